This is an optimization exercise on Yosys and OpenROAD, whose aim is small area, a short achievable clock period and few clock cycles per item, not a production implementation. At most, simulation tests tie the RTL to the original design; equivalence was not proved. Order is by start time. A run may have started before the one above it ended, and the first run may already hold edits. The series may have gaps, and a smaller design here may also do less where the tests do not look. Function not checked in runs 2 to 9, 12 and 30: the RTL went through the layout flow alone. Power is estimated from default activity; no workload was simulated.

===== config.mk =====
export PLATFORM = sky130hd
export DESIGN_NAME = mmu_top
export DESIGN_NICKNAME = mmu_top
export VERILOG_FILES = /design/flow/design.v
export SDC_FILE = /design/flow/constraint.sdc
export NUM_CORES = 4
export LEC_CHECK = 0
export CAP_MARGIN = 20
export CORE_MARGIN = 2
export CORE_UTILIZATION = 40
export SLEW_MARGIN = 20

===== design.v =====
package mmu_pkg;
  typedef logic [39-1:0]    vaddr_t;
  typedef logic [56-1:0]    paddr_t;
  typedef logic [44-1:0]    ppn_t;
  typedef logic [39-13:0]   vpn_t;
  typedef enum logic [1:0] {
    PRIV_LVL_U = 2'b00,
    PRIV_LVL_S = 2'b01,
    PRIV_LVL_M = 2'b11
  } priv_lvl_t;
  typedef struct packed {
    logic [9:0] rsvd;
    ppn_t       ppn;
    logic [1:0] rsw;
    logic       d;
    logic       a;
    logic       g;
    logic       u;
    logic       x;
    logic       w;
    logic       r;
    logic       v;
  } pte_t;
  typedef struct packed {
    logic valid;
    vpn_t vpn;
    pte_t pte;
    logic is_2m;
    logic is_1g;
  } tlb_entry_t;
  typedef struct packed {
    logic hit;
    pte_t pte;
    logic is_2m;
    logic is_1g;
  } tlb_rsp_t;
  typedef enum logic [3:0] {
    EXC_INSTR_ACCESS_FAULT = 4'd1,
    EXC_INSTR_PAGE_FAULT   = 4'd12,
    EXC_LOAD_PAGE_FAULT    = 4'd13,
    EXC_STORE_PAGE_FAULT   = 4'd15
  } exc_cause_t;
  typedef struct packed {
    logic        valid;
    exc_cause_t  cause;
    logic [63:0] tval;
  } exc_t;
  typedef struct packed {
    logic   valid;
    vaddr_t vaddr;
  } walk_req_t;
  typedef struct packed {
    logic       done;
    logic       error;
    vaddr_t     vaddr;
    tlb_entry_t entry;
  } walk_rsp_t;
  typedef enum logic [1:0] {
    IDLE,
    READ,
    WAIT,
    DONE
  } ptw_state_t;
  function automatic paddr_t merge_paddr(ppn_t ppn, vaddr_t vaddr, logic is_2m, logic is_1g);
    paddr_t paddr;
    paddr = {ppn, vaddr[11:0]};
    if (is_2m) begin
      paddr[20:12] = vaddr[20:12];
    end
    if (is_1g) begin
      paddr[29:12] = vaddr[29:12];
    end
    merge_paddr = paddr;
  endfunction
endpackage
`timescale 1ns/100ps
module mmu_top (
  input  logic        clk_i,
  input  logic        rst_ni,
  input  logic        enable_translation_i,
  input  logic        flush_tlb_i,
  input  logic [43:0] satp_ppn_i,
  input  logic [1:0]  priv_lvl_i,
  input  logic [1:0]  ld_st_priv_lvl_i,
  input  logic        sum_i,
  input  logic        fetch_req_i,
  input  logic [38:0] fetch_vaddr_i,
  output logic        fetch_valid_o,
  output logic [55:0] fetch_paddr_o,
  output logic [68:0] fetch_exc_o,
  input  logic        lsu_req_i,
  input  logic        lsu_is_store_i,
  input  logic [38:0] lsu_vaddr_i,
  output logic        lsu_dtlb_hit_o,
  output logic [43:0] lsu_dtlb_ppn_o,
  output logic        lsu_valid_o,
  output logic [55:0] lsu_paddr_o,
  output logic [68:0] lsu_exc_o,
  output logic        mem_req_o,
  output logic [55:0] mem_addr_o,
  input  logic        mem_rvalid_i,
  input  logic [63:0] mem_rdata_i
);
  logic en;
  assign en = enable_translation_i;
  logic        t_v, t_g, t_m, t_r, t_w, t_x, t_u, t_d;
  logic [26:0] t_vpn;
  logic [43:0] t_ppn;
  logic [26:0] f_vpn, l_vpn;
  logic        f_hit, l_hit, f_tflt, l_tflt;
  logic [43:0] f_tppn, l_tppn;
  assign f_vpn = fetch_vaddr_i[38:12];
  assign l_vpn = lsu_vaddr_i[38:12];
  assign f_hit = t_v && (t_vpn[26:18] == f_vpn[26:18])
                 && (t_g || (t_vpn[17:9] == f_vpn[17:9]))
                 && (t_g || t_m || (t_vpn[8:0] == f_vpn[8:0]));
  assign l_hit = t_v && (t_vpn[26:18] == l_vpn[26:18])
                 && (t_g || (t_vpn[17:9] == l_vpn[17:9]))
                 && (t_g || t_m || (t_vpn[8:0] == l_vpn[8:0]));
  assign f_tppn = t_ppn | {26'd0, {9{t_g}} & f_vpn[17:9], {9{t_g | t_m}} & f_vpn[8:0]};
  assign l_tppn = t_ppn | {26'd0, {9{t_g}} & l_vpn[17:9], {9{t_g | t_m}} & l_vpn[8:0]};
  assign f_tflt = !t_x || ((priv_lvl_i == 2'b00) && !t_u) || ((priv_lvl_i == 2'b01) && t_u);
  assign l_tflt = ((ld_st_priv_lvl_i == 2'b01) && t_u && !sum_i)
                  || ((ld_st_priv_lvl_i == 2'b00) && !t_u)
                  || (lsu_is_store_i ? (!t_w || !t_d) : !t_r);
  logic        busy_q;    
  logic        own_q;     
  logic [1:0]  lvl_q;     
  logic        arr, leaf, fault, done, cont, free;
  logic [38:0] w_va;
  logic        rd_v, rd_r, rd_w, rd_x, rd_u, rd_a, rd_d;
  logic [43:0] rd_ppn;
  assign rd_v   = mem_rdata_i[0];
  assign rd_r   = mem_rdata_i[1];
  assign rd_w   = mem_rdata_i[2];
  assign rd_x   = mem_rdata_i[3];
  assign rd_u   = mem_rdata_i[4];
  assign rd_a   = mem_rdata_i[6];
  assign rd_d   = mem_rdata_i[7];
  assign rd_ppn = mem_rdata_i[53:10];
  assign w_va = own_q ? lsu_vaddr_i : fetch_vaddr_i;
  always_comb begin
    leaf  = rd_r || rd_x;
    fault = !rd_v || (rd_w && !rd_r);
    if (leaf) begin
      if (!rd_a) fault = 1'b1;
      if (lvl_q == 2'd2 && rd_ppn[17:0] != '0) fault = 1'b1;
      if (lvl_q == 2'd1 && rd_ppn[8:0] != '0) fault = 1'b1;
    end else if (lvl_q == 2'd0) begin
      fault = 1'b1;
    end
  end
  assign arr  = busy_q && mem_rvalid_i;
  assign done = arr && (leaf || fault);
  assign cont = arr && !leaf && !fault;
  logic lv_q, l_keep;
  assign l_keep = lsu_req_i && l_hit && !lv_q;
  logic fill, side_ok, covered;
  assign side_ok = own_q ? (3 & 2) != 0 : (3 & 1) != 0;
  assign fill    = done && !fault && !flush_tlb_i && !l_keep && side_ok;
  assign covered = (fetch_vaddr_i[38:30] == lsu_vaddr_i[38:30])
                   && (lvl_q == 2'd2 || fetch_vaddr_i[29:21] == lsu_vaddr_i[29:21])
                   && (lvl_q != 2'd0 || fetch_vaddr_i[20:12] == lsu_vaddr_i[20:12]);
  logic l_need, f_need, l_go, f_go, start;
  logic canon;
  assign canon = (fetch_vaddr_i[38] == fetch_vaddr_i[37]);
  generate if (0 == 0) begin : g_cov
    assign free   = !busy_q || done;
    assign l_need = lsu_req_i && en && !l_hit && !lv_q && !(busy_q && own_q)
                    && !(fill && !own_q && covered);
    assign f_need = fetch_req_i && en && canon && !f_hit && !(busy_q && !own_q)
                    && !(fill && own_q && covered);
  end else begin : g_nofill
    assign free   = !busy_q || (done && !fill);
    assign l_need = lsu_req_i && en && !l_hit && !lv_q && !(busy_q && own_q);
    assign f_need = fetch_req_i && en && canon && !f_hit && !(busy_q && !own_q);
  end endgenerate
  assign l_go   = free && l_need;
  assign f_go   = free && !l_need && f_need;
  assign start  = l_go || f_go;
  logic [8:0] s_idx, c_idx;
  assign s_idx = l_go ? lsu_vaddr_i[38:30] : fetch_vaddr_i[38:30];
  assign c_idx = (lvl_q == 2'd2) ? w_va[29:21] : w_va[20:12];
  assign mem_req_o  = cont || start;
  assign mem_addr_o = cont ? {rd_ppn, c_idx, 3'b000} : {satp_ppn_i, s_idx, 3'b000};
  always_ff @(posedge clk_i or negedge rst_ni) begin
    if (!rst_ni) begin
      busy_q <= 1'b0;
    end else begin
      busy_q <= mem_req_o || (busy_q && !mem_rvalid_i);
    end
  end
  always_ff @(posedge clk_i) begin
    if (cont) begin
      lvl_q <= lvl_q - 2'd1;
    end else if (start) begin
      lvl_q <= 2'd2;
      own_q <= l_go;
    end
  end
  logic [55:0] fw_pa, lw_pa;
  assign fw_pa = {rd_ppn[43:18],
                  (lvl_q == 2'd2) ? fetch_vaddr_i[29:21] : rd_ppn[17:9],
                  (lvl_q != 2'd0) ? fetch_vaddr_i[20:12] : rd_ppn[8:0],
                  fetch_vaddr_i[11:0]};
  assign lw_pa = {rd_ppn[43:18],
                  (lvl_q == 2'd2) ? lsu_vaddr_i[29:21] : rd_ppn[17:9],
                  (lvl_q != 2'd0) ? lsu_vaddr_i[20:12] : rd_ppn[8:0],
                  lsu_vaddr_i[11:0]};
  logic w_sel_l, w_sel_f, wl_flt, wf_flt;
  assign w_sel_l = busy_q && own_q && mem_rvalid_i;
  assign w_sel_f = busy_q && !own_q && mem_rvalid_i;
  assign wf_flt  = fault || !rd_x || ((priv_lvl_i == 2'b00) && !rd_u)
                   || ((priv_lvl_i == 2'b01) && rd_u);
  assign wl_flt  = fault || ((ld_st_priv_lvl_i == 2'b01) && rd_u && !sum_i)
                   || ((ld_st_priv_lvl_i == 2'b00) && !rd_u)
                   || (lsu_is_store_i ? (!rd_w || !rd_d) : !rd_r);
  assign lsu_dtlb_hit_o = lsu_req_i && (!en || l_hit);
  assign lsu_dtlb_ppn_o = en ? l_tppn : {17'd0, l_vpn};
  always_ff @(posedge clk_i or negedge rst_ni) begin
    if (!rst_ni) begin
      lv_q <= 1'b0;
    end else begin
      lv_q <= lsu_dtlb_hit_o && !lsu_valid_o;
    end
  end
  assign lsu_valid_o          = lv_q || (done && own_q);
  assign lsu_paddr_o          = w_sel_l ? lw_pa : {lsu_dtlb_ppn_o, lsu_vaddr_i[11:0]};
  assign lsu_exc_o[68]        = en && (w_sel_l ? wl_flt : l_tflt);
  assign lsu_exc_o[67:64]     = lsu_is_store_i ? 4'd15 : 4'd13;
  assign lsu_exc_o[63:0]      = {25'd0, lsu_vaddr_i};
  assign fetch_valid_o        = fetch_req_i && (!en || !canon || f_hit || (done && !own_q));
  assign fetch_paddr_o        = !en ? {17'd0, fetch_vaddr_i}
                              : w_sel_f ? fw_pa : {f_tppn, fetch_vaddr_i[11:0]};
  assign fetch_exc_o[68]      = en && (!canon || (w_sel_f ? wf_flt : f_tflt));
  assign fetch_exc_o[67:64]   = canon ? 4'd12 : 4'd1;
  assign fetch_exc_o[63:0]    = {25'd0, fetch_vaddr_i};
  always_ff @(posedge clk_i or negedge rst_ni) begin
    if (!rst_ni) begin
      t_v <= 1'b0;
    end else if (flush_tlb_i) begin
      t_v <= 1'b0;
    end else if (fill) begin
      t_v <= 1'b1;
    end
  end
  always_ff @(posedge clk_i) begin
    if (fill) begin
      t_vpn <= w_va[38:12];
      t_ppn <= rd_ppn;
      t_g   <= (lvl_q == 2'd2);
      t_m   <= (lvl_q == 2'd1);
      t_r   <= rd_r;
      t_w   <= rd_w;
      t_x   <= rd_x;
      t_u   <= rd_u;
      t_d   <= rd_d;
    end
  end
endmodule

===== run.sh =====
#!/bin/bash
# synth_recipe.tcl (not shown) runs the flow's synth.tcl, then flattens the netlist and writes it again
# the make line also repeats each setting of config.mk as NAME=value (left out here)
make -C /OpenROAD-flow-scripts/flow DESIGN_CONFIG=/design/flow/config.mk WORK_HOME=/design/flow/orfs CLKGATE_MAP_FILE= SYNTH_SCRIPT=/design/flow/synth_recipe.tcl finish

===== constraint.sdc =====
create_clock -name core_clock -period 8.5 [get_ports {clk_i}]
set_input_delay 1.7000 -clock core_clock [delete_from_list [all_inputs] [get_ports {clk_i}]]
set_output_delay 1.7000 -clock core_clock [all_outputs]
set_load 0.01 [all_outputs]

==> impl_metrics.csv, run 1 <==
group,metric,value,unit
logic_synthesis,synth_top_area_cell,"edfxtp_1",
logic_synthesis,synth_commonest_cells,"buf_4 (163), nand2_1 (156), edfxtp_1 (81)",
logic_synthesis,synth_cell_types,52,
logic_synthesis,ys_seq_area_share,30.5,%
logic_synthesis,synthArstFlopShare,3.57,%
run_status,failing_step,"I/O pin placement (3_2_place_iop)",
logic_synthesis,syn_inst,960,
logic_synthesis,synth.top_cells.by_area,"edfxtp_1 (30%), buf_4 (15%), mux2_2 (9.7%), nand2_1 (7.1%), xor2_1 (6.2%)",
floorplanning,rows,52,
logic_synthesis,synth_top_flop_cell,"edfxtp_1",
run_status,tool.error,"[ERROR PPL-0024] Number of IO pins (553) exceeds maximum number of available positions (524). Increase the die perimeter from 589.42um to 752.08um.",
logic_synthesis,synth-edff-count,81,
run_status,outcome,"aborted with a tool error",
floorplanning,start_util,40.8,%
logic_synthesis,synth.most_common_cell,"buf_4",
logic_synthesis,synth_top_cell_area_share,29.6,%
floorplanning,die_y,147,µm
logic_synthesis,syn_area,8220,µm²
floorplanning,die_w,147,µm
logic_synthesis,ys_ff_latch,84,
logic_synthesis,synth-warning-count,1,
logic_synthesis,avgSynthCellArea,8.56,µm²
## kinds of logic after synthesis
group	share of synthesized area [%]
simple gates	17.7
buf+inv	18.4
mux	10.8
xor+xnor	8.95
flops	30.5
other cells	0.0914
compound gates	13.1
fa+ha+maj	0.457
Testbench counts, summed over its fixed seeds: cycles 80,429, items 23,040.
==> run 2, diff against run 1 <==
--- a/design.v
+++ b/design.v
@@ -158,5 +158,18 @@
   logic fill, side_ok, covered;
   assign side_ok = own_q ? (3 & 2) != 0 : (3 & 1) != 0;
-  assign fill    = done && !fault && !flush_tlb_i && !l_keep && side_ok;
+  logic pol_ok, used_q;
+  generate if (1 == 2) begin : g_p2
+    assign pol_ok = !(t_v && t_g && lvl_q != 2'd2);
+  end else if (1 == 3) begin : g_p3
+    assign pol_ok = !(t_v && used_q);
+  end else begin : g_p1
+    assign pol_ok = 1'b1;
+  end endgenerate
+  always_ff @(posedge clk_i) begin
+    if (fill) used_q <= 1'b0;
+    else if ((fetch_req_i && f_hit) || (lsu_req_i && l_hit)) used_q <= 1'b1;
+    else if (done && !fault) used_q <= 1'b0;
+  end
+  assign fill    = done && !fault && !flush_tlb_i && !l_keep && side_ok && pol_ok;
   assign covered = (fetch_vaddr_i[38:30] == lsu_vaddr_i[38:30])
                    && (lvl_q == 2'd2 || fetch_vaddr_i[29:21] == lsu_vaddr_i[29:21])
--- a/config.mk
+++ b/config.mk
@@ -7,5 +7,5 @@
 export LEC_CHECK = 0
 export CAP_MARGIN = 20
-export CORE_MARGIN = 2
-export CORE_UTILIZATION = 40
+export CORE_AREA = 2 2 193 193
+export DIE_AREA = 0 0 195 195
 export SLEW_MARGIN = 20
==> impl_metrics.csv, run 2 <==
group,metric,value,unit
worst_setup_path,critPathMaxFanout,19,
cts,cts_tree,"built",
cts,clkLatencyLatePin,0.35,ns
logic_synthesis,synth_top_area_cell,"edfxtp_1",
timing,post-route-period-util,83.8,%
route,vias,7896,
global_routing,grt-ovfl-total,0,
finish,layout_common_cells,"clkdlybuf4s50_1 (409), nand2_1 (156), edfxtp_1 (81), mux2_2 (71), nor2_1 (59)",
worst_setup_path,crit_chain,"clkdlybuf4s50_1 > xor2_1 > nor4_2 > a311oi_2 > nor3b_1 > or4_1 > o31a_1 > a22oi_1 > clkdlybuf4s50_1",
cts,cts_root_buffer,"clkbuf_16",
finish,largestRegisters,"t_ppn x44, t_vpn x27, lvl_q x2",
finish,final_common_cell,"clkdlybuf4s50_1",
cts,cts_setup_buffers,0,
logic_synthesis,syn_area,8220,µm²
worst_setup_path,cpMaxStageDelayCell,"clkdlybuf4s50_1",
global_routing,grtUsageTotal,19.7,%
floorplanning,core_region_area,35700,µm²
cts,clk_pin_slew,0.07,ns
floorplanning,start_util,23.0,%
cts,cts.path.max_buffers,2,
worst_setup_path,path_buf_inv,2,
route,detail-route-antenna-nets,0,
global_routing,grt_max_degree,61,
route,wl_met2,19100,µm
place,io_buffer_count,410,
global_routing,grt_antenna_before_repair,2,
cts,cts_resized,0,
worst_setup_path,slowest_delay,0.78,ns
floorplanning,die_w,195,µm
finish,drive_gt1_share,9.05,%
global_routing,grt_pass1_vias,7939,
timing,fin_tns_setup,0,ns
route,wl_met1,15700,µm
logic_synthesis,synth_cell_types,52,
route,drcViolationCount,0,
timing,setup_viol,0,
finish,largest_reg_flops,44,
logic_synthesis,synth.most_common_cell,"buf_4",
route,routed_wl,38900,µm
pwr,ir_drop,0.000102,V
worst_hold_path,hold_path.class,"reg2reg",
worst_setup_path,crit_path_start_kind,"input pin",
place,place_congestion,0.845,
logic_synthesis,syn_inst,960,
timing,worst_slew_pin_slew,0.924,ns
worst_setup_path,end_kind,"primary output",
logic_synthesis,synth_commonest_cells,"buf_4 (163), nand2_1 (156), edfxtp_1 (81)",
logic_synthesis,synth.top_cells.by_area,"edfxtp_1 (30%), buf_4 (15%), mux2_2 (9.7%), nand2_1 (7.1%), xor2_1 (6.2%)",
route,wl_met3,2950,µm
pwr,power_density,121,nW/µm²
logic_synthesis,synth_top_cell_area_share,29.6,%
finish,area_delta_synth_final,46.9,%
floorplanning,io_pins,553,
cts,clkSinkCount,84,
timing,clock_skew,0.0163,ns
run_status,outcome,"complete, no violations",
worst_setup_path,crit_arrival,5.42,ns
floorplanning,die_y,195,µm
pwr,leakage,4.56,nW
floorplanning,die_area,38000,µm²
logic_synthesis,ys_ff_latch,84,
worst_setup_path,crit_top_cell,"clkdlybuf4s50_1",
worst_setup_path,crit_family,"buffers and inverters",
route,wl_per_cell,22.9,µm
place,place_inst,1682,
finish,fillers,3733,
timing,slew_headroom,38.3,%
worst_setup_path,required,6.80,ns
global_routing,grt_first_pass_wirelength,55100,µm
finish,final_cells,1700,
logic_synthesis,avgSynthCellArea,8.56,µm²
logic_synthesis,ys_seq_area_share,30.5,%
timing,hold_viol,0,
logic_synthesis,synth-edff-count,81,
timing,grt_setup_unrepaired,"no",
logic_synthesis,synth_top_flop_cell,"edfxtp_1",
finish,regMostFlops,"t_ppn",
cts,htreeDepth,3,
logic_synthesis,synthArstFlopShare,3.57,%
logic_synthesis,synth-warning-count,1,
timing,slew_viol_final,0,
floorplanning,rows,69,
timing,max_freq,0.140,GHz
route,firstDrtPassIters,5,
cts,cts_buffers,9,
flow_run,max-cap-violations,0,
timing,fin_crit,7.12,ns
route,top_layer_used,"met4",
cts,cts_hold_buf,0,
worst_setup_path,path_class,"in2out",
place,hpwl,30700,µm
finish,nets,1434,
route,vias_per_cell,4.64,
route,drtIter0Drc,421,
run 2: cell counts after synthesis:
Identical to the previous run, type by type.
run 2: kinds of logic after synthesis:
family          after synthesis  share of synthesized area (%)
mux                          80                           10.8
compound gates              158                           13.1
other cells                   2                         0.0914
flops                        84                           30.5
xor+xnor                     84                           8.95
fa+ha+maj                     3                          0.457
buf+inv                     233                           18.4
simple gates                316                           17.7
run 2: through the flow:
step	util [%]	setup WS (ns)	hold slack (ns)	power (mW)	instance area (µm²)
after global routing	33.8	1.07	0.618	1.53	12100
after CTS	33.8	1.37	0.598	1.48	12100
final	33.8	1.38	0.606	1.46	12100
after global placement	32.9	1.42	0.562	1.03	11800
after detailed placement	32.9	1.38	0.568	1.03	11800
after floorplan	-	3.27	0.528	0.755	8430
run 2: worst min-delay path, stage by stage (launching register included):
cell and delay (ns):
dfrtp_1 0.39, inv_1 0.08, o21ai_0 0.09
run 2: per-layer routing:
layer,global-route usage [%],vias to the layer above
met2,34.4,384
met4,6.16,0
met5,0,-
met3,5.03,55
li1,-,3659
met1,23.7,3798
run 2: final cells by class:
cell class	count	area (µm²)	area share, %
multi-input cells	698	4410	36.6
repair buffers	421	4180	34.6
flip-flops and latches	84	2510	20.8
well taps	461	577	4.78
clock buffers	12	267	2.21
inverters	18	68.8	0.570
clock inverters	4	53.8	0.446
diodes	2	5.00	0.0414
run 2: where the power goes:
part           internal (mW)  switching, mW  total [mW]
clock                  0.254          0.184       0.437
sequential             0.460        0.00281       0.463
combinational          0.277          0.280       0.557
run 2: path summary, 6_finish.rpt:
kind / startpoint / end / slack (ns) / depth (start not counted)
max: lsu_vaddr_i[12] / mem_addr_o[8] / 1.38 / 9
min: t_v / t_v / 0.61 / 2
min reg2reg: t_v / t_v / 0.61 / 2
max in group asynchronous: rst_ni / t_v / 6.82 / 1
max reg2reg: t_vpn[17] / t_ppn[3] / 5.05 / 7
min in group asynchronous: rst_ni / lv_q / 1.53 / 1
==> run 3, diff against run 2 <==
--- a/design.v
+++ b/design.v
@@ -108,6 +108,5 @@
   logic [43:0] t_ppn;
   logic [26:0] f_vpn, l_vpn;
-  logic        f_hit, l_hit, f_tflt, l_tflt;
-  logic [43:0] f_tppn, l_tppn;
+  logic        f_hit, l_hit;
   assign f_vpn = fetch_vaddr_i[38:12];
   assign l_vpn = lsu_vaddr_i[38:12];
@@ -118,10 +117,4 @@
                  && (t_g || (t_vpn[17:9] == l_vpn[17:9]))
                  && (t_g || t_m || (t_vpn[8:0] == l_vpn[8:0]));
-  assign f_tppn = t_ppn | {26'd0, {9{t_g}} & f_vpn[17:9], {9{t_g | t_m}} & f_vpn[8:0]};
-  assign l_tppn = t_ppn | {26'd0, {9{t_g}} & l_vpn[17:9], {9{t_g | t_m}} & l_vpn[8:0]};
-  assign f_tflt = !t_x || ((priv_lvl_i == 2'b00) && !t_u) || ((priv_lvl_i == 2'b01) && t_u);
-  assign l_tflt = ((ld_st_priv_lvl_i == 2'b01) && t_u && !sum_i)
-                  || ((ld_st_priv_lvl_i == 2'b00) && !t_u)
-                  || (lsu_is_store_i ? (!t_w || !t_d) : !t_r);
   logic        busy_q;    
   logic        own_q;     
@@ -140,6 +133,10 @@
   assign rd_ppn = mem_rdata_i[53:10];
   assign w_va = own_q ? lsu_vaddr_i : fetch_vaddr_i;
+  assign leaf = rd_r || rd_x;
+  assign arr  = busy_q && mem_rvalid_i;
+  assign cont = arr && rd_v && !rd_r && !rd_w && !rd_x && (lvl_q != 2'd0);
+  assign done = arr && !cont;
+  assign free = !busy_q || done;
   always_comb begin
-    leaf  = rd_r || rd_x;
     fault = !rd_v || (rd_w && !rd_r);
     if (leaf) begin
@@ -151,47 +148,22 @@
     end
   end
-  assign arr  = busy_q && mem_rvalid_i;
-  assign done = arr && (leaf || fault);
-  assign cont = arr && !leaf && !fault;
-  logic lv_q, l_keep;
-  assign l_keep = lsu_req_i && l_hit && !lv_q;
-  logic fill, side_ok, covered;
+  logic lv_q, l_keep, fill, side_ok;
+  assign l_keep  = lsu_req_i && l_hit && !lv_q;
   assign side_ok = own_q ? (3 & 2) != 0 : (3 & 1) != 0;
-  logic pol_ok, used_q;
-  generate if (1 == 2) begin : g_p2
-    assign pol_ok = !(t_v && t_g && lvl_q != 2'd2);
-  end else if (1 == 3) begin : g_p3
-    assign pol_ok = !(t_v && used_q);
-  end else begin : g_p1
-    assign pol_ok = 1'b1;
-  end endgenerate
-  always_ff @(posedge clk_i) begin
-    if (fill) used_q <= 1'b0;
-    else if ((fetch_req_i && f_hit) || (lsu_req_i && l_hit)) used_q <= 1'b1;
-    else if (done && !fault) used_q <= 1'b0;
-  end
-  assign fill    = done && !fault && !flush_tlb_i && !l_keep && side_ok && pol_ok;
-  assign covered = (fetch_vaddr_i[38:30] == lsu_vaddr_i[38:30])
+  assign fill    = done && !fault && !flush_tlb_i && !l_keep && side_ok;
+  logic covered;
+  assign covered = done && leaf
+                   && (fetch_vaddr_i[38:30] == lsu_vaddr_i[38:30])
                    && (lvl_q == 2'd2 || fetch_vaddr_i[29:21] == lsu_vaddr_i[29:21])
                    && (lvl_q != 2'd0 || fetch_vaddr_i[20:12] == lsu_vaddr_i[20:12]);
-  logic l_need, f_need, l_go, f_go, start;
-  logic canon;
+  logic l_sel, f_sel, l_go, f_go, start, canon;
   assign canon = (fetch_vaddr_i[38] == fetch_vaddr_i[37]);
-  generate if (0 == 0) begin : g_cov
-    assign free   = !busy_q || done;
-    assign l_need = lsu_req_i && en && !l_hit && !lv_q && !(busy_q && own_q)
-                    && !(fill && !own_q && covered);
-    assign f_need = fetch_req_i && en && canon && !f_hit && !(busy_q && !own_q)
-                    && !(fill && own_q && covered);
-  end else begin : g_nofill
-    assign free   = !busy_q || (done && !fill);
-    assign l_need = lsu_req_i && en && !l_hit && !lv_q && !(busy_q && own_q);
-    assign f_need = fetch_req_i && en && canon && !f_hit && !(busy_q && !own_q);
-  end endgenerate
-  assign l_go   = free && l_need;
-  assign f_go   = free && !l_need && f_need;
-  assign start  = l_go || f_go;
+  assign l_sel = lsu_req_i && en && !lv_q && !(busy_q && own_q);
+  assign f_sel = fetch_req_i && en && canon && !(busy_q && !own_q);
+  assign l_go  = l_sel && !l_hit;
+  assign f_go  = !l_sel && f_sel && !f_hit;
+  assign start = free && !covered && (l_go || f_go);
   logic [8:0] s_idx, c_idx;
-  assign s_idx = l_go ? lsu_vaddr_i[38:30] : fetch_vaddr_i[38:30];
+  assign s_idx = l_sel ? lsu_vaddr_i[38:30] : fetch_vaddr_i[38:30];
   assign c_idx = (lvl_q == 2'd2) ? w_va[29:21] : w_va[20:12];
   assign mem_req_o  = cont || start;
@@ -209,26 +181,40 @@
     end else if (start) begin
       lvl_q <= 2'd2;
-      own_q <= l_go;
-    end
-  end
-  logic [55:0] fw_pa, lw_pa;
-  assign fw_pa = {rd_ppn[43:18],
-                  (lvl_q == 2'd2) ? fetch_vaddr_i[29:21] : rd_ppn[17:9],
-                  (lvl_q != 2'd0) ? fetch_vaddr_i[20:12] : rd_ppn[8:0],
-                  fetch_vaddr_i[11:0]};
-  assign lw_pa = {rd_ppn[43:18],
-                  (lvl_q == 2'd2) ? lsu_vaddr_i[29:21] : rd_ppn[17:9],
-                  (lvl_q != 2'd0) ? lsu_vaddr_i[20:12] : rd_ppn[8:0],
-                  lsu_vaddr_i[11:0]};
-  logic w_sel_l, w_sel_f, wl_flt, wf_flt;
-  assign w_sel_l = busy_q && own_q && mem_rvalid_i;
-  assign w_sel_f = busy_q && !own_q && mem_rvalid_i;
-  assign wf_flt  = fault || !rd_x || ((priv_lvl_i == 2'b00) && !rd_u)
-                   || ((priv_lvl_i == 2'b01) && rd_u);
-  assign wl_flt  = fault || ((ld_st_priv_lvl_i == 2'b01) && rd_u && !sum_i)
-                   || ((ld_st_priv_lvl_i == 2'b00) && !rd_u)
-                   || (lsu_is_store_i ? (!rd_w || !rd_d) : !rd_r);
-  assign lsu_dtlb_hit_o = lsu_req_i && (!en || l_hit);
-  assign lsu_dtlb_ppn_o = en ? l_tppn : {17'd0, l_vpn};
+      own_q <= l_sel;
+    end
+  end
+  logic        fw, lw;
+  logic [43:0] f_src, l_src, f_ppn, l_ppn;
+  logic        f_g, f_gm, l_g, l_gm;
+  logic        fw_flt, lw_flt, ft_flt, lt_flt;
+  assign fw    = busy_q && !own_q && mem_rvalid_i;
+  assign lw    = busy_q && own_q && mem_rvalid_i;
+  assign f_src = fw ? rd_ppn : t_ppn;
+  assign l_src = lw ? rd_ppn : t_ppn;
+  assign f_g   = fw ? (lvl_q == 2'd2) : t_g;
+  assign l_g   = lw ? (lvl_q == 2'd2) : t_g;
+  assign f_gm  = fw ? (lvl_q != 2'd0) : (t_g || t_m);
+  assign l_gm  = lw ? (lvl_q != 2'd0) : (t_g || t_m);
+  assign f_ppn = {f_src[43:27] & {17{en}},
+                  (f_src[26:18] & {9{en}}) | (f_vpn[26:18] & {9{!en}}),
+                  (f_src[17:9]  & {9{en}}) | (f_vpn[17:9]  & {9{!en || f_g}}),
+                  (f_src[8:0]   & {9{en}}) | (f_vpn[8:0]   & {9{!en || f_gm}})};
+  assign l_ppn = {l_src[43:27] & {17{en}},
+                  (l_src[26:18] & {9{en}}) | (l_vpn[26:18] & {9{!en}}),
+                  (l_src[17:9]  & {9{en}}) | (l_vpn[17:9]  & {9{!en || l_g}}),
+                  (l_src[8:0]   & {9{en}}) | (l_vpn[8:0]   & {9{!en || l_gm}})};
+  logic fx, fu, lr, lwd, lu;
+  assign fx  = fw ? rd_x : t_x;
+  assign fu  = fw ? rd_u : t_u;
+  assign lu  = lw ? rd_u : t_u;
+  assign lr  = lw ? rd_r : t_r;
+  assign lwd = lw ? (rd_w && rd_d) : (t_w && t_d);
+  assign fw_flt = (fw && fault) || !fx || ((priv_lvl_i == 2'b00) && !fu)
+                  || ((priv_lvl_i == 2'b01) && fu);
+  assign lw_flt = (lw && fault) || ((ld_st_priv_lvl_i == 2'b01) && lu && !sum_i)
+                  || ((ld_st_priv_lvl_i == 2'b00) && !lu)
+                  || (lsu_is_store_i ? !lwd : !lr);
+  assign lsu_dtlb_hit_o     = lsu_req_i && (!en || l_hit);
+  assign lsu_dtlb_ppn_o     = l_ppn;
   always_ff @(posedge clk_i or negedge rst_ni) begin
     if (!rst_ni) begin
@@ -238,15 +224,14 @@
     end
   end
-  assign lsu_valid_o          = lv_q || (done && own_q);
-  assign lsu_paddr_o          = w_sel_l ? lw_pa : {lsu_dtlb_ppn_o, lsu_vaddr_i[11:0]};
-  assign lsu_exc_o[68]        = en && (w_sel_l ? wl_flt : l_tflt);
-  assign lsu_exc_o[67:64]     = lsu_is_store_i ? 4'd15 : 4'd13;
-  assign lsu_exc_o[63:0]      = {25'd0, lsu_vaddr_i};
-  assign fetch_valid_o        = fetch_req_i && (!en || !canon || f_hit || (done && !own_q));
-  assign fetch_paddr_o        = !en ? {17'd0, fetch_vaddr_i}
-                              : w_sel_f ? fw_pa : {f_tppn, fetch_vaddr_i[11:0]};
-  assign fetch_exc_o[68]      = en && (!canon || (w_sel_f ? wf_flt : f_tflt));
-  assign fetch_exc_o[67:64]   = canon ? 4'd12 : 4'd1;
-  assign fetch_exc_o[63:0]    = {25'd0, fetch_vaddr_i};
+  assign lsu_valid_o        = lv_q || lw && !cont;
+  assign lsu_paddr_o        = {l_ppn, lsu_vaddr_i[11:0]};
+  assign lsu_exc_o[68]      = en && lw_flt;
+  assign lsu_exc_o[67:64]   = lsu_is_store_i ? 4'd15 : 4'd13;
+  assign lsu_exc_o[63:0]    = {25'd0, lsu_vaddr_i};
+  assign fetch_valid_o      = fetch_req_i && (!en || !canon || f_hit || (fw && !cont));
+  assign fetch_paddr_o      = {f_ppn, fetch_vaddr_i[11:0]};
+  assign fetch_exc_o[68]    = en && (!canon || fw_flt);
+  assign fetch_exc_o[67:64] = canon ? 4'd12 : 4'd1;
+  assign fetch_exc_o[63:0]  = {25'd0, fetch_vaddr_i};
   always_ff @(posedge clk_i or negedge rst_ni) begin
     if (!rst_ni) begin
==> flow/run.sh (new file) <==
#!/bin/bash
# The standard layout, with the port buffers made from the smallest
# buffer cell instead of the delay cell buffer_ports picks by default.
set -euo pipefail
export BUFFER_PORTS_ARGS="-buffer_cell sky130_fd_sc_hd__buf_1"
bash standard.sh finish > standard_flow.log 2>&1
==> standard.sh (new file) <==
#!/bin/bash
# synth_recipe.tcl (not shown) runs the flow's synth.tcl, then flattens the netlist and writes it again
# the make line also repeats each setting of config.mk as NAME=value (left out here)
make -C /OpenROAD-flow-scripts/flow DESIGN_CONFIG=/design/flow/config.mk WORK_HOME=/design/flow/orfs CLKGATE_MAP_FILE= SYNTH_SCRIPT=/design/flow/synth_recipe.tcl "${@:-finish}"
removed: run.sh
==> impl_metrics.csv, run 3 <==
group,metric,value,unit
worst_setup_path,r2r-end,"t_ppn[29]",
timing,grt_setup_unrepaired,"no",
global_routing,grt_pass1_vias,7440,
flow_run,max-cap-violations,0,
worst_setup_path,crit_path_start_kind,"input pin",
pwr,leakage,3.48,nW
place,hpwl,28800,µm
cts,clkLatencyLatePin,0.37,ns
route,drtIter0Drc,438,
timing,clock_skew,0.0141,ns
logic_synthesis,syn_area,8360,µm²
route,drcViolationCount,0,
cts,cts_hold_buf,0,
cts,clkSinkCount,84,
global_routing,grt-ovfl-total,0,
worst_setup_path,critPathMaxFanout,7,
route,routed_wl,36000,µm
worst_hold_path,hold_path.class,"reg2reg",
finish,layout_common_cells,"buf_1 (409), nand2_1 (355), edfxtp_1 (81), xnor2_1 (63), conb_1 (57)",
logic_synthesis,synth-warning-count,1,
place,place_congestion,0.875,
worst_setup_path,slowest_delay,0.62,ns
logic_synthesis,synth_cell_types,50,
worst_setup_path,crit_arrival,4.20,ns
floorplanning,rows,69,
worst_setup_path,startpoint,"fetch_vaddr_i[38]",
place,dp_slack,2.58,ns
logic_synthesis,synth_top_area_cell,"edfxtp_1",
floorplanning,die_area,38000,µm²
global_routing,grtUsageTotal,18.2,%
finish,final_common_cell,"buf_1",
floorplanning,core_region_area,35700,µm²
logic_synthesis,ys_ff_latch,84,
worst_setup_path,crit_top_cell,"buf_1",
cts,cts_tree,"built",
timing,max_freq,0.170,GHz
timing,hold_viol,0,
finish,largest_reg_flops,44,
finish,regMostFlops,"t_ppn",
pwr,ir_drop,0.0000850,V
logic_synthesis,synth.top_cells.by_area,"edfxtp_1 (29%), buf_4 (19%), nand2_1 (16%), xnor2_1 (6.6%), a22o_1 (3.8%)",
timing,worst_slew_pin_slew,0.927,ns
logic_synthesis,ys_seq_area_share,30.0,%
cts,cts_root_buffer,"clkbuf_16",
worst_setup_path,crit_chain,"buf_1 > xnor2_1 > nand4_1 > nor4_1 > o221ai_1 > a21oi_1 > o21ai_1 > buf_1",
timing,slew_headroom,37.8,%
timing,setup_viol,0,
finish,largestRegisters,"t_ppn x44, t_vpn x27, lvl_q x2",
finish,fillers,3956,
floorplanning,io_pins,553,
worst_setup_path,reg2reg_from,"lvl_q[0]",
logic_synthesis,synth-edff-count,81,
place,io_buffer_count,410,
logic_synthesis,synthArstFlopShare,3.57,%
finish,nets,1477,
worst_setup_path,path_class,"in2out",
finish,drive_gt1_share,5.94,%
logic_synthesis,synth_top_flop_cell,"edfxtp_1",
logic_synthesis,synth_top_cell_area_share,29.1,%
global_routing,grt_antenna_before_repair,0,
timing,post-route-period-util,69.4,%
route,vias,8061,
timing,slew_viol_final,0,
cts,cts_setup_buffers,0,
floorplanning,start_util,23.4,%
floorplanning,die_w,195,µm
route,detail-route-antenna-nets,0,
route,wl_per_cell,20.7,µm
worst_setup_path,r2r_setup_slack,4.83,ns
timing,fin_crit,5.90,ns
global_routing,grt_max_degree,74,
worst_setup_path,required,6.80,ns
pwr,power_density,141,nW/µm²
finish,fin_util,26.3,%
run_status,outcome,"complete, no violations",
floorplanning,die_y,195,µm
timing,fin_tns_setup,0,ns
logic_synthesis,synth.most_common_cell,"nand2_1",
route,vias_per_cell,4.63,
cts,clk_pin_slew,0.07,ns
finish,diodes,0,
logic_synthesis,syn_inst,1041,
cts,cts_buffers,9,
worst_setup_path,cpMaxStageDelayCell,"nor4_1",
cts,htreeDepth,3,
finish,area_delta_synth_final,12.2,%
timing,setup_ws,2.60,ns
cts,cts_resized,0,
route,firstDrtPassIters,5,
logic_synthesis,synth_commonest_cells,"nand2_1 (355), buf_4 (208), edfxtp_1 (81)",
cts,cts.path.max_buffers,2,
global_routing,grt_first_pass_wirelength,50400,µm
worst_setup_path,end_kind,"primary output",
logic_synthesis,avgSynthCellArea,8.03,µm²
worst_setup_path,rr_worst_depth,9,
worst_setup_path,crit_end,"mem_req_o",
[run 3: layout make-up]
cell class | instances | area, µm² | area share (%)
repair buffers | 423 | 1660 | 17.7
clock inverters | 7 | 100 | 1.07
multi-input cells | 748 | 4280 | 45.6
clock buffers | 9 | 225 | 2.40
well taps | 461 | 577 | 6.15
inverters | 9 | 33.8 | 0.360
flip-flops and latches | 84 | 2510 | 26.7
[run 3: how the worst min path moves through the flow]
stage,startpoint,cells past startpoint,endpoint,slack [ns]
floorplan,t_v,2,t_v,0.50
global placement,t_v,2,t_v,0.52
detailed placement,t_v,2,t_v,0.53
CTS,t_v,2,t_v,0.55
global route,lv_q,2,lv_q,0.60
finish,t_v,2,t_v,0.54
[run 3: worst max-delay path: cells and delay by family]
kind,cells,cell delay [ns]
XOR/XNOR,1,0.17
AO/OA/AOI/OAI,3,0.99
buffers and inverters,2,0.58
AND/OR/NAND/NOR,2,0.75
[run 3: cells by family after synthesis]
| logic type | count (synthesis) | share of synthesized area, % |
|---|---|---|
| multiplexers | 56 | 7.12 |
| other | 2 | 0.0898 |
| adder cells (fa/ha/maj) | 3 | 0.449 |
| XOR/XNOR | 83 | 8.92 |
| buffers and inverters | 264 | 21.7 |
| flip-flops | 84 | 30.0 |
| AO/OA/AOI/OAI | 122 | 11.1 |
| AND/OR/NAND/NOR | 427 | 20.6 |
[run 3: power by group]
part | leakage (nW) | internal (mW) | total (mW) | switching, mW
Combinational | 2.55 | 0.129 | 0.400 | 0.271
Sequential | 0.767 | 0.461 | 0.468 | 0.00750
Clock | 0.160 | 0.260 | 0.455 | 0.195
Total | 3.48 | 0.850 | 1.32 | 0.473
[run 3: stage by stage]
step | area, µm² | total power [mW] | hold WS, ns | cells
after floorplan | 8570 | 0.774 | 0.502 | 1096
after global placement | 9030 | 0.877 | 0.523 | 1724
after detailed placement | 9030 | 0.880 | 0.529 | 1724
after CTS | 9360 | 1.34 | 0.547 | 1740
after global routing | 9390 | 1.38 | 0.596 | 1741
final | 9390 | 1.32 | 0.544 | 1741
[run 3: routing by layer]
metal	GRT usage (%)	vias to the layer above	share of wire [%]	wire length, µm
met1	20.9	3826	40	14200
li1	-	3694	-	-
met4	7.46	0	3.6	1300
met2	33.2	473	50	18200
met5	0	-	0	0
met3	3.13	68	6.4	2300
==> run 4, diff against run 3 <==
--- a/config.mk
+++ b/config.mk
@@ -9,3 +9,4 @@
 export CORE_AREA = 2 2 193 193
 export DIE_AREA = 0 0 195 195
+export SETUP_SLACK_MARGIN = 2.5
 export SLEW_MARGIN = 20
==> impl_metrics.csv, run 4 <==
group,metric,value,unit
floorplanning,start_util,23.4,%
route,wl_met3,2450,µm
place,place_congestion,0.922,
timing,slew_viol_final,0,
worst_setup_path,crit_arrival,4.10,ns
worst_setup_path,path_class,"in2out",
finish,final_cells,1742,
pwr,leakage,3.45,nW
floorplanning,die_area,38000,µm²
cts,cts_root_buffer,"clkbuf_16",
pwr,power_density,135,nW/µm²
place,place_inst,1723,
global_routing,grt_pass1_vias,7530,
timing,clock_skew,0.0139,ns
global_routing,grt_antenna_before_repair,2,
route,vias,7973,
place,io_buffer_count,410,
timing,max_freq,0.172,GHz
place,hpwl,29300,µm
pwr,power_frac_seq,36.9,%
finish,area_delta_synth_final,11.7,%
floorplanning,io_pins,553,
finish,largestRegisters,"t_ppn x44, t_vpn x27, lvl_q x2",
global_routing,grtUsageTotal,18.5,%
worst_hold_path,hold_path.class,"reg2reg",
logic_synthesis,synth_top_flop_cell,"edfxtp_1",
worst_setup_path,crit_family,"buffers and inverters",
worst_setup_path,reg2reg_from,"lvl_q[0]",
route,detail-route-antenna-nets,0,
worst_hold_path,hold_depth,2,
cts,cts_hold_buf,0,
worst_setup_path,required,6.80,ns
route,wl_met1,14800,µm
logic_synthesis,avgSynthCellArea,8.03,µm²
pwr,report.power.total,1.27,mW
timing,post-route-period-util,68.3,%
worst_setup_path,r2r-end,"t_ppn[36]",
place,dp_slack,2.56,ns
route,vias_per_cell,4.58,
finish,layout_common_cells,"buf_1 (409), nand2_1 (355), edfxtp_1 (81), xnor2_1 (63), conb_1 (57)",
worst_setup_path,critPathMaxFanout,30,
route,wl_per_cell,21.3,µm
floorplanning,rows,69,
timing,slew_headroom,22.2,%
worst_setup_path,crit_top_cell,"buf_1",
route,top_layer_used,"met5",
timing,fin_crit,5.80,ns
cts,cts.path.max_buffers,2,
logic_synthesis,synth_top_area_cell,"edfxtp_1",
logic_synthesis,synth-warning-count,1,
finish,regMostFlops,"t_ppn",
route,drtIter0Drc,351,
flow_run,max-cap-violations,0,
logic_synthesis,syn_inst,1041,
cts,htreeDepth,3,
worst_setup_path,cpMaxStageDelayCell,"nand3_2",
route,drcViolationCount,0,
pwr,switchingPower,476,µW
worst_hold_path,hold_end,"t_v",
logic_synthesis,synth_commonest_cells,"nand2_1 (355), buf_4 (208), edfxtp_1 (81)",
worst_setup_path,rr_worst_depth,9,
logic_synthesis,synth-edff-count,81,
cts,clkSinkCount,84,
timing,setup_ws,2.70,ns
logic_synthesis,ys_seq_area_share,30.0,%
finish,drive_gt1_share,5.86,%
timing,worst_slew_pin_slew,1.17,ns
place,dpl_cell_area,9030,µm²
pwr,combinationalPowerShare,32.1,%
pwr,power.internal,790,µW
route,firstDrtPassIters,5,
cts,cts_tree,"built",
logic_synthesis,ys_ff_latch,84,
timing,hold_viol,0,
finish,fillers,3924,
worst_setup_path,crit_path_start_kind,"input pin",
global_routing,grt_first_pass_wirelength,51600,µm
logic_synthesis,synthArstFlopShare,3.57,%
cts,clk_pin_slew,0.07,ns
run_status,outcome,"complete, no violations",
logic_synthesis,synth_top_cell_area_share,29.1,%
global_routing,grt_max_degree,46,
pwr,ir_drop,0.0000905,V
finish,postLayoutCellArea,9340,µm²
logic_synthesis,synth.top_cells.by_area,"edfxtp_1 (29%), buf_4 (19%), nand2_1 (16%), xnor2_1 (6.6%), a22o_1 (3.8%)",
worst_setup_path,r2r_setup_slack,4.77,ns
global_routing,grt-ovfl-total,0,
route,routed_wl,37000,µm
worst_setup_path,crit_cells,8,
logic_synthesis,syn_area,8360,µm²
pwr,p_clk_share,31.0,%
logic_synthesis,synth.most_common_cell,"nand2_1",
route,wl_met2,17900,µm
cts,clkLatencyLatePin,0.36,ns
cts,cts_setup_buffers,0,
worst_hold_path,hp-start,"t_v",
cts,cts_buffers,9,
floorplanning,die_y,195,µm
worst_setup_path,slowest_delay,0.71,ns
worst_setup_path,path_buf_inv,3,
floorplanning,core_region_area,35700,µm²
timing,fin_tns_setup,0,ns
logic_synthesis,synth_cell_types,50,
timing,grt_setup_unrepaired,"yes",
finish,largest_reg_flops,44,
pwr,swShare,37.6,%
finish,final_common_cell,"buf_1",
worst_setup_path,crit_chain,"buf_1 > nand3_2 > buf_4 > mux2_2 > o21a_1 > o221ai_1 > and2_1 > buf_1",
timing,setup_viol,0,
finish,nets,1477,
worst_setup_path,end_kind,"primary output",
floorplanning,die_w,195,µm
==> run 4: cell counts after synthesis <==
No cell type changed its count.
==> run 4: area by class of cell <==
class / count / area [µm²] / area share (%)
Antenna cell: 1 / 2.50 / 0.0268
Tap cell: 461 / 577 / 6.17
Timing Repair Buffer: 422 / 1650 / 17.7
Sequential cell: 84 / 2510 / 26.8
Multi-Input combinational cell: 749 / 4300 / 46.0
Clock inverter: 7 / 50.0 / 0.536
Inverter: 9 / 33.8 / 0.362
Clock buffer: 9 / 225 / 2.41
==> run 4: metal layers <==
layer | GRT usage [%] | vias to the layer above
li1 | - | 3694
met1 | 21.5 | 3719
met2 | 32.1 | 465
met3 | 3.90 | 93
met4 | 9.67 | 2
met5 | 0 | -
==> run 4: worst max-delay path by stage <==
| stage | slack [ns] | startpoint | end |
|---|---|---|---|
| after floorplan | 3.39 | mem_rdata_i[23] | t_d |
| after global placement | 2.59 | mem_rvalid_i | lsu_exc_o[68] |
| after detailed placement | 2.56 | mem_rvalid_i | lsu_exc_o[68] |
| after CTS | 2.55 | mem_rvalid_i | lsu_exc_o[68] |
| after global routing | 2.48 | mem_rvalid_i | fetch_paddr_o[16] |
| final | 2.70 | mem_rvalid_i | lsu_exc_o[68] |
==> run 4: what timing repair did <==
| item | 4_1_cts | 5_1_grt |
|---|---|---|
| hold endpoints to repair | 0 | 0 |
| resized for setup | 0 | 1 |
| setup endpoints to repair | 0 | 4 |
==> run 4: through the flow <==
stage	util [%]	hold WS, ns
finish	26.1	0.553
CTS	26.0	0.552
global placement	25.3	0.517
detailed placement	25.3	0.534
global route	26.1	0.593
floorplan	-	0.502
==> run 4: cell families (layout without fill, tap and decap cells) <==
| group | after synthesis | count (layout) | share of synthesized area, % |
|---|---|---|---|
| AOI/OAI and AO/OA | 122 | 122 | 11.1 |
| xor gates and xnor gates | 83 | 83 | 8.92 |
| adders and majority gates | 3 | 3 | 0.449 |
| buffers and inverters | 264 | 447 | 21.7 |
| DFF | 84 | 84 | 30.0 |
| muxes | 56 | 56 | 7.12 |
| other | 2 | 58 | 0.0898 |
| and+or+nand+nor | 427 | 428 | 20.6 |
==> run 4: worst reg2reg max path: stages, from the launching register on <==
cell and delay (ns):
edfxtp_1 0.39, inv_1 0.08, ha_1 0.49, nor2_1 0.20
a31oi_1 0.06, a211oi_1 0.35, o221a_2 0.38, o311ai_1 0.21
nor2_4 0.54, buf_4 0.60
==> run 4: power by group through the flow <==
stage	clock, mW	combinational [mW]	sequential [mW]
after detailed placement	0	0.408	0.476
after CTS	0.407	0.410	0.466
after global routing	0.422	0.443	0.467
after global placement	0	0.406	0.476
final	0.392	0.407	0.466
after floorplan	0	0.302	0.473
==> run 5, diff against run 4 <==
--- a/design.v
+++ b/design.v
@@ -148,8 +148,6 @@
     end
   end
-  logic lv_q, l_keep, fill, side_ok;
-  assign l_keep  = lsu_req_i && l_hit && !lv_q;
-  assign side_ok = own_q ? (3 & 2) != 0 : (3 & 1) != 0;
-  assign fill    = done && !fault && !flush_tlb_i && !l_keep && side_ok;
+  logic lv_q, lf_q, fill;
+  assign fill    = done && !fault && !flush_tlb_i;
   logic covered;
   assign covered = done && leaf
@@ -185,34 +183,21 @@
   end
   logic        fw, lw;
-  logic [43:0] f_src, l_src, f_ppn, l_ppn;
-  logic        f_g, f_gm, l_g, l_gm;
-  logic        fw_flt, lw_flt, ft_flt, lt_flt;
+  logic [43:0] f_ppn, l_ppn;
+  logic        fw_flt, lw_flt;
   assign fw    = busy_q && !own_q && mem_rvalid_i;
   assign lw    = busy_q && own_q && mem_rvalid_i;
-  assign f_src = fw ? rd_ppn : t_ppn;
-  assign l_src = lw ? rd_ppn : t_ppn;
-  assign f_g   = fw ? (lvl_q == 2'd2) : t_g;
-  assign l_g   = lw ? (lvl_q == 2'd2) : t_g;
-  assign f_gm  = fw ? (lvl_q != 2'd0) : (t_g || t_m);
-  assign l_gm  = lw ? (lvl_q != 2'd0) : (t_g || t_m);
-  assign f_ppn = {f_src[43:27] & {17{en}},
-                  (f_src[26:18] & {9{en}}) | (f_vpn[26:18] & {9{!en}}),
-                  (f_src[17:9]  & {9{en}}) | (f_vpn[17:9]  & {9{!en || f_g}}),
-                  (f_src[8:0]   & {9{en}}) | (f_vpn[8:0]   & {9{!en || f_gm}})};
-  assign l_ppn = {l_src[43:27] & {17{en}},
-                  (l_src[26:18] & {9{en}}) | (l_vpn[26:18] & {9{!en}}),
-                  (l_src[17:9]  & {9{en}}) | (l_vpn[17:9]  & {9{!en || l_g}}),
-                  (l_src[8:0]   & {9{en}}) | (l_vpn[8:0]   & {9{!en || l_gm}})};
-  logic fx, fu, lr, lwd, lu;
-  assign fx  = fw ? rd_x : t_x;
-  assign fu  = fw ? rd_u : t_u;
-  assign lu  = lw ? rd_u : t_u;
-  assign lr  = lw ? rd_r : t_r;
-  assign lwd = lw ? (rd_w && rd_d) : (t_w && t_d);
-  assign fw_flt = (fw && fault) || !fx || ((priv_lvl_i == 2'b00) && !fu)
-                  || ((priv_lvl_i == 2'b01) && fu);
-  assign lw_flt = (lw && fault) || ((ld_st_priv_lvl_i == 2'b01) && lu && !sum_i)
-                  || ((ld_st_priv_lvl_i == 2'b00) && !lu)
-                  || (lsu_is_store_i ? !lwd : !lr);
+  assign f_ppn = {t_ppn[43:27] & {17{en}},
+                  (t_ppn[26:18] & {9{en}}) | (f_vpn[26:18] & {9{!en}}),
+                  (t_ppn[17:9]  & {9{en}}) | (f_vpn[17:9]  & {9{!en || t_g}}),
+                  (t_ppn[8:0]   & {9{en}}) | (f_vpn[8:0]   & {9{!en || t_g || t_m}})};
+  assign l_ppn = {t_ppn[43:27] & {17{en}},
+                  (t_ppn[26:18] & {9{en}}) | (l_vpn[26:18] & {9{!en}}),
+                  (t_ppn[17:9]  & {9{en}}) | (l_vpn[17:9]  & {9{!en || t_g}}),
+                  (t_ppn[8:0]   & {9{en}}) | (l_vpn[8:0]   & {9{!en || t_g || t_m}})};
+  assign fw_flt = (fw && fault) || !t_x || ((priv_lvl_i == 2'b00) && !t_u)
+                  || ((priv_lvl_i == 2'b01) && t_u);
+  assign lw_flt = (lw && fault) || ((ld_st_priv_lvl_i == 2'b01) && t_u && !sum_i)
+                  || ((ld_st_priv_lvl_i == 2'b00) && !t_u)
+                  || (lsu_is_store_i ? !(t_w && t_d) : !t_r);
   assign lsu_dtlb_hit_o     = lsu_req_i && (!en || l_hit);
   assign lsu_dtlb_ppn_o     = l_ppn;
@@ -220,14 +205,16 @@
     if (!rst_ni) begin
       lv_q <= 1'b0;
+      lf_q <= 1'b0;
     end else begin
-      lv_q <= lsu_dtlb_hit_o && !lsu_valid_o;
-    end
-  end
-  assign lsu_valid_o        = lv_q || lw && !cont;
+      lv_q <= lsu_dtlb_hit_o && !lsu_valid_o && !(fill && !covered);
+      lf_q <= fill && own_q;
+    end
+  end
+  assign lsu_valid_o        = lv_q || lf_q || (lw && fault);
   assign lsu_paddr_o        = {l_ppn, lsu_vaddr_i[11:0]};
   assign lsu_exc_o[68]      = en && lw_flt;
   assign lsu_exc_o[67:64]   = lsu_is_store_i ? 4'd15 : 4'd13;
   assign lsu_exc_o[63:0]    = {25'd0, lsu_vaddr_i};
-  assign fetch_valid_o      = fetch_req_i && (!en || !canon || f_hit || (fw && !cont));
+  assign fetch_valid_o      = fetch_req_i && (!en || !canon || f_hit || (fw && fault));
   assign fetch_paddr_o      = {f_ppn, fetch_vaddr_i[11:0]};
   assign fetch_exc_o[68]    = en && (!canon || fw_flt);
--- a/config.mk
+++ b/config.mk
@@ -9,4 +9,4 @@
 export CORE_AREA = 2 2 193 193
 export DIE_AREA = 0 0 195 195
-export SETUP_SLACK_MARGIN = 2.5
+export SETUP_SLACK_MARGIN = 4
 export SLEW_MARGIN = 20
==> impl_metrics.csv, run 5 <==
group,metric,value,unit
run_status,outcome,"complete, no violations",
place,hpwl,24300,µm
logic_synthesis,synth.top_cells.by_area,"edfxtp_1 (33%), buf_4 (23%), nand2_1 (8.8%), xor2_1 (6.5%), a22o_1 (4.3%)",
logic_synthesis,ys_seq_area_share,34.8,%
worst_hold_path,hold_path.class,"reg2reg",
worst_setup_path,path_class,"in2out",
finish,regMostFlops,"t_ppn",
cts,cts.path.max_buffers,2,
place,place_congestion,0.780,
finish,nets,1321,
worst_setup_path,slowest_delay,0.36,ns
route,drcViolationCount,0,
timing,hold_viol,0,
timing,fin_crit,5.17,ns
floorplanning,start_util,20.4,%
worst_setup_path,crit_family,"compound AO/OA/AOI/OAI gates",
worst_setup_path,required,6.80,ns
logic_synthesis,syn_area,7290,µm²
route,vias,6880,
cts,htreeDepth,3,
logic_synthesis,synth_cell_types,43,
timing,clock_skew,0.00772,ns
worst_setup_path,startpoint,"fetch_vaddr_i[26]",
floorplanning,die_y,195,µm
pwr,ir_drop,0.0000950,V
route,routed_wl,34000,µm
flow_run,max-cap-violations,0,
logic_synthesis,avgSynthCellArea,8.77,µm²
timing,worst_slew_pin_slew,0.773,ns
timing,post-route-period-util,60.8,%
route,top_layer_used,"met4",
floorplanning,core_region_area,35700,µm²
finish,fillers,3776,
route,vias_per_cell,4.34,
global_routing,grtUsageTotal,16.5,%
worst_setup_path,crit_chain,"clkbuf_2 > xor2_1 > nor3_1 > a41oi_2 > a211oi_2 > o32a_1 > o21ai_2 > buf_2",
logic_synthesis,synth_top_flop_cell,"edfxtp_1",
route,drtIter0Drc,343,
global_routing,grt_antenna_before_repair,2,
place,dp_slack,2.58,ns
floorplanning,die_area,38000,µm²
logic_synthesis,syn_inst,831,
place,io_buffer_count,410,
timing,slew_viol_final,0,
finish,largestRegisters,"t_ppn x44, t_vpn x27, lvl_q x2",
worst_setup_path,path_buf_inv,2,
route,wl_met2,17500,µm
worst_setup_path,reg2reg_from,"lvl_q[0]",
timing,fin_tns_setup,0,ns
worst_setup_path,crit_arrival,3.47,ns
logic_synthesis,synth.most_common_cell,"buf_4",
cts,cts_root_buffer,"clkbuf_16",
global_routing,grt-ovfl-total,0,
logic_synthesis,ys_ff_latch,85,
cts,cts_buffers,9,
timing,grt_setup_unrepaired,"yes",
cts,cts_hold_buf,0,
finish,area_delta_synth_final,39.3,%
route,wl_per_cell,21.4,µm
pwr,power_density,131,nW/µm²
worst_setup_path,end_kind,"primary output",
floorplanning,rows,69,
logic_synthesis,synth_top_cell_area_share,33.4,%
route,detail-route-antenna-nets,0,
pwr,leakage,4.16,nW
global_routing,grt_pass1_vias,6410,
route,wl_met3,2210,µm
finish,largest_reg_flops,44,
logic_synthesis,synthArstFlopShare,4.71,%
worst_setup_path,cpMaxStageDelayCell,"a211oi_2",
finish,layout_common_cells,"buf_1 (298), nand2_1 (112), edfxtp_1 (81), conb_1 (57), buf_2 (49)",
timing,slew_headroom,48.5,%
worst_setup_path,critPathMaxFanout,5,
timing,max_freq,0.193,GHz
timing,setup_viol,0,
timing,setup_ws,3.33,ns
logic_synthesis,synth-edff-count,81,
floorplanning,io_pins,553,
global_routing,grt_first_pass_wirelength,45000,µm
logic_synthesis,synth_top_area_cell,"edfxtp_1",
floorplanning,die_w,195,µm
route,firstDrtPassIters,5,
global_routing,grt_max_degree,55,
logic_synthesis,synth-warning-count,1,
finish,drive_gt1_share,31.1,%
cts,clkSinkCount,85,
route,wl_met1,12700,µm
cts,clkLatencyLatePin,0.34,ns
cts,cts_tree,"built",
finish,final_common_cell,"buf_1",
logic_synthesis,synth_commonest_cells,"buf_4 (223), nand2_1 (170), edfxtp_1 (81)",
cts,clk_pin_slew,0.07,ns
worst_setup_path,crit_path_start_kind,"input pin",
worst_hold_path,hp-start,"lf_q",
## run 5: cell count changes after synthesis, sizes merged, moves of 17 or more
cell    delta
nand2    -186
a21boi    -34
xnor2     -34
xor2      +34
o21ai     +32
a31oi     -19
mux2i     -19
inv       +17
## run 5: path summary, 6_finish.rpt
kind	slack (ns)	endpoint	depth (start not counted)
setup / recovery	3.33	mem_req_o	8
hold / removal	0.53	lv_q	2
setup reg to reg	5.63	t_ppn[10]	8
hold reg to reg	0.53	lv_q	2
max in group asynchronous	7.10	busy_q	1
min in group asynchronous	1.19	lf_q	1
## run 5: report_power, final
group / switching [mW] / leakage (nW) / internal (mW) / total, mW
combinational: 0.264 / 3.23 / 0.169 / 0.433
sequential: 0.00653 / 0.780 / 0.469 / 0.475
clock: 0.170 / 0.153 / 0.256 / 0.426
## run 5: worst register-to-register path, stage by stage, from the launching register on
cell and delay (ns):
edfxtp_1 0.39, inv_1 0.08, ha_1 0.22, buf_4 0.22, a2111oi_4 0.41, buf_4 0.20, buf_4 0.11, nor3b_4 0.18
buf_4 0.60
## run 5: cells by family after synthesis
family | count (synthesis) | synth area share [%]
xor gates and xnor gates | 83 | 9.98
other | 2 | 0.103
muxes | 27 | 4.02
buffers and inverters | 279 | 25.9
DFF | 85 | 34.8
adders and majority gates | 3 | 0.515
and+or+nand+nor | 253 | 15.1
AOI/OAI and AO/OA | 99 | 9.60
## run 5: per-stage QoR
stage	total power, mW	instance area (µm²)	cells	util [%]	hold slack, ns
after CTS	1.31	9180	1568	25.7	0.526
after floorplan	0.739	7550	886	-	0.471
final	1.33	10100	1587	28.4	0.531
after global placement	0.814	7930	1513	22.2	0.496
after global routing	1.40	10100	1586	28.4	0.543
after detailed placement	0.818	7930	1513	22.2	0.502
## run 5: area by class of cell
cell class | count | area, µm² | share of cell area (%)
inverter | 27 | 106 | 1.05
multi-input combinational | 526 | 3900 | 38.5
tap | 461 | 577 | 5.69
sequential | 85 | 2530 | 25.0
antenna | 2 | 5.00 | 0.0493
timing repair buffer | 470 | 2710 | 26.7
clock inverter | 7 | 88.8 | 0.876
clock buffer | 9 | 225 | 2.22
## run 5: repair_timing
item / in CTS / in global routing
gates resized for setup: 175 / 258
cloned: 8 / 2
pin swaps: 37 / 81
endpoints found under the setup margin: 136 / 93
setup buffers: 31 / 15
## run 5: metal layers
metal	global-route usage, %	vias to the layer above
li1	-	3082
met1	18.4	3318
met2	30.9	392
met3	3.09	88
met4	6.64	0
met5	0	-
==> run 6, diff against run 5 <==
--- a/design.v
+++ b/design.v
@@ -157,11 +157,13 @@
   logic l_sel, f_sel, l_go, f_go, start, canon;
   assign canon = (fetch_vaddr_i[38] == fetch_vaddr_i[37]);
-  assign l_sel = lsu_req_i && en && !lv_q && !(busy_q && own_q);
+  assign l_sel = lsu_req_i && en && !lv_q && !lf_q && !(busy_q && own_q);
   assign f_sel = fetch_req_i && en && canon && !(busy_q && !own_q);
-  assign l_go  = l_sel && !l_hit;
-  assign f_go  = !l_sel && f_sel && !f_hit;
+  logic l_pri;
+  assign l_pri = l_sel;
+  assign l_go  = l_pri && !l_hit;
+  assign f_go  = !l_pri && f_sel && !f_hit;
   assign start = free && !covered && (l_go || f_go);
   logic [8:0] s_idx, c_idx;
-  assign s_idx = l_sel ? lsu_vaddr_i[38:30] : fetch_vaddr_i[38:30];
+  assign s_idx = l_pri ? lsu_vaddr_i[38:30] : fetch_vaddr_i[38:30];
   assign c_idx = (lvl_q == 2'd2) ? w_va[29:21] : w_va[20:12];
   assign mem_req_o  = cont || start;
@@ -179,5 +181,5 @@
     end else if (start) begin
       lvl_q <= 2'd2;
-      own_q <= l_sel;
+      own_q <= l_pri;
     end
   end
--- a/config.mk
+++ b/config.mk
@@ -8,5 +8,6 @@
 export CAP_MARGIN = 20
 export CORE_AREA = 2 2 193 193
+export CTS_BUF_LIST = sky130_fd_sc_hd__clkbuf_8
 export DIE_AREA = 0 0 195 195
-export SETUP_SLACK_MARGIN = 4
+export SETUP_SLACK_MARGIN = 3.2
 export SLEW_MARGIN = 20
==> impl_metrics.csv, run 6 <==
group,metric,value,unit
run_status,outcome,"complete, no violations",
cts,htreeDepth,3,
pwr,power_density,126,nW/µm²
logic_synthesis,synth_top_cell_area_share,32.3,%
cts,cts_tree,"built",
timing,slew_headroom,47.9,%
timing,clock_skew,0.0135,ns
global_routing,grt_antenna_before_repair,2,
pwr,ir_drop,0.0000736,V
route,wl_per_cell,21.7,µm
finish,layout_common_cells,"buf_1 (383), edfxtp_1 (81), xor2_1 (65), conb_1 (57), mux2_4 (40)",
cts,cts_root_buffer,"clkbuf_8",
cts,clk_pin_slew,0.10,ns
route,detail-route-antenna-nets,0,
global_routing,grt-ovfl-total,0,
finish,largestRegisters,"t_ppn x44, t_vpn x27, lvl_q x2",
logic_synthesis,syn_area,7520,µm²
worst_setup_path,crit_arrival,3.63,ns
worst_setup_path,path_class,"in2out",
route,vias_per_cell,4.17,
route,drtIter0Drc,293,
cts,cts_buffers,9,
worst_setup_path,crit_path_start_kind,"input pin",
worst_hold_path,hold_path.class,"reg2reg",
worst_setup_path,r2r_setup_slack,5.18,ns
floorplanning,rows,69,
worst_setup_path,end_kind,"primary output",
route,drcViolationCount,0,
place,io_buffer_count,410,
logic_synthesis,ys_seq_area_share,33.7,%
logic_synthesis,synth-edff-count,81,
finish,postLayoutCellArea,8700,µm²
worst_setup_path,crit_top_cell,"buf_2",
logic_synthesis,synth_cell_types,50,
worst_setup_path,slowest_delay,0.40,ns
floorplanning,io_pins,553,
logic_synthesis,synth_top_flop_cell,"edfxtp_1",
floorplanning,die_y,195,µm
pwr,power.internal,713,µW
floorplanning,start_util,21.0,%
flow_run,max-cap-violations,0,
logic_synthesis,syn_inst,724,
logic_synthesis,synth.most_common_cell,"buf_4",
floorplanning,core_region_area,35700,µm²
cts,cts_hold_buf,0,
timing,hold_viol,0,
timing,fin_crit,5.33,ns
route,routed_wl,31200,µm
finish,nets,1173,
pwr,switchingPower,380,µW
pwr,swShare,34.8,%
pwr,combinationalPowerShare,27.7,%
pwr,p_clk_share,29.5,%
finish,largest_reg_flops,44,
timing,worst_slew_pin_slew,0.781,ns
global_routing,grtUsageTotal,15.3,%
logic_synthesis,synth.top_cells.by_area,"edfxtp_1 (32%), buf_4 (22%), mux2_4 (8.0%), xor2_1 (7.8%), a22o_1 (4.2%)",
timing,post-route-period-util,62.7,%
global_routing,grt_pass1_vias,5655,
pwr,leakage,3.37,nW
worst_setup_path,cpMaxStageDelayCell,"nor4_1",
logic_synthesis,synth-warning-count,1,
place,dpl_cell_area,8080,µm²
timing,fin_tns_setup,0,ns
place,place_congestion,0.872,
worst_setup_path,required,6.80,ns
logic_synthesis,synth_top_area_cell,"edfxtp_1",
finish,final_common_cell,"buf_1",
cts,clkSinkCount,85,
route,vias,6003,
logic_synthesis,synthArstFlopShare,4.71,%
logic_synthesis,synth_commonest_cells,"buf_4 (223), edfxtp_1 (81), xor2_1 (67)",
pwr,power_frac_seq,42.8,%
finish,fillers,3866,
finish,drive_gt1_share,15.0,%
timing,setup_ws,3.17,ns
timing,grt_setup_unrepaired,"yes",
finish,area_delta_synth_final,15.7,%
logic_synthesis,ys_ff_latch,85,
finish,regMostFlops,"t_ppn",
place,dp_slack,2.66,ns
cts,clkLatencyLatePin,0.39,ns
global_routing,grt_first_pass_wirelength,41100,µm
timing,max_freq,0.188,GHz
worst_setup_path,crit_chain,"buf_2 > xor2_1 > nor4_1 > a41oi_2 > a2111oi_4 > o32a_1 > a221oi_4 > buf_2",
floorplanning,die_area,38000,µm²
timing,slew_viol_final,0,
worst_setup_path,critPathMaxFanout,5,
route,firstDrtPassIters,5,
floorplanning,die_w,195,µm
logic_synthesis,avgSynthCellArea,10.4,µm²
cts,cts.path.max_buffers,2,
timing,setup_viol,0,
global_routing,grt_max_degree,51,
place,hpwl,24800,µm
==> run 6: path summary, 6_finish.rpt <==
kind                                 startpoint        end  depth (start not counted)
worst max-delay path            lsu_vaddr_i[28]  mem_req_o                          8
worst min-delay path                       lv_q       lv_q                          2
worst max register to register         lvl_q[0]  t_vpn[10]                          9
worst min register to register             lv_q       lv_q                          2
min in group asynchronous                rst_ni       lv_q                          1
max in group asynchronous                rst_ni        t_v                          1
==> run 6: kinds of logic (layout without fill, tap and decap cells) <==
group,after synthesis,after routing,share of synthesized area (%)
xor+xnor,83,83,9.67
buf+inv,276,473,25.4
compound gates,85,85,8.70
flops,85,85,33.7
simple gates,101,101,7.10
fa+ha+maj,3,3,0.499
other cells,2,59,0.0999
mux,89,89,14.9
==> run 6: timing repair <==
| item | in CTS | in global routing |
|---|---|---|
| pin swaps | 2 | 9 |
| cloned | 3 | 4 |
| endpoints found under the setup margin | 85 | 51 |
| gates resized for setup | 19 | 44 |
| setup buffers | 1 | 7 |
==> run 6: critical path: cells and delay by family <==
family,cells,cell delay [ns]
simple gates,1,0.40
buf+inv,2,0.33
compound gates,4,1.01
xor+xnor,1,0.18
==> run 6: per-layer routing <==
layer	vias to the layer above	wire length, µm	track usage, %
met1	2905	12600	17.9
met3	38	1810	3.25
met2	336	16000	27.1
met4	0	808	6.39
met5	-	0	0
li1	2724	-	-
==> run 6: metrics by stage <==
step                utilization, %  std cells  hold slack (ns)  power [mW]
finish                        24.4       1439            0.572        1.09
detailed placement            22.6       1406            0.564       0.770
global route                  24.4       1439            0.607        1.14
CTS                           23.6       1426            0.577        1.10
floorplan                        -        779            0.525       0.704
global placement              22.6       1406            0.558       0.770
==> run 6: area by class of cell <==
class / instances / area, µm² / area share [%]
inverter: 27 / 103 / 1.18
clock buffer: 9 / 124 / 1.42
tap: 461 / 577 / 6.63
timing repair buffer: 430 / 1900 / 21.9
clock inverter: 7 / 78.8 / 0.906
antenna: 2 / 5.00 / 0.0575
multi-input combinational: 418 / 3380 / 38.8
sequential: 85 / 2530 / 29.1
==> run 6: power by group through the flow <==
| stage | registers [mW] | logic (mW) | clock network, mW |
|---|---|---|---|
| after floorplan | 0.474 | 0.230 | 0 |
| after global placement | 0.477 | 0.293 | 0 |
| after detailed placement | 0.477 | 0.293 | 0 |
| after CTS | 0.467 | 0.299 | 0.335 |
| after global routing | 0.469 | 0.328 | 0.347 |
| final | 0.468 | 0.302 | 0.322 |
==> run 7, diff against run 6 <==
--- a/config.mk
+++ b/config.mk
@@ -10,4 +10,4 @@
 export CTS_BUF_LIST = sky130_fd_sc_hd__clkbuf_8
 export DIE_AREA = 0 0 195 195
-export SETUP_SLACK_MARGIN = 3.2
+export SETUP_SLACK_MARGIN = 2.5
 export SLEW_MARGIN = 20
==> impl_metrics.csv, run 7 <==
group,metric,value,unit
run_status,outcome,"complete, no violations",
global_routing,grt_max_degree,51,
logic_synthesis,syn_area,7520,µm²
finish,postLayoutCellArea,8280,µm²
route,detail-route-antenna-nets,0,
route,vias,5900,
logic_synthesis,synth_cell_types,50,
finish,nets,1158,
logic_synthesis,syn_inst,724,
timing,post-route-period-util,67.9,%
cts,clk_pin_slew,0.10,ns
place,dpl_cell_area,8080,µm²
route,routed_wl,29900,µm
pwr,p_clk_share,29.8,%
worst_setup_path,required,6.80,ns
finish,largestRegisters,"t_ppn x44, t_vpn x27, lvl_q x2",
global_routing,grtUsageTotal,14.9,%
finish,drive_gt1_share,9.99,%
logic_synthesis,synth-edff-count,81,
logic_synthesis,ys_seq_area_share,33.7,%
cts,cts_hold_buf,0,
worst_hold_path,hold_path.class,"reg2reg",
timing,max_freq,0.173,GHz
pwr,report.power.total,1.08,mW
timing,clock_skew,0.0135,ns
floorplanning,die_area,38000,µm²
global_routing,grt-ovfl-total,0,
logic_synthesis,synth.most_common_cell,"buf_4",
place,hpwl,24800,µm
timing,holdWs,0.572,ns
logic_synthesis,ys_ff_latch,85,
place,dp_slack,2.66,ns
logic_synthesis,synthArstFlopShare,4.71,%
pwr,ir_drop,0.0000728,V
cts,cts_resized,0,
pwr,leakage,3.15,nW
timing,slew_headroom,40.3,%
cts,cts_tree,"built",
floorplanning,rows,69,
floorplanning,io_pins,553,
global_routing,grt_pass1_vias,5561,
floorplanning,core_region_area,35700,µm²
pwr,swShare,34.7,%
timing,slew_viol_final,0,
logic_synthesis,synth-warning-count,1,
cts,cts_setup_buffers,0,
route,vias_per_cell,4.14,
finish,regMostFlops,"t_ppn",
logic_synthesis,synth_commonest_cells,"buf_4 (223), edfxtp_1 (81), xor2_1 (67)",
pwr,power.internal,705,µW
worst_setup_path,crit_arrival,4.07,ns
finish,fin_util,23.2,%
cts,clkLatencyLatePin,0.39,ns
cts,cts_buffers,9,
pwr,combinationalPowerShare,26.9,%
floorplanning,die_w,195,µm
logic_synthesis,synth_top_cell_area_share,32.3,%
cts,cts.path.max_buffers,2,
finish,layout_common_cells,"buf_1 (409), edfxtp_1 (81), xor2_1 (67), conb_1 (57), mux2_4 (40)",
route,firstDrtPassIters,4,
finish,final_cells,1424,
timing,worst_slew_pin_slew,0.896,ns
route,wl_per_cell,21.0,µm
place,io_buffer_count,410,
logic_synthesis,synth_top_area_cell,"edfxtp_1",
cts,cts_root_buffer,"clkbuf_8",
pwr,power_frac_seq,43.3,%
pwr,switchingPower,375,µW
route,drcViolationCount,0,
global_routing,grt_first_pass_wirelength,40000,µm
worst_setup_path,end_kind,"primary output",
finish,area_delta_synth_final,10.1,%
logic_synthesis,synth.top_cells.by_area,"edfxtp_1 (32%), buf_4 (22%), mux2_4 (8.0%), xor2_1 (7.8%), a22o_1 (4.2%)",
finish,largest_reg_flops,44,
cts,htreeDepth,3,
flow_run,max-cap-violations,0,
cts,clkSinkCount,85,
timing,setup_viol,0,
logic_synthesis,avgSynthCellArea,10.4,µm²
worst_setup_path,critPathMaxFanout,39,
route,drtIter0Drc,339,
floorplanning,die_y,195,µm
worst_setup_path,crit_path_start_kind,"input pin",
floorplanning,start_util,21.0,%
timing,setup_ws,2.73,ns
place,place_inst,1406,
logic_synthesis,synth_top_flop_cell,"edfxtp_1",
worst_setup_path,path_class,"in2out",
timing,fin_tns_setup,0,ns
pwr,power_density,130,nW/µm²
timing,hold_viol,0,
global_routing,grt_antenna_before_repair,2,
timing,grt_setup_unrepaired,"no",
timing,fin_crit,5.77,ns
place,place_congestion,0.872,
finish,final_common_cell,"buf_1",
==> run 7: cell count changes in the layout (fill, tap and decap cells not counted), sizes merged <==
| cell | delta |
|---|---|
| buf | +4 |
| clkbuf | -19 |
==> run 7: area by class of cell <==
cell class | count | area, µm²
fillers | 3905 | 27500
multi-input cells | 418 | 3290
flip-flops and latches | 85 | 2530
repair buffers | 415 | 1580
well taps | 461 | 577
clock buffers | 9 | 124
inverters | 27 | 103
clock inverters | 7 | 78.8
diodes | 2 | 5.00
==> run 7: worst max-delay path, cell delays in order <==
cell and delay, ns:
buf_2 0.60, nand2b_1 0.65, or2_2 0.65, a22o_1 0.30
buf_1 0.14
==> run 7: worst paths after layout <==
kind | slack (ns) | cells past startpoint | from | end
setup reg to reg | 5.21 | 9 | lvl_q[0] | t_ppn[16]
hold reg to reg | 0.57 | 2 | lv_q | lv_q
max in group asynchronous | 7.17 | 1 | rst_ni | t_v
hold / removal | 0.57 | 2 | lv_q | lv_q
min in group asynchronous | 1.14 | 1 | rst_ni | lv_q
setup / recovery | 2.73 | 5 | enable_translation_i | lsu_dtlb_ppn_o[6]
==> run 7: cells by family after synthesis <==
group	Yosys count	share of synthesized area, %
other cells	2	0.0999
flops	85	33.7
xor+xnor	83	9.67
mux	89	14.9
buf+inv	276	25.4
fa+ha+maj	3	0.499
compound gates	85	8.70
simple gates	101	7.10
==> run 7: power by group through the flow <==
stage          logic, mW  clock network [mW]  registers [mW]
2_1_floorplan      0.230                   0           0.474
3_3_place_gp       0.293                   0           0.477
3_5_place_dp       0.293                   0           0.477
4_1_cts            0.295               0.335           0.467
5_1_grt            0.316               0.347           0.468
6_report           0.291               0.321           0.467
==> run 7: routing by layer <==
| metal | part of all wire [%] | wire length (µm) | vias up | global-route usage (%) |
|---|---|---|---|---|
| met3 | 6.3 | 1890 | 38 | 3.02 |
| li1 | - | - | 2694 | - |
| met4 | 3.0 | 890 | 0 | 5.51 |
| met1 | 40 | 12100 | 2846 | 17.8 |
| met5 | 0 | 0 | - | 0 |
| met2 | 50 | 15100 | 322 | 26.2 |
==> run 8, diff against run 7 <==
--- a/design.v
+++ b/design.v
@@ -104,5 +104,5 @@
   logic en;
   assign en = enable_translation_i;
-  logic        t_v, t_g, t_m, t_r, t_w, t_x, t_u, t_d;
+  logic        t_v, t_id, t_k1, t_k0, t_r, t_w, t_x, t_u, t_d;
   logic [26:0] t_vpn;
   logic [43:0] t_ppn;
@@ -112,9 +112,9 @@
   assign l_vpn = lsu_vaddr_i[38:12];
   assign f_hit = t_v && (t_vpn[26:18] == f_vpn[26:18])
-                 && (t_g || (t_vpn[17:9] == f_vpn[17:9]))
-                 && (t_g || t_m || (t_vpn[8:0] == f_vpn[8:0]));
+                 && (t_k1 || (t_vpn[17:9] == f_vpn[17:9]))
+                 && (t_k0 || (t_vpn[8:0] == f_vpn[8:0]));
   assign l_hit = t_v && (t_vpn[26:18] == l_vpn[26:18])
-                 && (t_g || (t_vpn[17:9] == l_vpn[17:9]))
-                 && (t_g || t_m || (t_vpn[8:0] == l_vpn[8:0]));
+                 && (t_k1 || (t_vpn[17:9] == l_vpn[17:9]))
+                 && (t_k0 || (t_vpn[8:0] == l_vpn[8:0]));
   logic        busy_q;    
   logic        own_q;     
@@ -189,12 +189,12 @@
   assign fw    = busy_q && !own_q && mem_rvalid_i;
   assign lw    = busy_q && own_q && mem_rvalid_i;
-  assign f_ppn = {t_ppn[43:27] & {17{en}},
-                  (t_ppn[26:18] & {9{en}}) | (f_vpn[26:18] & {9{!en}}),
-                  (t_ppn[17:9]  & {9{en}}) | (f_vpn[17:9]  & {9{!en || t_g}}),
-                  (t_ppn[8:0]   & {9{en}}) | (f_vpn[8:0]   & {9{!en || t_g || t_m}})};
-  assign l_ppn = {t_ppn[43:27] & {17{en}},
-                  (t_ppn[26:18] & {9{en}}) | (l_vpn[26:18] & {9{!en}}),
-                  (t_ppn[17:9]  & {9{en}}) | (l_vpn[17:9]  & {9{!en || t_g}}),
-                  (t_ppn[8:0]   & {9{en}}) | (l_vpn[8:0]   & {9{!en || t_g || t_m}})};
+  assign f_ppn = {t_ppn[43:27],
+                  t_ppn[26:18] | (f_vpn[26:18] & {9{t_id}}),
+                  t_ppn[17:9]  | (f_vpn[17:9]  & {9{t_k1}}),
+                  t_ppn[8:0]   | (f_vpn[8:0]   & {9{t_k0}})};
+  assign l_ppn = {t_ppn[43:27],
+                  t_ppn[26:18] | (l_vpn[26:18] & {9{t_id}}),
+                  t_ppn[17:9]  | (l_vpn[17:9]  & {9{t_k1}}),
+                  t_ppn[8:0]   | (l_vpn[8:0]   & {9{t_k0}})};
   assign fw_flt = (fw && fault) || !t_x || ((priv_lvl_i == 2'b00) && !t_u)
                   || ((priv_lvl_i == 2'b01) && t_u);
@@ -226,5 +226,5 @@
     if (!rst_ni) begin
       t_v <= 1'b0;
-    end else if (flush_tlb_i) begin
+    end else if (flush_tlb_i || !en) begin
       t_v <= 1'b0;
     end else if (fill) begin
@@ -233,9 +233,16 @@
   end
   always_ff @(posedge clk_i) begin
+    t_id <= !en;
+    if (!en) begin
+      t_ppn <= '0;
+      t_k1  <= 1'b1;
+      t_k0  <= 1'b1;
+    end else if (fill) begin
+      t_ppn <= rd_ppn;
+      t_k1  <= (lvl_q == 2'd2);
+      t_k0  <= (lvl_q != 2'd0);
+    end
     if (fill) begin
       t_vpn <= w_va[38:12];
-      t_ppn <= rd_ppn;
-      t_g   <= (lvl_q == 2'd2);
-      t_m   <= (lvl_q == 2'd1);
       t_r   <= rd_r;
       t_w   <= rd_w;
--- a/config.mk
+++ b/config.mk
@@ -10,4 +10,4 @@
 export CTS_BUF_LIST = sky130_fd_sc_hd__clkbuf_8
 export DIE_AREA = 0 0 195 195
-export SETUP_SLACK_MARGIN = 2.5
+export SETUP_SLACK_MARGIN = 3.2
 export SLEW_MARGIN = 20
==> impl_metrics.csv, run 8 <==
group,metric,value,unit
pwr,power_frac_seq,39.7,%
cts,cts_root_buffer,"clkbuf_8",
finish,drive_gt1_share,10.2,%
timing,holdWs,0.494,ns
route,vias,7458,
cts,clk_pin_slew,0.09,ns
worst_setup_path,reg2reg_from,"lvl_q[0]",
timing,fin_crit,5.26,ns
logic_synthesis,ys_seq_area_share,26.5,%
pwr,switchingPower,415,µW
finish,regMostFlops,"t_ppn",
logic_synthesis,synthArstFlopShare,4.65,%
worst_setup_path,path_class,"in2out",
logic_synthesis,syn_area,7910,µm²
logic_synthesis,synth_top_flop_cell,"dfxtp_1",
worst_setup_path,crit_arrival,3.56,ns
cts,clkLatencyLatePin,0.41,ns
logic_synthesis,synth_top_cell_area_share,23.2,%
logic_synthesis,synth-warning-count,1,
finish,largestRegisters,"t_ppn x44, t_vpn x27, lvl_q x2",
route,drtIter0Drc,554,
floorplanning,io_pins,553,
timing,slew_headroom,28.6,%
timing,worst_slew_pin_slew,1.07,ns
logic_synthesis,synth.top_cells.by_area,"buf_4 (23%), edfxtp_1 (13%), dfxtp_1 (12%), nand2_1 (7.6%), xor2_1 (6.4%)",
flow_run,max-cap-violations,0,
worst_setup_path,end_kind,"primary output",
pwr,combinationalPowerShare,29.7,%
finish,largest_reg_flops,44,
timing,hold_viol,0,
floorplanning,die_y,195,µm
global_routing,grt_antenna_before_repair,1,
global_routing,grt_max_degree,51,
worst_setup_path,crit_path_start_kind,"input pin",
timing,slew_viol_final,0,
cts,clkSinkCount,86,
pwr,p_clk_share,30.6,%
logic_synthesis,synth.most_common_cell,"buf_4",
timing,max_freq,0.190,GHz
pwr,ir_drop,0.0000643,V
pwr,leakage,3.36,nW
timing,post-route-period-util,61.9,%
global_routing,grt-ovfl-total,0,
place,hpwl,25100,µm
finish,diodes,0,
global_routing,grtUsageTotal,17.2,%
worst_hold_path,hold_path.class,"reg2reg",
finish,nets,1367,
logic_synthesis,synth-edff-count,35,
cts,cts.path.max_buffers,2,
timing,clock_skew,0.0101,ns
logic_synthesis,synth_commonest_cells,"buf_4 (244), nand2_1 (161), xor2_1 (58)",
place,place_congestion,0.812,
global_routing,grt_first_pass_wirelength,46800,µm
worst_setup_path,required,6.80,ns
floorplanning,die_w,195,µm
route,wl_per_cell,21.1,µm
timing,setup_viol,0,
worst_hold_path,hp-start,"t_ppn[26]",
pwr,power.internal,700,µW
timing,fin_tns_setup,0,ns
floorplanning,die_area,38000,µm²
cts,cts_buffers,9,
finish,area_delta_synth_final,10.2,%
logic_synthesis,ys_ff_latch,86,
timing,grt_setup_unrepaired,"yes",
route,drcViolationCount,0,
logic_synthesis,avgSynthCellArea,8.19,µm²
floorplanning,core_region_area,35700,µm²
route,routed_wl,34400,µm
route,firstDrtPassIters,5,
pwr,swShare,37.3,%
worst_setup_path,startpoint,"fetch_vaddr_i[21]",
pwr,power_density,128,nW/µm²
finish,final_common_cell,"buf_1",
cts,htreeDepth,3,
global_routing,grt_pass1_vias,6696,
finish,fillers,4002,
cts,cts_tree,"built",
logic_synthesis,syn_inst,965,
logic_synthesis,synth_top_area_cell,"buf_4",
finish,layout_common_cells,"buf_1 (391), nand2_1 (159), xor2_1 (58), conb_1 (57), a21oi_1 (55)",
floorplanning,start_util,22.1,%
finish,fin_util,24.4,%
place,io_buffer_count,410,
worst_setup_path,critPathMaxFanout,5,
floorplanning,rows,69,
route,detail-route-antenna-nets,0,
route,vias_per_cell,4.57,
logic_synthesis,synth_cell_types,47,
run_status,outcome,"complete, no violations",
==> run 8: cell count changes after synthesis, sizes merged, moves of 24 or more <==
| cell | before | now |
|---|---|---|
| nand2 | 29 | 161 |
| a21o | 0 | 54 |
| a21oi | 2 | 55 |
| dfxtp | 0 | 47 |
| edfxtp | 81 | 35 |
| nand4 | 5 | 50 |
| o31ai | 0 | 45 |
| a22o | 36 | 0 |
| mux2 | 62 | 27 |
| clkbuf | 16 | 43 |
| o21ai | 30 | 4 |
| buf | 233 | 257 |
==> run 8: cells by family after synthesis <==
family	share of synthesized area, %
AO/OA/AOI/OAI	15.9
other	0.0950
flip-flops	26.5
AND/OR/NAND/NOR	16.0
XOR/XNOR	9.29
buffers and inverters	26.8
multiplexers	4.98
adder cells (fa/ha/maj)	0.475
==> run 8: final cells by class <==
| type | instances | area (µm²) | share of cell area, % |
|---|---|---|---|
| timing repair buffer | 431 | 1740 | 19.9 |
| multi-input combinational | 628 | 4070 | 46.7 |
| inverter | 9 | 37.5 | 0.431 |
| tap | 461 | 577 | 6.62 |
| clock buffer | 9 | 124 | 1.42 |
| clock inverter | 7 | 83.8 | 0.962 |
| sequential | 86 | 2090 | 24.0 |
==> run 8: timing repair <==
item / 4_1_cts / 5_1_grt
gates cloned: 3 / 0
setup endpoints to repair: 41 / 18
setup buffers: 7 / 3
pin swaps: 6 / 3
gates resized for setup: 22 / 17
hold buffers: 0 / 0
==> run 8: worst paths after layout <==
check	end	slack (ns)	cells past startpoint
min reg2reg	t_ppn[26]	0.49	2
min	t_ppn[26]	0.49	2
max reg2reg	t_vpn[17]	5.55	8
max in group asynchronous	lv_q	7.14	1
min in group asynchronous	t_v	1.13	1
max	mem_req_o	3.24	7
==> run 8: routing by layer <==
metal / wire (µm) / vias up / global-route usage, %
li1: - / 3450 / -
met1: 14100 / 3526 / 21.1
met2: 16400 / 417 / 28.3
met3: 2600 / 63 / 3.85
met4: 1280 / 2 / 8.71
met5: 13 / - / 0
==> run 8: power by group through the flow <==
stage	Combinational (mW)	Sequential [mW]	Clock, mW
after floorplan	0.244	0.447	0
after global placement	0.315	0.450	0
after global routing	0.357	0.443	0.370
final	0.331	0.442	0.342
after detailed placement	0.317	0.450	0
after CTS	0.330	0.442	0.358
==> run 8: through the flow <==
stage / cells / area, µm² / worst slack [ns] / total power [mW]
2_1_floorplan: 1020 / 8110 / 3.52 / 0.691
3_3_place_gp: 1601 / 8250 / 2.34 / 0.765
3_5_place_dp: 1602 / 8270 / 2.34 / 0.768
4_1_cts: 1628 / 8630 / 3.21 / 1.13
5_1_grt: 1631 / 8720 / 3.13 / 1.17
6_report: 1631 / 8720 / 3.24 / 1.11
==> run 8: worst max-delay path, cell delays in order <==
cell and delay, ns:
buf_1 0.31, xor2_1 0.11, nor4_1 0.42, a41oi_1 0.27, a2111oi_4 0.42, o31ai_4 0.16
clkbuf_2 0.18
==> run 9, diff against run 8 <==
--- a/config.mk
+++ b/config.mk
@@ -10,4 +10,4 @@
 export CTS_BUF_LIST = sky130_fd_sc_hd__clkbuf_8
 export DIE_AREA = 0 0 195 195
-export SETUP_SLACK_MARGIN = 3.2
+export SETUP_SLACK_MARGIN = 2.5
 export SLEW_MARGIN = 20
==> impl_metrics.csv, run 9 <==
group,metric,value,unit
floorplanning,start_util,22.1,%
logic_synthesis,synth_comb_area_leader,"buffers and inverters",
global_routing,grt_first_pass_wirelength,44500,µm
finish,fin_util,23.7,%
logic_synthesis,synthArstFlopShare,4.65,%
logic_synthesis,avgSynthCellArea,8.19,µm²
timing,post-route-period-util,68.3,%
timing,clock_skew,0.0102,ns
finish,area_delta_synth_final,7.22,%
timing,fin_tns_setup,0,ns
global_routing,grt_pass1_vias,6587,
timing,worst_slew_pin_slew,1.17,ns
finish,drive_gt1_share,6.48,%
cts,clkSinkCount,86,
logic_synthesis,synth_top_cell_area_share,23.2,%
cts,cts_buffers,9,
timing,setup_viol,0,
cts,clk_pin_slew,0.10,ns
global_routing,grt-ovfl-total,0,
logic_synthesis,syn_area,7910,µm²
logic_synthesis,ys_ff_latch,86,
finish,layout_common_cells,"buf_1 (409), nand2_1 (160), xor2_1 (58), conb_1 (57), a21oi_1 (55)",
pwr,power_density,130,nW/µm²
pwr,report.power.total,1.10,mW
finish,fillers,4018,
logic_synthesis,synth-edff-count,35,
floorplanning,rows,69,
logic_synthesis,syn_inst,965,
pwr,ir_drop,0.0000606,V
logic_synthesis,synth-warning-count,1,
worst_setup_path,critPathMaxFanout,47,
logic_synthesis,synth.most_common_cell,"buf_4",
cts,cts_setup_buffers,0,
floorplanning,core_region_area,35700,µm²
floorplanning,die_w,195,µm
timing,slew_viol_final,0,
timing,slew_headroom,21.9,%
logic_synthesis,synth-compound-area-share,15.9,%
cts,cts_tree,"built",
timing,holdWs,0.495,ns
finish,largest_reg_flops,44,
worst_setup_path,required,6.80,ns
place,hpwl,25100,µm
timing,setup_ws,2.69,ns
worst_setup_path,crit_arrival,4.11,ns
logic_synthesis,synth-simple-area-share,16.0,%
worst_hold_path,hold_path.class,"reg2reg",
finish,nets,1354,
timing,hold_viol,0,
finish,final_common_cell,"buf_1",
worst_setup_path,path_class,"in2out",
cts,cts.path.max_buffers,2,
worst_setup_path,crit_path_start_kind,"input pin",
route,drcViolationCount,0,
finish,postLayoutCellArea,8480,µm²
timing,grt_setup_unrepaired,"no",
place,place_inst,1602,
finish,final_cells,1618,
finish,regMostFlops,"t_ppn",
finish,diodes,0,
logic_synthesis,synth-xor-area-share,9.29,%
worst_setup_path,end_kind,"primary output",
worst_setup_path,r2r_setup_slack,5.22,ns
place,io_buffer_count,410,
route,vias_per_cell,4.51,
floorplanning,die_y,195,µm
logic_synthesis,synthMuxAreaShare,4.98,%
floorplanning,io_pins,553,
logic_synthesis,synth_fa_ha_area_share,0.475,%
global_routing,grtUsageTotal,16.1,%
global_routing,grt_max_degree,51,
place,dpl_cell_area,8270,µm²
route,wl_per_cell,20.0,µm
global_routing,grt_antenna_before_repair,0,
finish,largestRegisters,"t_ppn x44, t_vpn x27, lvl_q x2",
floorplanning,die_area,38000,µm²
route,drtIter0Drc,406,
timing,max_freq,0.172,GHz
logic_synthesis,synth_cell_types,47,
route,detail-route-antenna-nets,0,
route,firstDrtPassIters,7,
run_status,outcome,"complete, no violations",
pwr,leakage,3.24,nW
flow_run,max-cap-violations,0,
logic_synthesis,synth.top_cells.by_area,"buf_4 (23%), edfxtp_1 (13%), dfxtp_1 (12%), nand2_1 (7.6%), xor2_1 (6.4%)",
logic_synthesis,synth_top_flop_cell,"dfxtp_1",
cts,clkLatencyLatePin,0.41,ns
logic_synthesis,synth_top_area_cell,"buf_4",
place,place_congestion,0.812,
route,vias,7304,
logic_synthesis,ys_seq_area_share,26.5,%
cts,cts_root_buffer,"clkbuf_8",
route,routed_wl,32300,µm
place,dp_slack,2.34,ns
cts,htreeDepth,3,
timing,fin_crit,5.81,ns
logic_synthesis,synth_commonest_cells,"buf_4 (244), nand2_1 (161), xor2_1 (58)",
## run 9: cell counts after synthesis
Identical to the previous run, type by type.
## run 9: where the power goes
| part | internal [mW] | leakage, nW | total [mW] | switching (mW) |
|---|---|---|---|---|
| Clock | 0.162 | 0.113 | 0.341 | 0.179 |
| Combinational | 0.0974 | 2.38 | 0.317 | 0.219 |
| Sequential | 0.435 | 0.746 | 0.441 | 0.00614 |
| Total | 0.694 | 3.24 | 1.10 | 0.405 |
## run 9: per-layer routing
layer | part of all wire [%] | global-route usage, %
met2 | 47 | 26.7
met3 | 7.2 | 3.30
met4 | 4.3 | 8.57
met1 | 41 | 19.7
met5 | 0 | 0
## run 9: worst paths after layout
check	startpoint	to	cells past startpoint
max in group asynchronous	rst_ni	lv_q	1
worst min register to register	t_ppn[26]	t_ppn[26]	2
worst min-delay path	t_ppn[26]	t_ppn[26]	2
worst max-delay path	mem_rdata_i[13]	fetch_valid_o	8
min in group asynchronous	rst_ni	busy_q	1
worst max register to register	lvl_q[0]	t_vpn[9]	7
## run 9: kinds of logic after synthesis
kind of cell,after synthesis
flip-flops,86
AND/OR/NAND/NOR,270
AO/OA/AOI/OAI,176
buffers and inverters,309
other,2
adder cells (fa/ha/maj),3
multiplexers,36
XOR/XNOR,83
## run 9: worst max-delay path, stage by stage
cell and delay (ns):
buf_1 0.18, nor4_1 0.42, nand3_1 0.22, a211oi_2 0.31, and2_4 0.62, nor3_1 0.20
o31a_1 0.29, buf_1 0.15
## run 9: final cells by class
class	count	area (µm²)	area share, %
clock inverters	7	83.8	0.989
clock buffers	9	124	1.46
well taps	461	577	6.80
repair buffers	421	1630	19.2
multi-input cells	625	3940	46.4
inverters	9	33.8	0.399
flip-flops and latches	86	2090	24.7
## run 9: timing repair
action | CTS | global route
hold buffers | 0 | 0
resized for setup | 1 | 0
setup endpoints to repair | 2 | 0
==> run 10, diff against run 9 <==
--- a/design.v
+++ b/design.v
@@ -104,5 +104,5 @@
   logic en;
   assign en = enable_translation_i;
-  logic        t_v, t_id, t_k1, t_k0, t_r, t_w, t_x, t_u, t_d;
+  logic        t_v, t_id, t_k1, t_k0, t_fok, t_lok, t_sok;
   logic [26:0] t_vpn;
   logic [43:0] t_ppn;
@@ -197,9 +197,12 @@
                   t_ppn[17:9]  | (l_vpn[17:9]  & {9{t_k1}}),
                   t_ppn[8:0]   | (l_vpn[8:0]   & {9{t_k0}})};
-  assign fw_flt = (fw && fault) || !t_x || ((priv_lvl_i == 2'b00) && !t_u)
-                  || ((priv_lvl_i == 2'b01) && t_u);
-  assign lw_flt = (lw && fault) || ((ld_st_priv_lvl_i == 2'b01) && t_u && !sum_i)
-                  || ((ld_st_priv_lvl_i == 2'b00) && !t_u)
-                  || (lsu_is_store_i ? !(t_w && t_d) : !t_r);
+  logic w_fok, w_lok, w_sok, w_lpriv;
+  assign w_fok   = rd_x && !((priv_lvl_i == 2'b00) && !rd_u) && !((priv_lvl_i == 2'b01) && rd_u);
+  assign w_lpriv = !((ld_st_priv_lvl_i == 2'b01) && rd_u && !sum_i)
+                   && !((ld_st_priv_lvl_i == 2'b00) && !rd_u);
+  assign w_lok   = rd_r && w_lpriv;
+  assign w_sok   = rd_w && rd_d && w_lpriv;
+  assign fw_flt = (fw && fault) || !t_fok;
+  assign lw_flt = (lw && fault) || (lsu_is_store_i ? !t_sok : !t_lok);
   assign lsu_dtlb_hit_o     = lsu_req_i && (!en || l_hit);
   assign lsu_dtlb_ppn_o     = l_ppn;
@@ -226,5 +229,5 @@
     if (!rst_ni) begin
       t_v <= 1'b0;
-    end else if (flush_tlb_i || !en) begin
+    end else if (flush_tlb_i || !en || (!fetch_req_i && !lsu_req_i)) begin
       t_v <= 1'b0;
     end else if (fill) begin
@@ -245,9 +248,7 @@
     if (fill) begin
       t_vpn <= w_va[38:12];
-      t_r   <= rd_r;
-      t_w   <= rd_w;
-      t_x   <= rd_x;
-      t_u   <= rd_u;
-      t_d   <= rd_d;
+      t_fok <= w_fok;
+      t_lok <= w_lok;
+      t_sok <= w_sok;
     end
   end
--- a/config.mk
+++ b/config.mk
@@ -10,4 +10,4 @@
 export CTS_BUF_LIST = sky130_fd_sc_hd__clkbuf_8
 export DIE_AREA = 0 0 195 195
-export SETUP_SLACK_MARGIN = 2.5
+export SETUP_SLACK_MARGIN = 3.8
 export SLEW_MARGIN = 20
==> impl_metrics.csv, run 10 <==
group,metric,value,unit
global_routing,grt_antenna_before_repair,0,
timing,fin_tns_setup,0,ns
logic_synthesis,syn_area,7420,µm²
global_routing,grt_util_met3,2.97,%
floorplanning,rows,69,
cts,htreeDepth,3,
floorplanning,core_region_area,35700,µm²
timing,slew_headroom,31.8,%
logic_synthesis,synth_top_area_cell,"buf_4",
cts,cts_tree,"built",
route,detail-route-antenna-nets,0,
global_routing,grt_max_degree,50,
global_routing,grt_first_pass_wirelength,43600,µm
route,vias,6658,
logic_synthesis,ys_ff_latch,84,
floorplanning,die_w,195,µm
logic_synthesis,synth_commonest_cells,"buf_4 (244), nand2_1 (90), mux2i_1 (73)",
finish,fillers,3867,
worst_setup_path,crit_path_start_kind,"input pin",
timing,post-route-period-util,59.8,%
finish,drive_gt1_share,26.8,%
finish,postLayoutCellArea,9550,µm²
route,drtIter0Drc,276,
global_routing,grt-ovfl-total,0,
timing,slew_viol_final,0,
cts,cts_root_buffer,"clkbuf_8",
worst_setup_path,required,6.80,ns
logic_synthesis,synth_top_flop_cell,"dfxtp_1",
finish,nets,1311,
route,firstDrtPassIters,4,
logic_synthesis,synth-warning-count,1,
place,hpwl,23300,µm
pwr,ir_drop,0.0000819,V
place,dpl_cell_area,7840,µm²
cts,cts.path.max_buffers,2,
finish,layout_common_cells,"buf_1 (309), mux2i_1 (73), nand2_1 (61), conb_1 (57), nor2_1 (56)",
finish,final_common_cell,"buf_1",
logic_synthesis,synth.top_cells.by_area,"buf_4 (25%), edfxtp_1 (13%), dfxtp_1 (13%), mux2i_1 (9.8%), xor2_1 (6.8%)",
timing,worst_slew_pin_slew,1.02,ns
logic_synthesis,synth.most_common_cell,"buf_4",
place,place_inst,1493,
cts,cts_buffers,9,
finish,largest_reg_flops,44,
run_status,outcome,"complete, no violations",
route,wl_per_cell,20.5,µm
cts,clkSinkCount,84,
timing,clock_skew,0.0239,ns
finish,diodes,0,
place,io_buffer_count,410,
route,vias_per_cell,4.23,
timing,grt_setup_unrepaired,"yes",
route,routed_wl,32400,µm
pwr,power_density,121,nW/µm²
cts,cts_hold_buf,0,
timing,setup_viol,0,
floorplanning,die_y,195,µm
finish,largestRegisters,"t_ppn x44, t_vpn x27, lvl_q x2",
floorplanning,io_pins,553,
logic_synthesis,avgSynthCellArea,8.89,µm²
worst_hold_path,hold_path.class,"reg2reg",
place,place_congestion,0.857,
floorplanning,start_util,20.8,%
timing,fin_crit,5.08,ns
global_routing,grtUsageTotal,16.2,%
global_routing,grt_pass1_vias,6290,
pwr,leakage,4.38,nW
logic_synthesis,syn_inst,835,
worst_setup_path,end_kind,"primary output",
finish,area_delta_synth_final,28.6,%
finish,final_cells,1575,
place,dp_slack,2.73,ns
floorplanning,die_area,38000,µm²
flow_run,max-cap-violations,0,
global_routing,use_met2,28.5,%
logic_synthesis,ys_seq_area_share,27.4,%
cts,clk_pin_slew,0.10,ns
timing,holdWs,0.543,ns
logic_synthesis,synthArstFlopShare,4.76,%
timing,setup_ws,3.42,ns
logic_synthesis,synth-edff-count,33,
timing,hold_viol,0,
global_routing,grtUsageMet1,19.5,%
finish,regMostFlops,"t_ppn",
worst_setup_path,crit_arrival,3.38,ns
route,drcViolationCount,0,
logic_synthesis,synth_cell_types,45,
logic_synthesis,synth_top_cell_area_share,24.7,%
cts,clkLatencyLatePin,0.43,ns
worst_setup_path,path_class,"in2out",
timing,max_freq,0.197,GHz
global_routing,grt_busiest_layer,"met2",
worst_setup_path,critPathMaxFanout,7,
-- run 10: cell count changes in the layout (fill, tap and decap cells not counted), moves of 18 or more --
cell      delta
buf_1      -100
nand2_1     -99
mux2i_1     +64
a21oi_1     -55
buf_6       +52
nor2_1      +47
nand4_1     -44
buf_2       +43
o31ai_1     -35
buf_4       +22
clkbuf_2    +18
mux2_2      +18
nand2_2     +18
-- run 10: final timing paths --
kind / from / to / slack, ns / cells after the start
min in group asynchronous: rst_ni / busy_q / 1.08 / 1
min: t_ppn[22] / t_ppn[22] / 0.54 / 2
max: fetch_vaddr_i[37] / mem_req_o / 3.42 / 8
min reg2reg: t_ppn[22] / t_ppn[22] / 0.54 / 2
max in group asynchronous: rst_ni / t_v / 7.24 / 1
max reg2reg: t_vpn[18] / lv_q / 4.58 / 26
-- run 10: cells by family after synthesis --
kind of cell / count (synthesis) / synth area share (%)
DFF: 84 / 27.4
other: 2 / 0.101
and+or+nand+nor: 186 / 10.8
muxes: 118 / 16.7
xor gates and xnor gates: 83 / 9.79
AOI/OAI and AO/OA: 78 / 8.04
buffers and inverters: 281 / 26.7
adders and majority gates: 3 / 0.506
-- run 10: through the flow --
stage               power [mW]  utilization (%)
finish                    1.15             26.7
global route              1.22             26.7
CTS                       1.15             25.5
global placement         0.780             21.9
detailed placement       0.784             21.9
floorplan                0.701                -
-- run 10: cell type report --
cell class	instances	area, µm²	share of cell area [%]
Multi-Input combinational cell	529	4050	42.4
Timing Repair Buffer	476	2680	28.0
Clock inverter	7	51.3	0.537
Inverter	9	36.3	0.380
Tap cell	461	577	6.04
Clock buffer	9	124	1.30
Sequential cell	84	2030	21.3
-- run 10: critical path, stage by stage --
cell and delay, ns:
buf_4 0.16, xor2_1 0.18, nor4_1 0.29, nand4_1 0.28, nor3_2 0.26, o22ai_2 0.13, a31o_2 0.23, buf_6 0.13
-- run 10: layer usage --
layer / wire length [µm] / part of all wire, %
met4: 1090 / 3.4
met1: 13300 / 41
met2: 16100 / 50
met5: 0 / 0
met3: 1930 / 6.0
-- run 10: timing repair --
| item | 4_1_cts | 5_1_grt |
|---|---|---|
| cloned | 5 | 0 |
| gates resized for setup | 187 | 123 |
| endpoints found under the setup margin | 59 | 60 |
| setup buffers | 53 | 8 |
| pin swaps | 33 | 42 |
-- run 10: report_power, final --
part	total [mW]	internal, mW	switching (mW)
sequential	0.450	0.429	0.0210
combinational	0.409	0.170	0.239
clock	0.295	0.108	0.187
total	1.15	0.707	0.447
Testbench counts for the RTL of run 10, summed over its fixed seeds: cycles 85,496, items 23,040.
==> run 11, diff against run 10 <==
--- a/config.mk
+++ b/config.mk
@@ -10,4 +10,4 @@
 export CTS_BUF_LIST = sky130_fd_sc_hd__clkbuf_8
 export DIE_AREA = 0 0 195 195
-export SETUP_SLACK_MARGIN = 3.8
+export SETUP_SLACK_MARGIN = 3.4
 export SLEW_MARGIN = 20
==> impl_metrics.csv, run 11 <==
group,metric,value,unit
run_status,outcome,"complete, no violations",
worst_setup_path,crit_path_start_kind,"input pin",
route,drtIter0Drc,290,
timing,clock_skew,0.0155,ns
global_routing,grt_first_pass_wirelength,40400,µm
route,wl_per_cell,19.7,µm
logic_synthesis,synthMuxAreaShare,16.7,%
worst_setup_path,cpMaxStageDelayCell,"nor3_4",
pwr,leakage,3.88,nW
worst_setup_path,end_kind,"primary output",
place,place_congestion,0.859,
finish,postLayoutCellArea,8770,µm²
timing,slew_headroom,31.6,%
floorplanning,start_util,20.8,%
floorplanning,io_pins,553,
worst_setup_path,critPathMaxFanout,5,
global_routing,grt_pass1_vias,5785,
flow_run,max-cap-violations,0,
cts,clk_pin_slew,0.10,ns
global_routing,grtUsageTotal,15.0,%
place,dp_slack,2.63,ns
place,place_inst,1494,
cts,clkLatencyLatePin,0.41,ns
route,vias,6362,
worst_setup_path,path_class,"in2out",
timing,max_freq,0.195,GHz
floorplanning,die_y,195,µm
floorplanning,die_w,195,µm
route,vias_per_cell,4.15,
cts,clkSinkCount,84,
worst_setup_path,crit_chain,"buf_2 > xor2_1 > nor4_1 > a41oi_1 > nor3_4 > o22ai_4 > a31o_4 > buf_6",
finish,area_delta_synth_final,18.1,%
logic_synthesis,synthArstFlopShare,4.76,%
timing,setup_viol,0,
worst_setup_path,crit_arrival,3.44,ns
route,routed_wl,30200,µm
timing,fin_crit,5.14,ns
finish,largest_reg_flops,44,
timing,setup_ws,3.36,ns
worst_setup_path,slowest_delay,0.34,ns
worst_setup_path,rr_worst_depth,8,
logic_synthesis,synth_top_flop_cell,"dfxtp_1",
worst_setup_path,r2r-end,"t_vpn[16]",
cts,cts.path.max_buffers,2,
logic_synthesis,synth_cell_types,45,
place,hpwl,23000,µm
logic_synthesis,synth-warning-count,1,
finish,drive_gt1_share,16.1,%
logic_synthesis,synth-edff-count,33,
logic_synthesis,synth_top_area_cell,"buf_4",
cts,cts_buffers,9,
logic_synthesis,synth.most_common_cell,"buf_4",
timing,fin_tns_setup,0,ns
timing,hold_viol,0,
floorplanning,rows,69,
worst_setup_path,reg2reg_from,"lvl_q[0]",
place,dpl_cell_area,7860,µm²
finish,final_common_cell,"buf_1",
cts,cts_root_buffer,"clkbuf_8",
logic_synthesis,synth.top_cells.by_area,"buf_4 (25%), edfxtp_1 (13%), dfxtp_1 (13%), mux2i_1 (9.8%), xor2_1 (6.8%)",
timing,post-route-period-util,60.5,%
logic_synthesis,syn_inst,835,
place,io_buffer_count,410,
logic_synthesis,synth_comb_area_leader,"buffers and inverters",
finish,nets,1266,
finish,largestRegisters,"t_ppn x44, t_vpn x27, lvl_q x2",
floorplanning,core_region_area,35700,µm²
worst_hold_path,hp-start,"t_ppn[3]",
route,drcViolationCount,0,
worst_setup_path,required,6.80,ns
cts,cts_tree,"built",
logic_synthesis,ys_ff_latch,84,
timing,grt_setup_unrepaired,"yes",
pwr,power_density,132,nW/µm²
cts,htreeDepth,3,
pwr,ir_drop,0.0000742,V
global_routing,grt_antenna_before_repair,4,
worst_hold_path,hold_path.class,"reg2reg",
cts,cts_hold_buf,0,
timing,worst_slew_pin_slew,1.03,ns
route,firstDrtPassIters,4,
floorplanning,die_area,38000,µm²
worst_hold_path,hold_end,"t_ppn[3]",
logic_synthesis,synth-xor-area-share,9.79,%
global_routing,grt_max_degree,50,
worst_setup_path,r2r_setup_slack,5.39,ns
logic_synthesis,synth-compound-area-share,8.04,%
timing,slew_viol_final,0,
pwr,report.power.total,1.16,mW
logic_synthesis,avgSynthCellArea,8.89,µm²
finish,layout_common_cells,"buf_1 (360), nand2_1 (89), mux2i_1 (73), conb_1 (57), nor2_1 (56)",
logic_synthesis,synth_commonest_cells,"buf_4 (244), nand2_1 (90), mux2i_1 (73)",
global_routing,grt-ovfl-total,0,
finish,regMostFlops,"t_ppn",
logic_synthesis,syn_area,7420,µm²
finish,final_cells,1533,
route,detail-route-antenna-nets,0,
logic_synthesis,synth_fa_ha_area_share,0.506,%
worst_hold_path,hold_depth,2,
logic_synthesis,ys_seq_area_share,27.4,%
logic_synthesis,synth_top_cell_area_share,24.7,%
logic_synthesis,synth-simple-area-share,10.8,%
-- run 11: cell counts after synthesis --
Identical to the previous run, type by type.
-- run 11: critical path, delay by kind of cell --
kind            cells  cell delay, ns
compound gates      3            0.65
simple gates        2            0.61
buf+inv             2            0.28
xor+xnor            1            0.18
-- run 11: area by class of cell --
type	instances	area (µm²)
Fill cell	3928	27000
Inverter	9	36.3
Antenna cell	3	7.51
Multi-Input combinational cell	528	3930
Clock inverter	7	92.6
Sequential cell	84	2030
Clock buffer	9	124
Tap cell	461	577
Timing Repair Buffer	432	1970
-- run 11: kinds of logic (layout without fill, tap and decap cells) --
group,after synthesis,count (layout)
XOR/XNOR,83,83
AND/OR/NAND/NOR,186,189
other,2,60
AO/OA/AOI/OAI,78,78
multiplexers,118,118
buffers and inverters,281,457
flip-flops,84,84
adder cells (fa/ha/maj),3,3
-- run 11: timing repair --
item,in CTS,in global routing
endpoints found under the setup margin,59,14
pin swaps,28,14
resized for setup,119,27
cloned,2,1
setup buffers,10,7
-- run 11: per-stage QoR --
step,hold slack (ns),utilization (%)
finish,0.540,24.5
global route,0.562,24.5
CTS,0.545,24.0
detailed placement,0.519,22.0
global placement,0.504,21.9
floorplan,0.490,-
-- run 11: power breakdown --
group	internal, mW	switching (mW)
Sequential	0.429	0.0192
Combinational	0.141	0.227
Clock	0.165	0.178
Total	0.735	0.424
-- run 11: layer usage --
metal / GRT usage [%] / wire, µm
met1: 19.3 / 13200
met2: 24.6 / 14300
met3: 3.51 / 2020
met4: 5.26 / 761
met5: 0 / 13
-- run 11: worst max path at each step --
stage,start,to,depth (start not counted)
finish,lsu_vaddr_i[17],mem_req_o,8
global route,fetch_vaddr_i[38],mem_req_o,8
CTS,fetch_vaddr_i[34],mem_req_o,8
detailed placement,mem_rdata_i[1],mem_addr_o[25],5
global placement,mem_rdata_i[1],mem_req_o,6
floorplan,mem_rdata_i[1],mem_addr_o[10],5
==> run 12, diff against run 11 <==
--- a/design.v
+++ b/design.v
@@ -118,4 +118,5 @@
                  && (t_k0 || (t_vpn[8:0] == l_vpn[8:0]));
   logic        busy_q;    
+  logic        live_q;    
   logic        own_q;     
   logic [1:0]  lvl_q;     
@@ -135,5 +136,5 @@
   assign leaf = rd_r || rd_x;
   assign arr  = busy_q && mem_rvalid_i;
-  assign cont = arr && rd_v && !rd_r && !rd_w && !rd_x && (lvl_q != 2'd0);
+  assign cont = arr && live_q && rd_v && !rd_r && !rd_w && !rd_x && (lvl_q != 2'd0);
   assign done = arr && !cont;
   assign free = !busy_q || done;
@@ -148,20 +149,31 @@
     end
   end
-  logic lv_q, lf_q, fill;
-  assign fill    = done && !fault && !flush_tlb_i;
-  logic covered;
-  assign covered = done && leaf
-                   && (fetch_vaddr_i[38:30] == lsu_vaddr_i[38:30])
-                   && (lvl_q == 2'd2 || fetch_vaddr_i[29:21] == lsu_vaddr_i[29:21])
-                   && (lvl_q != 2'd0 || fetch_vaddr_i[20:12] == lsu_vaddr_i[20:12]);
-  logic l_sel, f_sel, l_go, f_go, start, canon;
+  logic lv_q, lf_q, ff_q, fill;
+  assign fill    = done && live_q && !fault && !flush_tlb_i;
+  logic eq2_q, eq1_q, eq0_q, fc_q, lc_q, eqcov, cov;
+  always_ff @(posedge clk_i) begin
+    eq2_q <= (fetch_vaddr_i[38:30] == lsu_vaddr_i[38:30]);
+    eq1_q <= (fetch_vaddr_i[29:21] == lsu_vaddr_i[29:21]);
+    eq0_q <= (fetch_vaddr_i[20:12] == lsu_vaddr_i[20:12]);
+  end
+  always_ff @(posedge clk_i or negedge rst_ni) begin
+    if (!rst_ni) begin
+      fc_q <= 1'b0;
+      lc_q <= 1'b0;
+    end else begin
+      fc_q <= fetch_req_i && !fetch_valid_o;
+      lc_q <= lsu_req_i && !lsu_valid_o;
+    end
+  end
+  assign eqcov = (own_q ? fc_q : lc_q)
+                 && eq2_q && (lvl_q == 2'd2 || eq1_q) && (lvl_q != 2'd0 || eq0_q);
+  assign cov = done && live_q && leaf && (eqcov || !(own_q ? fc_q : lc_q));
+  logic l_sel, f_sel, l_pri, start, live_d, canon;
   assign canon = (fetch_vaddr_i[38] == fetch_vaddr_i[37]);
-  assign l_sel = lsu_req_i && en && !lv_q && !lf_q && !(busy_q && own_q);
-  assign f_sel = fetch_req_i && en && canon && !(busy_q && !own_q);
-  logic l_pri;
-  assign l_pri = l_sel;
-  assign l_go  = l_pri && !l_hit;
-  assign f_go  = !l_pri && f_sel && !f_hit;
-  assign start = free && !covered && (l_go || f_go);
+  assign l_sel  = lsu_req_i && en && !lv_q && !lf_q && !(busy_q && own_q);
+  assign f_sel  = fetch_req_i && en && canon && !ff_q && !(busy_q && !own_q);
+  assign l_pri  = l_sel;
+  assign start  = free && !cov && (l_sel || f_sel);
+  assign live_d = l_pri ? !l_hit : !f_hit;
   logic [8:0] s_idx, c_idx;
   assign s_idx = l_pri ? lsu_vaddr_i[38:30] : fetch_vaddr_i[38:30];
@@ -172,6 +184,8 @@
     if (!rst_ni) begin
       busy_q <= 1'b0;
+      live_q <= 1'b0;
     end else begin
       busy_q <= mem_req_o || (busy_q && !mem_rvalid_i);
+      if (start) live_q <= live_d;
     end
   end
@@ -187,6 +201,6 @@
   logic [43:0] f_ppn, l_ppn;
   logic        fw_flt, lw_flt;
-  assign fw    = busy_q && !own_q && mem_rvalid_i;
-  assign lw    = busy_q && own_q && mem_rvalid_i;
+  assign fw    = busy_q && live_q && !own_q && mem_rvalid_i;
+  assign lw    = busy_q && live_q && own_q && mem_rvalid_i;
   assign f_ppn = {t_ppn[43:27],
                   t_ppn[26:18] | (f_vpn[26:18] & {9{t_id}}),
@@ -211,7 +225,9 @@
       lv_q <= 1'b0;
       lf_q <= 1'b0;
+      ff_q <= 1'b0;
     end else begin
-      lv_q <= lsu_dtlb_hit_o && !lsu_valid_o && !(fill && !covered);
+      lv_q <= lsu_dtlb_hit_o && !lsu_valid_o && !(fill && !eqcov);
       lf_q <= fill && own_q;
+      ff_q <= fill && !own_q;
     end
   end
==> impl_metrics.csv, run 12 <==
group,metric,value,unit
finish,final_cells,1574,
worst_hold_path,hold_path.class,"reg2reg",
cts,cts_root_buffer,"clkbuf_8",
finish,regMostFlops,"t_ppn",
timing,slew_headroom,30.6,%
pwr,power_density,129,nW/µm²
worst_setup_path,crit_chain,"buf_1 > xor2_1 > nor4_1 > nand4_1 > buf_4 > o31ai_2 > and2_1 > buf_1",
finish,multi_input_area,3850,µm²
route,vias_per_cell,4.23,
route,drtIter0Drc,272,
route,routed_wl,29900,µm
finish,final_common_cell,"buf_1",
logic_synthesis,synth_top_cell_area_share,23.4,%
worst_setup_path,r2r-end,"t_vpn[23]",
logic_synthesis,syn_area,7700,µm²
finish,seqCellArea,2190,µm²
logic_synthesis,syn_inst,892,
worst_setup_path,critPathMaxFanout,6,
global_routing,grt_pass1_vias,6171,
route,drcViolationCount,0,
worst_setup_path,crit_path_start_kind,"input pin",
place,place_inst,1547,
logic_synthesis,synth_commonest_cells,"buf_4 (240), nand2_1 (141), mux2i_1 (72)",
worst_setup_path,end_kind,"primary output",
logic_synthesis,synth_top_area_cell,"buf_4",
timing,hold_viol,0,
worst_setup_path,r2r_setup_slack,4.99,ns
finish,layout_common_cells,"buf_1 (389), nand2_1 (141), mux2i_1 (72), nor2_1 (60), conb_1 (57)",
cts,clkLatencyLatePin,0.41,ns
finish,area_delta_synth_final,10.9,%
route,detail-route-antenna-nets,0,
timing,fin_tns_setup,0,ns
floorplanning,core_region_area,35700,µm²
timing,worst_slew_pin_slew,1.04,ns
worst_setup_path,rr_worst_depth,7,
logic_synthesis,synth_cell_types,42,
worst_hold_path,hold_end,"t_ppn[6]",
timing,post-route-period-util,60.5,%
logic_synthesis,synth-edff-count,33,
timing,grt_setup_unrepaired,"yes",
worst_hold_path,hp-start,"t_ppn[6]",
place,place_congestion,0.850,
global_routing,grt-ovfl-total,0,
floorplanning,io_pins,553,
cts,cts.path.max_buffers,2,
timing,slew_viol_final,0,
logic_synthesis,synth.most_common_cell,"buf_4",
route,firstDrtPassIters,4,
global_routing,grt_max_degree,54,
global_routing,grt_first_pass_wirelength,40000,µm
floorplanning,rows,69,
route,vias,6659,
pwr,ir_drop,0.0000619,V
worst_setup_path,crit_arrival,3.44,ns
cts,cts_tree,"built",
flow_run,max-cap-violations,0,
cts,cts_buffers,9,
cts,htreeDepth,3,
logic_synthesis,synthArstFlopShare,8.79,%
logic_synthesis,synth_top_flop_cell,"dfxtp_1",
logic_synthesis,synth-warning-count,1,
cts,clk_pin_slew,0.10,ns
worst_setup_path,cpMaxStageDelayCell,"nor4_1",
floorplanning,die_area,38000,µm²
route,wl_per_cell,19.0,µm
place,hpwl,22300,µm
cts,clkSinkCount,91,
timing,setup_viol,0,
timing,fin_crit,5.14,ns
finish,nets,1310,
run_status,outcome,"complete, no violations",
finish,largestRegisters,"t_ppn x44, t_vpn x27, lvl_q x2",
finish,fillers,3984,
finish,diodes,0,
worst_setup_path,reg2reg_from,"lvl_q[0]",
place,io_buffer_count,410,
worst_setup_path,slowest_delay,0.36,ns
floorplanning,start_util,21.5,%
global_routing,grtUsageTotal,14.7,%
worst_setup_path,required,6.80,ns
worst_setup_path,crit_top_cell,"buf_1",
global_routing,grt_antenna_before_repair,0,
worst_setup_path,path_class,"in2out",
logic_synthesis,ys_ff_latch,91,
floorplanning,die_y,195,µm
timing,clock_skew,0.0197,ns
finish,largest_reg_flops,44,
timing,max_freq,0.194,GHz
pwr,leakage,3.80,nW
worst_hold_path,hold_depth,2,
finish,drive_gt1_share,9.16,%
logic_synthesis,synth.top_cells.by_area,"buf_4 (23%), dfxtp_1 (13%), edfxtp_1 (13%), mux2i_1 (9.4%), nand2_1 (6.9%)",
floorplanning,die_w,195,µm
logic_synthesis,avgSynthCellArea,8.63,µm²
logic_synthesis,ys_seq_area_share,28.5,%
==> run 12: changes by cell type in the layout (fill, tap and decap cells not counted), sizes merged, moves of 4 or more <==
cell	before	now
inv	10	17
buf	427	414
and3	2	7
dfrtp	4	8
xor2	58	51
nand2	90	141
nand4	10	5
xnor2	25	32
mux2	45	28
==> run 12: critical path, delay by kind of cell <==
kind | cells | cell delay, ns
xor+xnor | 1 | 0.14
simple gates | 3 | 0.67
buf+inv | 3 | 0.71
compound gates | 1 | 0.22
==> run 12: how the worst max path moves through the flow <==
stage	endpoint	startpoint	depth (start not counted)	slack [ns]
final	lsu_dtlb_hit_o	lsu_vaddr_i[36]	8	3.36
after global placement	mem_req_o	enable_translation_i	6	2.73
after CTS	mem_req_o	fetch_vaddr_i[37]	7	3.39
after global routing	mem_addr_o[53]	mem_rdata_i[1]	8	3.35
after detailed placement	mem_req_o	mem_rdata_i[1]	6	2.68
after floorplan	mem_req_o	fetch_vaddr_i[38]	6	3.75
==> run 12: per-stage QoR <==
| step | power, mW | util, % | hold WS (ns) | cell area, µm² | setup slack (ns) |
|---|---|---|---|---|---|
| CTS | 1.13 | 23.7 | 0.551 | 8470 | 3.39 |
| global route | 1.16 | 23.9 | 0.573 | 8540 | 3.35 |
| detailed placement | 0.763 | 22.6 | 0.524 | 8070 | 2.68 |
| global placement | 0.761 | 22.6 | 0.505 | 8070 | 2.73 |
| finish | 1.10 | 23.9 | 0.542 | 8540 | 3.36 |
| floorplan | 0.698 | - | 0.482 | 7900 | 3.75 |
==> run 12: report_power, final <==
part	switching, mW	leakage [nW]	internal, mW	total (mW)
combinational	0.192	2.89	0.107	0.299
sequential	0.00595	0.803	0.459	0.465
clock	0.197	0.107	0.142	0.339
==> run 12: logic make-up after synthesis <==
logic type	Yosys count	share of synthesized area (%)
other	2	0.0976
adders and majority gates	3	0.488
xor gates and xnor gates	83	9.45
muxes	100	13.5
AOI/OAI and AO/OA	81	8.16
DFF	91	28.5
buffers and inverters	287	26.5
and+or+nand+nor	245	13.4
==> run 12: cell type report <==
class / count / share of cell area, %
flip-flops and latches: 91 / 25.7
multi-input cells: 572 / 45.1
clock inverters: 7 / 0.967
inverters: 12 / 0.528
well taps: 461 / 6.76
repair buffers: 422 / 19.5
clock buffers: 9 / 1.45
==> run 12: timing repair <==
action	in CTS	in global routing
resized for setup	35	13
cloned	2	1
setup buffers	6	2
hold buffers	0	0
pin swaps	6	2
endpoints found under the setup margin	59	38
==> run 12: metal layers <==
metal,global-route usage (%),part of all wire [%],vias up
li1,-,-,3102
met1,17.2,41,3136
met2,25.2,49,356
met3,2.63,6.0,65
met4,8.17,4.2,0
met5,0,0,-
==> run 13, diff against run 12 <==
==> design.v: back to that of run 10 <==
--- a/config.mk
+++ b/config.mk
@@ -10,4 +10,5 @@
 export CTS_BUF_LIST = sky130_fd_sc_hd__clkbuf_8
 export DIE_AREA = 0 0 195 195
-export SETUP_SLACK_MARGIN = 3.4
+export SETUP_SLACK_MARGIN = 4.2
 export SLEW_MARGIN = 20
+export TNS_END_PERCENT = 5
==> impl_metrics.csv, run 13 <==
group,metric,value,unit
worst_hold_path,hp-start,"t_ppn[4]",
logic_synthesis,synth-warning-count,1,
cts,cts.path.max_buffers,2,
cts,cts_root_buffer,"clkbuf_8",
finish,regMostFlops,"t_ppn",
worst_setup_path,path_buf_inv,2,
timing,slew_viol_final,0,
place,place_congestion,0.841,
worst_setup_path,rr_worst_depth,8,
timing,max_freq,0.194,GHz
worst_setup_path,end_kind,"primary output",
logic_synthesis,syn_area,7420,µm²
route,vias_per_cell,4.15,
place,hpwl,22800,µm
logic_synthesis,synth-edff-count,33,
worst_setup_path,crit_path_start_kind,"input pin",
floorplanning,die_w,195,µm
cts,clkLatencyLatePin,0.42,ns
logic_synthesis,synth_top_area_cell,"buf_4",
timing,post-route-period-util,60.8,%
floorplanning,die_y,195,µm
route,routed_wl,29600,µm
finish,fillers,3969,
cts,cts_buffers,9,
global_routing,grt_max_degree,50,
route,drtIter0Drc,349,
timing,fin_tns_setup,0,ns
finish,largestRegisters,"t_ppn x44, t_vpn x27, lvl_q x2",
global_routing,grt_antenna_before_repair,1,
finish,final_common_cell,"buf_1",
floorplanning,io_pins,553,
logic_synthesis,synth_top_flop_cell,"dfxtp_1",
finish,nets,1260,
finish,drive_gt1_share,14.5,%
timing,setup_viol,0,
worst_setup_path,crit_family,"simple AND/OR/NAND/NOR gates",
logic_synthesis,synth.top_cells.by_area,"buf_4 (25%), edfxtp_1 (13%), dfxtp_1 (13%), mux2i_1 (9.8%), xor2_1 (6.8%)",
timing,clock_skew,0.0107,ns
worst_setup_path,reg2reg_from,"lvl_q[0]",
floorplanning,die_area,38000,µm²
route,wl_per_cell,19.4,µm
worst_hold_path,hold_path.class,"reg2reg",
floorplanning,start_util,20.8,%
logic_synthesis,avgSynthCellArea,8.89,µm²
worst_hold_path,hold_depth,2,
worst_setup_path,slowest_delay,0.33,ns
timing,grt_setup_unrepaired,"yes",
cts,clk_pin_slew,0.10,ns
worst_setup_path,crit_chain,"buf_12 > xor2_2 > nor4_2 > nand4_1 > nor3_2 > o22ai_2 > a31o_4 > buf_6",
finish,layout_common_cells,"buf_1 (365), nand2_1 (89), mux2i_1 (71), conb_1 (57)",
timing,worst_slew_pin_slew,0.980,ns
worst_setup_path,path_class,"in2out",
worst_hold_path,hold_end,"t_ppn[4]",
logic_synthesis,synth_cell_types,45,
global_routing,grt-ovfl-total,0,
cts,cts_tree,"built",
cts,htreeDepth,3,
run_status,outcome,"complete, no violations",
route,firstDrtPassIters,4,
flow_run,max-cap-violations,0,
route,vias,6334,
timing,holdWs,0.543,ns
finish,seqCellArea,2030,µm²
logic_synthesis,ys_seq_area_share,27.4,%
timing,fin_crit,5.17,ns
place,io_buffer_count,410,
timing,hold_viol,0,
logic_synthesis,ys_ff_latch,84,
timing,slew_headroom,34.7,%
cts,clkSinkCount,84,
logic_synthesis,synth.most_common_cell,"buf_4",
pwr,power_density,133,nW/µm²
pwr,leakage,3.81,nW
route,detail-route-antenna-nets,0,
floorplanning,core_region_area,35700,µm²
floorplanning,rows,69,
finish,multi_input_area,3840,µm²
logic_synthesis,syn_inst,835,
worst_setup_path,r2r_setup_slack,5.48,ns
logic_synthesis,synth_commonest_cells,"buf_4 (244), nand2_1 (90), mux2i_1 (73)",
logic_synthesis,synth_top_cell_area_share,24.7,%
worst_setup_path,cpMaxStageDelayCell,"nor3_2",
global_routing,grt_pass1_vias,5884,
worst_setup_path,required,6.80,ns
pwr,report.power.total,1.14,mW
finish,largest_reg_flops,44,
pwr,ir_drop,0.0000674,V
worst_setup_path,critPathMaxFanout,7,
logic_synthesis,synthArstFlopShare,4.76,%
global_routing,grtUsageTotal,15.1,%
finish,area_delta_synth_final,14.9,%
worst_setup_path,r2r-end,"t_vpn[0]",
route,drcViolationCount,0,
worst_setup_path,crit_arrival,3.47,ns
global_routing,grt_first_pass_wirelength,40900,µm
run 13: worst max path at each step:
stage / startpoint / end / slack, ns / cells past startpoint
2_1_floorplan: lsu_vaddr_i[21] / mem_req_o / 3.95 / 6
4_1_cts: fetch_vaddr_i[27] / mem_req_o / 3.38 / 8
6_report: fetch_vaddr_i[38] / mem_req_o / 3.33 / 8
3_5_place_dp: fetch_vaddr_i[24] / mem_req_o / 2.83 / 8
5_1_grt: fetch_vaddr_i[26] / mem_req_o / 3.25 / 8
3_3_place_gp: enable_translation_i / mem_req_o / 2.88 / 5
run 13: area by class of cell:
cell class                      instances  area share [%]
Timing Repair Buffer                  427            21.5
Sequential cell                        84            23.8
Multi-Input combinational cell        527            45.0
Clock buffer                            9            1.45
Inverter                                9           0.425
Clock inverter                          7           0.953
Antenna cell                            2          0.0587
Tap cell                              461            6.76
run 13: logic make-up after synthesis:
family | count (synthesis) | synth area share, %
buffers and inverters | 281 | 26.7
and+or+nand+nor | 186 | 10.8
muxes | 118 | 16.7
adders and majority gates | 3 | 0.506
AOI/OAI and AO/OA | 78 | 8.04
DFF | 84 | 27.4
xor gates and xnor gates | 83 | 9.79
other | 2 | 0.101
run 13: routing by layer:
metal	vias up	GRT usage [%]	wire length, µm
li1	2963	-	-
met1	3003	18.6	12200
met2	321	25.8	14400
met3	45	3.28	2210
met4	2	5.71	688
met5	-	0	13
run 13: what timing repair did:
action | 4_1_cts | 5_1_grt
setup endpoints to repair | 62 | 60
setup buffers | 9 | 3
pin swaps | 18 | 12
gates resized for setup | 77 | 28
gates cloned | 2 | 0
hold buffers | 0 | 0
run 13: metrics by stage:
stage               cells  worst slack (ns)  utilization [%]  area [µm²]
floorplan             890              3.95                -        7700
global placement     1494              2.88             22.0        7870
detailed placement   1494              2.83             22.0        7870
CTS                  1521              3.38             23.6        8430
global route         1524              3.25             23.9        8530
finish               1526              3.33             23.9        8530
run 13: tightest hold or removal path, delay by kind of cell, from the launching register on:
kind | cells | cell delay (ns)
simple gates | 1 | 0.07
mux | 1 | 0.08
flops | 1 | 0.36
run 13: power by group:
part	switching, mW	internal (mW)
registers	0.0183	0.429
clock network	0.196	0.140
logic	0.220	0.133
total	0.434	0.703
Testbench counts for the RTL of run 13, summed over its fixed seeds: cycles 85,496, items 23,040.
==> run 14, diff against run 13 <==
--- a/config.mk
+++ b/config.mk
@@ -10,5 +10,5 @@
 export CTS_BUF_LIST = sky130_fd_sc_hd__clkbuf_8
 export DIE_AREA = 0 0 195 195
-export SETUP_SLACK_MARGIN = 4.2
+export SETUP_SLACK_MARGIN = 3.6
 export SLEW_MARGIN = 20
-export TNS_END_PERCENT = 5
+export TNS_END_PERCENT = 10
==> impl_metrics.csv, run 14 <==
group,metric,value,unit
timing,hold_viol,0,
pwr,power_frac_seq,38.7,%
timing,grt_setup_unrepaired,"yes",
route,drcViolationCount,0,
pwr,leakage,3.90,nW
finish,largest_reg_flops,44,
logic_synthesis,synth-edff-count,33,
logic_synthesis,synth.most_common_cell,"buf_4",
place,dpl_cell_area,7860,µm²
logic_synthesis,syn_inst,835,
finish,multi_input_area,3930,µm²
timing,slew_headroom,33.4,%
logic_synthesis,synth_commonest_cells,"buf_4 (244), nand2_1 (90), mux2i_1 (73)",
worst_setup_path,slowest_delay,0.34,ns
timing,post-route-period-util,60.7,%
route,vias,6348,
worst_setup_path,cpMaxStageDelayCell,"nand4_1",
finish,nets,1267,
floorplanning,io_pins,553,
pwr,power_density,132,nW/µm²
global_routing,grt_first_pass_wirelength,40400,µm
floorplanning,core_region_area,35700,µm²
route,detail-route-antenna-nets,0,
worst_hold_path,hold_path.class,"reg2reg",
finish,drive_gt1_share,16.3,%
pwr,combinationalPowerShare,31.8,%
finish,final_common_cell,"buf_1",
floorplanning,die_area,38000,µm²
worst_setup_path,required,6.80,ns
cts,cts.path.max_buffers,2,
worst_setup_path,reg2reg_from,"lvl_q[0]",
logic_synthesis,synth_top_cell_area_share,24.7,%
run_status,outcome,"complete, no violations",
floorplanning,start_util,20.8,%
pwr,power.internal,736,µW
global_routing,grt_antenna_before_repair,4,
pwr,swShare,36.5,%
global_routing,grt_max_degree,50,
timing,worst_slew_pin_slew,0.998,ns
pwr,report.power.total,1.16,mW
timing,max_freq,0.194,GHz
logic_synthesis,synth_top_area_cell,"buf_4",
place,dp_slack,2.63,ns
timing,setup_viol,0,
pwr,switchingPower,423,µW
finish,area_delta_synth_final,18.6,%
timing,slew_viol_final,0,
place,io_buffer_count,410,
timing,holdWs,0.541,ns
cts,clkSinkCount,84,
cts,cts_buffers,9,
pwr,ir_drop,0.0000740,V
worst_setup_path,r2r_setup_slack,5.41,ns
cts,clk_pin_slew,0.10,ns
place,hpwl,23000,µm
logic_synthesis,synth_cell_types,45,
global_routing,grtUsageTotal,15.0,%
route,firstDrtPassIters,4,
route,routed_wl,30200,µm
logic_synthesis,avgSynthCellArea,8.89,µm²
worst_setup_path,critPathMaxFanout,6,
route,wl_per_cell,19.7,µm
global_routing,grt-ovfl-total,0,
flow_run,max-cap-violations,0,
timing,clock_skew,0.0166,ns
timing,setup_ws,3.34,ns
cts,htreeDepth,3,
logic_synthesis,synthArstFlopShare,4.76,%
logic_synthesis,ys_ff_latch,84,
worst_setup_path,rr_worst_depth,8,
finish,seqCellArea,2030,µm²
timing,fin_tns_setup,0,ns
logic_synthesis,synth_top_flop_cell,"dfxtp_1",
cts,cts_hold_buf,0,
worst_setup_path,crit_path_start_kind,"input pin",
worst_setup_path,path_class,"in2out",
worst_setup_path,crit_arrival,3.46,ns
worst_setup_path,crit_chain,"buf_4 > xor2_1 > nor4_1 > nand4_1 > nor3_4 > o22ai_4 > a31o_4 > buf_6",
worst_hold_path,hp-start,"t_ppn[3]",
floorplanning,rows,69,
finish,regMostFlops,"t_ppn",
floorplanning,die_y,195,µm
floorplanning,die_w,195,µm
logic_synthesis,ys_seq_area_share,27.4,%
finish,largestRegisters,"t_ppn x44, t_vpn x27, lvl_q x2",
finish,layout_common_cells,"buf_1 (359), nand2_1 (89), mux2i_1 (73), conb_1 (57), nor2_1 (56)",
worst_setup_path,end_kind,"primary output",
logic_synthesis,synth-warning-count,1,
logic_synthesis,syn_area,7420,µm²
cts,clkLatencyLatePin,0.41,ns
cts,cts_root_buffer,"clkbuf_8",
route,drtIter0Drc,266,
finish,postLayoutCellArea,8800,µm²
cts,cts_tree,"built",
logic_synthesis,synth.top_cells.by_area,"buf_4 (25%), edfxtp_1 (13%), dfxtp_1 (13%), mux2i_1 (9.8%), xor2_1 (6.8%)",
finish,fillers,3926,
worst_hold_path,hold_end,"t_ppn[3]",
pwr,p_clk_share,29.5,%
route,vias_per_cell,4.14,
timing,fin_crit,5.16,ns
worst_setup_path,r2r-end,"t_vpn[16]",
place,place_congestion,0.859,
worst_hold_path,hold_depth,2,
global_routing,grt_pass1_vias,5782,
[run 14: worst max path at each step]
| stage | slack [ns] | to | startpoint | depth (start not counted) |
|---|---|---|---|---|
| 2_1_floorplan | 3.78 | mem_addr_o[10] | mem_rdata_i[1] | 5 |
| 3_3_place_gp | 2.47 | mem_req_o | mem_rdata_i[1] | 6 |
| 3_5_place_dp | 2.63 | mem_addr_o[25] | mem_rdata_i[1] | 5 |
| 4_1_cts | 3.38 | mem_req_o | fetch_vaddr_i[34] | 8 |
| 5_1_grt | 3.29 | mem_req_o | fetch_vaddr_i[38] | 8 |
| 6_report | 3.34 | mem_req_o | lsu_vaddr_i[37] | 8 |
[run 14: power by group through the flow]
stage / sequential [mW] / clock (mW) / combinational (mW)
3_3_place_gp: 0.450 / 0 / 0.328
4_1_cts: 0.448 / 0.368 / 0.360
6_report: 0.448 / 0.342 / 0.369
5_1_grt: 0.451 / 0.379 / 0.395
3_5_place_dp: 0.451 / 0 / 0.332
2_1_floorplan: 0.442 / 0 / 0.259
[run 14: metrics by stage]
step                      util [%]  std cells
after CTS                     24.0       1523
after floorplan                  -        890
after detailed placement      22.0       1494
final                         24.6       1534
after global routing          24.6       1531
after global placement        21.9       1493
[run 14: timing repair]
action                                  CTS  global route
pin swaps                                27            16
setup buffers                            11             7
gates cloned                              2             1
endpoints found under the setup margin   59            47
gates resized for setup                 118            38
[run 14: critical path: cells and delay by family]
family	cells	cell delay (ns)
AO/OA/AOI/OAI	2	0.39
XOR/XNOR	1	0.17
buffers and inverters	2	0.28
AND/OR/NAND/NOR	3	0.91
[run 14: cells by family after synthesis]
group                    share of synthesized area, %
buffers and inverters                            26.7
AND/OR/NAND/NOR                                  10.8
multiplexers                                     16.7
flip-flops                                       27.4
XOR/XNOR                                         9.79
AO/OA/AOI/OAI                                    8.04
adder cells (fa/ha/maj)                         0.506
other                                           0.101
[run 14: layout make-up]
| type | count | share of cell area (%) |
|---|---|---|
| Clock buffer | 9 | 1.41 |
| Inverter | 9 | 0.412 |
| Multi-Input combinational cell | 528 | 44.7 |
| Clock inverter | 7 | 1.05 |
| Tap cell | 461 | 6.55 |
| Antenna cell | 3 | 0.0853 |
| Timing Repair Buffer | 433 | 22.8 |
| Sequential cell | 84 | 23.1 |
[run 14: per-layer routing]
layer | vias to the layer above | part of all wire [%] | routed length (µm) | GRT usage (%)
met5 | - | 0.043 | 13 | 0
met4 | 2 | 2.6 | 773 | 5.26
met3 | 36 | 7.3 | 2210 | 3.70
met2 | 348 | 47 | 14200 | 24.5
met1 | 2983 | 43 | 13000 | 19.2
li1 | 2979 | - | - | -
==> run 15, diff against run 14 <==
--- a/config.mk
+++ b/config.mk
@@ -10,5 +10,5 @@
 export CTS_BUF_LIST = sky130_fd_sc_hd__clkbuf_8
 export DIE_AREA = 0 0 195 195
-export SETUP_SLACK_MARGIN = 3.6
+export SETUP_SLACK_MARGIN = 5
 export SLEW_MARGIN = 20
-export TNS_END_PERCENT = 10
+export TNS_END_PERCENT = 2
==> impl_metrics.csv, run 15 <==
group,metric,value,unit
logic_synthesis,synth_top_cell_area_share,24.7,%
global_routing,grt_max_degree,50,
logic_synthesis,synth_commonest_cells,"buf_4 (244), nand2_1 (90), mux2i_1 (73)",
cts,clkSinkCount,84,
finish,fillers,3920,
floorplanning,core_region_area,35700,µm²
floorplanning,start_util,20.8,%
logic_synthesis,synth-warning-count,1,
route,drtIter0Drc,385,
timing,fin_tns_setup,0,ns
timing,hold_viol,0,
cts,cts_buffers,9,
flow_run,max-cap-violations,0,
finish,multi_input_area,3960,µm²
logic_synthesis,ys_ff_latch,84,
cts,cts_tree,"built",
finish,layout_common_cells,"buf_1 (350), nand2_1 (88), mux2i_1 (70), conb_1 (57), nor2_1 (55)",
floorplanning,die_y,195,µm
global_routing,grtUsageTotal,15.0,%
route,drcViolationCount,0,
timing,grt_setup_unrepaired,"yes",
pwr,power.internal,744,µW
cts,htreeDepth,3,
cts,clkLatencyLatePin,0.42,ns
finish,fin_util,24.9,%
finish,largestRegisters,"t_ppn x44, t_vpn x27, lvl_q x2",
worst_setup_path,required,6.80,ns
logic_synthesis,ys_seq_area_share,27.4,%
floorplanning,rows,69,
pwr,power_frac_seq,37.7,%
finish,drive_gt1_share,18.0,%
pwr,ir_drop,0.0000698,V
pwr,p_clk_share,30.9,%
route,vias_per_cell,4.17,
cts,cts.path.max_buffers,2,
timing,slew_viol_final,0,
finish,final_common_cell,"buf_1",
global_routing,grt_first_pass_wirelength,40200,µm
logic_synthesis,synthArstFlopShare,4.76,%
finish,nets,1270,
pwr,power_density,133,nW/µm²
timing,setup_viol,0,
floorplanning,die_w,195,µm
finish,largest_reg_flops,44,
timing,post-route-period-util,61.2,%
logic_synthesis,avgSynthCellArea,8.89,µm²
route,firstDrtPassIters,4,
finish,area_delta_synth_final,19.8,%
worst_hold_path,hold_path.class,"reg2reg",
pwr,switchingPower,440,µW
timing,slew_headroom,34.8,%
route,routed_wl,30100,µm
timing,max_freq,0.192,GHz
pwr,swShare,37.2,%
logic_synthesis,synth.most_common_cell,"buf_4",
global_routing,grt_antenna_before_repair,2,
logic_synthesis,synth.top_cells.by_area,"buf_4 (25%), edfxtp_1 (13%), dfxtp_1 (13%), mux2i_1 (9.8%), xor2_1 (6.8%)",
pwr,leakage,3.97,nW
place,hpwl,22700,µm
cts,cts_root_buffer,"clkbuf_8",
worst_setup_path,crit_arrival,3.50,ns
pwr,combinationalPowerShare,31.3,%
logic_synthesis,synth_cell_types,45,
place,dpl_cell_area,7870,µm²
place,io_buffer_count,410,
logic_synthesis,synth_top_area_cell,"buf_4",
timing,worst_slew_pin_slew,0.978,ns
worst_setup_path,crit_path_start_kind,"input pin",
route,wl_per_cell,19.6,µm
logic_synthesis,syn_inst,835,
finish,postLayoutCellArea,8890,µm²
pwr,report.power.total,1.18,mW
route,vias,6401,
cts,clk_pin_slew,0.10,ns
run_status,outcome,"complete, no violations",
route,detail-route-antenna-nets,0,
timing,fin_crit,5.20,ns
floorplanning,die_area,38000,µm²
global_routing,grt-ovfl-total,0,
worst_setup_path,path_class,"in2out",
place,place_congestion,0.840,
floorplanning,io_pins,553,
timing,holdWs,0.539,ns
worst_setup_path,critPathMaxFanout,6,
logic_synthesis,syn_area,7420,µm²
logic_synthesis,synth_top_flop_cell,"dfxtp_1",
finish,regMostFlops,"t_ppn",
finish,seqCellArea,2030,µm²
timing,clock_skew,0.0116,ns
global_routing,grt_pass1_vias,5815,
worst_setup_path,end_kind,"primary output",
logic_synthesis,synth-edff-count,33,
## run 15: cells by family (layout without fill, tap and decap cells)
family	count (synthesis)	after routing	synth area share [%]
AO/OA/AOI/OAI	78	78	8.04
XOR/XNOR	83	83	9.79
adder cells (fa/ha/maj)	3	3	0.506
buffers and inverters	281	462	26.7
flip-flops	84	84	27.4
multiplexers	118	118	16.7
other	2	58	0.101
AND/OR/NAND/NOR	186	188	10.8
## run 15: power groups by stage
stage / clock (mW) / combinational [mW] / sequential [mW]
after global routing: 0.398 / 0.400 / 0.448
after CTS: 0.387 / 0.359 / 0.447
final: 0.366 / 0.371 / 0.447
after global placement: 0 / 0.329 / 0.451
after floorplan: 0 / 0.262 / 0.442
after detailed placement: 0 / 0.332 / 0.451
## run 15: worst paths after layout
kind,from,end,slack [ns],cells past startpoint
max in group asynchronous,rst_ni,busy_q,7.18,1
min in group asynchronous,rst_ni,lf_q,1.11,1
min reg2reg,t_ppn[4],t_ppn[4],0.54,2
max,lsu_vaddr_i[32],mem_req_o,3.30,8
min,t_ppn[4],t_ppn[4],0.54,2
max reg2reg,lvl_q[0],t_vpn[4],5.35,8
## run 15: final cells by class
type | count | area share (%)
clock inverter | 7 | 1.17
antenna | 1 | 0.0281
inverter | 9 | 0.408
sequential | 84 | 22.8
clock buffer | 9 | 1.39
multi-input combinational | 527 | 44.5
tap | 461 | 6.49
timing repair buffer | 437 | 23.2
## run 15: metrics by stage
step | instances | worst slack [ns]
5_1_grt | 1534 | 3.30
6_report | 1535 | 3.30
2_1_floorplan | 890 | 3.95
3_5_place_dp | 1494 | 2.86
3_3_place_gp | 1494 | 2.88
4_1_cts | 1524 | 3.46
## run 15: timing repair
item / 4_1_cts / 5_1_grt
resized for setup: 110 / 61
hold buffers: 0 / 0
endpoints found under the setup margin: 276 / 261
setup buffers: 12 / 8
pin swaps: 25 / 21
cloned: 2 / 2
## run 15: layer usage
metal	vias to the layer above	track usage, %	share of wire [%]
met3	54	2.88	5.6
li1	2982	-	-
met5	-	0	0.043
met2	321	24.7	48
met4	2	6.96	3.4
met1	3042	18.8	43
## run 15: critical path, cell delays in order
cell and delay [ns]:
buf_12 0.11, xor2_1 0.15, nor4_1 0.32, nand4_1 0.33
nor3_2 0.36, o22ai_2 0.15, a31o_2 0.24, buf_6 0.13
==> run 16, diff against run 15 <==
==> flow/run.sh (replaced) <==
#!/bin/bash
# The standard layout, with the port buffers made from the smallest
# buffer cell instead of the delay cell buffer_ports picks by default, and
# the constant outputs left on synthesis's shared tie cells.
set -euo pipefail
export BUFFER_PORTS_ARGS="-buffer_cell sky130_fd_sc_hd__buf_1"
export SKIP_REPAIR_TIE_FANOUT=1
bash standard.sh finish > standard_flow.log 2>&1
--- a/config.mk
+++ b/config.mk
@@ -10,5 +10,5 @@
 export CTS_BUF_LIST = sky130_fd_sc_hd__clkbuf_8
 export DIE_AREA = 0 0 195 195
-export SETUP_SLACK_MARGIN = 5
+export SETUP_SLACK_MARGIN = 4.2
 export SLEW_MARGIN = 20
-export TNS_END_PERCENT = 2
+export TNS_END_PERCENT = 5
==> impl_metrics.csv, run 16 <==
group,metric,value,unit
run_status,outcome,"complete, no violations",
route,routed_wl,29600,µm
pwr,ir_drop,0.0000729,V
logic_synthesis,synth_commonest_cells,"buf_4 (244), nand2_1 (90), mux2i_1 (73)",
floorplanning,die_y,195,µm
logic_synthesis,syn_area,7420,µm²
logic_synthesis,synth-warning-count,1,
logic_synthesis,ys_seq_area_share,27.4,%
cts,clkSinkCount,84,
finish,area_delta_synth_final,15.4,%
finish,layout_common_cells,"buf_1 (362), nand2_1 (89), mux2i_1 (71), nor2_1 (55), a21o_1 (54)",
place,io_buffer_count,410,
route,wl_per_cell,20.1,µm
route,detail-route-antenna-nets,0,
timing,max_freq,0.197,GHz
place,place_congestion,0.836,
finish,final_common_cell,"buf_1",
worst_setup_path,crit_path_start_kind,"input pin",
pwr,power_density,134,nW/µm²
floorplanning,core_region_area,35700,µm²
floorplanning,die_w,195,µm
global_routing,grt_max_degree,55,
place,place_inst,1440,
timing,post-route-period-util,59.8,%
finish,multi_input_area,3730,µm²
finish,largest_reg_flops,44,
cts,htreeDepth,3,
worst_setup_path,r2r_setup_slack,4.77,ns
finish,nets,1210,
timing,hold_viol,0,
route,drtIter0Drc,326,
global_routing,grt-ovfl-total,0,
flow_run,max-cap-violations,0,
global_routing,grt_first_pass_wirelength,40800,µm
logic_synthesis,synth-edff-count,33,
timing,fin_tns_setup,0,ns
logic_synthesis,synth.top_cells.by_area,"buf_4 (25%), edfxtp_1 (13%), dfxtp_1 (13%), mux2i_1 (9.8%), xor2_1 (6.8%)",
cts,cts_root_buffer,"clkbuf_8",
worst_setup_path,crit_arrival,3.39,ns
logic_synthesis,syn_inst,835,
cts,clk_pin_slew,0.09,ns
timing,grt_setup_unrepaired,"yes",
cts,cts_buffers,9,
logic_synthesis,synth_top_area_cell,"buf_4",
finish,drive_gt1_share,17.5,%
cts,cts_hold_buf,0,
cts,clkLatencyLatePin,0.42,ns
logic_synthesis,ys_ff_latch,84,
logic_synthesis,synthArstFlopShare,4.76,%
logic_synthesis,avgSynthCellArea,8.89,µm²
global_routing,grt_pass1_vias,5848,
route,vias,6256,
global_routing,grtUsageTotal,14.9,%
pwr,leakage,3.72,nW
place,hpwl,22100,µm
timing,slew_headroom,35.6,%
logic_synthesis,synth_top_cell_area_share,24.7,%
floorplanning,rows,69,
worst_hold_path,hold_path.class,"reg2reg",
timing,setup_viol,0,
cts,cts.path.max_buffers,2,
logic_synthesis,synth_top_flop_cell,"dfxtp_1",
logic_synthesis,synth.most_common_cell,"buf_4",
finish,final_cells,1475,
global_routing,grt_antenna_before_repair,2,
route,vias_per_cell,4.24,
floorplanning,die_area,38000,µm²
timing,slew_viol_final,0,
finish,fin_util,24.0,%
cts,cts_tree,"built",
floorplanning,io_pins,553,
timing,clock_skew,0.0204,ns
finish,largestRegisters,"t_ppn x44, t_vpn x27, lvl_q x2",
finish,regMostFlops,"t_ppn",
finish,fillers,3941,
timing,worst_slew_pin_slew,0.966,ns
finish,seqCellArea,2030,µm²
timing,fin_crit,5.09,ns
worst_setup_path,critPathMaxFanout,7,
worst_setup_path,required,6.80,ns
worst_setup_path,end_kind,"primary output",
route,drcViolationCount,0,
route,firstDrtPassIters,5,
worst_setup_path,path_class,"in2out",
logic_synthesis,synth_cell_types,45,
floorplanning,start_util,20.8,%
run 16: cell types whose count changed in the layout (fill, tap and decap cells not counted), sizes merged:
| cell | change |
|---|---|
| buf | -9 |
| bufbuf | +1 |
| bufinv | -1 |
| clkbuf | +3 |
| clkinv | +1 |
| clkinvlp | +1 |
| conb | -55 |
| inv | -1 |
run 16: cell families after synthesis:
group,count (synthesis),synth area share (%)
DFF,84,27.4
adders and majority gates,3,0.506
and+or+nand+nor,186,10.8
xor gates and xnor gates,83,9.79
muxes,118,16.7
buffers and inverters,281,26.7
other,2,0.101
AOI/OAI and AO/OA,78,8.04
run 16: cell type report:
| type | count | share of cell area [%] |
|---|---|---|
| diodes | 1 | 0.0292 |
| clock buffers | 9 | 1.45 |
| clock inverters | 7 | 0.979 |
| inverters | 9 | 0.394 |
| multi-input cells | 472 | 43.6 |
| flip-flops and latches | 84 | 23.7 |
| well taps | 461 | 6.73 |
| repair buffers | 432 | 23.1 |
run 16: per-stage QoR:
step	setup slack (ns)	hold WS (ns)	cell area (µm²)	power, mW
2_1_floorplan	3.95	0.490	7490	0.705
3_3_place_gp	2.79	0.503	7670	0.778
3_5_place_dp	2.78	0.524	7670	0.781
4_1_cts	3.37	0.549	8240	1.15
5_1_grt	3.36	0.580	8560	1.21
6_report	3.41	0.542	8560	1.15
run 16: worst max-delay path, stage by stage:
cell and delay (ns):
buf_12 0.12, xor2_2 0.14, nor4_2 0.28, nand4_1 0.31, nor3_2 0.30, o22ai_2 0.14
a31o_4 0.25, buf_6 0.13
run 16: worst paths after layout:
check / cells past startpoint / startpoint / to
setup / recovery: 8 / fetch_vaddr_i[38] / mem_req_o
hold / removal: 2 / t_ppn[16] / t_ppn[16]
setup reg to reg: 10 / lvl_q[0] / lv_q
hold reg to reg: 2 / t_ppn[16] / t_ppn[16]
max in group asynchronous: 1 / rst_ni / busy_q
min in group asynchronous: 1 / rst_ni / t_v
run 16: power breakdown:
group / internal [mW] / leakage (nW) / switching [mW]
Sequential: 0.429 / 0.727 / 0.0183
Combinational: 0.142 / 2.89 / 0.223
Clock: 0.141 / 0.102 / 0.192
run 16: per-layer routing:
| layer | part of all wire, % | up-vias | track usage, % |
|---|---|---|---|
| li1 | - | 2905 | - |
| met1 | 42 | 3019 | 18.7 |
| met2 | 48 | 297 | 24.9 |
| met3 | 7.2 | 33 | 4.21 |
| met4 | 2.2 | 2 | 4.55 |
| met5 | 0.027 | - | 0 |
run 16: what timing repair did:
action                     4_1_cts  5_1_grt
cloned                           3        0
resized for setup               70       88
pin swaps                       14       25
setup endpoints to repair       81       79
setup buffers                   10        5
==> run 17, diff against run 16 <==
--- a/config.mk
+++ b/config.mk
@@ -6,4 +6,5 @@
 export NUM_CORES = 4
 export LEC_CHECK = 0
+export ABC_AREA = 1
 export CAP_MARGIN = 20
 export CORE_AREA = 2 2 193 193
==> impl_metrics.csv, run 17 <==
group,metric,value,unit
floorplanning,core_region_area,35700,µm²
timing,hold_viol,0,
global_routing,grtUsageMet1,22.4,%
finish,largest_reg_flops,44,
route,wl_per_cell,19.4,µm
logic_synthesis,syn_inst,1158,
floorplanning,die_area,38000,µm²
cts,cts_buffers,9,
finish,nets,1543,
worst_setup_path,r2r_setup_slack,5.79,ns
finish,layout_common_cells,"buf_1 (350), nand2_1 (212), o21ai_0 (150), inv_1 (128), nor2_1 (67)",
logic_synthesis,synth.top_cells.by_area,"buf_4 (24%), edfxtp_1 (13%), dfxtp_1 (12%), o21ai_0 (11%), nand2_1 (11%)",
worst_setup_path,crit_arrival,2.99,ns
logic_synthesis,synth_top_cell_area_share,23.6,%
global_routing,use_met2,27.5,%
cts,clkSinkCount,84,
logic_synthesis,synth-edff-count,33,
floorplanning,die_y,195,µm
pwr,leakage,3.82,nW
pwr,report.power.total,1.08,mW
global_routing,grt-ovfl-total,0,
worst_setup_path,crit_path_start_kind,"input pin",
route,routed_wl,35000,µm
logic_synthesis,synth_top_flop_cell,"dfxtp_1",
finish,seqCellArea,2030,µm²
logic_synthesis,ys_ff_latch,84,
place,place_inst,1756,
place,io_buffer_count,410,
route,vias,7924,
worst_setup_path,end_kind,"primary output",
pwr,power_density,118,nW/µm²
route,vias_per_cell,4.38,
global_routing,grtUsageTotal,17.0,%
finish,area_delta_synth_final,19.0,%
cts,cts.path.max_buffers,2,
global_routing,grt_pass1_vias,7310,
global_routing,grt_max_degree,74,
worst_setup_path,critPathMaxFanout,5,
timing,slew_viol_final,0,
worst_setup_path,path_class,"in2out",
cts,htreeDepth,3,
timing,fin_tns_setup,0,ns
place,place_congestion,0.906,
global_routing,grt_util_met3,3.92,%
cts,cts_hold_buf,0,
timing,fin_crit,4.69,ns
logic_synthesis,syn_area,7670,µm²
global_routing,grt_first_pass_wirelength,47000,µm
finish,fillers,4038,
timing,post-route-period-util,55.2,%
logic_synthesis,synthArstFlopShare,4.76,%
cts,clk_pin_slew,0.09,ns
timing,setup_viol,0,
route,firstDrtPassIters,6,
route,drtIter0Drc,605,
run_status,outcome,"complete, no violations",
logic_synthesis,ys_seq_area_share,26.5,%
global_routing,grt_busiest_layer,"met2",
logic_synthesis,synth-warning-count,1,
logic_synthesis,synth_commonest_cells,"buf_4 (241), nand2_1 (231), o21ai_0 (174)",
timing,grt_setup_unrepaired,"yes",
finish,final_cells,1808,
worst_hold_path,hold_path.class,"reg2reg",
timing,clock_skew,0.0143,ns
finish,largestRegisters,"t_ppn x44, t_vpn x27, lvl_q x2",
floorplanning,die_w,195,µm
timing,max_freq,0.213,GHz
cts,cts_tree,"built",
logic_synthesis,synth_cell_types,33,
timing,worst_slew_pin_slew,0.833,ns
logic_synthesis,synth_top_area_cell,"buf_4",
floorplanning,rows,69,
route,detail-route-antenna-nets,0,
place,hpwl,24100,µm
logic_synthesis,synth.most_common_cell,"buf_4",
global_routing,grt_antenna_before_repair,2,
route,drcViolationCount,0,
finish,multi_input_area,3670,µm²
floorplanning,io_pins,553,
finish,regMostFlops,"t_ppn",
timing,slew_headroom,44.4,%
finish,drive_gt1_share,16.3,%
logic_synthesis,avgSynthCellArea,6.63,µm²
floorplanning,start_util,21.5,%
flow_run,max-cap-violations,0,
pwr,ir_drop,0.0000492,V
cts,cts_root_buffer,"clkbuf_8",
cts,clkLatencyLatePin,0.39,ns
worst_setup_path,required,6.80,ns
finish,final_common_cell,"buf_1",
run 17: cell count changes in the layout (fill, tap and decap cells not counted), moves of 14 or more:
| cell | delta |
|---|---|
| a21o_1 | -54 |
| a21oi_1 | +44 |
| buf_2 | +17 |
| buf_4 | +14 |
| inv_1 | +120 |
| inv_2 | +20 |
| mux2_2 | -42 |
| mux2i_1 | -71 |
| nand2_1 | +123 |
| o21ai_0 | +149 |
| o21ai_1 | +24 |
| xor2_1 | -31 |
run 17: power breakdown:
part | leakage, nW | switching (mW) | total (mW) | internal, mW
Combinational | 3.00 | 0.239 | 0.362 | 0.123
Sequential | 0.728 | 0.00658 | 0.433 | 0.426
Clock | 0.0950 | 0.173 | 0.285 | 0.112
run 17: layout make-up:
type | instances | area share (%)
clock inverter | 6 | 0.343
timing repair inverter | 1 | 0.0959
clock buffer | 10 | 1.51
inverter | 153 | 6.61
tap | 461 | 6.32
timing repair buffer | 440 | 22.7
multi-input combinational | 652 | 40.2
sequential | 84 | 22.3
antenna | 1 | 0.0274
run 17: kinds of logic (layout without fill, tap and decap cells):
family / after synthesis / after routing / synth area share (%)
AO/OA/AOI/OAI: 241 / 241 / 16.1
XOR/XNOR: 43 / 43 / 4.91
adder cells (fa/ha/maj): 3 / 3 / 0.489
buffers and inverters: 431 / 610 / 33.4
flip-flops: 84 / 84 / 26.5
multiplexers: 1 / 1 / 0.147
other: 2 / 3 / 0.0979
AND/OR/NAND/NOR: 353 / 362 / 18.4
run 17: worst paths after layout:
kind | startpoint | end | depth (start not counted)
max | fetch_vaddr_i[34] | mem_req_o | 13
min | t_ppn[0] | t_ppn[0] | 2
max reg2reg | lvl_q[0] | t_ppn[7] | 14
min reg2reg | t_ppn[0] | t_ppn[0] | 2
max in group asynchronous | rst_ni | busy_q | 1
min in group asynchronous | rst_ni | lv_q | 1
run 17: stage by stage:
stage	cell area (µm²)	hold WS, ns	utilization, %	worst slack (ns)
finish	9130	0.527	25.5	3.81
global route	9130	0.535	25.5	3.71
CTS	8800	0.527	24.6	3.79
detailed placement	7860	0.511	22.0	2.41
global placement	7860	0.507	22.0	2.52
floorplan	7690	0.490	-	4.21
run 17: critical path: stages:
cell and delay (ns):
buf_2 0.16, inv_2 0.08, nand2_1 0.06, o21ai_0 0.08, nor2_1 0.11, nand4_1 0.12
nor2_2 0.17, nand3_4 0.10, nand2_1 0.09, nand2_2 0.07, nand2_4 0.08, nand2_4 0.05
buf_6 0.13
run 17: layer usage:
layer | vias up | wire length, µm
met3 | 57 | 2390
met1 | 3663 | 15300
li1 | 3775 | -
met5 | - | 13
met4 | 2 | 921
met2 | 427 | 16400
run 17: repair_timing:
item,CTS,global route
gates cloned,11,4
gates resized for setup,180,81
pin swaps,31,35
endpoints found under the setup margin,106,67
setup buffers,14,6
==> run 18, diff against run 17 <==
--- a/config.mk
+++ b/config.mk
@@ -6,5 +6,5 @@
 export NUM_CORES = 4
 export LEC_CHECK = 0
-export ABC_AREA = 1
+export ABC_CLOCK_PERIOD_IN_PS = 2000
 export CAP_MARGIN = 20
 export CORE_AREA = 2 2 193 193
==> impl_metrics.csv, run 18 <==
group,metric,value,unit
logic_synthesis,synth_top_cell_area_share,24.7,%
floorplanning,die_y,195,µm
cts,clkLatencyLatePin,0.42,ns
logic_synthesis,synth.top_cells.by_area,"buf_4 (25%), edfxtp_1 (13%), dfxtp_1 (13%), mux2i_1 (9.8%), xor2_1 (6.8%)",
global_routing,grt_first_pass_wirelength,40800,µm
route,routed_wl,29600,µm
finish,regMostFlops,"t_ppn",
logic_synthesis,synth_commonest_cells,"buf_4 (244), nand2_1 (90), mux2i_1 (73)",
timing,slew_viol_final,0,
place,dp_slack,2.78,ns
floorplanning,rows,69,
place,io_buffer_count,410,
global_routing,grt_max_degree,55,
worst_setup_path,slowest_delay,0.31,ns
global_routing,grtUsageTotal,14.9,%
timing,slew_headroom,35.6,%
timing,clock_skew,0.0204,ns
worst_setup_path,end_kind,"primary output",
logic_synthesis,ys_seq_area_share,27.4,%
timing,worst_slew_pin_slew,0.966,ns
floorplanning,die_area,38000,µm²
finish,largestRegisters,"t_ppn x44, t_vpn x27, lvl_q x2",
worst_setup_path,crit_family,"simple AND/OR/NAND/NOR gates",
timing,setup_viol,0,
logic_synthesis,avgSynthCellArea,8.89,µm²
logic_synthesis,synth_cell_types,45,
floorplanning,die_w,195,µm
timing,setup_ws,3.41,ns
logic_synthesis,synthArstFlopShare,4.76,%
flow_run,max-cap-violations,0,
route,drtIter0Drc,326,
finish,drive_gt1_share,17.5,%
floorplanning,core_region_area,35700,µm²
cts,cts.path.max_buffers,2,
logic_synthesis,synth_top_flop_cell,"dfxtp_1",
worst_setup_path,path_buf_inv,2,
finish,largest_reg_flops,44,
worst_setup_path,required,6.80,ns
finish,area_delta_synth_final,15.4,%
run_status,outcome,"complete, no violations",
worst_hold_path,hold_path.class,"reg2reg",
cts,cts_tree,"built",
timing,fin_crit,5.09,ns
worst_setup_path,critPathMaxFanout,7,
place,dpl_cell_area,7670,µm²
worst_setup_path,crit_chain,"buf_12 > xor2_2 > nor4_2 > nand4_1 > nor3_2 > o22ai_2 > a31o_4 > buf_6",
logic_synthesis,synth-warning-count,1,
logic_synthesis,syn_inst,835,
cts,cts_buffers,9,
timing,grt_setup_unrepaired,"yes",
pwr,ir_drop,0.0000729,V
global_routing,grt-ovfl-total,0,
cts,clk_pin_slew,0.09,ns
finish,postLayoutCellArea,8560,µm²
logic_synthesis,syn_area,7420,µm²
worst_setup_path,crit_path_start_kind,"input pin",
logic_synthesis,ys_ff_latch,84,
worst_setup_path,cpMaxStageDelayCell,"nand4_1",
timing,post-route-period-util,59.8,%
route,vias_per_cell,4.24,
route,wl_per_cell,20.1,µm
finish,nets,1210,
timing,hold_viol,0,
logic_synthesis,synth.most_common_cell,"buf_4",
cts,htreeDepth,3,
timing,fin_tns_setup,0,ns
route,drcViolationCount,0,
place,place_congestion,0.836,
cts,cts_root_buffer,"clkbuf_8",
route,detail-route-antenna-nets,0,
global_routing,grt_antenna_before_repair,2,
timing,max_freq,0.197,GHz
floorplanning,start_util,20.8,%
route,firstDrtPassIters,5,
place,hpwl,22100,µm
logic_synthesis,synth_top_area_cell,"buf_4",
pwr,power_density,134,nW/µm²
route,vias,6256,
worst_setup_path,crit_arrival,3.39,ns
worst_setup_path,path_class,"in2out",
floorplanning,io_pins,553,
pwr,leakage,3.72,nW
finish,final_common_cell,"buf_1",
cts,clkSinkCount,84,
global_routing,grt_pass1_vias,5848,
finish,layout_common_cells,"buf_1 (362), nand2_1 (89), mux2i_1 (71), nor2_1 (55), a21o_1 (54)",
logic_synthesis,synth-edff-count,33,
-- run 18: final timing paths --
kind | from | end | slack, ns | depth (start not counted)
min | t_ppn[16] | t_ppn[16] | 0.54 | 2
max in group asynchronous | rst_ni | busy_q | 7.24 | 1
max | fetch_vaddr_i[38] | mem_req_o | 3.41 | 8
max reg2reg | lvl_q[0] | lv_q | 4.77 | 10
min in group asynchronous | rst_ni | t_v | 1.08 | 1
min reg2reg | t_ppn[16] | t_ppn[16] | 0.54 | 2
-- run 18: area by class of cell --
| class | count | area [µm²] |
|---|---|---|
| Antenna cell | 1 | 2.50 |
| Multi-Input combinational cell | 472 | 3730 |
| Timing Repair Buffer | 432 | 1980 |
| Clock inverter | 7 | 83.8 |
| Clock buffer | 9 | 124 |
| Inverter | 9 | 33.8 |
| Fill cell | 3941 | 27200 |
| Tap cell | 461 | 577 |
| Sequential cell | 84 | 2030 |
-- run 18: per-stage QoR --
stage          instances  hold slack (ns)  utilization [%]  power (mW)
3_3_place_gp        1440            0.503             21.5       0.778
4_1_cts             1469            0.549             23.0        1.15
3_5_place_dp        1440            0.524             21.5       0.781
6_report            1475            0.542             24.0        1.15
2_1_floorplan        835            0.490                -       0.705
5_1_grt             1474            0.580             24.0        1.21
-- run 18: worst register-to-register path, cell delays in order, from the launching register on --
cell and delay, ns:
edfxtp_1 0.40, inv_1 0.08, ha_1 0.32, nor4_4 0.38, buf_4 0.20, a21oi_1 0.15
nand4b_1 0.15, buf_4 0.74, inv_1 0.62, buf_4 0.40, a211oi_1 0.23
-- run 18: timing repair --
| action | 4_1_cts | 5_1_grt |
|---|---|---|
| endpoints found under the setup margin | 81 | 79 |
| cloned | 3 | 0 |
| hold buffers | 0 | 0 |
| pin swaps | 14 | 25 |
| resized for setup | 70 | 88 |
| hold endpoints to repair | 0 | 0 |
| setup buffers | 10 | 5 |
-- run 18: kinds of logic after synthesis --
group | Yosys count | synth area share (%)
other cells | 2 | 0.101
flops | 84 | 27.4
fa+ha+maj | 3 | 0.506
xor+xnor | 83 | 9.79
buf+inv | 281 | 26.7
compound gates | 78 | 8.04
mux | 118 | 16.7
simple gates | 186 | 10.8
-- run 18: per-layer routing --
layer | GRT usage (%) | part of all wire (%) | vias up | routed length (µm)
li1 | - | - | 2905 | -
met1 | 18.7 | 42 | 3019 | 12500
met2 | 24.9 | 48 | 297 | 14300
met3 | 4.21 | 7.2 | 33 | 2130
met4 | 4.55 | 2.2 | 2 | 656
met5 | 0 | 0.027 | - | 8
-- run 18: power breakdown --
group	switching, mW	internal, mW
clock	0.192	0.141
sequential	0.0183	0.429
combinational	0.223	0.142
==> run 19, diff against run 18 <==
--- a/config.mk
+++ b/config.mk
@@ -6,10 +6,10 @@
 export NUM_CORES = 4
 export LEC_CHECK = 0
-export ABC_CLOCK_PERIOD_IN_PS = 2000
+export ABC_AREA = 1
 export CAP_MARGIN = 20
 export CORE_AREA = 2 2 193 193
 export CTS_BUF_LIST = sky130_fd_sc_hd__clkbuf_8
 export DIE_AREA = 0 0 195 195
-export SETUP_SLACK_MARGIN = 4.2
+export SETUP_SLACK_MARGIN = 4.6
 export SLEW_MARGIN = 20
 export TNS_END_PERCENT = 5
==> impl_metrics.csv, run 19 <==
group,metric,value,unit
run_status,outcome,"complete, no violations",
place,io_buffer_count,410,
finish,largest_reg_flops,44,
global_routing,grt_antenna_before_repair,1,
timing,slew_viol_final,0,
timing,setup_ws,3.85,ns
pwr,swShare,37.2,%
finish,layout_common_cells,"buf_1 (324), nand2_1 (204), o21ai_0 (129), inv_1 (114), nor2_1 (66)",
floorplanning,die_area,38000,µm²
timing,slew_headroom,52.3,%
cts,cts.path.max_buffers,2,
global_routing,grt-ovfl-total,0,
cts,cts_buffers,9,
global_routing,grt_first_pass_wirelength,48200,µm
pwr,power.internal,706,µW
timing,grt_setup_unrepaired,"yes",
pwr,leakage,4.21,nW
place,place_congestion,0.888,
timing,hold_viol,0,
cts,cts_hold_buf,0,
place,hpwl,23700,µm
pwr,p_clk_share,26.1,%
cts,clkSinkCount,84,
pwr,switchingPower,419,µW
logic_synthesis,synth-edff-count,33,
finish,area_delta_synth_final,28.9,%
finish,largestRegisters,"t_ppn x44, t_vpn x27, lvl_q x2",
route,vias,7998,
logic_synthesis,synth-warning-count,1,
cts,htreeDepth,3,
timing,post-route-period-util,54.7,%
logic_synthesis,syn_area,7670,µm²
finish,postLayoutCellArea,9890,µm²
finish,nets,1571,
worst_setup_path,r2r_setup_slack,4.41,ns
worst_setup_path,crit_path_start_kind,"input pin",
floorplanning,die_w,195,µm
pwr,power_density,114,nW/µm²
route,firstDrtPassIters,5,
floorplanning,core_region_area,35700,µm²
worst_setup_path,rr_worst_depth,33,
worst_setup_path,required,6.80,ns
worst_setup_path,crit_end,"mem_req_o",
flow_run,max-cap-violations,0,
timing,max_freq,0.215,GHz
worst_setup_path,startpoint,"lsu_vaddr_i[14]",
route,routed_wl,35100,µm
route,drtIter0Drc,589,
logic_synthesis,syn_inst,1158,
pwr,combinationalPowerShare,35.5,%
route,vias_per_cell,4.36,
finish,final_common_cell,"buf_1",
global_routing,grtUsageTotal,17.3,%
route,detail-route-antenna-nets,0,
logic_synthesis,synth_commonest_cells,"buf_4 (241), nand2_1 (231), o21ai_0 (174)",
finish,diodes,0,
finish,drive_gt1_share,23.5,%
route,wl_per_cell,19.1,µm
cts,clk_pin_slew,0.08,ns
logic_synthesis,avgSynthCellArea,6.63,µm²
floorplanning,die_y,195,µm
pwr,power_frac_seq,38.4,%
logic_synthesis,ys_ff_latch,84,
worst_setup_path,path_class,"in2out",
worst_setup_path,crit_arrival,2.95,ns
pwr,report.power.total,1.12,mW
cts,clkLatencyLatePin,0.39,ns
logic_synthesis,synthArstFlopShare,4.76,%
worst_setup_path,r2r-end,"lv_q",
logic_synthesis,synth_top_cell_area_share,23.6,%
floorplanning,io_pins,553,
worst_setup_path,critPathMaxFanout,4,
logic_synthesis,synth_top_flop_cell,"dfxtp_1",
logic_synthesis,synth.top_cells.by_area,"buf_4 (24%), edfxtp_1 (13%), dfxtp_1 (12%), o21ai_0 (11%), nand2_1 (11%)",
timing,fin_crit,4.65,ns
global_routing,grt_max_degree,58,
finish,fillers,3960,
place,dp_slack,2.62,ns
timing,clock_skew,0.0220,ns
floorplanning,start_util,21.5,%
worst_setup_path,reg2reg_from,"lvl_q[0]",
cts,cts_tree,"built",
timing,fin_tns_setup,0,ns
timing,worst_slew_pin_slew,0.715,ns
logic_synthesis,synth_top_area_cell,"buf_4",
floorplanning,rows,69,
worst_hold_path,hold_path.class,"reg2reg",
logic_synthesis,synth_cell_types,33,
worst_setup_path,end_kind,"primary output",
timing,setup_viol,0,
pwr,ir_drop,0.0000460,V
cts,cts_root_buffer,"clkbuf_8",
route,drcViolationCount,0,
finish,regMostFlops,"t_ppn",
place,dpl_cell_area,7920,µm²
global_routing,grt_pass1_vias,7439,
logic_synthesis,ys_seq_area_share,26.5,%
timing,holdWs,0.528,ns
logic_synthesis,synth.most_common_cell,"buf_4",
## run 19: cell types whose count changed in the layout (fill, tap and decap cells not counted), moves of 42 or more
cell	before	now
o21ai_0	1	129
nand2_1	89	204
inv_1	8	114
mux2i_1	71	0
a21o_1	54	0
o21ai_1	0	44
mux2_2	43	1
## run 19: logic make-up (layout without fill, tap and decap cells)
logic type / count (synthesis) / count (layout) / synth area share, %
adders and majority gates: 3 / 3 / 0.489
DFF: 84 / 84 / 26.5
xor gates and xnor gates: 43 / 43 / 4.91
and+or+nand+nor: 353 / 362 / 18.4
other: 2 / 2 / 0.0979
AOI/OAI and AO/OA: 241 / 241 / 16.1
buffers and inverters: 431 / 638 / 33.4
muxes: 1 / 1 / 0.147
## run 19: critical path, stage by stage
cell	delay (ns)
buf_2	0.13
inv_1	0.08
nand2_1	0.06
nand4_1	0.10
nor2_2	0.17
nand3_4	0.13
nand2_4	0.10
nand3_4	0.09
nand2_2	0.08
inv_2	0.04
nand2_4	0.06
nand2_4	0.05
buf_6	0.13
## run 19: metrics by stage
step           std cells  utilization, %
6_report            1835            27.7
5_1_grt             1835            27.7
3_3_place_gp        1756            22.2
2_1_floorplan       1158               -
3_5_place_dp        1756            22.2
4_1_cts             1821            25.9
## run 19: power groups by stage
stage                     registers (mW)  logic, mW  clock network, mW
after global routing               0.433      0.434              0.325
final                              0.432      0.399              0.294
after CTS                          0.432      0.365              0.309
after detailed placement           0.440      0.299                  0
after floorplan                    0.439      0.234                  0
after global placement             0.440      0.298                  0
## run 19: layout make-up
cell class | instances | area [µm²] | area share (%)
clock buffers | 9 | 124 | 1.25
well taps | 461 | 577 | 5.83
repair buffers | 468 | 2590 | 26.2
flip-flops and latches | 84 | 2030 | 20.5
clock inverters | 7 | 55.1 | 0.556
inverters | 153 | 646 | 6.53
repair inverters | 1 | 11.3 | 0.114
multi-input cells | 652 | 3860 | 39.0
## run 19: worst min-delay path by stage
stage                         start   endpoint  depth (start not counted)  slack (ns)
after floorplan            t_ppn[4]   t_ppn[4]                          2        0.49
after CTS                 t_ppn[26]  t_ppn[26]                          2        0.53
after global placement     t_ppn[6]   t_ppn[6]                          2        0.51
after detailed placement   t_ppn[5]   t_ppn[5]                          2        0.51
after global routing      t_ppn[19]  t_ppn[19]                          2        0.56
final                     t_ppn[26]  t_ppn[26]                          2        0.53
## run 19: timing repair
action | CTS | global route
pin swaps | 69 | 67
resized for setup | 271 | 169
setup buffers | 38 | 10
cloned | 11 | 4
setup endpoints to repair | 225 | 184
## run 19: layer usage
metal	track usage [%]	routed length, µm	vias up
li1	-	-	3846
met1	22.6	15100	3703
met2	28.4	16500	405
met3	4.46	2660	42
met4	4.16	737	2
met5	0	13	-
==> run 20, diff against run 19 <==
--- a/config.mk
+++ b/config.mk
@@ -11,5 +11,5 @@
 export CTS_BUF_LIST = sky130_fd_sc_hd__clkbuf_8
 export DIE_AREA = 0 0 195 195
-export SETUP_SLACK_MARGIN = 4.6
+export SETUP_SLACK_MARGIN = 3.9
 export SLEW_MARGIN = 20
 export TNS_END_PERCENT = 5
==> impl_metrics.csv, run 20 <==
group,metric,value,unit
pwr,ir_drop,0.0000556,V
worst_hold_path,hold_path.class,"reg2reg",
cts,cts_tree,"built",
finish,regMostFlops,"t_ppn",
logic_synthesis,synth.most_common_cell,"buf_4",
worst_hold_path,hold_depth,2,
route,detail-route-antenna-nets,0,
place,io_buffer_count,410,
floorplanning,die_area,38000,µm²
global_routing,grt_max_degree,55,
cts,cts_root_buffer,"clkbuf_8",
logic_synthesis,avgSynthCellArea,6.63,µm²
route,routed_wl,34000,µm
worst_setup_path,path_class,"in2out",
floorplanning,die_w,195,µm
worst_setup_path,path_buf_inv,3,
worst_setup_path,critPathMaxFanout,5,
timing,slew_headroom,44.3,%
cts,cts_hold_buf,0,
logic_synthesis,synth-edff-count,33,
logic_synthesis,ys_ff_latch,84,
floorplanning,core_region_area,35700,µm²
timing,fin_crit,4.68,ns
logic_synthesis,synth_top_flop_cell,"dfxtp_1",
timing,clock_skew,0.0167,ns
logic_synthesis,syn_inst,1158,
logic_synthesis,synth-warning-count,1,
timing,grt_setup_unrepaired,"yes",
cts,clkSinkCount,84,
finish,nets,1541,
logic_synthesis,ys_seq_area_share,26.5,%
worst_setup_path,end_kind,"primary output",
timing,fin_tns_setup,0,ns
worst_setup_path,crit_path_start_kind,"input pin",
worst_hold_path,hold_end,"t_ppn[3]",
logic_synthesis,synthArstFlopShare,4.76,%
global_routing,grt_first_pass_wirelength,45900,µm
cts,cts.path.max_buffers,2,
logic_synthesis,synth_top_cell_area_share,23.6,%
floorplanning,start_util,21.5,%
logic_synthesis,synth_top_area_cell,"buf_4",
timing,post-route-period-util,55.1,%
global_routing,grt_pass1_vias,7065,
logic_synthesis,synth.top_cells.by_area,"buf_4 (24%), edfxtp_1 (13%), dfxtp_1 (12%), o21ai_0 (11%), nand2_1 (11%)",
pwr,leakage,3.85,nW
finish,layout_common_cells,"buf_1 (351), nand2_1 (208), o21ai_0 (142), inv_1 (124), nor2_1 (71)",
floorplanning,io_pins,553,
timing,slew_viol_final,0,
worst_hold_path,hp-start,"t_ppn[3]",
cts,cts_buffers,9,
floorplanning,die_y,195,µm
timing,hold_viol,0,
pwr,combinationalPowerShare,33.1,%
finish,final_cells,1806,
finish,largest_reg_flops,44,
global_routing,grt-ovfl-total,0,
pwr,swShare,38.3,%
timing,worst_slew_pin_slew,0.834,ns
floorplanning,rows,69,
logic_synthesis,synth_cell_types,33,
route,drtIter0Drc,562,
cts,clkLatencyLatePin,0.40,ns
route,drcViolationCount,0,
global_routing,grt_antenna_before_repair,2,
pwr,p_clk_share,26.2,%
pwr,power.internal,656,µW
finish,fin_util,25.4,%
timing,max_freq,0.214,GHz
timing,setup_viol,0,
worst_setup_path,reg2reg_from,"lvl_q[0]",
finish,final_common_cell,"buf_1",
place,hpwl,23900,µm
worst_setup_path,r2r-end,"t_ppn[10]",
worst_setup_path,crit_family,"simple AND/OR/NAND/NOR gates",
worst_setup_path,crit_chain,"buf_6 > inv_2 > nand2_1 > o21ai_0 > nor2_1 > nand3_1 > nor2_2 > nand3_2 > nand2_1 > nand2_1 > nand2_2 > nand2_2 > buf_6",
route,vias,7859,
worst_setup_path,rr_worst_depth,13,
logic_synthesis,syn_area,7670,µm²
worst_setup_path,slowest_delay,0.16,ns
finish,area_delta_synth_final,18.1,%
route,firstDrtPassIters,5,
pwr,switchingPower,408,µW
place,place_congestion,0.887,
place,place_inst,1755,
finish,drive_gt1_share,17.0,%
run_status,outcome,"complete, no violations",
worst_setup_path,crit_arrival,2.98,ns
worst_setup_path,required,6.80,ns
pwr,report.power.total,1.06,mW
worst_setup_path,cpMaxStageDelayCell,"nor2_2",
route,vias_per_cell,4.35,
logic_synthesis,synth_commonest_cells,"buf_4 (241), nand2_1 (231), o21ai_0 (174)",
finish,largestRegisters,"t_ppn x44, t_vpn x27, lvl_q x2",
worst_setup_path,crit_top_cell,"nand2_1",
pwr,power_density,117,nW/µm²
worst_setup_path,r2r_setup_slack,5.34,ns
route,wl_per_cell,18.8,µm
pwr,power_frac_seq,40.7,%
flow_run,max-cap-violations,0,
cts,htreeDepth,3,
global_routing,grtUsageTotal,16.6,%
cts,clk_pin_slew,0.08,ns
==> run 20: cell counts after synthesis <==
Identical to the previous run, type by type.
==> run 20: worst register-to-register path: stages (launching register included) <==
cell and delay (ns):
edfxtp_1 0.43, inv_1 0.10, ha_1 0.19, inv_1 0.11
nand2_1 0.13, nor2_4 0.07, nand2_8 0.12, inv_16 0.06
nor2_4 0.16, nand2_2 0.09, nor2_4 0.66, buf_4 0.62
o21ai_0 0.22, a21oi_1 0.14
==> run 20: how the worst max path moves through the flow <==
| stage | startpoint | to | slack, ns | cells after the start |
|---|---|---|---|---|
| after global placement | mem_rdata_i[3] | mem_req_o | 2.38 | 15 |
| after detailed placement | mem_rdata_i[3] | mem_req_o | 2.36 | 15 |
| after global routing | mem_rdata_i[3] | mem_addr_o[18] | 3.74 | 10 |
| after floorplan | fetch_vaddr_i[37] | mem_req_o | 4.11 | 9 |
| final | fetch_vaddr_i[37] | mem_req_o | 3.82 | 13 |
| after CTS | fetch_vaddr_i[15] | mem_addr_o[6] | 3.75 | 6 |
==> run 20: logic make-up (layout without fill, tap and decap cells) <==
kind of cell,Yosys count,in the layout,synth area share [%]
multiplexers,1,1,0.147
AO/OA/AOI/OAI,241,241,16.1
flip-flops,84,84,26.5
adder cells (fa/ha/maj),3,3,0.489
AND/OR/NAND/NOR,353,359,18.4
XOR/XNOR,43,43,4.91
buffers and inverters,431,611,33.4
other,2,3,0.0979
==> run 20: power groups by stage <==
stage | logic, mW | registers [mW] | clock network [mW]
6_report | 0.352 | 0.433 | 0.278
5_1_grt | 0.385 | 0.434 | 0.304
4_1_cts | 0.323 | 0.434 | 0.292
3_5_place_dp | 0.291 | 0.443 | 0
3_3_place_gp | 0.290 | 0.443 | 0
2_1_floorplan | 0.230 | 0.439 | 0
==> run 20: layer usage <==
metal	vias to the layer above	part of all wire [%]	GRT usage [%]
li1	3764	-	-
met3	46	8.2	3.96
met5	-	0.038	0
met2	437	46	26.0
met1	3610	44	22.1
met4	2	2.2	5.97
==> run 20: through the flow <==
stage	area, µm²	setup WS, ns	hold WS (ns)
detailed placement	7840	2.36	0.515
floorplan	7670	4.11	0.490
CTS	8490	3.75	0.527
global route	9070	3.74	0.538
finish	9070	3.82	0.531
global placement	7840	2.38	0.511
==> run 20: cell type report <==
type,count,area [µm²]
clock buffer,10,138
clock inverter,6,25.0
fill,4025,26700
timing repair inverter,1,8.76
inverter,153,611
sequential,84,2030
antenna,1,2.50
tap,461,577
multi-input combinational,649,3610
timing repair buffer,441,2070
==> run 20: what timing repair did <==
item | CTS | global route
endpoints found under the setup margin | 119 | 59
endpoints found under the hold margin | 0 | 0
resized for setup | 127 | 176
gates cloned | 8 | 1
setup buffers | 12 | 13
pin swaps | 18 | 72
==> run 21, diff against run 20 <==
--- a/config.mk
+++ b/config.mk
@@ -11,5 +11,5 @@
 export CTS_BUF_LIST = sky130_fd_sc_hd__clkbuf_8
 export DIE_AREA = 0 0 195 195
-export SETUP_SLACK_MARGIN = 3.9
+export SETUP_SLACK_MARGIN = 3.3
 export SLEW_MARGIN = 20
 export TNS_END_PERCENT = 5
==> impl_metrics.csv, run 21 <==
group,metric,value,unit
cts,cts.path.max_buffers,2,
route,vias_per_cell,4.30,
logic_synthesis,synth_commonest_cells,"buf_4 (241), nand2_1 (231), o21ai_0 (174)",
finish,largestRegisters,"t_ppn x44, t_vpn x27, lvl_q x2",
cts,clkLatencyLatePin,0.40,ns
global_routing,grt-ovfl-total,0,
route,detail-route-antenna-nets,0,
logic_synthesis,avgSynthCellArea,6.63,µm²
global_routing,grt_first_pass_wirelength,43200,µm
worst_hold_path,hold_path.class,"reg2reg",
worst_setup_path,required,6.80,ns
logic_synthesis,ys_seq_area_share,26.5,%
logic_synthesis,synthArstFlopShare,4.76,%
worst_setup_path,critPathMaxFanout,5,
finish,largest_reg_flops,44,
logic_synthesis,ys_ff_latch,84,
logic_synthesis,syn_area,7670,µm²
floorplanning,die_y,195,µm
floorplanning,die_w,195,µm
pwr,leakage,3.43,nW
timing,hold_viol,0,
timing,max_freq,0.196,GHz
worst_setup_path,end_kind,"primary output",
finish,postLayoutCellArea,8140,µm²
place,io_buffer_count,410,
finish,final_common_cell,"buf_1",
route,wl_per_cell,17.5,µm
run_status,outcome,"complete, no violations",
cts,clkSinkCount,84,
logic_synthesis,synth_cell_types,33,
pwr,power_density,124,nW/µm²
finish,nets,1517,
floorplanning,core_region_area,35700,µm²
finish,regMostFlops,"t_ppn",
worst_setup_path,crit_arrival,3.40,ns
worst_hold_path,hold_depth,2,
logic_synthesis,synth.top_cells.by_area,"buf_4 (24%), edfxtp_1 (13%), dfxtp_1 (12%), o21ai_0 (11%), nand2_1 (11%)",
route,vias,7656,
global_routing,grt_max_degree,55,
logic_synthesis,syn_inst,1158,
timing,fin_crit,5.10,ns
worst_setup_path,crit_cells,12,
logic_synthesis,synthMuxAreaShare,0.147,%
logic_synthesis,synth_fa_ha_area_share,0.489,%
logic_synthesis,synth_top_cell_area_share,23.6,%
global_routing,grt_antenna_before_repair,1,
timing,slew_headroom,45.9,%
floorplanning,die_area,38000,µm²
logic_synthesis,synth_top_area_cell,"buf_4",
cts,htreeDepth,3,
logic_synthesis,synth-edff-count,33,
logic_synthesis,synth_comb_area_leader,"buffers and inverters",
finish,drive_gt1_share,3.79,%
route,drcViolationCount,0,
logic_synthesis,synth-warning-count,1,
logic_synthesis,synth-xor-area-share,4.91,%
cts,cts_buffers,9,
cts,cts_root_buffer,"clkbuf_8",
worst_setup_path,crit_top_cell,"nand2_1",
logic_synthesis,synth.most_common_cell,"buf_4",
timing,fin_tns_setup,0,ns
worst_setup_path,path_buf_inv,3,
global_routing,grtUsageTotal,15.4,%
worst_setup_path,crit_path_start_kind,"input pin",
place,place_congestion,0.887,
route,firstDrtPassIters,5,
place,dpl_cell_area,7840,µm²
finish,diodes,0,
timing,clock_skew,0.0162,ns
cts,cts_tree,"built",
timing,grt_setup_unrepaired,"yes",
pwr,ir_drop,0.0000545,V
global_routing,grt_pass1_vias,6818,
finish,fillers,4114,
logic_synthesis,synth-compound-area-share,16.1,%
place,hpwl,23900,µm
finish,layout_common_cells,"buf_1 (405), nand2_1 (231), o21ai_0 (174), inv_1 (149), nor2_1 (84)",
worst_setup_path,path_class,"in2out",
worst_setup_path,slowest_delay,0.29,ns
finish,area_delta_synth_final,6.06,%
worst_setup_path,cpMaxStageDelayCell,"buf_1",
floorplanning,rows,69,
worst_setup_path,rr_worst_depth,13,
floorplanning,start_util,21.5,%
cts,clk_pin_slew,0.09,ns
cts,cts_hold_buf,0,
logic_synthesis,synth-simple-area-share,18.4,%
timing,setup_viol,0,
worst_setup_path,crit_chain,"buf_1 > xnor2_1 > nand2_1 > nor2_1 > nand3_1 > nand2_1 > nand3_1 > nand2_1 > inv_1 > nand2_1 > nand2_1 > buf_2",
worst_setup_path,r2r_setup_slack,5.37,ns
route,routed_wl,31200,µm
timing,slew_viol_final,0,
logic_synthesis,synth_top_flop_cell,"dfxtp_1",
timing,post-route-period-util,60.0,%
worst_setup_path,crit_family,"simple AND/OR/NAND/NOR gates",
floorplanning,io_pins,553,
flow_run,max-cap-violations,0,
route,drtIter0Drc,559,
timing,worst_slew_pin_slew,0.810,ns
run 21: per-stage QoR:
stage / instances / total power, mW / hold slack, ns / util [%] / setup slack, ns
final: 1781 / 1.01 / 0.534 / 22.8 / 3.40
after floorplan: 1158 / 0.668 / 0.490 / - / 4.11
after global placement: 1755 / 0.733 / 0.511 / 21.9 / 2.38
after CTS: 1775 / 1.02 / 0.533 / 22.6 / 3.30
after detailed placement: 1755 / 0.734 / 0.515 / 21.9 / 2.36
after global routing: 1781 / 1.07 / 0.539 / 22.8 / 3.26
run 21: cell families (layout without fill, tap and decap cells):
kind of cell             after synthesis  in the layout
AND/OR/NAND/NOR                      353            356
buffers and inverters                431            590
flip-flops                            84             84
other                                  2              2
adder cells (fa/ha/maj)                3              3
AO/OA/AOI/OAI                        241            241
multiplexers                           1              1
XOR/XNOR                              43             43
run 21: layout make-up:
class / instances / area [µm²] / share of cell area (%)
multi-input cells: 646 / 3140 / 38.6
flip-flops and latches: 84 / 2030 / 25.0
repair buffers: 421 / 1630 / 20.1
inverters: 153 / 593 / 7.29
well taps: 461 / 577 / 7.09
clock buffers: 10 / 138 / 1.69
clock inverters: 6 / 25.0 / 0.307
run 21: final timing paths:
path	to	from
min	t_ppn[26]	t_ppn[26]
max reg2reg	t_ppn[10]	lvl_q[0]
max in group asynchronous	lf_q	rst_ni
min in group asynchronous	busy_q	rst_ni
max	mem_req_o	fetch_vaddr_i[15]
min reg2reg	t_ppn[26]	t_ppn[26]
run 21: timing repair:
item                                    CTS  global route
endpoints found under the setup margin   31             5
setup buffers                             2             5
gates resized for setup                  11             6
pin swaps                                 3             2
endpoints found under the hold margin     0             0
cloned                                    2             1
run 21: tightest hold or removal path, delay by kind of cell (launching register included):
| family | cells | cell delay (ns) |
|---|---|---|
| compound gates | 2 | 0.18 |
| flops | 1 | 0.32 |
run 21: layer usage:
metal | wire length [µm] | vias up | GRT usage (%)
met1 | 14300 | 3516 | 21.2
li1 | - | 3706 | -
met4 | 561 | 2 | 5.06
met2 | 14000 | 400 | 24.0
met5 | 16 | - | 0
met3 | 2340 | 32 | 3.16
run 21: power breakdown:
part	internal, mW	switching, mW	total (mW)
sequential	0.426	0.00723	0.433
combinational	0.0876	0.210	0.298
clock	0.110	0.166	0.276
total	0.623	0.384	1.01
==> run 22, diff against run 21 <==
--- a/config.mk
+++ b/config.mk
@@ -11,5 +11,5 @@
 export CTS_BUF_LIST = sky130_fd_sc_hd__clkbuf_8
 export DIE_AREA = 0 0 195 195
-export SETUP_SLACK_MARGIN = 3.3
+export SETUP_SLACK_MARGIN = 3.6
 export SLEW_MARGIN = 20
 export TNS_END_PERCENT = 5
==> impl_metrics.csv, run 22 <==
group,metric,value,unit
run_status,outcome,"complete, no violations",
logic_synthesis,synth-warning-count,1,
finish,regMostFlops,"t_ppn",
worst_setup_path,path_buf_inv,4,
timing,hold_viol,0,
finish,seqCellArea,2030,µm²
cts,htreeDepth,3,
logic_synthesis,synth_cell_types,33,
worst_setup_path,rr_worst_depth,13,
cts,cts_buffers,9,
logic_synthesis,synthArstFlopShare,4.76,%
route,routed_wl,31400,µm
finish,area_delta_synth_final,6.98,%
worst_setup_path,reg2reg_from,"lvl_q[0]",
finish,multi_input_area,3180,µm²
route,detail-route-antenna-nets,0,
cts,clk_pin_slew,0.09,ns
pwr,report.power.total,1.01,mW
timing,fin_tns_setup,0,ns
route,drcViolationCount,0,
timing,fin_crit,4.92,ns
floorplanning,io_pins,553,
route,drtIter0Drc,535,
pwr,ir_drop,0.0000539,V
worst_setup_path,crit_chain,"buf_1 > inv_1 > nand2_1 > nand4_1 > nor2_1 > nand3_1 > nand2_1 > nand3_1 > nand2_1 > inv_1 > nand2_2 > nand2_2 > buf_4",
worst_setup_path,slowest_delay,0.22,ns
worst_setup_path,critPathMaxFanout,5,
finish,final_common_cell,"buf_1",
floorplanning,core_region_area,35700,µm²
finish,largestRegisters,"t_ppn x44, t_vpn x27, lvl_q x2",
logic_synthesis,avgSynthCellArea,6.63,µm²
timing,post-route-period-util,57.8,%
logic_synthesis,ys_seq_area_share,26.5,%
logic_synthesis,syn_area,7670,µm²
global_routing,grt_max_degree,55,
worst_setup_path,crit_top_cell,"nand2_1",
worst_setup_path,path_class,"in2out",
route,wl_per_cell,17.6,µm
floorplanning,die_y,195,µm
cts,clkSinkCount,84,
finish,fillers,4101,
logic_synthesis,ys_ff_latch,84,
worst_hold_path,hp-start,"t_ppn[26]",
floorplanning,rows,69,
finish,nets,1515,
worst_setup_path,required,6.80,ns
flow_run,max-cap-violations,0,
logic_synthesis,synth_top_cell_area_share,23.6,%
global_routing,grtUsageTotal,15.7,%
pwr,leakage,3.49,nW
worst_setup_path,crit_path_start_kind,"input pin",
timing,setup_viol,0,
cts,cts.path.max_buffers,2,
cts,cts_tree,"built",
timing,clock_skew,0.0178,ns
worst_setup_path,cpMaxStageDelayCell,"buf_1",
logic_synthesis,synth.most_common_cell,"buf_4",
cts,cts_hold_buf,0,
worst_setup_path,crit_cells,13,
floorplanning,die_w,195,µm
worst_setup_path,crit_arrival,3.22,ns
pwr,power_density,124,nW/µm²
place,place_congestion,0.887,
finish,layout_common_cells,"buf_1 (379), nand2_1 (224), o21ai_0 (170), inv_1 (146), nor2_1 (83)",
logic_synthesis,synth.top_cells.by_area,"buf_4 (24%), edfxtp_1 (13%), dfxtp_1 (12%), o21ai_0 (11%), nand2_1 (11%)",
worst_hold_path,hold_path.class,"reg2reg",
worst_setup_path,r2r-end,"t_ppn[10]",
place,io_buffer_count,410,
finish,drive_gt1_share,6.53,%
global_routing,grt_antenna_before_repair,1,
logic_synthesis,synth_top_area_cell,"buf_4",
logic_synthesis,synth-edff-count,33,
cts,clkLatencyLatePin,0.40,ns
timing,max_freq,0.203,GHz
finish,largest_reg_flops,44,
place,hpwl,23900,µm
logic_synthesis,synth_top_flop_cell,"dfxtp_1",
route,vias,7635,
global_routing,grt-ovfl-total,0,
floorplanning,start_util,21.5,%
route,vias_per_cell,4.29,
worst_setup_path,crit_end,"mem_req_o",
logic_synthesis,syn_inst,1158,
timing,grt_setup_unrepaired,"yes",
finish,diodes,0,
global_routing,grt_first_pass_wirelength,43800,µm
timing,slew_viol_final,0,
worst_setup_path,startpoint,"fetch_vaddr_i[16]",
worst_setup_path,end_kind,"primary output",
floorplanning,die_area,38000,µm²
finish,fin_util,23.0,%
logic_synthesis,synth_commonest_cells,"buf_4 (241), nand2_1 (231), o21ai_0 (174)",
cts,cts_root_buffer,"clkbuf_8",
timing,worst_slew_pin_slew,0.810,ns
global_routing,grt_pass1_vias,6836,
timing,slew_headroom,45.8,%
worst_setup_path,crit_family,"simple AND/OR/NAND/NOR gates",
route,firstDrtPassIters,5,
worst_setup_path,r2r_setup_slack,5.42,ns
## run 22: cell types whose count changed in the layout (fill, tap and decap cells not counted), moves of 4 or more
| cell | previous run | this run |
|---|---|---|
| buf_1 | 405 | 379 |
| buf_2 | 1 | 22 |
| nand2_1 | 231 | 224 |
| nand2_2 | 2 | 9 |
| clkbuf_2 | 3 | 7 |
| o21ai_0 | 174 | 170 |
| o21ai_1 | 7 | 11 |
## run 22: where the power goes
group / switching [mW] / total, mW / internal [mW]
sequential: 0.00735 / 0.434 / 0.426
clock: 0.167 / 0.276 / 0.110
combinational: 0.212 / 0.304 / 0.0919
total: 0.386 / 1.01 / 0.628
## run 22: area by class of cell
type	instances	area share, %
Clock buffer	10	1.68
Clock inverter	6	0.305
Inverter	153	7.22
Multi-Input combinational cell	646	38.7
Sequential cell	84	24.7
Tap cell	461	7.03
Timing Repair Buffer	419	20.3
## run 22: cells by family after synthesis
| logic type | share of synthesized area (%) |
|---|---|
| AND/OR/NAND/NOR | 18.4 |
| adder cells (fa/ha/maj) | 0.489 |
| buffers and inverters | 33.4 |
| XOR/XNOR | 4.91 |
| multiplexers | 0.147 |
| other | 0.0979 |
| AO/OA/AOI/OAI | 16.1 |
| flip-flops | 26.5 |
## run 22: worst register-to-register path, stage by stage (launching register included)
cell and delay, ns:
edfxtp_1 0.42, inv_1 0.10, ha_1 0.17, inv_1 0.10, nand2_1 0.12, nor2_4 0.07
nand2_8 0.11, inv_16 0.10, nor2_4 0.13, nand2_2 0.08, nor2_4 0.64, buf_4 0.61
o21ai_0 0.22, a21oi_1 0.14
## run 22: worst min path at each step
stage                      to  cells after the start
CTS                  t_ppn[0]                      2
finish              t_ppn[26]                      2
global placement     t_ppn[3]                      2
floorplan            t_ppn[4]                      2
global route        t_ppn[26]                      2
detailed placement   t_ppn[0]                      2
## run 22: stage by stage
stage               setup slack, ns  std cells  area [µm²]  hold slack [ns]
finish                         3.58       1779        8210            0.530
global route                   3.47       1779        8210            0.537
CTS                            3.59       1779        8190            0.529
detailed placement             2.36       1755        7840            0.515
global placement               2.38       1755        7840            0.511
floorplan                      4.11       1158        7670            0.490
## run 22: repair_timing
action	CTS	global route
setup endpoints to repair	93	28
pin swaps	3	1
cloned	3	0
setup buffers	5	0
resized for setup	52	9
## run 22: metal layers
metal | vias to the layer above | GRT usage [%] | part of all wire [%]
li1 | 3701 | - | -
met1 | 3519 | 21.4 | 46
met2 | 385 | 24.6 | 45
met3 | 28 | 3.59 | 7.1
met4 | 2 | 4.78 | 1.5
met5 | - | 0 | 0.041
==> run 23, diff against run 22 <==
--- a/config.mk
+++ b/config.mk
@@ -8,7 +8,8 @@
 export ABC_AREA = 1
 export CAP_MARGIN = 20
-export CORE_AREA = 2 2 193 193
+export CORE_AREA = 2 2 188 188
 export CTS_BUF_LIST = sky130_fd_sc_hd__clkbuf_8
-export DIE_AREA = 0 0 195 195
+export DIE_AREA = 0 0 190 190
+export PLACE_DENSITY = 0.85
 export SETUP_SLACK_MARGIN = 3.6
 export SLEW_MARGIN = 20
==> impl_metrics.csv, run 23 <==
group,metric,value,unit
worst_setup_path,critPathMaxFanout,13,
global_routing,grt_antenna_before_repair,3,
pwr,leakage,3.53,nW
timing,fin_tns_setup,0,ns
timing,fin_crit,4.94,ns
worst_setup_path,crit_arrival,3.24,ns
finish,drive_gt1_share,7.41,%
route,wl_per_cell,18.3,µm
finish,multi_input_area,3220,µm²
cts,cts_root_buffer,"clkbuf_8",
cts,clkLatencyLatePin,0.39,ns
global_routing,grt_max_degree,80,
worst_setup_path,crit_path_start_kind,"input pin",
finish,regMostFlops,"t_ppn",
logic_synthesis,ys_ff_latch,84,
route,firstDrtPassIters,5,
worst_setup_path,r2r_setup_slack,5.74,ns
global_routing,grt-ovfl-total,0,
cts,cts_tree,"built",
worst_setup_path,r2r-end,"t_vpn[4]",
worst_hold_path,hold_path.class,"reg2reg",
finish,seqCellArea,2030,µm²
logic_synthesis,avgSynthCellArea,6.63,µm²
timing,setup_viol,0,
place,hpwl,24000,µm
global_routing,grt_first_pass_wirelength,43000,µm
timing,max_freq,0.202,GHz
worst_hold_path,hold_depth,2,
place,io_buffer_count,410,
logic_synthesis,synthArstFlopShare,4.76,%
worst_setup_path,path_class,"in2out",
logic_synthesis,synth.top_cells.by_area,"buf_4 (24%), edfxtp_1 (13%), dfxtp_1 (12%), o21ai_0 (11%), nand2_1 (11%)",
timing,slew_headroom,43.8,%
finish,nets,1520,
timing,setup_ws,3.56,ns
logic_synthesis,syn_inst,1158,
flow_run,max-cap-violations,0,
worst_setup_path,reg2reg_from,"lvl_q[0]",
finish,layout_common_cells,"buf_1 (379), nand2_1 (226), o21ai_0 (169), inv_1 (148), nor2_1 (78)",
floorplanning,io_pins,553,
timing,clock_skew,0.0172,ns
timing,worst_slew_pin_slew,0.834,ns
place,dpl_cell_area,7840,µm²
floorplanning,core_region_area,34300,µm²
finish,largest_reg_flops,44,
finish,largestRegisters,"t_ppn x44, t_vpn x27, lvl_q x2",
place,dp_slack,2.44,ns
logic_synthesis,synth_top_flop_cell,"dfxtp_1",
finish,final_common_cell,"buf_1",
route,top_layer_used,"met4",
finish,fillers,3853,
timing,slew_viol_final,0,
floorplanning,rows,68,
finish,postLayoutCellArea,8360,µm²
route,routed_wl,32700,µm
route,drcViolationCount,0,
cts,clk_pin_slew,0.09,ns
logic_synthesis,synth_cell_types,33,
route,wl_met3,3120,µm
timing,grt_setup_unrepaired,"yes",
logic_synthesis,synth_commonest_cells,"buf_4 (241), nand2_1 (231), o21ai_0 (174)",
global_routing,grtUsageTotal,16.7,%
timing,post-route-period-util,58.2,%
worst_setup_path,required,6.80,ns
worst_hold_path,hp-start,"t_ppn[26]",
logic_synthesis,synth_top_cell_area_share,23.6,%
route,vias_per_cell,4.35,
route,vias,7751,
logic_synthesis,synth-edff-count,33,
cts,cts.path.max_buffers,2,
pwr,power_density,125,nW/µm²
logic_synthesis,synth.most_common_cell,"buf_4",
cts,cts_buffers,9,
worst_setup_path,rr_worst_depth,11,
finish,area_delta_synth_final,8.90,%
floorplanning,die_y,190,µm
run_status,outcome,"complete, no violations",
global_routing,grt_pass1_vias,6544,
route,detail-route-antenna-nets,0,
logic_synthesis,ys_seq_area_share,26.5,%
logic_synthesis,synth-warning-count,1,
timing,hold_viol,0,
worst_setup_path,end_kind,"primary output",
cts,htreeDepth,3,
floorplanning,die_area,36100,µm²
floorplanning,start_util,22.4,%
logic_synthesis,syn_area,7670,µm²
route,wl_met2,15100,µm
logic_synthesis,synth_top_area_cell,"buf_4",
place,place_congestion,0.889,
pwr,ir_drop,0.0000563,V
route,wl_met1,14100,µm
route,drtIter0Drc,783,
cts,clkSinkCount,84,
floorplanning,die_w,190,µm
worst_hold_path,hold_end,"t_ppn[26]",
[run 23: cell count changes in the layout (fill, tap and decap cells not counted), moves of 5 or more]
cell,before,now
nor2_1,83,78
buf_2,22,11
clkbuf_2,7,18
nor2_2,1,6
[run 23: how the worst max path moves through the flow]
stage | startpoint | to | slack (ns) | cells after the start
floorplan | fetch_vaddr_i[37] | mem_req_o | 4.11 | 9
global placement | mem_rdata_i[1] | mem_req_o | 2.45 | 15
detailed placement | mem_rdata_i[1] | mem_req_o | 2.44 | 15
CTS | fetch_vaddr_i[29] | mem_req_o | 3.53 | 12
global route | enable_translation_i | mem_addr_o[8] | 3.50 | 9
finish | enable_translation_i | mem_addr_o[8] | 3.56 | 9
[run 23: what timing repair did]
action                                  in CTS  in global routing
cloned                                       4                  3
endpoints found under the setup margin      59                 38
setup buffers                                6                  0
hold buffers                                 0                  0
resized for setup                           29                 45
pin swaps                                    3                  0
[run 23: per-layer routing]
metal	global-route usage [%]	vias to the layer above
li1	-	3715
met1	22.7	3532
met2	26.5	469
met3	3.50	35
met4	4.47	0
met5	0	-
[run 23: cell type report]
cell class / count / area share (%)
flip-flops and latches: 84 / 24.3
repair inverters: 1 / 0.105
multi-input cells: 646 / 38.5
inverters: 153 / 7.10
well taps: 455 / 6.81
clock buffers: 9 / 1.48
repair buffers: 423 / 20.9
clock inverters: 7 / 0.734
diodes: 2 / 0.0599
[run 23: stage by stage]
step | cells | hold WS, ns | utilization, % | power, mW
finish | 1780 | 0.522 | 24.4 | 1.05
global route | 1780 | 0.555 | 24.4 | 1.10
CTS | 1775 | 0.527 | 23.9 | 1.05
floorplan | 1158 | 0.490 | - | 0.668
detailed placement | 1749 | 0.514 | 22.9 | 0.732
global placement | 1749 | 0.507 | 22.9 | 0.731
[run 23: power breakdown]
part | internal, mW | total [mW] | switching (mW)
sequential | 0.426 | 0.434 | 0.00785
clock | 0.133 | 0.300 | 0.167
combinational | 0.0951 | 0.311 | 0.216
[run 23: kinds of logic after synthesis]
family	after synthesis	synth area share, %
buf+inv	431	33.4
simple gates	353	18.4
compound gates	241	16.1
flops	84	26.5
xor+xnor	43	4.91
fa+ha+maj	3	0.489
other cells	2	0.0979
mux	1	0.147
[run 23: worst max-delay path, stage by stage]
cell and delay, ns:
clkbuf_4 0.20, buf_12 0.18, nand3_1 0.13, a21oi_4 0.20, buf_6 0.19, a21oi_1 0.07
o21ai_1 0.21, o21ai_0 0.18, buf_1 0.16
==> run 24, diff against run 23 <==
--- a/config.mk
+++ b/config.mk
@@ -9,7 +9,8 @@
 export CAP_MARGIN = 20
 export CORE_AREA = 2 2 188 188
-export CTS_BUF_LIST = sky130_fd_sc_hd__clkbuf_8
+export CTS_BUF_LIST = sky130_fd_sc_hd__clkbuf_16
+export CTS_CLUSTER_DIAMETER = 150
+export CTS_CLUSTER_SIZE = 30
 export DIE_AREA = 0 0 190 190
-export PLACE_DENSITY = 0.85
 export SETUP_SLACK_MARGIN = 3.6
 export SLEW_MARGIN = 20
==> impl_metrics.csv, run 24 <==
group,metric,value,unit
timing,grt_setup_unrepaired,"yes",
worst_hold_path,hp-start,"t_ppn[3]",
route,wl_met3,2260,µm
floorplanning,core_region_area,34300,µm²
floorplanning,die_y,190,µm
global_routing,grt_max_degree,74,
logic_synthesis,synth.most_common_cell,"buf_4",
worst_setup_path,crit_path_start_kind,"input pin",
worst_setup_path,path_class,"in2out",
worst_hold_path,hold_path.class,"reg2reg",
place,hpwl,23400,µm
logic_synthesis,syn_inst,1158,
logic_synthesis,avgSynthCellArea,6.63,µm²
logic_synthesis,synth_commonest_cells,"buf_4 (241), nand2_1 (231), o21ai_0 (174)",
route,vias_per_cell,4.29,
cts,cts_tree,"built",
finish,final_common_cell,"buf_1",
logic_synthesis,synth-warning-count,1,
place,place_inst,1750,
place,place_congestion,0.882,
finish,area_delta_synth_final,9.54,%
route,drcViolationCount,0,
timing,fin_tns_setup,0,ns
run_status,outcome,"complete, no violations",
cts,clk_pin_slew,0.06,ns
global_routing,grt_pass1_vias,6657,
route,wl_met2,13900,µm
timing,setup_ws,3.67,ns
place,io_buffer_count,410,
finish,fin_util,24.5,%
finish,layout_common_cells,"buf_1 (367), nand2_1 (223), o21ai_0 (171), inv_1 (144), nor2_1 (74)",
floorplanning,rows,68,
worst_setup_path,required,6.80,ns
pwr,ir_drop,0.0000696,V
pwr,report.power.total,1.12,mW
route,routed_wl,29900,µm
flow_run,max-cap-violations,0,
place,dp_slack,2.65,ns
cts,cts_root_buffer,"clkbuf_16",
route,top_layer_used,"met4",
timing,hold_viol,0,
cts,cts.path.max_buffers,2,
worst_setup_path,crit_arrival,3.13,ns
worst_setup_path,r2r-end,"t_ppn[17]",
finish,final_cells,1777,
logic_synthesis,synth.top_cells.by_area,"buf_4 (24%), edfxtp_1 (13%), dfxtp_1 (12%), o21ai_0 (11%), nand2_1 (11%)",
cts,cts_hold_buf,0,
finish,nets,1518,
route,firstDrtPassIters,5,
timing,post-route-period-util,56.8,%
logic_synthesis,ys_ff_latch,84,
floorplanning,start_util,22.4,%
logic_synthesis,synth_top_area_cell,"buf_4",
worst_hold_path,hold_depth,2,
global_routing,grt-ovfl-total,0,
cts,htreeDepth,3,
finish,largestRegisters,"t_ppn x44, t_vpn x27, lvl_q x2",
pwr,leakage,3.58,nW
global_routing,grtUsageTotal,15.8,%
route,wl_met1,13300,µm
global_routing,grt_first_pass_wirelength,41900,µm
cts,clkSinkCount,84,
route,wl_per_cell,16.8,µm
timing,max_freq,0.207,GHz
logic_synthesis,ys_seq_area_share,26.5,%
timing,slew_viol_final,0,
route,detail-route-antenna-nets,0,
worst_hold_path,hold_end,"t_ppn[3]",
timing,clock_skew,0.00838,ns
finish,largest_reg_flops,44,
worst_setup_path,end_kind,"primary output",
worst_setup_path,reg2reg_from,"lvl_q[0]",
timing,slew_headroom,45.0,%
route,vias,7623,
logic_synthesis,syn_area,7670,µm²
finish,drive_gt1_share,9.01,%
floorplanning,io_pins,553,
worst_setup_path,rr_worst_depth,14,
logic_synthesis,synth_top_cell_area_share,23.6,%
worst_setup_path,critPathMaxFanout,5,
timing,fin_crit,4.83,ns
global_routing,grt_antenna_before_repair,0,
route,drtIter0Drc,500,
logic_synthesis,synth_top_flop_cell,"dfxtp_1",
floorplanning,die_w,190,µm
cts,cts_buffers,9,
cts,clkLatencyLatePin,0.35,ns
logic_synthesis,synth_cell_types,33,
floorplanning,die_area,36100,µm²
worst_setup_path,r2r_setup_slack,5.80,ns
finish,regMostFlops,"t_ppn",
pwr,power_density,133,nW/µm²
logic_synthesis,synthArstFlopShare,4.76,%
logic_synthesis,synth-edff-count,33,
timing,worst_slew_pin_slew,0.824,ns
timing,setup_viol,0,
## run 24: logic make-up after synthesis
group / Yosys count / share of synthesized area (%)
AOI/OAI and AO/OA: 241 / 16.1
xor gates and xnor gates: 43 / 4.91
adders and majority gates: 3 / 0.489
buffers and inverters: 431 / 33.4
DFF: 84 / 26.5
muxes: 1 / 0.147
other: 2 / 0.0979
and+or+nand+nor: 353 / 18.4
## run 24: metal layers
layer	up-vias	track usage, %
met5	-	0
met4	0	4.71
met3	33	3.82
met2	380	25.0
met1	3492	21.3
li1	3718	-
## run 24: critical path, cell delays in order
cell	delay, ns
buf_1	0.17
inv_2	0.11
nand2_1	0.07
nand4_1	0.13
nor2_4	0.20
nand2_1	0.09
nor2_2	0.12
nand3_2	0.09
nand2_1	0.07
inv_1	0.04
nand2_2	0.09
nand2_2	0.08
buf_4	0.17
## run 24: worst max-delay path by stage
stage                            from         to  slack (ns)
floorplan           fetch_vaddr_i[37]  mem_req_o        4.11
global placement       mem_rdata_i[1]  mem_req_o        2.70
detailed placement     mem_rdata_i[3]  mem_req_o        2.65
CTS                    mem_rdata_i[3]  mem_req_o        3.59
global route           mem_rdata_i[3]  mem_req_o        3.54
finish                lsu_vaddr_i[35]  mem_req_o        3.67
## run 24: repair_timing
action                     CTS  global route
gates cloned                 2             0
pin swaps                    3            12
setup buffers                6             2
setup endpoints to repair   40            11
gates resized for setup     53            42
## run 24: layout make-up
cell class | instances | area [µm²]
Antenna cell | 1 | 2.50
Clock inverter | 7 | 36.3
Fill cell | 3921 | 25900
Clock buffer | 9 | 225
Inverter | 153 | 593
Sequential cell | 84 | 2030
Tap cell | 455 | 569
Multi-Input combinational cell | 645 | 3230
Timing Repair Buffer | 423 | 1720
## run 24: through the flow
stage | hold WS (ns) | instance area, µm²
after global routing | 0.546 | 8400
after floorplan | 0.490 | 7670
after detailed placement | 0.511 | 7840
after CTS | 0.525 | 8300
final | 0.524 | 8410
after global placement | 0.509 | 7840
## run 24: power by group
part	total, mW	switching, mW	internal, mW
clock	0.377	0.182	0.195
combinational	0.305	0.211	0.0942
sequential	0.433	0.00701	0.426
==> run 25, diff against run 24 <==
--- a/config.mk
+++ b/config.mk
@@ -9,7 +9,5 @@
 export CAP_MARGIN = 20
 export CORE_AREA = 2 2 188 188
-export CTS_BUF_LIST = sky130_fd_sc_hd__clkbuf_16
-export CTS_CLUSTER_DIAMETER = 150
-export CTS_CLUSTER_SIZE = 30
+export CTS_BUF_LIST = sky130_fd_sc_hd__clkbuf_8
 export DIE_AREA = 0 0 190 190
 export SETUP_SLACK_MARGIN = 3.6
==> impl_metrics.csv, run 25 <==
group,metric,value,unit
worst_setup_path,crit_path_start_kind,"input pin",
cts,clkLatencyLatePin,0.38,ns
logic_synthesis,synth_top_cell_area_share,23.6,%
timing,grt_setup_unrepaired,"yes",
worst_setup_path,critPathMaxFanout,5,
place,place_congestion,0.882,
place,place_inst,1750,
logic_synthesis,synth.top_cells.by_area,"buf_4 (24%), edfxtp_1 (13%), dfxtp_1 (12%), o21ai_0 (11%), nand2_1 (11%)",
route,detail-route-antenna-nets,0,
timing,worst_slew_pin_slew,0.843,ns
timing,fin_tns_setup,0,ns
timing,clock_skew,0.0130,ns
pwr,swShare,38.3,%
logic_synthesis,synth-warning-count,1,
timing,max_freq,0.208,GHz
global_routing,grt_pass1_vias,6664,
pwr,report.power.total,1.01,mW
floorplanning,rows,68,
cts,cts.path.max_buffers,2,
route,wl_per_cell,16.8,µm
worst_setup_path,end_kind,"primary output",
route,drtIter0Drc,510,
finish,largestRegisters,"t_ppn x44, t_vpn x27, lvl_q x2",
route,vias,7578,
worst_setup_path,r2r-end,"t_ppn[17]",
worst_setup_path,path_class,"in2out",
floorplanning,die_w,190,µm
logic_synthesis,synth.most_common_cell,"buf_4",
worst_hold_path,hold_path.class,"reg2reg",
floorplanning,io_pins,553,
pwr,combinationalPowerShare,30.3,%
route,routed_wl,29900,µm
pwr,power.internal,623,µW
floorplanning,start_util,22.4,%
worst_setup_path,required,6.80,ns
cts,cts_hold_buf,0,
logic_synthesis,syn_area,7670,µm²
route,firstDrtPassIters,5,
global_routing,grt_antenna_before_repair,0,
cts,cts_root_buffer,"clkbuf_8",
logic_synthesis,ys_seq_area_share,26.5,%
place,io_buffer_count,410,
timing,slew_headroom,43.8,%
pwr,p_clk_share,26.8,%
logic_synthesis,avgSynthCellArea,6.63,µm²
finish,final_cells,1777,
finish,layout_common_cells,"buf_1 (367), nand2_1 (223), o21ai_0 (171), inv_1 (144), nor2_1 (74)",
logic_synthesis,ys_ff_latch,84,
logic_synthesis,synth-edff-count,33,
logic_synthesis,synth_cell_types,33,
pwr,power_frac_seq,42.9,%
logic_synthesis,synthArstFlopShare,4.76,%
floorplanning,die_y,190,µm
global_routing,grt_first_pass_wirelength,42000,µm
cts,clk_pin_slew,0.08,ns
cts,clkSinkCount,84,
cts,cts_buffers,9,
worst_setup_path,r2r_setup_slack,5.77,ns
logic_synthesis,synth_top_area_cell,"buf_4",
finish,drive_gt1_share,9.01,%
timing,hold_viol,0,
timing,setup_ws,3.68,ns
pwr,switchingPower,386,µW
logic_synthesis,synth_top_flop_cell,"dfxtp_1",
floorplanning,die_area,36100,µm²
run_status,outcome,"complete, no violations",
global_routing,grt-ovfl-total,0,
timing,fin_crit,4.82,ns
pwr,leakage,3.54,nW
worst_setup_path,startpoint,"lsu_vaddr_i[35]",
route,drcViolationCount,0,
finish,regMostFlops,"t_ppn",
finish,area_delta_synth_final,8.22,%
worst_setup_path,crit_end,"mem_req_o",
finish,largest_reg_flops,44,
timing,setup_viol,0,
worst_setup_path,crit_arrival,3.12,ns
global_routing,grtUsageTotal,15.8,%
timing,slew_viol_final,0,
logic_synthesis,syn_inst,1158,
cts,cts_tree,"built",
worst_setup_path,reg2reg_from,"lvl_q[0]",
route,vias_per_cell,4.26,
place,dp_slack,2.65,ns
cts,htreeDepth,3,
logic_synthesis,synth_commonest_cells,"buf_4 (241), nand2_1 (231), o21ai_0 (174)",
worst_setup_path,rr_worst_depth,14,
pwr,power_density,122,nW/µm²
finish,final_common_cell,"buf_1",
timing,post-route-period-util,56.7,%
flow_run,max-cap-violations,0,
place,hpwl,23400,µm
pwr,ir_drop,0.0000511,V
floorplanning,core_region_area,34300,µm²
finish,nets,1518,
global_routing,grt_max_degree,74,
## run 25: layer usage
metal	vias up	GRT usage, %	share of wire (%)	wire [µm]
li1	3713	-	-	-
met1	3471	21.2	45	13500
met2	359	24.8	46	13600
met3	35	3.97	7.2	2140
met4	0	5.34	2.2	666
met5	-	0	0	0
## run 25: kinds of logic after synthesis
logic type / after synthesis / share of synthesized area [%]
compound gates: 241 / 16.1
flops: 84 / 26.5
buf+inv: 431 / 33.4
xor+xnor: 43 / 4.91
simple gates: 353 / 18.4
other cells: 2 / 0.0979
fa+ha+maj: 3 / 0.489
mux: 1 / 0.147
## run 25: worst min path at each step
stage	startpoint	endpoint	slack, ns	cells past startpoint
after floorplan	t_ppn[4]	t_ppn[4]	0.49	2
after global placement	t_ppn[3]	t_ppn[3]	0.51	2
after detailed placement	t_ppn[0]	t_ppn[0]	0.51	2
after CTS	t_ppn[0]	t_ppn[0]	0.53	2
after global routing	t_ppn[5]	t_ppn[5]	0.55	2
final	t_ppn[0]	t_ppn[0]	0.53	2
## run 25: power by group through the flow
stage	logic (mW)	registers, mW	clock network, mW
2_1_floorplan	0.230	0.439	0
3_3_place_gp	0.290	0.442	0
3_5_place_dp	0.292	0.442	0
4_1_cts	0.306	0.433	0.287
5_1_grt	0.340	0.434	0.300
6_report	0.306	0.433	0.270
## run 25: cell type report
| type | count | area (µm²) |
|---|---|---|
| Sequential cell | 84 | 2030 |
| Inverter | 153 | 593 |
| Fill cell | 3926 | 26000 |
| Multi-Input combinational cell | 645 | 3230 |
| Timing Repair Buffer | 423 | 1720 |
| Tap cell | 455 | 569 |
| Antenna cell | 1 | 2.50 |
| Clock buffer | 9 | 124 |
| Clock inverter | 7 | 36.3 |
## run 25: stage by stage
| stage | hold slack [ns] | utilization [%] | area [µm²] |
|---|---|---|---|
| floorplan | 0.490 | - | 7670 |
| global placement | 0.509 | 22.9 | 7840 |
| detailed placement | 0.511 | 22.9 | 7840 |
| CTS | 0.529 | 23.9 | 8200 |
| global route | 0.550 | 24.2 | 8300 |
| finish | 0.527 | 24.2 | 8310 |
## run 25: repair_timing
action                     4_1_cts  5_1_grt
setup endpoints to repair       40       11
pin swaps                        3       12
gates resized for setup         53       42
setup buffers                    6        2
gates cloned                     2        0
## run 25: critical path, cell delays in order
cell and delay [ns]:
buf_1 0.17, inv_2 0.11, nand2_1 0.07, nand4_1 0.13, nor2_4 0.20, nand2_1 0.09, nor2_2 0.11, nand3_2 0.09
nand2_1 0.06, inv_1 0.04, nand2_2 0.09, nand2_2 0.07, buf_4 0.17
==> run 26, diff against run 25 <==
--- a/config.mk
+++ b/config.mk
@@ -11,5 +11,5 @@
 export CTS_BUF_LIST = sky130_fd_sc_hd__clkbuf_8
 export DIE_AREA = 0 0 190 190
-export SETUP_SLACK_MARGIN = 3.6
+export SETUP_SLACK_MARGIN = 3.7
 export SLEW_MARGIN = 20
 export TNS_END_PERCENT = 5
==> impl_metrics.csv, run 26 <==
group,metric,value,unit
logic_synthesis,syn_area,7670,µm²
finish,largestRegisters,"t_ppn x44, t_vpn x27, lvl_q x2",
route,vias,7590,
worst_setup_path,cpMaxStageDelayCell,"clkbuf_16",
logic_synthesis,avgSynthCellArea,6.63,µm²
logic_synthesis,synth_top_cell_area_share,23.6,%
place,io_buffer_count,410,
cts,clkSinkCount,84,
floorplanning,io_pins,553,
worst_setup_path,rr_worst_depth,14,
global_routing,grt-ovfl-total,0,
worst_setup_path,required,6.80,ns
worst_setup_path,r2r_setup_slack,5.80,ns
timing,clock_skew,0.0144,ns
global_routing,grt_antenna_before_repair,0,
timing,setup_viol,0,
logic_synthesis,ys_seq_area_share,26.5,%
finish,largest_reg_flops,44,
worst_hold_path,hold_path.class,"reg2reg",
worst_setup_path,path_class,"in2out",
floorplanning,die_w,190,µm
logic_synthesis,synth-edff-count,33,
logic_synthesis,synth_top_area_cell,"buf_4",
global_routing,grtUsageTotal,15.9,%
global_routing,grt_pass1_vias,6673,
worst_setup_path,crit_arrival,3.10,ns
floorplanning,rows,68,
worst_setup_path,crit_top_cell,"o21ai_0",
worst_setup_path,crit_chain,"clkbuf_16 > nand3_1 > a21oi_4 > buf_6 > a21oi_1 > o21ai_0 > o21ai_0 > buf_1",
pwr,ir_drop,0.0000507,V
worst_setup_path,end_kind,"primary output",
cts,cts_tree,"built",
cts,clk_pin_slew,0.08,ns
floorplanning,start_util,22.4,%
finish,drive_gt1_share,11.1,%
timing,hold_viol,0,
pwr,power_density,120,nW/µm²
worst_setup_path,crit_family,"compound AO/OA/AOI/OAI gates",
timing,post-route-period-util,56.5,%
cts,cts.path.max_buffers,2,
floorplanning,die_area,36100,µm²
worst_setup_path,r2r-end,"t_ppn[17]",
route,drtIter0Drc,522,
route,routed_wl,30300,µm
worst_setup_path,slowest_delay,0.24,ns
finish,nets,1526,
worst_setup_path,critPathMaxFanout,50,
logic_synthesis,synth_top_flop_cell,"dfxtp_1",
worst_setup_path,path_buf_inv,3,
worst_setup_path,reg2reg_from,"lvl_q[0]",
run_status,outcome,"complete, no violations",
timing,slew_headroom,44.3,%
logic_synthesis,synth_commonest_cells,"buf_4 (241), nand2_1 (231), o21ai_0 (174)",
worst_hold_path,hold_end,"t_ppn[0]",
floorplanning,core_region_area,34300,µm²
place,hpwl,23400,µm
global_routing,grt_max_degree,74,
worst_setup_path,crit_path_start_kind,"input pin",
logic_synthesis,synth-warning-count,1,
cts,cts_root_buffer,"clkbuf_8",
logic_synthesis,synth_cell_types,33,
logic_synthesis,synthArstFlopShare,4.76,%
cts,clkLatencyLatePin,0.38,ns
logic_synthesis,syn_inst,1158,
route,detail-route-antenna-nets,0,
timing,max_freq,0.208,GHz
logic_synthesis,ys_ff_latch,84,
logic_synthesis,synth.top_cells.by_area,"buf_4 (24%), edfxtp_1 (13%), dfxtp_1 (12%), o21ai_0 (11%), nand2_1 (11%)",
cts,cts_buffers,9,
timing,slew_viol_final,0,
finish,layout_common_cells,"buf_1 (364), nand2_1 (222), o21ai_0 (166), inv_1 (139), nor2_1 (71)",
route,wl_per_cell,17.0,µm
pwr,leakage,3.62,nW
global_routing,grt_first_pass_wirelength,42100,µm
worst_hold_path,hold_depth,2,
timing,grt_setup_unrepaired,"yes",
cts,htreeDepth,3,
finish,final_common_cell,"buf_1",
place,place_inst,1750,
timing,worst_slew_pin_slew,0.835,ns
finish,fin_util,24.7,%
timing,fin_crit,4.80,ns
place,place_congestion,0.882,
finish,regMostFlops,"t_ppn",
cts,cts_hold_buf,0,
finish,final_cells,1786,
route,drcViolationCount,0,
worst_hold_path,hp-start,"t_ppn[0]",
logic_synthesis,synth.most_common_cell,"buf_4",
timing,fin_tns_setup,0,ns
floorplanning,die_y,190,µm
flow_run,max-cap-violations,0,
route,firstDrtPassIters,5,
route,vias_per_cell,4.25,
finish,area_delta_synth_final,10.5,%
-- run 26: changes by cell type in the layout (fill, tap and decap cells not counted), moves of 3 or more --
| cell | change |
|---|---|
| buf_4 | +5 |
| inv_1 | -5 |
| inv_2 | +5 |
| o21ai_0 | -5 |
| xnor2_1 | -5 |
| xnor2_2 | +5 |
| o21ai_1 | +4 |
| buf_1 | -3 |
| clkbuf_4 | +3 |
| nor2_1 | -3 |
-- run 26: final cells by class --
| cell class | count | area, µm² |
|---|---|---|
| multi-input combinational | 645 | 3310 |
| tap | 455 | 569 |
| clock inverter | 7 | 36.3 |
| sequential | 84 | 2030 |
| antenna | 2 | 5.00 |
| clock buffer | 9 | 124 |
| timing repair inverter | 1 | 11.3 |
| fill | 3908 | 25800 |
| timing repair buffer | 430 | 1790 |
| inverter | 153 | 603 |
-- run 26: layer usage --
metal / track usage, % / routed length (µm) / up-vias / share of wire (%)
li1: - / - / 3736 / -
met1: 21.4 / 13500 / 3481 / 45
met2: 25.1 / 14100 / 348 / 46
met3: 3.67 / 2190 / 25 / 7.2
met4: 4.86 / 532 / 0 / 1.8
met5: 0 / 0 / - / 0
-- run 26: kinds of logic after synthesis --
family                     share of synthesized area, %
AOI/OAI and AO/OA                                  16.1
xor gates and xnor gates                           4.91
adders and majority gates                         0.489
buffers and inverters                              33.4
DFF                                                26.5
muxes                                             0.147
other                                            0.0979
and+or+nand+nor                                    18.4
-- run 26: worst max path at each step --
stage / depth (start not counted) / end / from / slack, ns
3_3_place_gp: 15 / mem_req_o / mem_rdata_i[1] / 2.70
3_5_place_dp: 15 / mem_req_o / mem_rdata_i[3] / 2.65
5_1_grt: 12 / mem_req_o / fetch_vaddr_i[19] / 3.61
4_1_cts: 13 / lsu_dtlb_hit_o / lsu_vaddr_i[12] / 3.65
6_report: 8 / mem_addr_o[11] / enable_translation_i / 3.70
2_1_floorplan: 9 / mem_req_o / fetch_vaddr_i[37] / 4.11
-- run 26: power by group --
part | internal [mW] | leakage (nW) | total, mW | switching (mW)
Sequential | 0.426 | 0.728 | 0.434 | 0.00812
Combinational | 0.101 | 2.81 | 0.316 | 0.215
Clock | 0.102 | 0.0851 | 0.269 | 0.167
-- run 26: per-stage QoR --
| step | setup WS, ns | power [mW] | hold slack, ns | instance area (µm²) |
|---|---|---|---|---|
| floorplan | 4.11 | 0.668 | 0.490 | 7670 |
| global placement | 2.70 | 0.732 | 0.509 | 7840 |
| detailed placement | 2.65 | 0.734 | 0.511 | 7840 |
| CTS | 3.65 | 1.03 | 0.529 | 8240 |
| global route | 3.61 | 1.09 | 0.550 | 8480 |
| finish | 3.70 | 1.02 | 0.527 | 8480 |
-- run 26: what timing repair did --
action | in CTS | in global routing
pin swaps | 5 | 18
gates resized for setup | 65 | 67
setup endpoints to repair | 41 | 36
setup buffers | 7 | 7
cloned | 2 | 2
-- run 26: tightest hold or removal path: stages (launching register included) --
cell and delay (ns):
dfxtp_1 0.32, o21ai_1 0.13, a21oi_1 0.04
==> run 27, diff against run 26 <==
--- a/config.mk
+++ b/config.mk
@@ -11,5 +11,5 @@
 export CTS_BUF_LIST = sky130_fd_sc_hd__clkbuf_8
 export DIE_AREA = 0 0 190 190
-export SETUP_SLACK_MARGIN = 3.7
+export SETUP_SLACK_MARGIN = 3.5
 export SLEW_MARGIN = 20
 export TNS_END_PERCENT = 5
==> impl_metrics.csv, run 27 <==
group,metric,value,unit
run_status,outcome,"complete, no violations",
cts,htreeDepth,3,
logic_synthesis,synth_commonest_cells,"buf_4 (241), nand2_1 (231), o21ai_0 (174)",
pwr,ir_drop,0.0000509,V
worst_setup_path,reg2reg_from,"lvl_q[0]",
global_routing,grt_pass1_vias,6644,
logic_synthesis,synth-warning-count,1,
cts,clk_pin_slew,0.08,ns
timing,grt_setup_unrepaired,"yes",
timing,post-route-period-util,57.5,%
worst_setup_path,rr_worst_depth,13,
pwr,power_frac_seq,43.1,%
route,drcViolationCount,0,
finish,drive_gt1_share,7.28,%
worst_setup_path,path_class,"in2out",
finish,regMostFlops,"t_ppn",
route,drtIter0Drc,533,
timing,clock_skew,0.0134,ns
pwr,combinationalPowerShare,30.0,%
finish,multi_input_area,3190,µm²
timing,worst_slew_pin_slew,0.829,ns
logic_synthesis,ys_ff_latch,84,
pwr,power_density,122,nW/µm²
logic_synthesis,synth-xor-area-share,4.91,%
floorplanning,rows,68,
floorplanning,die_w,190,µm
logic_synthesis,ys_seq_area_share,26.5,%
logic_synthesis,synthMuxAreaShare,0.147,%
global_routing,grtUsageTotal,15.8,%
route,wl_per_cell,16.8,µm
worst_hold_path,hold_depth,2,
route,firstDrtPassIters,6,
route,detail-route-antenna-nets,0,
worst_hold_path,hold_end,"t_ppn[0]",
finish,largestRegisters,"t_ppn x44, t_vpn x27, lvl_q x2",
pwr,power.internal,620,µW
cts,cts.path.max_buffers,2,
logic_synthesis,avgSynthCellArea,6.63,µm²
worst_setup_path,r2r_setup_slack,5.88,ns
global_routing,grt_max_degree,74,
global_routing,grt_first_pass_wirelength,42000,µm
timing,slew_viol_final,0,
place,place_congestion,0.882,
worst_setup_path,required,6.80,ns
global_routing,grt-ovfl-total,0,
pwr,swShare,38.3,%
pwr,switchingPower,384,µW
logic_synthesis,synth-compound-area-share,16.1,%
timing,hold_viol,0,
timing,setup_viol,0,
logic_synthesis,synth_top_area_cell,"buf_4",
pwr,report.power.total,1.00,mW
cts,clkLatencyLatePin,0.38,ns
logic_synthesis,synth.top_cells.by_area,"buf_4 (24%), edfxtp_1 (13%), dfxtp_1 (12%), o21ai_0 (11%), nand2_1 (11%)",
logic_synthesis,synth-edff-count,33,
worst_setup_path,r2r-end,"t_ppn[17]",
finish,nets,1516,
floorplanning,die_y,190,µm
floorplanning,die_area,36100,µm²
finish,layout_common_cells,"buf_1 (376), nand2_1 (225), o21ai_0 (173), inv_1 (146), nor2_1 (78)",
worst_hold_path,hold_path.class,"reg2reg",
pwr,p_clk_share,26.9,%
route,routed_wl,29800,µm
place,hpwl,23400,µm
timing,slew_headroom,44.8,%
logic_synthesis,synth-simple-area-share,18.4,%
logic_synthesis,synth_top_cell_area_share,23.6,%
logic_synthesis,synth.most_common_cell,"buf_4",
route,vias,7562,
timing,fin_tns_setup,0,ns
floorplanning,io_pins,553,
logic_synthesis,syn_inst,1158,
logic_synthesis,syn_area,7670,µm²
logic_synthesis,synth_top_flop_cell,"dfxtp_1",
pwr,leakage,3.50,nW
finish,final_common_cell,"buf_1",
logic_synthesis,synth_fa_ha_area_share,0.489,%
cts,clkSinkCount,84,
finish,area_delta_synth_final,7.19,%
logic_synthesis,synth_cell_types,33,
timing,fin_crit,4.88,ns
global_routing,grt_antenna_before_repair,0,
flow_run,max-cap-violations,0,
cts,cts_root_buffer,"clkbuf_8",
logic_synthesis,synth_comb_area_leader,"buffers and inverters",
worst_setup_path,crit_arrival,3.18,ns
cts,cts_tree,"built",
logic_synthesis,synthArstFlopShare,4.76,%
worst_setup_path,end_kind,"primary output",
worst_setup_path,critPathMaxFanout,50,
cts,cts_hold_buf,0,
finish,largest_reg_flops,44,
place,io_buffer_count,410,
finish,fillers,3924,
cts,cts_buffers,9,
route,vias_per_cell,4.26,
floorplanning,start_util,22.4,%
worst_hold_path,hp-start,"t_ppn[0]",
timing,max_freq,0.205,GHz
floorplanning,core_region_area,34300,µm²
worst_setup_path,crit_path_start_kind,"input pin",
finish,seqCellArea,2030,µm²
[run 27: routing by layer]
layer	vias to the layer above	GRT usage, %	share of wire (%)
met2	372	25.3	46
met3	22	3.54	7.0
met4	0	4.53	1.5
met1	3461	21.4	45
met5	-	0	0
li1	3707	-	-
[run 27: critical path, cell delays in order]
cell and delay, ns:
clkbuf_16 0.23, nand3_1 0.10, a21oi_1 0.17, buf_4 0.26, a21oi_1 0.10, o21ai_0 0.22, o21ai_0 0.18, buf_1 0.19
[run 27: through the flow]
stage               std cells  hold WS (ns)  util [%]  worst slack (ns)  area [µm²]
floorplan                1158         0.490         -              4.11        7670
global placement         1750         0.509      22.9              2.70        7840
detailed placement       1750         0.511      22.9              2.65        7840
CTS                      1773         0.529      23.8              3.47        8160
global route             1774         0.550      24.0              3.49        8220
finish                   1775         0.527      24.0              3.62        8230
[run 27: cell families after synthesis]
| family | count (synthesis) |
|---|---|
| AOI/OAI and AO/OA | 241 |
| xor gates and xnor gates | 43 |
| adders and majority gates | 3 |
| buffers and inverters | 431 |
| DFF | 84 |
| muxes | 1 |
| other | 2 |
| and+or+nand+nor | 353 |
[run 27: layout make-up]
class | instances | area share (%)
well taps | 455 | 6.92
clock inverters | 7 | 0.441
repair buffers | 421 | 20.5
diodes | 1 | 0.0304
multi-input cells | 645 | 38.7
clock buffers | 9 | 1.51
inverters | 153 | 7.21
flip-flops and latches | 84 | 24.7
[run 27: worst max-delay path by stage]
| stage | startpoint | endpoint | slack (ns) | cells past startpoint |
|---|---|---|---|---|
| finish | enable_translation_i | mem_addr_o[6] | 3.62 | 8 |
| floorplan | fetch_vaddr_i[37] | mem_req_o | 4.11 | 9 |
| global route | mem_rdata_i[3] | mem_req_o | 3.49 | 15 |
| detailed placement | mem_rdata_i[3] | mem_req_o | 2.65 | 15 |
| CTS | fetch_vaddr_i[32] | mem_req_o | 3.47 | 13 |
| global placement | mem_rdata_i[1] | mem_req_o | 2.70 | 15 |
[run 27: what timing repair did]
item	in CTS	in global routing
setup buffers	5	1
endpoints found under the setup margin	40	4
gates resized for setup	35	31
cloned	2	0
pin swaps	3	1
[run 27: power by group through the flow]
stage          Combinational, mW  Clock (mW)  Sequential (mW)
2_1_floorplan              0.230           0            0.439
3_3_place_gp               0.290           0            0.442
3_5_place_dp               0.292           0            0.442
4_1_cts                    0.303       0.287            0.433
5_1_grt                    0.335       0.300            0.434
6_report                   0.301       0.271            0.433
==> run 28, diff against run 27 <==
--- a/config.mk
+++ b/config.mk
@@ -8,8 +8,10 @@
 export ABC_AREA = 1
 export CAP_MARGIN = 20
+export CELL_PAD_IN_SITES_DETAIL_PLACEMENT = 0
+export CELL_PAD_IN_SITES_GLOBAL_PLACEMENT = 0
 export CORE_AREA = 2 2 188 188
 export CTS_BUF_LIST = sky130_fd_sc_hd__clkbuf_8
 export DIE_AREA = 0 0 190 190
-export SETUP_SLACK_MARGIN = 3.5
+export SETUP_SLACK_MARGIN = 3.6
 export SLEW_MARGIN = 20
 export TNS_END_PERCENT = 5
==> impl_metrics.csv, run 28 <==
group,metric,value,unit
finish,largest_reg_flops,44,
logic_synthesis,synth-simple-area-share,18.4,%
worst_setup_path,startpoint,"lsu_vaddr_i[35]",
finish,drive_gt1_share,9.01,%
route,drcViolationCount,0,
cts,clkSinkCount,84,
worst_setup_path,crit_path_start_kind,"input pin",
global_routing,grt_pass1_vias,6664,
run_status,outcome,"complete, no violations",
worst_setup_path,rr_worst_depth,14,
logic_synthesis,ys_seq_area_share,26.5,%
finish,final_common_cell,"buf_1",
timing,setup_viol,0,
place,place_congestion,0.882,
global_routing,grtUsageTotal,15.8,%
floorplanning,die_y,190,µm
pwr,leakage,3.54,nW
route,vias,7578,
global_routing,grt_max_degree,74,
worst_setup_path,r2r-end,"t_ppn[17]",
route,firstDrtPassIters,5,
cts,cts_hold_buf,0,
timing,slew_headroom,43.8,%
logic_synthesis,ys_ff_latch,84,
floorplanning,die_area,36100,µm²
global_routing,grt_first_pass_wirelength,42000,µm
cts,cts_buffers,9,
finish,fillers,3926,
worst_setup_path,reg2reg_from,"lvl_q[0]",
cts,htreeDepth,3,
floorplanning,core_region_area,34300,µm²
global_routing,grt_antenna_before_repair,0,
logic_synthesis,synth_fa_ha_area_share,0.489,%
finish,largestRegisters,"t_ppn x44, t_vpn x27, lvl_q x2",
logic_synthesis,synth.top_cells.by_area,"buf_4 (24%), edfxtp_1 (13%), dfxtp_1 (12%), o21ai_0 (11%), nand2_1 (11%)",
floorplanning,die_w,190,µm
finish,regMostFlops,"t_ppn",
logic_synthesis,avgSynthCellArea,6.63,µm²
worst_setup_path,required,6.80,ns
floorplanning,start_util,22.4,%
pwr,report.power.total,1.01,mW
worst_setup_path,path_class,"in2out",
timing,grt_setup_unrepaired,"yes",
logic_synthesis,synth_top_area_cell,"buf_4",
pwr,ir_drop,0.0000511,V
timing,fin_tns_setup,0,ns
worst_setup_path,r2r_setup_slack,5.77,ns
cts,cts_root_buffer,"clkbuf_8",
cts,clkLatencyLatePin,0.38,ns
logic_synthesis,synth_top_flop_cell,"dfxtp_1",
cts,clk_pin_slew,0.08,ns
flow_run,max-cap-violations,0,
route,vias_per_cell,4.26,
place,io_buffer_count,410,
route,drtIter0Drc,510,
timing,worst_slew_pin_slew,0.843,ns
worst_setup_path,crit_arrival,3.12,ns
timing,slew_viol_final,0,
pwr,power_density,122,nW/µm²
timing,max_freq,0.208,GHz
logic_synthesis,synth_commonest_cells,"buf_4 (241), nand2_1 (231), o21ai_0 (174)",
route,detail-route-antenna-nets,0,
cts,cts_tree,"built",
timing,clock_skew,0.0130,ns
finish,fin_util,24.2,%
finish,nets,1518,
finish,area_delta_synth_final,8.22,%
logic_synthesis,synth_comb_area_leader,"buffers and inverters",
timing,fin_crit,4.82,ns
finish,layout_common_cells,"buf_1 (367), nand2_1 (223), o21ai_0 (171), inv_1 (144), nor2_1 (74)",
logic_synthesis,syn_inst,1158,
logic_synthesis,synthMuxAreaShare,0.147,%
worst_setup_path,end_kind,"primary output",
timing,hold_viol,0,
logic_synthesis,synth_top_cell_area_share,23.6,%
worst_hold_path,hold_path.class,"reg2reg",
timing,post-route-period-util,56.7,%
logic_synthesis,synth-edff-count,33,
route,wl_per_cell,16.8,µm
logic_synthesis,synth-xor-area-share,4.91,%
floorplanning,rows,68,
logic_synthesis,synth.most_common_cell,"buf_4",
global_routing,grt-ovfl-total,0,
floorplanning,io_pins,553,
logic_synthesis,synth-warning-count,1,
logic_synthesis,syn_area,7670,µm²
logic_synthesis,synth-compound-area-share,16.1,%
place,hpwl,23400,µm
logic_synthesis,synth_cell_types,33,
cts,cts.path.max_buffers,2,
worst_setup_path,crit_end,"mem_req_o",
worst_setup_path,critPathMaxFanout,5,
logic_synthesis,synthArstFlopShare,4.76,%
route,routed_wl,29900,µm
-- run 28: cell type report --
| class | instances | area, µm² | share of cell area [%] |
|---|---|---|---|
| tap | 455 | 569 | 6.85 |
| inverter | 153 | 593 | 7.14 |
| multi-input combinational | 645 | 3230 | 38.9 |
| sequential | 84 | 2030 | 24.5 |
| timing repair buffer | 423 | 1720 | 20.7 |
| clock inverter | 7 | 36.3 | 0.437 |
| clock buffer | 9 | 124 | 1.49 |
| antenna | 1 | 2.50 | 0.0301 |
-- run 28: critical path, cell delays in order --
cell and delay, ns:
buf_1 0.17, inv_2 0.11, nand2_1 0.07, nand4_1 0.13, nor2_4 0.20, nand2_1 0.09, nor2_2 0.11, nand3_2 0.09
nand2_1 0.06, inv_1 0.04, nand2_2 0.09, nand2_2 0.07, buf_4 0.17
-- run 28: logic make-up after synthesis --
kind of cell | Yosys count
AO/OA/AOI/OAI | 241
XOR/XNOR | 43
adder cells (fa/ha/maj) | 3
buffers and inverters | 431
flip-flops | 84
multiplexers | 1
other | 2
AND/OR/NAND/NOR | 353
-- run 28: power by group --
group          leakage, nW  internal (mW)  switching [mW]
registers            0.728          0.426         0.00705
logic                 2.72         0.0942           0.211
clock network       0.0851          0.103           0.168
-- run 28: how the worst min path moves through the flow --
stage,startpoint,to,slack [ns],cells past startpoint
after floorplan,t_ppn[4],t_ppn[4],0.49,2
after global placement,t_ppn[3],t_ppn[3],0.51,2
after detailed placement,t_ppn[0],t_ppn[0],0.51,2
after CTS,t_ppn[0],t_ppn[0],0.53,2
after global routing,t_ppn[5],t_ppn[5],0.55,2
final,t_ppn[0],t_ppn[0],0.53,2
-- run 28: metrics by stage --
stage               std cells  hold slack, ns  worst slack (ns)  area [µm²]
floorplan                1158           0.490              4.11        7670
global placement         1750           0.509              2.70        7840
detailed placement       1750           0.511              2.65        7840
CTS                      1774           0.529              3.59        8200
global route             1776           0.550              3.54        8300
finish                   1777           0.527              3.68        8310
-- run 28: timing repair --
action / CTS / global route
setup buffers: 6 / 2
resized for setup: 53 / 42
setup endpoints to repair: 40 / 11
gates cloned: 2 / 0
pin swaps: 3 / 12
-- run 28: metal layers --
layer,global-route usage [%],up-vias,share of wire (%)
met2,24.8,359,46
met1,21.2,3471,45
met3,3.97,35,7.2
li1,-,3713,-
met4,5.34,0,2.2
met5,0,-,0
==> run 29, diff against run 28 <==
--- a/config.mk
+++ b/config.mk
@@ -8,9 +8,8 @@
 export ABC_AREA = 1
 export CAP_MARGIN = 20
-export CELL_PAD_IN_SITES_DETAIL_PLACEMENT = 0
-export CELL_PAD_IN_SITES_GLOBAL_PLACEMENT = 0
 export CORE_AREA = 2 2 188 188
 export CTS_BUF_LIST = sky130_fd_sc_hd__clkbuf_8
 export DIE_AREA = 0 0 190 190
+export PLACE_DENSITY = 0.4
 export SETUP_SLACK_MARGIN = 3.6
 export SLEW_MARGIN = 20
==> impl_metrics.csv, run 29 <==
group,metric,value,unit
pwr,power.internal,631,µW
finish,nets,1512,
timing,fin_crit,4.83,ns
run_status,outcome,"complete, no violations",
global_routing,grt-ovfl-total,0,
route,drtIter0Drc,326,
logic_synthesis,synth_cell_types,33,
floorplanning,start_util,22.4,%
finish,layout_common_cells,"buf_1 (367), nand2_1 (223), o21ai_0 (166), inv_1 (141), nor2_1 (76)",
place,hpwl,23200,µm
cts,cts.path.max_buffers,2,
logic_synthesis,synth_top_flop_cell,"dfxtp_1",
worst_setup_path,critPathMaxFanout,13,
worst_setup_path,required,6.80,ns
place,place_congestion,0.862,
finish,postLayoutCellArea,8270,µm²
floorplanning,die_area,36100,µm²
finish,largest_reg_flops,44,
finish,final_common_cell,"buf_1",
timing,holdWs,0.524,ns
pwr,combinationalPowerShare,29.8,%
global_routing,grt_antenna_before_repair,0,
logic_synthesis,ys_ff_latch,84,
pwr,leakage,3.53,nW
pwr,power_density,124,nW/µm²
worst_setup_path,crit_arrival,3.13,ns
logic_synthesis,synth.top_cells.by_area,"buf_4 (24%), edfxtp_1 (13%), dfxtp_1 (12%), o21ai_0 (11%), nand2_1 (11%)",
logic_synthesis,synth_commonest_cells,"buf_4 (241), nand2_1 (231), o21ai_0 (174)",
floorplanning,core_region_area,34300,µm²
cts,cts_hold_buf,0,
pwr,switchingPower,393,µW
finish,seqCellArea,2030,µm²
cts,clk_pin_slew,0.10,ns
route,wl_per_cell,17.0,µm
logic_synthesis,synth.most_common_cell,"buf_4",
logic_synthesis,synth-warning-count,1,
worst_setup_path,cpMaxStageDelayCell,"buf_6",
timing,worst_slew_pin_slew,0.956,ns
global_routing,grt_pass1_vias,6619,
timing,setup_viol,0,
place,dpl_cell_area,7840,µm²
pwr,p_clk_share,27.8,%
logic_synthesis,synthArstFlopShare,4.76,%
timing,setup_ws,3.67,ns
worst_setup_path,end_kind,"primary output",
worst_setup_path,crit_path_start_kind,"input pin",
timing,slew_viol_final,0,
timing,clock_skew,0.0232,ns
pwr,ir_drop,0.0000537,V
worst_setup_path,slowest_delay,0.20,ns
floorplanning,rows,68,
logic_synthesis,syn_inst,1158,
worst_setup_path,path_class,"in2out",
cts,cts_buffers,9,
timing,post-route-period-util,56.8,%
cts,cts_tree,"built",
logic_synthesis,synth-edff-count,33,
pwr,swShare,38.4,%
finish,regMostFlops,"t_ppn",
route,vias_per_cell,4.17,
route,vias,7374,
place,io_buffer_count,410,
timing,slew_headroom,36.3,%
cts,clkLatencyLatePin,0.38,ns
finish,multi_input_area,3160,µm²
global_routing,grt_first_pass_wirelength,42300,µm
global_routing,grt_max_degree,82,
cts,htreeDepth,3,
finish,largestRegisters,"t_ppn x44, t_vpn x27, lvl_q x2",
route,detail-route-antenna-nets,0,
logic_synthesis,avgSynthCellArea,6.63,µm²
timing,fin_tns_setup,0,ns
floorplanning,io_pins,553,
flow_run,max-cap-violations,0,
pwr,report.power.total,1.02,mW
finish,diodes,0,
finish,drive_gt1_share,8.59,%
place,dp_slack,3.09,ns
logic_synthesis,synth_top_area_cell,"buf_4",
logic_synthesis,syn_area,7670,µm²
logic_synthesis,synth_top_cell_area_share,23.6,%
floorplanning,die_y,190,µm
route,drcViolationCount,0,
finish,fillers,4006,
finish,area_delta_synth_final,7.69,%
cts,clkSinkCount,84,
timing,grt_setup_unrepaired,"yes",
route,routed_wl,30000,µm
worst_setup_path,crit_chain,"clkbuf_4 > buf_12 > nand3_1 > a21oi_2 > buf_6 > a21oi_1 > o21ai_1 > o21ai_0 > buf_1",
route,firstDrtPassIters,5,
global_routing,grtUsageTotal,15.8,%
cts,cts_root_buffer,"clkbuf_8",
floorplanning,die_w,190,µm
timing,hold_viol,0,
worst_hold_path,hold_path.class,"reg2reg",
logic_synthesis,ys_seq_area_share,26.5,%
pwr,power_frac_seq,42.5,%
timing,max_freq,0.207,GHz
## run 29: power groups by stage
| stage | sequential, mW | combinational (mW) | clock (mW) |
|---|---|---|---|
| 2_1_floorplan | 0.439 | 0.230 | 0 |
| 3_3_place_gp | 0.444 | 0.292 | 0 |
| 3_5_place_dp | 0.444 | 0.292 | 0 |
| 4_1_cts | 0.435 | 0.303 | 0.305 |
| 5_1_grt | 0.436 | 0.340 | 0.318 |
| 6_report | 0.435 | 0.305 | 0.284 |
## run 29: kinds of logic after synthesis
group,share of synthesized area [%]
AOI/OAI and AO/OA,16.1
muxes,0.147
xor gates and xnor gates,4.91
adders and majority gates,0.489
buffers and inverters,33.4
and+or+nand+nor,18.4
other,0.0979
DFF,26.5
## run 29: worst max-delay path, delay by kind of cell
| family | cells | cell delay, ns |
|---|---|---|
| AO/OA/AOI/OAI | 4 | 0.59 |
| buffers and inverters | 4 | 0.74 |
| AND/OR/NAND/NOR | 1 | 0.10 |
## run 29: layout make-up
class	count	area share, %
sequential	84	24.6
timing repair buffer	419	21.1
clock inverter	7	0.621
clock buffer	9	1.50
multi-input combinational	643	38.2
inverter	153	7.13
tap	455	6.89
## run 29: metrics by stage
| step | cells | util (%) |
|---|---|---|
| after global placement | 1751 | 22.9 |
| after CTS | 1768 | 23.8 |
| after detailed placement | 1751 | 22.9 |
| final | 1770 | 24.1 |
| after global routing | 1770 | 24.1 |
| after floorplan | 1158 | - |
## run 29: routing by layer
metal	up-vias	wire (µm)	global-route usage [%]
li1	3706	-	-
met1	3380	14100	21.4
met3	19	1690	2.71
met4	0	357	3.40
met2	269	13900	26.1
met5	-	0	0
## run 29: repair_timing
action                                 4_1_cts  5_1_grt
setup endpoints to repair                   50       21
gates cloned                                 1        2
setup buffers                                0        0
endpoints found under the hold margin        0        0
pin swaps                                    0        2
resized for setup                           52       47
## run 29: path summary, 6_finish.rpt
check | to | cells after the start | startpoint | slack, ns
worst min-delay path | t_ppn[19] | 2 | t_ppn[19] | 0.52
max in group asynchronous | busy_q | 1 | rst_ni | 7.08
min in group asynchronous | t_v | 1 | rst_ni | 1.19
worst max-delay path | mem_addr_o[9] | 9 | enable_translation_i | 3.67
worst min register to register | t_ppn[19] | 2 | t_ppn[19] | 0.52
worst max register to register | t_ppn[17] | 14 | lvl_q[0] | 5.48
==> run 30, diff against run 29 <==
--- a/design.v
+++ b/design.v
@@ -151,5 +151,5 @@
   assign fill    = done && !fault && !flush_tlb_i;
   logic covered;
-  assign covered = done && leaf
+  assign covered = done && leaf && (own_q ? fetch_req_i : lsu_req_i)
                    && (fetch_vaddr_i[38:30] == lsu_vaddr_i[38:30])
                    && (lvl_q == 2'd2 || fetch_vaddr_i[29:21] == lsu_vaddr_i[29:21])
--- a/config.mk
+++ b/config.mk
@@ -11,5 +11,4 @@
 export CTS_BUF_LIST = sky130_fd_sc_hd__clkbuf_8
 export DIE_AREA = 0 0 190 190
-export PLACE_DENSITY = 0.4
 export SETUP_SLACK_MARGIN = 3.6
 export SLEW_MARGIN = 20
==> impl_metrics.csv, run 30 <==
group,metric,value,unit
run_status,outcome,"complete, no violations",
route,vias,7617,
logic_synthesis,synth_top_area_cell,"buf_4",
worst_setup_path,critPathMaxFanout,11,
logic_synthesis,synth-warning-count,1,
floorplanning,start_util,22.5,%
worst_setup_path,r2r_setup_slack,5.43,ns
pwr,power_density,137,nW/µm²
global_routing,grt_first_pass_wirelength,42300,µm
pwr,report.power.total,1.14,mW
route,wl_met2,14000,µm
timing,fin_tns_setup,0,ns
logic_synthesis,synth.top_cells.by_area,"buf_4 (23%), edfxtp_1 (13%), nand2_1 (12%), dfxtp_1 (12%), o21ai_0 (11%)",
logic_synthesis,synth-edff-count,33,
route,vias_per_cell,4.27,
timing,clock_skew,0.0187,ns
cts,clkLatencyLatePin,0.39,ns
logic_synthesis,synthArstFlopShare,4.76,%
cts,cts_buffers,9,
logic_synthesis,synth_cell_types,33,
cts,clkSinkCount,84,
worst_setup_path,end_kind,"primary output",
route,drcViolationCount,0,
route,detail-route-antenna-nets,0,
timing,max_freq,0.205,GHz
logic_synthesis,syn_area,7710,µm²
floorplanning,die_w,190,µm
timing,hold_viol,0,
global_routing,grt_max_degree,92,
worst_setup_path,startpoint,"mem_rdata_i[0]",
route,firstDrtPassIters,5,
route,wl_per_cell,16.8,µm
cts,clk_pin_slew,0.10,ns
global_routing,grt_pass1_vias,6861,
timing,grt_setup_unrepaired,"yes",
cts,cts_tree,"built",
finish,area_delta_synth_final,8.11,%
logic_synthesis,synth_commonest_cells,"nand2_1 (254), buf_4 (241), o21ai_0 (171)",
timing,slew_viol_final,0,
cts,htreeDepth,3,
worst_setup_path,crit_arrival,3.17,ns
route,drtIter0Drc,458,
worst_setup_path,reg2reg_from,"lvl_q[0]",
floorplanning,core_region_area,34300,µm²
logic_synthesis,ys_seq_area_share,26.3,%
global_routing,grt-ovfl-total,0,
route,routed_wl,29900,µm
timing,fin_crit,4.87,ns
logic_synthesis,syn_inst,1170,
timing,setup_viol,0,
finish,nets,1525,
cts,cts.path.max_buffers,2,
logic_synthesis,synth.most_common_cell,"nand2_1",
cts,cts_root_buffer,"clkbuf_8",
timing,post-route-period-util,57.3,%
finish,layout_common_cells,"buf_1 (378), nand2_1 (247), o21ai_0 (171), inv_1 (145), nor2_1 (76)",
worst_hold_path,hp-start,"t_ppn[5]",
floorplanning,die_y,190,µm
timing,slew_headroom,33.4,%
pwr,leakage,3.58,nW
worst_hold_path,hold_path.class,"reg2reg",
timing,worst_slew_pin_slew,0.999,ns
worst_setup_path,path_class,"in2out",
finish,postLayoutCellArea,8340,µm²
finish,largest_reg_flops,44,
finish,largestRegisters,"t_ppn x44, t_vpn x27, lvl_q x2",
place,io_buffer_count,410,
global_routing,grt_antenna_before_repair,2,
worst_setup_path,required,6.80,ns
logic_synthesis,synth_top_flop_cell,"dfxtp_1",
place,dpl_cell_area,7870,µm²
place,hpwl,23700,µm
flow_run,max-cap-violations,0,
worst_setup_path,crit_path_start_kind,"input pin",
route,wl_met1,13200,µm
logic_synthesis,ys_ff_latch,84,
floorplanning,die_area,36100,µm²
finish,regMostFlops,"t_ppn",
logic_synthesis,avgSynthCellArea,6.59,µm²
floorplanning,rows,68,
place,place_congestion,0.893,
finish,final_common_cell,"buf_1",
finish,drive_gt1_share,7.00,%
route,top_layer_used,"met5",
floorplanning,io_pins,553,
global_routing,grtUsageTotal,15.9,%
logic_synthesis,synth_top_cell_area_share,23.5,%
pwr,ir_drop,0.0000822,V
route,wl_met3,1930,µm
run 30: power by group:
part,leakage (nW),internal [mW],switching (mW)
sequential,0.728,0.426,0.00711
combinational,2.71,0.0912,0.205
clock,0.137,0.234,0.178
total,3.58,0.751,0.390
run 30: stage by stage:
step / hold WS [ns] / util (%) / worst slack (ns) / std cells
global route: 0.549 / 24.3 / 3.52 / 1784
global placement: 0.511 / 23.0 / 2.77 / 1762
CTS: 0.535 / 24.1 / 3.58 / 1778
detailed placement: 0.515 / 23.0 / 2.73 / 1762
floorplan: 0.490 / - / 4.11 / 1170
finish: 0.531 / 24.3 / 3.63 / 1784
run 30: worst paths after layout:
check                                      to  cells past startpoint
worst max register to register      t_ppn[22]                     13
max in group asynchronous              busy_q                      1
worst min register to register       t_ppn[5]                      2
worst max-delay path            mem_addr_o[4]                      9
min in group asynchronous                lv_q                      1
worst min-delay path                 t_ppn[5]                      2
run 30: timing repair:
action,4_1_cts,5_1_grt
setup buffers,0,4
pin swaps,0,4
endpoints found under the setup margin,58,23
hold endpoints to repair,0,0
hold buffers,0,0
resized for setup,50,14
gates cloned,0,1
run 30: final cells by class:
| cell class | count | area [µm²] |
|---|---|---|
| antenna | 1 | 2.50 |
| clock buffer | 10 | 138 |
| clock inverter | 6 | 133 |
| fill | 3862 | 25900 |
| inverter | 154 | 593 |
| multi-input combinational | 655 | 3190 |
| sequential | 84 | 2030 |
| tap | 455 | 569 |
| timing repair buffer | 418 | 1670 |
| timing repair inverter | 1 | 8.76 |
run 30: critical path, cell delays in order:
cell	delay, ns
buf_1	0.18
nand2_1	0.09
nor2_2	0.17
nand2_4	0.13
clkinv_8	0.08
buf_4	0.19
o21ai_0	0.14
o21ai_0	0.29
buf_1	0.20
run 30: metal layers:
layer	track usage, %	vias to the layer above
li1	-	3721
met1	20.8	3480
met2	26.3	372
met3	2.88	42
met4	5.25	2
met5	0	-
run 30: logic make-up after synthesis:
group / after synthesis / synth area share (%)
AOI/OAI and AO/OA: 233 / 15.4
xor gates and xnor gates: 43 / 4.88
adders and majority gates: 3 / 0.487
buffers and inverters: 431 / 33.2
DFF: 84 / 26.3
muxes: 1 / 0.146
other: 2 / 0.0973
and+or+nand+nor: 373 / 19.4
==> run 31, diff against run 30 <==
--- a/design.v
+++ b/design.v
@@ -151,5 +151,5 @@
   assign fill    = done && !fault && !flush_tlb_i;
   logic covered;
-  assign covered = done && leaf && (own_q ? fetch_req_i : lsu_req_i)
+  assign covered = done && leaf
                    && (fetch_vaddr_i[38:30] == lsu_vaddr_i[38:30])
                    && (lvl_q == 2'd2 || fetch_vaddr_i[29:21] == lsu_vaddr_i[29:21])
--- a/config.mk
+++ b/config.mk
@@ -13,3 +13,3 @@
 export SETUP_SLACK_MARGIN = 3.6
 export SLEW_MARGIN = 20
-export TNS_END_PERCENT = 5
+export TNS_END_PERCENT = 20
==> impl_metrics.csv, run 31 <==
group,metric,value,unit
run_status,outcome,"complete, no violations",
logic_synthesis,ys_ff_latch,84,
worst_setup_path,required,6.80,ns
worst_setup_path,critPathMaxFanout,5,
logic_synthesis,synth.top_cells.by_area,"buf_4 (24%), edfxtp_1 (13%), dfxtp_1 (12%), o21ai_0 (11%), nand2_1 (11%)",
route,vias_per_cell,4.26,
global_routing,grt_pass1_vias,6664,
worst_setup_path,crit_chain,"buf_1 > inv_2 > nand2_1 > nand4_1 > nor2_4 > nand2_1 > nor2_2 > nand3_2 > nand2_1 > inv_1 > nand2_2 > nand2_2 > buf_4",
floorplanning,die_w,190,µm
logic_synthesis,synth_top_area_cell,"buf_4",
logic_synthesis,synthArstFlopShare,4.76,%
floorplanning,io_pins,553,
route,wl_per_cell,16.8,µm
floorplanning,die_y,190,µm
cts,htreeDepth,3,
logic_synthesis,synth.most_common_cell,"buf_4",
place,place_congestion,0.882,
logic_synthesis,synth_top_flop_cell,"dfxtp_1",
pwr,power_density,122,nW/µm²
cts,cts_buffers,9,
timing,max_freq,0.208,GHz
logic_synthesis,synth_cell_types,33,
logic_synthesis,avgSynthCellArea,6.63,µm²
logic_synthesis,syn_inst,1158,
cts,cts.path.max_buffers,2,
finish,final_cells,1777,
pwr,leakage,3.54,nW
finish,nets,1518,
route,drtIter0Drc,510,
logic_synthesis,synth_commonest_cells,"buf_4 (241), nand2_1 (231), o21ai_0 (174)",
finish,drive_gt1_share,9.01,%
worst_setup_path,cpMaxStageDelayCell,"nor2_4",
logic_synthesis,synth_top_cell_area_share,23.6,%
global_routing,grtUsageTotal,15.8,%
route,detail-route-antenna-nets,0,
worst_setup_path,crit_arrival,3.12,ns
finish,fin_util,24.2,%
cts,clkSinkCount,84,
finish,final_common_cell,"buf_1",
worst_setup_path,crit_path_start_kind,"input pin",
timing,fin_tns_setup,0,ns
global_routing,grt_antenna_before_repair,0,
flow_run,max-cap-violations,0,
floorplanning,start_util,22.4,%
pwr,ir_drop,0.0000511,V
floorplanning,core_region_area,34300,µm²
timing,clock_skew,0.0130,ns
finish,largestRegisters,"t_ppn x44, t_vpn x27, lvl_q x2",
finish,regMostFlops,"t_ppn",
timing,slew_viol_final,0,
cts,cts_hold_buf,0,
route,firstDrtPassIters,5,
route,drcViolationCount,0,
finish,fillers,3926,
worst_setup_path,end_kind,"primary output",
route,routed_wl,29900,µm
logic_synthesis,synth-edff-count,33,
logic_synthesis,ys_seq_area_share,26.5,%
logic_synthesis,syn_area,7670,µm²
timing,worst_slew_pin_slew,0.843,ns
worst_setup_path,path_class,"in2out",
global_routing,grt-ovfl-total,0,
timing,post-route-period-util,56.7,%
global_routing,grt_max_degree,74,
worst_setup_path,crit_top_cell,"nand2_1",
worst_hold_path,hold_path.class,"reg2reg",
finish,area_delta_synth_final,8.22,%
finish,largest_reg_flops,44,
floorplanning,rows,68,
place,place_inst,1750,
timing,grt_setup_unrepaired,"yes",
cts,cts_tree,"built",
place,io_buffer_count,410,
global_routing,grt_first_pass_wirelength,42000,µm
finish,layout_common_cells,"buf_1 (367), nand2_1 (223), o21ai_0 (171), inv_1 (144), nor2_1 (74)",
timing,hold_viol,0,
timing,fin_crit,4.82,ns
floorplanning,die_area,36100,µm²
cts,clkLatencyLatePin,0.38,ns
cts,clk_pin_slew,0.08,ns
route,vias,7578,
logic_synthesis,synth-warning-count,1,
place,hpwl,23400,µm
timing,setup_viol,0,
cts,cts_root_buffer,"clkbuf_8",
worst_setup_path,slowest_delay,0.20,ns
timing,slew_headroom,43.8,%
## run 31: cell families after synthesis
family                     after synthesis  synth area share (%)
buffers and inverters                  431                  33.4
muxes                                    1                 0.147
and+or+nand+nor                        353                  18.4
other                                    2                0.0979
DFF                                     84                  26.5
xor gates and xnor gates                43                  4.91
adders and majority gates                3                 0.489
AOI/OAI and AO/OA                      241                  16.1
## run 31: per-stage QoR
step	power, mW	area, µm²	worst slack (ns)	hold slack [ns]
3_3_place_gp	0.732	7840	2.70	0.509
2_1_floorplan	0.668	7670	4.11	0.490
4_1_cts	1.03	8200	3.59	0.529
6_report	1.01	8310	3.68	0.527
5_1_grt	1.07	8300	3.54	0.550
3_5_place_dp	0.734	7840	2.65	0.511
## run 31: path summary, 6_finish.rpt
path,startpoint,end,slack (ns),cells past startpoint
max,lsu_vaddr_i[35],mem_req_o,3.68,13
max in group asynchronous,rst_ni,lv_q,7.15,1
max reg2reg,lvl_q[0],t_ppn[17],5.77,14
min reg2reg,t_ppn[0],t_ppn[0],0.53,2
min in group asynchronous,rst_ni,busy_q,1.15,1
min,t_ppn[0],t_ppn[0],0.53,2
## run 31: power by group
group          internal, mW  leakage, nW  switching (mW)
logic                0.0942         2.72           0.211
registers             0.426        0.728         0.00705
clock network         0.103       0.0851           0.168
total                 0.623         3.54           0.386
## run 31: repair_timing
action,4_1_cts,5_1_grt
gates resized for setup,53,42
endpoints found under the setup margin,40,11
setup buffers,6,2
endpoints found under the hold margin,0,0
gates cloned,2,0
pin swaps,3,12
## run 31: area by class of cell
cell class | instances | area [µm²] | area share (%)
Antenna cell | 1 | 2.50 | 0.0301
Clock buffer | 9 | 124 | 1.49
Clock inverter | 7 | 36.3 | 0.437
Inverter | 153 | 593 | 7.14
Multi-Input combinational cell | 645 | 3230 | 38.9
Sequential cell | 84 | 2030 | 24.5
Tap cell | 455 | 569 | 6.85
Timing Repair Buffer | 423 | 1720 | 20.7
## run 31: worst max-delay path, delay by kind of cell
family / cells / cell delay [ns]
simple gates: 9 / 0.91
buf+inv: 4 / 0.49
## run 31: metal layers
| metal | GRT usage, % | share of wire [%] | vias up |
|---|---|---|---|
| li1 | - | - | 3713 |
| met1 | 21.2 | 45 | 3471 |
| met2 | 24.8 | 46 | 359 |
| met3 | 3.97 | 7.2 | 35 |
| met4 | 5.34 | 2.2 | 0 |
| met5 | 0 | 0 | - |
Testbench counts for the RTL of run 31, summed over its fixed seeds: cycles 85,496, items 23,040.
==> run 32, diff against run 31 <==
--- a/config.mk
+++ b/config.mk
@@ -11,5 +11,6 @@
 export CTS_BUF_LIST = sky130_fd_sc_hd__clkbuf_8
 export DIE_AREA = 0 0 190 190
+export GPL_ROUTABILITY_DRIVEN = 0
 export SETUP_SLACK_MARGIN = 3.6
 export SLEW_MARGIN = 20
-export TNS_END_PERCENT = 20
+export TNS_END_PERCENT = 5
==> impl_metrics.csv, run 32 <==
group,metric,value,unit
worst_setup_path,r2r-end,"t_ppn[16]",
worst_hold_path,hold_path.class,"reg2reg",
cts,clkSinkCount,84,
route,detail-route-antenna-nets,0,
finish,final_common_cell,"buf_1",
route,routed_wl,30600,µm
timing,fin_crit,4.86,ns
worst_setup_path,rr_worst_depth,14,
worst_setup_path,required,6.80,ns
worst_hold_path,hp-start,"t_ppn[0]",
global_routing,grt_antenna_before_repair,0,
cts,cts_hold_buf,0,
floorplanning,rows,68,
flow_run,max-cap-violations,0,
worst_setup_path,crit_arrival,3.16,ns
timing,max_freq,0.206,GHz
pwr,ir_drop,0.0000512,V
cts,cts_root_buffer,"clkbuf_8",
place,io_buffer_count,410,
floorplanning,start_util,22.4,%
finish,fin_util,24.2,%
pwr,power_density,127,nW/µm²
worst_setup_path,critPathMaxFanout,4,
timing,grt_setup_unrepaired,"yes",
logic_synthesis,synth.top_cells.by_area,"buf_4 (24%), edfxtp_1 (13%), dfxtp_1 (12%), o21ai_0 (11%), nand2_1 (11%)",
cts,clkLatencyLatePin,0.38,ns
timing,hold_viol,0,
finish,diodes,0,
worst_hold_path,hold_depth,2,
route,vias,7625,
route,firstDrtPassIters,5,
logic_synthesis,synth-edff-count,33,
timing,clock_skew,0.0145,ns
global_routing,grt-ovfl-total,0,
logic_synthesis,synth_top_cell_area_share,23.6,%
logic_synthesis,synth_cell_types,33,
finish,largestRegisters,"t_ppn x44, t_vpn x27, lvl_q x2",
logic_synthesis,synth-warning-count,1,
worst_setup_path,reg2reg_from,"lvl_q[0]",
timing,worst_slew_pin_slew,0.845,ns
timing,setup_ws,3.64,ns
cts,cts_tree,"built",
logic_synthesis,avgSynthCellArea,6.63,µm²
worst_hold_path,hold_end,"t_ppn[0]",
floorplanning,core_region_area,34300,µm²
pwr,leakage,3.53,nW
floorplanning,die_area,36100,µm²
floorplanning,die_w,190,µm
timing,slew_viol_final,0,
logic_synthesis,syn_area,7670,µm²
cts,clk_pin_slew,0.08,ns
logic_synthesis,synth_top_area_cell,"buf_4",
route,vias_per_cell,4.30,
worst_setup_path,crit_path_start_kind,"input pin",
timing,fin_tns_setup,0,ns
logic_synthesis,ys_ff_latch,84,
finish,nets,1516,
floorplanning,io_pins,553,
worst_setup_path,end_kind,"primary output",
place,hpwl,23000,µm
timing,setup_viol,0,
finish,regMostFlops,"t_ppn",
route,drtIter0Drc,550,
timing,slew_headroom,43.6,%
route,drcViolationCount,0,
cts,cts.path.max_buffers,2,
global_routing,grtUsageTotal,16.1,%
logic_synthesis,syn_inst,1158,
timing,post-route-period-util,57.2,%
worst_setup_path,r2r_setup_slack,5.44,ns
finish,layout_common_cells,"buf_1 (373), nand2_1 (223), o21ai_0 (173), inv_1 (147), nor2_1 (77)",
finish,largest_reg_flops,44,
logic_synthesis,synth.most_common_cell,"buf_4",
finish,drive_gt1_share,7.59,%
global_routing,grt_first_pass_wirelength,42300,µm
pwr,report.power.total,1.06,mW
global_routing,grt_max_degree,74,
cts,cts_buffers,9,
logic_synthesis,synthArstFlopShare,4.76,%
logic_synthesis,synth_top_flop_cell,"dfxtp_1",
global_routing,grt_pass1_vias,6629,
route,wl_per_cell,17.3,µm
logic_synthesis,ys_seq_area_share,26.5,%
worst_setup_path,path_class,"in2out",
logic_synthesis,synth_commonest_cells,"buf_4 (241), nand2_1 (231), o21ai_0 (174)",
finish,area_delta_synth_final,7.91,%
floorplanning,die_y,190,µm
place,dp_slack,2.33,ns
cts,htreeDepth,3,
run_status,outcome,"complete, no violations",
## run 32: cell count changes in the layout (fill, tap and decap cells not counted), moves of 3 or more
| cell | delta |
|---|---|
| buf_2 | -11 |
| clkbuf_2 | +7 |
| buf_1 | +6 |
| buf_4 | -5 |
| inv_1 | +3 |
| nand3_1 | +3 |
| nand3_2 | -3 |
| nor2_1 | +3 |
| nor2_4 | -3 |
## run 32: timing repair
item / 4_1_cts / 5_1_grt
setup buffers: 6 / 0
pin swaps: 3 / 1
gates resized for setup: 35 / 39
setup endpoints to repair: 59 / 39
endpoints found under the hold margin: 0 / 0
cloned: 3 / 0
## run 32: per-stage QoR
step / instances / hold WS, ns / cell area, µm²
detailed placement: 1749 / 0.516 / 7830
floorplan: 1158 / 0.490 / 7670
global placement: 1749 / 0.509 / 7830
finish: 1773 / 0.533 / 8280
CTS: 1773 / 0.531 / 8210
global route: 1773 / 0.561 / 8280
## run 32: layout make-up
| type | count | area, µm² |
|---|---|---|
| clock inverters | 6 | 75.1 |
| fillers | 3911 | 26000 |
| flip-flops and latches | 84 | 2030 |
| multi-input cells | 646 | 3200 |
| repair buffers | 420 | 1680 |
| clock buffers | 9 | 124 |
| well taps | 455 | 569 |
| inverters | 153 | 593 |
## run 32: layer usage
| layer | GRT usage, % | vias up | routed length, µm |
|---|---|---|---|
| li1 | - | 3699 | - |
| met1 | 21.5 | 3558 | 13800 |
| met2 | 25.6 | 342 | 14100 |
| met3 | 4.11 | 26 | 2170 |
| met4 | 4.83 | 0 | 599 |
| met5 | 0 | - | 0 |
## run 32: cells by family after synthesis
group | share of synthesized area, %
buf+inv | 33.4
simple gates | 18.4
compound gates | 16.1
flops | 26.5
xor+xnor | 4.91
fa+ha+maj | 0.489
other cells | 0.0979
mux | 0.147
## run 32: worst max path at each step
stage               cells past startpoint           to         startpoint  slack, ns
finish                                 10  lsu_valid_o    mem_rdata_i[24]       3.64
global route                           15    mem_req_o     mem_rdata_i[3]       3.49
CTS                                    13    mem_req_o  fetch_vaddr_i[32]       3.48
detailed placement                     15    mem_req_o     mem_rdata_i[1]       2.33
global placement                       15    mem_req_o     mem_rdata_i[1]       2.42
floorplan                               9    mem_req_o  fetch_vaddr_i[37]       4.11
## run 32: worst max-delay path, stage by stage
cell and delay (ns):
buf_1 0.07, inv_1 0.14, nand4_1 0.10, nor2_1 0.31, nand2_1 0.09, nand2_1 0.15
nand3_2 0.16, a21oi_1 0.22, inv_1 0.06, buf_1 0.16
## run 32: power by group
group | total, mW | internal, mW | switching (mW) | leakage (nW)
registers | 0.433 | 0.426 | 0.00717 | 0.728
clock network | 0.318 | 0.160 | 0.158 | 0.114
logic | 0.304 | 0.0924 | 0.212 | 2.69
total | 1.06 | 0.679 | 0.377 | 3.53

what the ideal ports hide:
In the flow no input, the clock included, has a driving cell. The finished layouts below were timed again as built, in two steps.
Step 1, drivers: a clkbuf_16 drives clk_i and a buf_2 each remaining input, both assumed.
Step 2, shift: input delay + t, output delay - t, t = (earliest + latest rising clock arrival at the registers) / 2. This alone moves slack from input paths to output paths.
Three values: no drivers, after step 1, after step 2; two values: the first two.
run	shift t [ns]	setup WS [ns]	pins driven straight from the clock port
run 2	0.389	1.379 / 1.350 / 1.350	1
run 3	0.400	2.602 / 2.578 / 2.578	1
run 4	0.397	2.699 / 2.606 / 2.606	1
run 5	0.390	3.329 / 3.308 / 3.308	1
run 6	0.419	3.174 / 3.139 / 3.139	1
run 7	0.420	2.730 / 2.705 / 2.705	1
run 8	0.453	3.236 / 3.199 / 3.199	1
run 9	0.442	2.694 / 2.674 / 2.674	1
run 10	0.457	3.421 / 3.380 / 3.142	1
run 11	0.443	3.359 / 3.336 / 3.336	1
run 12	0.447	3.356 / 3.330 / 3.330	1
run 13	0.456	3.334 / 3.286 / 3.286	1
run 14	0.442	3.342 / 3.319 / 3.319	1
run 15	0.453	3.300 / 3.250 / 3.250	1
run 16	0.454	3.414 / 3.368 / 3.368	1
run 17	0.427	3.806 / 3.768 / 3.768	1
run 18	0.454	3.414 / 3.368 / 3.368	1
run 19	0.427	3.853 / 3.810 / 3.443	1
run 20	0.436	3.821 / 3.748 / 3.748	1
run 21	0.433	3.398 / 3.373 / 3.373	1
run 22	0.431	3.584 / 3.535 / 3.535	1
run 23	0.432	3.555 / 3.533 / 3.533	1
run 24	0.399	3.674 / 3.644 / 3.644	1
run 25	0.418	3.683 / 3.653 / 3.653	1
run 26	0.418	3.697 / 3.643 / 3.643	1
run 27	0.416	3.615 / 3.562 / 3.562	1
run 28	0.418	3.683 / 3.653 / 3.653	1
run 29	0.410	3.668 / 3.646 / 3.646	1
run 30	0.423	3.629 / 3.595 / 3.595	1
run 31	0.418	3.683 / 3.653 / 3.653	1
run 32	0.416	3.640 / 3.617 / 3.617	1
After both steps setup and hold are still met in every run listed. For run 19, which loses most, drivers alone change the setup slack by -0.043 ns; drivers and shift together by -0.410 ns.
